This is an optimization exercise on Yosys and OpenROAD, whose aim is small area, not a production implementation.
In this exercise RTL edits were held to simulation tests only and were not proved equivalent to the original.
Runs are listed by start time; runs that overlapped did not see each other's results, and the first one shown may already differ from the original design.
The series may have gaps, and a smaller design here may also do less where the tests do not look.
Power is estimated from default activity; no workload was simulated.

$ cat flow/config.mk
export PLATFORM = sky130hd
export DESIGN_NAME = ethernet_perf_counter_snapshot
export DESIGN_NICKNAME = ethernet_perf_counter_snapshot
export VERILOG_FILES = /design/flow/design.v
export SDC_FILE = /design/flow/constraint.sdc
export NUM_CORES = 4
export LEC_CHECK = 0
export CAP_MARGIN = 20
export CORE_MARGIN = 2
export CORE_UTILIZATION = 40
export SLEW_MARGIN = 20
$ cat flow/constraint.sdc
create_clock -name core_clock -period 8.0 [get_ports {clk}]
set_input_delay 1.6000 -clock core_clock [delete_from_list [all_inputs] [get_ports {clk}]]
set_output_delay 1.6000 -clock core_clock [all_outputs]
set_load 0.01 [all_outputs]
$ cat flow/design.v
module ethernet_perf_counter_snapshot #(
  parameter int unsigned AUTO_PERIOD = 1000
) (
  input  logic        clk,
  input  logic        rst,
  input  logic [63:0] rx_frames,
  input  logic [63:0] rx_crc_err,
  input  logic [63:0] rx_bytes,
  input  logic [63:0] tx_frames,
  input  logic [63:0] tx_bytes,
  input  logic        snap_req,
  input  logic        clear_req,
  output logic        snap_done,
  output logic        busy,
  output logic [15:0] snap_seq,
  input  logic        rd_en,
  input  logic [4:0]  rd_addr,
  output logic        rd_valid,
  output logic [31:0] rd_data
);
  localparam int unsigned   TW     = (AUTO_PERIOD > 1) ? $clog2(AUTO_PERIOD) : 1;
  localparam bit            T_EN   = (AUTO_PERIOD != 0);
  localparam logic [TW-1:0] T_LAST = (AUTO_PERIOD > 0) ? TW'(AUTO_PERIOD - 1) : '0;
  logic [2:0]    ph;
  logic [TW-1:0] timer;
  logic          snap_pend;
  logic          clear_pend;
  logic          zc;    
  logic          zp;    
  logic [63:0] cur  [5];
  logic [63:0] prev [5];
  logic [63:0] live [5];
  logic idle, tick, req_any, clear_now, start, clear_do;
  assign live[0] = rx_frames;
  assign live[1] = rx_crc_err;
  assign live[2] = rx_bytes;
  assign live[3] = tx_frames;
  assign live[4] = tx_bytes;
  assign idle      = (ph == 3'd0);
  assign tick      = T_EN && (timer == T_LAST);
  assign req_any   = snap_pend | snap_req | tick;
  assign clear_now = clear_pend | clear_req;
  assign start     = idle && !clear_now && req_any;
  assign clear_do  = idle && clear_now;
  assign busy      = (ph != 3'd0) && (ph != 3'd7);
  assign snap_done = (ph == 3'd7);
  always_ff @(posedge clk) begin
    if (rst) begin
      timer <= '0;
    end else if (start || tick) begin
      timer <= '0;
    end else if (T_EN) begin
      timer <= timer + 1'b1;
    end
  end
  always_ff @(posedge clk) begin
    if (rst) begin
      ph         <= 3'd0;
      snap_pend  <= 1'b0;
      clear_pend <= 1'b0;
      snap_seq   <= '0;
      zc         <= 1'b1;
      zp         <= 1'b1;
    end else begin
      ph         <= idle ? {2'b00, start} : ph + 3'd1;
      snap_pend  <= req_any & (!idle | clear_now);
      clear_pend <= !idle & clear_now;
      if (clear_do) begin
        snap_seq <= '0;
        zc       <= 1'b1;
        zp       <= 1'b1;
      end else begin
        if (start) begin
          zc <= 1'b0;
          zp <= zc;
        end
        if (ph == 3'd6) begin
          snap_seq <= snap_seq + 16'd1;
        end
      end
    end
  end
  always_ff @(posedge clk) begin
    if (start) begin
      for (int i = 0; i < 5; i++) begin
        prev[i] <= cur[i];
        cur[i]  <= live[i];
      end
    end
  end
  logic [63:0] mc, mp, df, dl;
  logic        back;
  logic [31:0] rd_word;
  always_comb begin
    mc = '0;
    mp = '0;
    for (int i = 0; i < 5; i++) begin
      if (rd_addr[4:2] == 3'(i)) begin
        mc = mc | (cur[i]  & {64{!zc}});
        mp = mp | (prev[i] & {64{!zp}});
      end
    end
    {back, df} = {1'b0, mc} - {1'b0, mp};
    dl = back ? mc : df;
    case (rd_addr[1:0])
      2'd0:    rd_word = mc[31:0];
      2'd1:    rd_word = mc[63:32];
      2'd2:    rd_word = dl[31:0];
      default: rd_word = dl[63:32];
    endcase
    if (rd_addr == 5'd20) begin
      rd_word = {busy, 15'd0, snap_seq};
    end
  end
  always_ff @(posedge clk) begin
    if (rst) begin
      rd_valid <= 1'b0;
      rd_data  <= '0;
    end else begin
      rd_valid <= rd_en;
      if (rd_en) begin
        rd_data <= rd_word;
      end
    end
  end
endmodule
$ cat flow/run.sh
#!/bin/bash
# synth_recipe.tcl (not shown) runs the flow's synth.tcl, then flattens the netlist and writes it again
# the make line also repeats each setting of config.mk as NAME=value (left out here)
make -C /OpenROAD-flow-scripts/flow DESIGN_CONFIG=/design/flow/config.mk WORK_HOME=/design/flow/orfs CLKGATE_MAP_FILE= SYNTH_SCRIPT=/design/flow/synth_recipe.tcl finish
==> results of run 1 <==
## report_power, final
group	internal, W	total, W	switching (W)
clock network	0.00213	0.00365	0.00152
registers	0.00435	0.00447	0.000122
logic	0.000675	0.00177	0.00109
## per-stage QoR
| step | total power, W | setup TNS, ns | area (um^2) |
|---|---|---|---|
| finish | 0.009895 | 0 | 39200 |
| global route | 0.01023 | 0 | 39200 |
| CTS | 0.009956 | 0 | 39200 |
| detailed placement | 0.006295 | 0 | 36600 |
| global placement | 0.006302 | 0 | 36600 |
| floorplan | 0.005683 | -9373.20 | 31480 |
## worst register-to-register path, stage by stage (launching register included)
cell	delay, ns
dfxtp_2	0.65
buf_4	0.63
a21o_1	0.27
ha_1	0.35
nand2_1	0.21
nor2_1	0.52
a31oi_1	0.20
o31ai_1	0.54
o21a_2	0.46
buf_4	0.46
nor2_2	0.23
a211oi_1	0.81
a2111oi_1	0.12
## worst min path at each step
stage	from	slack [ns]	endpoint
2_1_floorplan	cur[1][0]	0.43	prev[1][0]
3_3_place_gp	cur[3][28]	0.43	prev[3][28]
3_5_place_dp	cur[4][61]	0.43	prev[4][61]
4_1_cts	cur[2][9]	0.42	prev[2][9]
5_1_grt	cur[2][9]	0.44	prev[2][9]
6_report	cur[2][9]	0.43	prev[2][9]
## layer usage
layer  wire (um)  GRT usage [%]  vias to the layer above
met3        5440          3.547                      142
met1       43830          33.63                    10832
met2       46440          38.22                      780
met4        2408          6.618                        2
li1            -              -                    10146
met5          13              0                        -
## cell families (layout without fill, tap and decap cells)
kind of cell	after synthesis	after routing	synth area share, %
AO/OA/AOI/OAI	776	776	15.91
flip-flops	706	706	65.30
AND/OR/NAND/NOR	495	495	6.929
buffers and inverters	167	602	2.088
multiplexers	155	155	5.004
adder cells (fa/ha/maj)	71	71	2.848
XOR/XNOR	69	69	1.921
other	0	1	0
## area by class of cell
cell class,count,area [um^2]
Fill cell,6802,38390
Sequential cell,706,20540
Multi-Input combinational cell,1566,10310
Timing Repair Buffer,435,4338
Clock buffer,89,2014
Tap cell,1040,1301
Clock inverter,50,589.3
Inverter,28,105.1
Antenna cell,1,2.502
## flip-flops by register name, indices dropped and copies added, names as in the netlist
register    cells
clear_pend      1
cur           320
ph              3
prev          320
rd_data        32
rd_valid        1
snap_pend       1
snap_seq       16
timer          10
zc              1
zp              1
## cell usage after synthesis (12+ instances only)
master    count  share of area [%]
xor2_1       36                1.0
buf_1        14               0.17
a21o_1      104                2.5
clkbuf_1    103                1.2
nand4_1      15               0.30
nand3_1      29               0.46
edfxtp_1    640                 61
and3_1       14               0.28
mux2i_1     146                4.6
dfxtp_1      66                4.2
ha_1         70                2.8
xnor2_1      33               0.92
nor3_1       23               0.37
nor2_1      249                3.0
buf_2        21               0.33
a21oi_1     311                4.9
a31oi_1      15               0.30
nand2_1     104                1.2
o21ai_0      72                1.1
o221ai_1     17               0.47
a211oi_1     13               0.31
inv_1        26               0.31
a22oi_1     129                3.1
o211ai_1     13               0.31
and2_1       12               0.24
## placed cells by master (no fill, tap or decap), drive strengths merged, types with 12 or more instances in the layout
cell type and instances:
buf 57, dfxtp 66, a21oi 313, clkbuf 89
nand2 104, edfxtp 640, nor2 250, nand3 30
clkinv 31, and2 12, a21o 104, a211oi 13
nor3 24, o211ai 13, o221ai 17, clkdlybuf4s50 378
a22oi 129, and3 14, inv 34, ha 70
xor2 36, o21ai 80, mux2i 146, xnor2 33
nand4 15, a31oi 15
==> metrics.yaml, run 1 <==
syn_to_final_growth_pct: 24.63
r2r_setup_slack_ns: 2.38
grt_use_total_pct: 23.79
stdcell_count: 3915
endpoint_kind: "flip-flop"
fmax_mhz: 139.5
vias_per_cell: 5.594
clk_latency_ns: 0.65
htreeDepth: 3
grt_max_degree: 197
synthFlopType: "edfxtp_1"
ys_warn_count: 4
setup_ws_ns: 0.8309
hold_ws_ns: 0.4278
nets: 3217
ys_ff_latch: 706
fin_crit_ns: 7.169
synthCells: 2439
fp.dieH_um: 284.4
die_area_um2: 80900
preCtsSetupSlack_ns: 0.2570
critPathCapture: "rd_data[1]"
fp-row-count: 102
wl_um: 98130
cts_buffers: 79
dp_hpwl_um: 72850
postCtsSetupBuffers: 0
netlist_area_um2: 31460
wire_per_inst_um: 25.06
synth.avg_cell_area_um2: 12.90
finalHoldViolCount: 0
io_buffers: 380
worst_path_largest_cell_delay_ns: 0.81
path_class: "in -> reg"
worst_pin_slew_ns: 1.352
grt_pass1_vias: 21742
synth_nets: 2840
slew_violations: 0
antenna_left: 0
cts.repair.resized: 0
overflow: 0
fp.dieW_um: 284.4
initialDrtViolationCount: 2018
holdPathStages: 0
vdd_drop_max_uv: 172.9
required_ns: 8.47
path_depth: 17
crit_path_top_delay_cell: "a211oi_1"
r2r_end: "rd_data[1]"
yosysSeqAreaShare_pct: 65.30
reg2reg_depth: 12
grt_pass1_wl_um: 143600
cp-startpoint: "rd_addr[2]"
dp_cells: 3775
crit_chain: "clkdlybuf4s50_1 -> nor3b_2 -> buf_12 -> buf_12 -> a22oi_1 -> a21oi_1 -> ha_1 -> nand3_1 -> nor2_1 -> nand3_1 -> nor3_1 -> o21a_1 -> o21a_2 -> buf_4 -> nor2_2 -> a211oi_1 -> a2111oi_1"
cts_tree: "done"
drc: 0
setup_viol: 0
path_buf_inv: 4
cts_sinks: 706
clkTransAtPathRegs_ns: 0.06
timing.critical_path.max_delay_family: "compound AO/OA/AOI/OAI gates"
status: "timing/DRC/antenna clean"
arrival_ns: 7.64
hold_path.class: "reg -> reg"
worstReg2RegStart: "zp"
coreArea_um2: 77590
maxCapViolations: 0
first_pass_iters: 7
vias: 21902
critPathMaxFanout: 49
synthDistinctLibCells: 82
post-route-period-util_pct: 89.61
antenna_found_initial: 1
powerDensity_nw_per_um2: 252.4
gp_congestion: 0.9530
cts_hold_buf: 0
critPathLaunchType: "input port"
slew_headroom_pct: 9.848
final_util_pct: 50.52
drive_gt1_share_pct: 7.203
start_util_pct: 40.54
rsz0062_at_grt: "false"
clockRootBuffer: "clkbuf_16"
cellLeakagePower_nw: 13.83
synth_async_sr_flop_share_pct: 0
clockBufferDepth: 3
fin_skew_ns: 0.04309
io-pin-count: 381
synth_edf_count: 640
==> inputs of run 2 (changes only) <==
--- a/flow/design.v
+++ b/flow/design.v
@@ -91,15 +91,41 @@
   logic [63:0] mc, mp, df, dl;
   logic        back;
+  logic [63:0] g0, p0, gg, pp;
+  logic [64:0] cy;
   logic [31:0] rd_word;
+  logic [4:0]  sc, sp;
   always_comb begin
     mc = '0;
     mp = '0;
     for (int i = 0; i < 5; i++) begin
-      if (rd_addr[4:2] == 3'(i)) begin
-        mc = mc | (cur[i]  & {64{!zc}});
-        mp = mp | (prev[i] & {64{!zp}});
+      sc[i] = (rd_addr[4:2] == 3'(i)) && !zc && !rst;
+      sp[i] = (rd_addr[4:2] == 3'(i)) && !zp && !rst;
+      mc = mc | (cur[i]  & {64{sc[i]}});
+      mp = mp | (prev[i] & {64{sp[i]}});
+    end
+    g0 = mc & ~mp;
+    p0 = mc ^ ~mp;
+    gg = g0;
+    pp = p0;
+    for (int l = 0; l < 6; l++) begin
+      for (int i = 0; i < 64; i++) begin
+        if ((i % (2 << l)) == ((2 << l) - 1)) begin
+          gg[i] = gg[i] | (pp[i] & gg[i - (1 << l)]);
+          pp[i] = pp[i] & pp[i - (1 << l)];
+        end
       end
     end
-    {back, df} = {1'b0, mc} - {1'b0, mp};
+    for (int l = 4; l >= 0; l--) begin
+      for (int i = 0; i < 64; i++) begin
+        if ((i % (2 << l)) == ((1 << l) - 1) && i >= (2 << l)) begin
+          gg[i] = gg[i] | (pp[i] & gg[i - (1 << l)]);
+          pp[i] = pp[i] & pp[i - (1 << l)];
+        end
+      end
+    end
+    cy[0] = 1'b1;
+    for (int i = 1; i <= 64; i++) cy[i] = gg[i-1] | pp[i-1];
+    df   = p0 ^ cy[63:0];
+    back = !cy[64];
     dl = back ? mc : df;
     case (rd_addr[1:0])
@@ -109,17 +135,12 @@
       default: rd_word = dl[63:32];
     endcase
-    if (rd_addr == 5'd20) begin
+    if (rd_addr == 5'd20 && !rst) begin
       rd_word = {busy, 15'd0, snap_seq};
     end
   end
   always_ff @(posedge clk) begin
-    if (rst) begin
-      rd_valid <= 1'b0;
-      rd_data  <= '0;
-    end else begin
-      rd_valid <= rd_en;
-      if (rd_en) begin
-        rd_data <= rd_word;
-      end
+    rd_valid <= rd_en && !rst;
+    if (rd_en || rst) begin
+      rd_data <= rd_word;
     end
   end
==> metrics.yaml, run 2 <==
slew_violations: 0  # unchanged
synth_edf_count: 672  # was 640
cts_hold_buf: 0  # unchanged
vias: 18723  # was 21902
antennaDiodeCount: 0  # was 1
final_common_cell: "edfxtp_1"  # unchanged
hold_path.class: "reg -> reg"  # unchanged
ys_ff_latch: 706  # unchanged
fill_cells: 5881  # was 6802
grt_use_total_pct: 21.83  # was 23.79%
dp_hpwl_um: 57220  # was 72850 um
synthCells: 1870  # was 2439
nets: 2682  # was 3217
synth_top_area_share_pct: 70.32  # was 61.10%
biggestRegsByFlops: "cur (320), prev (320), rd_data (32)"  # unchanged
synth_most_common_cell: "edfxtp_1"  # unchanged
post-route-period-util_pct: 86.25  # was 89.61%
required_ns: 8.36  # was 8.47 ns
grt_pass1_vias: 18838  # was 21742
antenna_found_initial: 2  # was 1
coreArea_um2: 71240  # was 77590 um^2
ys_warn_count: 4  # unchanged
grt_max_degree: 211  # was 197
initialDrtViolationCount: 2327  # was 2018
vias_per_cell: 5.689  # was 5.594
status: "timing/DRC/antenna clean"  # unchanged
synth_top_cells_by_count: "edfxtp_1, nand2_1, a222oi_1, inv_1, nor2_1"  # was edfxtp_1, a21oi_1, nor2_1, mux2i_1, a22oi_1
start_util_pct: 40.28  # was 40.54%
setup_viol: 0  # unchanged
cellLeakagePower_nw: 12.98  # was 13.83 nW
synth.area.top_cells: "edfxtp_1, a222oi_1, ha_1"  # was edfxtp_1, a21oi_1, mux2i_1
fin_crit_ns: 6.900  # was 7.169 ns
fin_skew_ns: 0.02316  # was 0.04309 ns
drive_gt1_share_pct: 8.159  # was 7.203%
syn_to_final_growth_pct: 26.80  # was 24.63%
synth_fa_ha_area_share_pct: 3.096  # was 2.848%
antenna_left: 0  # unchanged
powerDensity_nw_per_um2: 256.8  # was 252.4 nW/um^2
yosys.area_share.simple_pct: 5.538  # was 6.929%
clkTransAtPathRegs_ns: 0.06  # about the same
first_pass_iters: 6  # was 7
overflow: 0  # unchanged
htreeDepth: 3  # unchanged
layout_common_cells: "edfxtp_1, clkdlybuf4s50_1, nand2_1, a222oi_1, inv_1"  # was edfxtp_1, clkdlybuf4s50_1, a21oi_1, nor2_1, mux2i_1
cts_sinks: 706  # unchanged
io_buffers: 380  # unchanged
fmax_mhz: 144.9  # was 139.5 MHz
die_area_um2: 73900  # was 80900 um^2
synthFlopType: "edfxtp_1"  # unchanged
synth_top_cell_by_area: "edfxtp_1"  # unchanged
finalPower_w: 0.009344  # was 0.009895 W
final.setup.tns_ns: 0  # unchanged
fp.dieW_um: 271.8  # was 284.4 um
netlist_area_um2: 28700  # was 31460 um^2
grt_pass1_wl_um: 119400  # was 143600 um
path_class: "in -> reg"  # unchanged
arrival_ns: 7.26  # was 7.64 ns
endpoint_kind: "flip-flop"  # unchanged
drc: 0  # unchanged
clockBufferDepth: 3  # unchanged
maxCapViolations: 0  # unchanged
clockRootBuffer: "clkbuf_16"  # unchanged
final_util_pct: 51.07  # was 50.52%
wl_um: 82660  # was 98130 um
cts_tree: "done"  # unchanged
fp-row-count: 98  # was 102
synth_compound_area_share_pct: 12.95  # was 15.91%
cts.repair.resized: 0  # unchanged
slew_headroom_pct: 32.36  # was 9.848%
synth_nets: 2271  # was 2840
cts_buffers: 76  # was 79
io-pin-count: 381  # unchanged
critPathLaunchType: "input port"  # unchanged
synthDistinctLibCells: 69  # was 82
yosysSeqAreaShare_pct: 72.70  # was 65.30%
worst_pin_slew_ns: 1.015  # was 1.352 ns
synth_xor_area_share_pct: 2.411  # was 1.921%
rsz0062_at_grt: "false"  # unchanged
synth_async_sr_flop_share_pct: 0  # unchanged
gp_congestion: 0.8715  # was 0.9530
postCtsSetupBuffers: 0  # unchanged
fp.dieH_um: 271.8  # was 284.4 um
synth_mux_area_share_pct: 0.8590  # was 5.004%
finalHoldViolCount: 0  # unchanged
clk_latency_ns: 0.62  # was 0.65 ns
critPathMaxFanout: 31  # was 49
wire_per_inst_um: 25.12  # was 25.06 um
vdd_drop_max_uv: 140.2  # was 172.9 uV
synth_comb_area_leader: "compound AO/OA/AOI/OAI gates"  # unchanged
synth.avg_cell_area_um2: 15.34  # was 12.90 um^2
run 2: path summary, 6_finish.rpt:
path	from	end	slack, ns	depth (start not counted)
worst min register to register	cur[1][41]	prev[1][41]	0.44	0
worst max-delay path	rd_addr[4]	rd_data[8]	1.10	18
worst min-delay path	cur[1][41]	prev[1][41]	0.44	0
worst max register to register	zp	rd_data[31]	2.46	17
run 2: cells by family (layout without fill, tap and decap cells):
logic type,count (synthesis),after routing
multiplexers,14,14
XOR/XNOR,79,79
flip-flops,706,706
adder cells (fa/ha/maj),71,71
AO/OA/AOI/OAI,468,468
buffers and inverters,181,652
AND/OR/NAND/NOR,351,351
run 2: layer usage:
metal,vias up,wire [um],global-route usage (%)
met5,-,13,0
met4,2,1969,6.738
met3,106,5815,3.667
met2,891,41610,37.50
met1,9335,33250,28.36
li1,8389,-,-
run 2: worst max-delay path, stage by stage:
cell	delay, ns
clkdlybuf4s50_1	0.46
or3_1	0.54
nor2_4	0.54
buf_12	0.30
a222oi_1	0.12
inv_1	0.08
a221oi_1	0.05
ha_1	0.39
a21oi_2	0.15
o21ai_1	0.12
a221o_1	0.44
a211o_1	0.40
a211o_1	0.41
a221oi_4	0.52
o21ai_4	0.17
nand2_1	0.35
o221ai_1	0.20
o32a_1	0.39
run 2: report_power, final:
group	internal, W	switching, W
sequential	0.00442	0.000160
combinational	0.000602	0.000741
clock	0.00199	0.00143
total	0.00702	0.00233
run 2: final cells by class:
| class | count | area (um^2) | share of cell area (%) |
|---|---|---|---|
| clock buffer | 91 | 2085 | 5.729 |
| clock inverter | 47 | 362.8 | 0.9972 |
| inverter | 91 | 341.6 | 0.9388 |
| multi-input combinational | 983 | 7232 | 19.88 |
| sequential | 706 | 20860 | 57.33 |
| tap | 950 | 1189 | 3.267 |
| timing repair buffer | 423 | 4317 | 11.86 |
run 2: metrics by stage:
stage	area (um^2)	hold slack (ns)	setup slack, ns	std cells
after floorplan	28740	0.4252	-9.643	1870
after global placement	33910	0.4344	0.6528	3152
after detailed placement	33910	0.4333	0.5108	3152
after CTS	36360	0.4315	1.141	3290
after global routing	36390	0.4449	0.7393	3291
final	36390	0.4412	1.100	3291
==> inputs of run 3 (changes only) <==
--- a/flow/config.mk
+++ b/flow/config.mk
@@ -9,3 +9,4 @@
 export CORE_MARGIN = 2
 export CORE_UTILIZATION = 40
+export CTS_BUF_LIST = sky130_fd_sc_hd__clkbuf_4
 export SLEW_MARGIN = 20
==> metrics.yaml, run 3 <==
cts_sinks: 706  # unchanged
initialDrtViolationCount: 2178  # was 2327
dpl_cell_area_um2: 33910  # unchanged
preCtsSetupSlack_ns: 0.5108  # unchanged
fp.dieW_um: 271.8  # unchanged
cts_hold_buf: 0  # unchanged
multiInputGateArea_um2: 7232  # unchanged
dp_hpwl_um: 57220  # unchanged
arrival_ns: 7.35  # was 7.26 ns
slew_headroom_pct: 31.77  # was 32.36%
setup_viol: 0  # unchanged
cts_buffers: 181  # was 76
yosysSeqAreaShare_pct: 72.70  # unchanged
clockBufferDepth: 3  # unchanged
maxCapViolations: 0  # unchanged
cts_tree: "done"  # unchanged
clockRootBuffer: "clkbuf_4"  # was clkbuf_16
postCtsSetupBuffers: 0  # unchanged
ys_ff_latch: 706  # unchanged
gp_congestion: 0.8715  # unchanged
worst_path_largest_cell_delay_ns: 0.57  # was 0.54 ns
synth_most_common_cell: "edfxtp_1"  # unchanged
final_common_cell: "edfxtp_1"  # unchanged
rsz0062_at_grt: "false"  # unchanged
htreeDepth: 4  # was 3
crit_path_top_delay_cell: "nor2_4"  # was or3_1
fin_skew_ns: 0.07018  # was 0.02316 ns
synthCells: 1870  # unchanged
hold_path.class: "reg -> reg"  # unchanged
grt_use_total_pct: 22.29  # was 21.83%
grt_pass1_vias: 19789  # was 18838
synthDistinctLibCells: 69  # unchanged
vdd_drop_max_uv: 113.2  # was 140.2 uV
cpMostUsedCell: "buf_12"  # was a211o_1
layout_common_cells: "edfxtp_1, clkdlybuf4s50_1, clkbuf_4, nand2_1, a222oi_1"  # was edfxtp_1, clkdlybuf4s50_1, nand2_1, a222oi_1, inv_1
hold_ws_ns: 0.4190  # was 0.4412 ns
die_area_um2: 73900  # unchanged
synth_top_area_share_pct: 70.32  # unchanged
io_buffers: 380  # unchanged
synth.avg_cell_area_um2: 15.34  # unchanged
fp.dieH_um: 271.8  # unchanged
synth_nets: 2271  # unchanged
intPower_w: 0.006701  # was 0.007015 W
design_area_um2: 36300  # was 36390 um^2
fmax_mhz: 152.0  # was 144.9 MHz
first_pass_iters: 7  # was 6
syn_to_final_growth_pct: 26.49  # was 26.80%
worstReg2RegStart: "zc"  # was zp
swShare_pct: 25.97  # was 24.92%
hold_start: "cur[2][17]"  # was cur[1][41]
coreArea_um2: 71240  # unchanged
regArea_um2: 20860  # unchanged
setup_ws_ns: 1.422  # was 1.100 ns
wire_per_inst_um: 24.17  # was 25.12 um
endpoint_kind: "flip-flop"  # unchanged
cp-startpoint: "rd_addr[4]"  # unchanged
io-pin-count: 381  # unchanged
grt_max_degree: 211  # unchanged
antenna_found_initial: 3  # was 2
netlist_area_um2: 28700  # unchanged
required_ns: 8.78  # was 8.36 ns
slew_violations: 0  # unchanged
finalHoldViolCount: 0  # unchanged
p_switching_w: 0.002350  # was 0.002328 W
critPathMaxFanout: 31  # unchanged
critPathLaunchType: "input port"  # unchanged
vias_per_cell: 5.606  # was 5.689
fill_cells: 6023  # was 5881
power_frac_seq_pct: 50.6  # was 49.0%
fp-row-count: 98  # unchanged
fin_crit_ns: 6.578  # was 6.900 ns
synth_async_sr_flop_share_pct: 0  # unchanged
clkPwrFrac_pct: 34.6  # was 36.6%
start_util_pct: 40.28  # unchanged
wl_um: 83910  # was 82660 um
synth_edf_count: 672  # unchanged
path_class: "in -> reg"  # unchanged
antenna_left: 0  # unchanged
cellLeakagePower_nw: 13.17  # was 12.98 nW
combPwrFrac_pct: 14.8  # was 14.4%
powerDensity_nw_per_um2: 249.4  # was 256.8 nW/um^2
synthFlopType: "edfxtp_1"  # unchanged
drc: 0  # unchanged
timing.critical_path.max_delay_family: "simple AND/OR/NAND/NOR gates"  # was compound AO/OA/AOI/OAI gates
vias: 19464  # was 18723
grt_pass1_wl_um: 121700  # was 119400 um
nets: 2787  # was 2682
path_buf_inv: 4  # was 3
cts.repair.resized: 0  # unchanged
synth_top_cell_by_area: "edfxtp_1"  # unchanged
clk_latency_ns: 1.01  # was 0.62 ns
crit_chain: "clkdlybuf4s50_1 -> or3_1 -> nor2_4 -> buf_12 -> a222oi_1 -> inv_1 -> a221oi_1 -> ha_1 -> and4_1 -> nor3b_2 -> a22oi_1 -> a2111oi_0 -> a211o_1 -> a221oi_4 -> o21a_2 -> nor2_2 -> buf_12 -> and3_1 -> a2bb2oi_1"  # was clkdlybuf4s50_1 -> or3_1 -> nor2_4 -> buf_12 -> a222oi_1 -> inv_1 -> a221oi_1 -> ha_1 -> a21oi_2 -> o21ai_1 -> a221o_1 -> a211o_1 -> a211o_1 -> a221oi_4 -> o21ai_4 -> nand2_1 -> o221ai_1 -> o32a_1
worst_pin_slew_ns: 1.023  # was 1.015 ns
drive_gt1_share_pct: 14.13  # was 8.159%
overflow: 0  # unchanged
post-route-period-util_pct: 82.23  # was 86.25%
ys_warn_count: 4  # unchanged
synth_top_cells_by_count: "edfxtp_1, nand2_1, a222oi_1, inv_1, nor2_1"  # unchanged
status: "timing/DRC/antenna clean"  # unchanged
clkTransAtPathRegs_ns: 0.06  # about the same
biggestRegsByFlops: "cur (320), prev (320), rd_data (32)"  # unchanged
synth.area.top_cells: "edfxtp_1, a222oi_1, ha_1"  # unchanged
==> run 3: cell counts after synthesis <==
Identical to the previous run, type by type.
==> run 3: area by class of cell <==
class                   instances  area share (%)
diodes                          2         0.01379
clock buffers                 259           5.357
clock inverters                58           1.124
inverters                      91          0.9411
multi-input cells             983           19.92
flip-flops and latches        706           57.47
well taps                     950           3.275
repair buffers                423           11.89
==> run 3: worst paths after layout <==
path	endpoint	slack, ns	cells past startpoint
worst max-delay path	rd_data[29]	1.42	19
worst min-delay path	prev[2][17]	0.42	0
worst max register to register	rd_data[29]	2.45	18
worst min register to register	prev[2][17]	0.42	0
==> run 3: logic make-up (layout without fill, tap and decap cells) <==
kind of cell | Yosys count | after routing | share of synthesized area, %
buf+inv | 181 | 831 | 2.451
fa+ha+maj | 71 | 71 | 3.096
xor+xnor | 79 | 79 | 2.411
compound gates | 468 | 468 | 12.95
mux | 14 | 14 | 0.8590
other cells | 0 | 2 | 0
simple gates | 351 | 351 | 5.538
flops | 706 | 706 | 72.70
==> run 3: per-layer routing <==
layer / vias to the layer above / track usage (%) / wire [um]
met1: 9629 / 27.75 / 32540
met3: 111 / 5.801 / 6994
met4: 2 / 7.548 / 1837
li1: 8720 / - / -
met5: - / 0 / 13
met2: 1002 / 37.80 / 42530
==> run 3: worst register-to-register path, stage by stage (launching register included) <==
cell and delay (ns):
dfxtp_1 0.50, nand2b_1 0.28, nor2_4 0.17, a22oi_1 0.30, nand2_1 0.08, a221oi_1 0.47
inv_1 0.12, ha_1 0.35, nand2_1 0.09, nor3_1 0.51, nand3_1 0.20, a2111oi_0 0.37
a211o_1 0.34, a221oi_4 0.17, o21a_2 0.27, nor2_2 0.46, buf_12 0.23, and3_1 0.17
a2bb2oi_1 0.25
==> run 3: power groups by stage <==
stage	registers [W]	clock network [W]	logic [W]
after floorplan	0.00472	0	0.000754
after global placement	0.00465	0	0.00131
after detailed placement	0.00465	0	0.00133
after CTS	0.00458	0.00323	0.00134
after global routing	0.00460	0.00341	0.00145
final	0.00458	0.00313	0.00134
==> run 3: stage by stage <==
step	util, %	setup TNS (ns)	power (W)	instances
after floorplan	-	-6138.70	0.005471	1870
after CTS	50.90	0	0.009141	3469
after global routing	50.94	0	0.009460	3471
final	50.95	0	0.009051	3472
after global placement	47.60	0	0.005961	3152
after detailed placement	47.60	0	0.005981	3152
==> inputs of run 4 (changes only) <==
==> flow/flow/run.sh (new file) <==
#!/bin/bash
# Standard ORFS layout, with the port buffers made from the smallest buffer cell.
set -euo pipefail
bash standard.sh finish \
  "BUFFER_PORTS_ARGS=-buffer_cell sky130_fd_sc_hd__buf_1" \
  > standard_flow.log 2>&1
==> flow/standard.sh (new file) <==
#!/bin/bash
# synth_recipe.tcl (not shown) runs the flow's synth.tcl, then flattens the netlist and writes it again
# the make line also repeats each setting of config.mk as NAME=value (left out here)
make -C /OpenROAD-flow-scripts/flow DESIGN_CONFIG=/design/flow/config.mk WORK_HOME=/design/flow/orfs CLKGATE_MAP_FILE= SYNTH_SCRIPT=/design/flow/synth_recipe.tcl "${@:-finish}"
removed: flow/run.sh
==> metrics.yaml, run 4 <==
status: "timing/DRC/antenna clean"  # unchanged
worst_path_largest_cell_delay_ns: 0.64  # was 0.57 ns
wl_met1_um: 33460  # was 32540 um
final_common_cell: "edfxtp_1"  # unchanged
cts_hold_buf: 0  # unchanged
io-pin-count: 381  # unchanged
rsz0062_at_grt: "false"  # unchanged
synth.avg_cell_area_um2: 15.34  # unchanged
vdd_drop_max_uv: 145.7  # was 113.2 uV
synth_nets: 2271  # unchanged
cpMostUsedCell: "buf_4"  # was buf_12
slew_headroom_pct: 32.20  # was 31.77%
biggestRegsByFlops: "cur (320), prev (320), rd_data (32)"  # unchanged
drc: 0  # unchanged
critPathMaxFanout: 33  # was 31
finalHoldViolCount: 0  # unchanged
fill_cells: 6290  # was 6023
synth_top_cells_by_count: "edfxtp_1, nand2_1, a222oi_1, inv_1, nor2_1"  # unchanged
r2r_setup_slack_ns: 2.13  # was 2.45 ns
synth_edf_count: 672  # unchanged
grt_max_degree: 181  # was 211
drive_gt1_share_pct: 14.13  # about the same
top_layer: "met5"  # unchanged
clockRootBuffer: "clkbuf_4"  # unchanged
grt_pass1_vias: 19362  # was 19789
coreArea_um2: 71240  # unchanged
fp.dieH_um: 271.8  # unchanged
path_buf_inv: 4  # unchanged
synth_async_sr_flop_share_pct: 0  # unchanged
required_ns: 8.79  # was 8.78 ns
clk_latency_ns: 1.04  # was 1.01 ns
reg2reg_depth: 18  # unchanged
fp-row-count: 98  # unchanged
synth_top_cell_by_area: "edfxtp_1"  # unchanged
synth_most_common_cell: "edfxtp_1"  # unchanged
initialDrtViolationCount: 2624  # was 2178
powerDensity_nw_per_um2: 262.1  # was 249.4 nW/um^2
vias: 19414  # was 19464
gp_congestion: 0.8894  # was 0.8715
die_area_um2: 73900  # unchanged
wl_met2_um: 41140  # was 42530 um
cp-startpoint: "rd_addr[4]"  # unchanged
antenna_found_initial: 3  # unchanged
timing.critical_path.max_delay_family: "simple AND/OR/NAND/NOR gates"  # unchanged
cts.repair.resized: 0  # unchanged
synthDistinctLibCells: 69  # unchanged
io_buffers: 380  # unchanged
synthCells: 1870  # unchanged
dr_wl_met3_um: 6452  # was 6994 um
crit_path_top_delay_cell: "nor2_2"  # was nor2_4
worstReg2RegStart: "zp"  # was zc
cts_buffers: 184  # was 181
endpoint_kind: "flip-flop"  # unchanged
synthFlopType: "edfxtp_1"  # unchanged
r2r_end: "rd_data[31]"  # was rd_data[29]
fmax_mhz: 156.3  # was 152.0 MHz
clockBufferDepth: 3  # unchanged
critPathLaunchType: "input port"  # unchanged
ys_warn_count: 4  # unchanged
holdPathStages: 0  # unchanged
nets: 2790  # was 2787
synth.area.top_cells: "edfxtp_1, a222oi_1, ha_1"  # unchanged
fin_skew_ns: 0.07190  # was 0.07018 ns
post-route-period-util_pct: 79.95  # was 82.23%
postCtsSetupBuffers: 0  # unchanged
start_util_pct: 40.28  # unchanged
maxCapViolations: 0  # unchanged
ys_ff_latch: 706  # unchanged
htreeDepth: 4  # unchanged
cellLeakagePower_nw: 12.14  # was 13.17 nW
dp_hpwl_um: 56290  # was 57220 um
netlist_area_um2: 28700  # unchanged
path_class: "in -> reg"  # unchanged
final_util_pct: 47.59  # was 50.95%
hold_path.class: "reg -> reg"  # unchanged
first_pass_iters: 11  # was 7
arrival_ns: 7.18  # was 7.35 ns
finalPower_w: 0.008888  # was 0.009051 W
layout_common_cells: "edfxtp_1, buf_1, clkbuf_4, nand2_1, a222oi_1"  # was edfxtp_1, clkdlybuf4s50_1, clkbuf_4, nand2_1, a222oi_1
overflow: 0  # unchanged
clkTransAtPathRegs_ns: 0.06  # about the same
worstHoldEndpoint: "prev[4][50]"  # was prev[2][17]
preCtsSetupSlack_ns: 0.6493  # was 0.5108 ns
vias_per_cell: 5.569  # was 5.606
crit_chain: "buf_1 -> or3_1 -> nor3_2 -> buf_4 -> a222oi_1 -> inv_1 -> a221oi_1 -> ha_1 -> and4_1 -> nor3b_2 -> a22oi_1 -> a2111oi_0 -> a211o_1 -> a221oi_4 -> o21a_2 -> nor2_2 -> buf_4 -> a21oi_1 -> o32a_1"  # was clkdlybuf4s50_1 -> or3_1 -> nor2_4 -> buf_12 -> a222oi_1 -> inv_1 -> a221oi_1 -> ha_1 -> and4_1 -> nor3b_2 -> a22oi_1 -> a2111oi_0 -> a211o_1 -> a221oi_4 -> o21a_2 -> nor2_2 -> buf_12 -> and3_1 -> a2bb2oi_1
setup_ws_ns: 1.604  # was 1.422 ns
setup_viol: 0  # unchanged
fp.dieW_um: 271.8  # unchanged
slew_violations: 0  # unchanged
syn_to_final_growth_pct: 18.16  # was 26.49%
synth_top_area_share_pct: 70.32  # unchanged
wire_per_inst_um: 23.81  # was 24.17 um
wl_um: 82990  # was 83910 um
cts_sinks: 706  # unchanged
grt_pass1_wl_um: 119100  # was 121700 um
hold_start: "cur[4][50]"  # was cur[2][17]
cts_tree: "done"  # unchanged
grt_use_total_pct: 21.84  # was 22.29%
worst_pin_slew_ns: 1.017  # was 1.023 ns
yosysSeqAreaShare_pct: 72.70  # unchanged
fin_crit_ns: 6.396  # was 6.578 ns
antenna_left: 0  # unchanged
[run 4: cell counts after synthesis]
No cell type changed its count.
[run 4: layer usage]
layer | track usage [%] | vias to the layer above
met1 | 28.26 | 9601
met3 | 5.246 | 132
met2 | 36.03 | 946
met5 | 0 | -
met4 | 7.634 | 4
li1 | - | 8731
[run 4: where the power goes]
group	internal (W)	switching (W)	total, W
registers	0.00442	0.000167	0.00459
clock network	0.00162	0.00152	0.00314
logic	0.000438	0.000727	0.00117
total	0.00647	0.00242	0.00889
[run 4: area by class of cell]
cell class / instances / area, um^2 / area share [%]
tap: 950 / 1189 / 3.506
sequential: 706 / 20860 / 61.52
multi-input combinational: 983 / 7232 / 21.33
timing repair buffer: 423 / 1901 / 5.606
clock inverter: 71 / 425.4 / 1.255
inverter: 91 / 341.6 / 1.007
clock buffer: 260 / 1952 / 5.757
antenna: 2 / 5.005 / 0.01476
[run 4: worst max path at each step]
stage / endpoint / cells past startpoint
2_1_floorplan: timer[2] / 6
3_3_place_gp: rd_data[31] / 17
3_5_place_dp: rd_data[31] / 19
4_1_cts: rd_data[31] / 19
5_1_grt: rd_data[26] / 19
6_report: rd_data[31] / 19
[run 4: logic make-up after synthesis]
group           count (synthesis)  share of synthesized area [%]
buf+inv                       181                          2.451
xor+xnor                       79                          2.411
mux                            14                         0.8590
compound gates                468                          12.95
simple gates                  351                          5.538
flops                         706                          72.70
fa+ha+maj                      71                          3.096
[run 4: stage by stage]
stage,cells,instance area (um^2),TNS [ns],hold WS (ns)
4_1_cts,3484,33900,0,0.4100
3_3_place_gp,3153,31520,0,0.4312
3_5_place_dp,3153,31520,0,0.4333
2_1_floorplan,1870,28740,-6138.70,0.4252
5_1_grt,3485,33900,0,0.4182
6_report,3486,33910,0,0.4154
[run 4: worst reg2reg max path, delay by kind of cell (launching register included)]
family	cells	cell delay, ns
compound gates	9	2.64
fa+ha+maj	1	0.30
buf+inv	3	0.74
flops	1	0.45
simple gates	5	1.51
==> inputs of run 5 (changes only) <==
--- a/flow/config.mk
+++ b/flow/config.mk
@@ -9,4 +9,6 @@
 export CORE_MARGIN = 2
 export CORE_UTILIZATION = 40
-export CTS_BUF_LIST = sky130_fd_sc_hd__clkbuf_4
+export CTS_BUF_LIST = sky130_fd_sc_hd__clkbuf_8
+export CTS_CLUSTER_DIAMETER = 50
+export CTS_CLUSTER_SIZE = 16
 export SLEW_MARGIN = 20
==> metrics.yaml, run 5 <==
vdd_drop_max_uv: 168.9  # was 145.7 uV
crit_path_top_delay_cell: "nor2_2"  # unchanged
cellLeakagePower_nw: 11.67  # was 12.14 nW
synth_comb_area_leader: "compound AO/OA/AOI/OAI gates"  # unchanged
final_util_pct: 46.82  # was 47.59%
cts_sinks: 706  # unchanged
cts_hold_buf: 0  # unchanged
r2r_end: "rd_data[31]"  # unchanged
maxCapViolations: 0  # unchanged
clockRootBuffer: "clkbuf_8"  # was clkbuf_4
cp-startpoint: "rd_addr[4]"  # unchanged
yosysSeqAreaShare_pct: 72.70  # unchanged
synth_top_cell_by_area: "edfxtp_1"  # unchanged
clk_latency_ns: 0.71  # was 1.04 ns
synth_most_common_cell: "edfxtp_1"  # unchanged
timing.critical_path.max_delay_family: "compound AO/OA/AOI/OAI gates"  # was simple AND/OR/NAND/NOR gates
synth_top_cells_by_count: "edfxtp_1, nand2_1, a222oi_1, inv_1, nor2_1"  # unchanged
finalHoldViolCount: 0  # unchanged
start_util_pct: 40.28  # unchanged
yosys.area_share.simple_pct: 5.538  # unchanged
antenna_found_initial: 2  # was 3
status: "timing/DRC/antenna clean"  # unchanged
powerDensity_nw_per_um2: 254.2  # was 262.1 nW/um^2
worst_path_largest_cell_delay_ns: 0.62  # was 0.64 ns
initialDrtViolationCount: 2608  # was 2624
fp-row-count: 98  # unchanged
io-pin-count: 381  # unchanged
synthCells: 1870  # unchanged
synthFlopType: "edfxtp_1"  # unchanged
die_area_um2: 73900  # unchanged
netlist_area_um2: 28700  # unchanged
critPathLaunchType: "input port"  # unchanged
endpoint_kind: "flip-flop"  # unchanged
cts_tree: "done"  # unchanged
layout_common_cells: "edfxtp_1, buf_1, nand2_1, a222oi_1, inv_1"  # was edfxtp_1, buf_1, clkbuf_4, nand2_1, a222oi_1
grt_use_total_pct: 21.39  # was 21.84%
overflow: 0  # unchanged
vias: 18757  # was 19414
cts.repair.resized: 0  # unchanged
fp.dieH_um: 271.8  # unchanged
hold_start: "cur[0][63]"  # was cur[4][50]
rsz0062_at_grt: "false"  # unchanged
arrival_ns: 7.16  # was 7.18 ns
crit_chain: "buf_1 -> or3_1 -> nor3_2 -> buf_4 -> a222oi_1 -> inv_1 -> a221oi_1 -> ha_1 -> and4_1 -> nor3b_2 -> a22oi_1 -> a2111oi_0 -> a211o_1 -> a221oi_4 -> o21a_2 -> nor2_2 -> buf_4 -> a21oi_1 -> o32a_1"  # unchanged
preCtsSetupSlack_ns: 0.6493  # unchanged
worstHoldEndpoint: "prev[0][63]"  # was prev[4][50]
synth.avg_cell_area_um2: 15.34  # unchanged
worst_pin_slew_ns: 1.049  # was 1.017 ns
cpMostUsedCell: "buf_4"  # unchanged
fp.dieW_um: 271.8  # unchanged
clkTransAtPathRegs_ns: 0.10  # was 0.06 ns
synth_xor_area_share_pct: 2.411  # unchanged
postCtsSetupBuffers: 0  # unchanged
gp_congestion: 0.8894  # unchanged
first_pass_iters: 9  # was 11
clockBufferDepth: 3  # unchanged
worstReg2RegStart: "zp"  # unchanged
synth_edf_count: 672  # unchanged
slew_violations: 0  # unchanged
drc: 0  # unchanged
grt_pass1_vias: 18440  # was 19362
final_common_cell: "edfxtp_1"  # unchanged
path_buf_inv: 4  # unchanged
wl_um: 81730  # was 82990 um
grt_pass1_wl_um: 116800  # was 119100 um
required_ns: 8.46  # was 8.79 ns
holdPathStages: 0  # unchanged
grt_max_degree: 181  # unchanged
coreArea_um2: 71240  # unchanged
ys_ff_latch: 706  # unchanged
fmax_mhz: 149.3  # was 156.3 MHz
io_buffers: 380  # unchanged
wire_per_inst_um: 24.77  # was 23.81 um
fin_crit_ns: 6.697  # was 6.396 ns
slew_headroom_pct: 29.83  # was 32.20%
antenna_left: 0  # unchanged
setup_viol: 0  # unchanged
r2r_setup_slack_ns: 2.15  # was 2.13 ns
ys_warn_count: 4  # unchanged
dp_hpwl_um: 56290  # unchanged
synth.area.top_cells: "edfxtp_1, a222oi_1, ha_1"  # unchanged
synthDistinctLibCells: 69  # unchanged
synth_async_sr_flop_share_pct: 0  # unchanged
htreeDepth: 3  # was 4
synth_compound_area_share_pct: 12.95  # unchanged
synth_top_area_share_pct: 70.32  # unchanged
synth_mux_area_share_pct: 0.8590  # unchanged
syn_to_final_growth_pct: 16.23  # was 18.16%
drive_gt1_share_pct: 9.203  # was 14.13%
fill_cells: 6217  # was 6290
vias_per_cell: 5.684  # was 5.569
nets: 2686  # was 2790
setup_ws_ns: 1.303  # was 1.604 ns
synth_nets: 2271  # unchanged
reg2reg_depth: 18  # unchanged
biggestRegsByFlops: "cur (320), prev (320), rd_data (32)"  # unchanged
post-route-period-util_pct: 83.72  # was 79.95%
critPathMaxFanout: 33  # unchanged
hold_path.class: "reg -> reg"  # unchanged
synth_fa_ha_area_share_pct: 3.096  # unchanged
fin_skew_ns: 0.04200  # was 0.07190 ns
path_class: "in -> reg"  # unchanged
cts_buffers: 80  # was 184
[run 5: worst max path at each step]
stage	end	slack, ns	depth (start not counted)
6_report	rd_data[31]	1.30	19
5_1_grt	rd_data[31]	1.05	19
4_1_cts	rd_data[31]	1.40	19
3_5_place_dp	rd_data[31]	0.65	19
3_3_place_gp	rd_data[31]	0.70	17
2_1_floorplan	timer[2]	-9.64	6
[run 5: cells by family (layout without fill, tap and decap cells)]
| group | Yosys count | after routing |
|---|---|---|
| buffers and inverters | 181 | 658 |
| xor gates and xnor gates | 79 | 79 |
| AOI/OAI and AO/OA | 468 | 468 |
| muxes | 14 | 14 |
| and+or+nand+nor | 351 | 351 |
| other | 0 | 3 |
| DFF | 706 | 706 |
| adders and majority gates | 71 | 71 |
[run 5: area by class of cell]
class	count	area (um^2)	area share, %
Tap cell	950	1189	3.564
Sequential cell	706	20860	62.54
Timing Repair Buffer	423	1901	5.698
Inverter	91	341.6	1.024
Clock buffer	83	1142	3.425
Multi-Input combinational cell	983	7232	21.68
Clock inverter	61	680.7	2.041
Antenna cell	3	7.507	0.02251
[run 5: per-stage QoR]
step	total power (W)	std cells	TNS, ns	area (um^2)	hold slack, ns
4_1_cts	0.008546	3297	0	33350	0.4435
3_3_place_gp	0.005786	3153	0	31520	0.4312
2_1_floorplan	0.005471	1870	-6138.70	28740	0.4252
5_1_grt	0.008807	3298	0	33350	0.4558
6_report	0.008479	3300	0	33350	0.4404
3_5_place_dp	0.005808	3153	0	31520	0.4333
[run 5: metal layers]
| metal | wire length (um) | GRT usage (%) |
|---|---|---|
| met5 | 13 | 0 |
| met3 | 6770 | 3.800 |
| met4 | 1742 | 6.073 |
| met2 | 40370 | 36.11 |
| met1 | 32830 | 28.43 |
[run 5: where the power goes]
group / switching (W) / internal [W] / leakage (nW)
logic: 0.000723 / 0.000438 / 4.14
registers: 0.000165 / 0.00441 / 6.61
clock network: 0.00150 / 0.00124 / 0.927
==> inputs of run 6 (changes only) <==
--- a/flow/config.mk
+++ b/flow/config.mk
@@ -9,6 +9,6 @@
 export CORE_MARGIN = 2
 export CORE_UTILIZATION = 40
-export CTS_BUF_LIST = sky130_fd_sc_hd__clkbuf_8
-export CTS_CLUSTER_DIAMETER = 50
-export CTS_CLUSTER_SIZE = 16
+export CTS_BUF_LIST = sky130_fd_sc_hd__clkbuf_4
+export CTS_CLUSTER_DIAMETER = 40
+export CTS_CLUSTER_SIZE = 10
 export SLEW_MARGIN = 20
==> metrics.yaml, run 6 <==
ys_warn_count: 4  # unchanged
post-route-period-util_pct: 81.05  # was 83.72%
postCtsSetupBuffers: 0  # unchanged
met3_usage_pct: 3.897  # was 3.800%
slew_headroom_pct: 28.99  # was 29.83%
timing.critical_path.max_delay_family: "compound AO/OA/AOI/OAI gates"  # unchanged
setup_ws_ns: 1.516  # was 1.303 ns
synth_top_cells_by_count: "edfxtp_1, nand2_1, a222oi_1, inv_1, nor2_1"  # unchanged
critPathCapture: "rd_data[31]"  # unchanged
rsz0062_at_grt: "false"  # unchanged
initialDrtViolationCount: 2720  # was 2608
cts_hold_buf: 0  # unchanged
final_util_pct: 46.51  # was 46.82%
wire_per_inst_um: 24.43  # was 24.77 um
intPower_w: 0.006013  # was 0.006090 W
critPathMaxFanout: 33  # unchanged
fmax_mhz: 154.2  # was 149.3 MHz
overflow: 0  # unchanged
grt_use_total_pct: 21.39  # about the same
power_frac_seq_pct: 55.4  # was 54.0%
clkPwrFrac_pct: 30.5  # was 32.3%
r2r_setup_slack_ns: 2.16  # was 2.15 ns
final.setup.tns_ns: 0  # unchanged
dpl_cell_area_um2: 31520  # unchanged
use_met1_pct: 28.55  # was 28.43%
use_met2_pct: 35.99  # was 36.11%
finalHoldViolCount: 0  # unchanged
synth_edf_count: 672  # unchanged
required_ns: 8.67  # was 8.46 ns
clk_latency_ns: 0.92  # was 0.71 ns
synth_top_area_share_pct: 70.32  # unchanged
final_common_cell: "edfxtp_1"  # unchanged
worst_pin_slew_ns: 1.062  # was 1.049 ns
swShare_pct: 27.15  # was 28.18%
p_switching_w: 0.002241  # was 0.002389 W
synth_most_common_cell: "edfxtp_1"  # unchanged
io-pin-count: 381  # unchanged
vias: 18954  # was 18757
path_buf_inv: 4  # unchanged
cts_buffers: 105  # was 80
synth.area.top_cells: "edfxtp_1, a222oi_1, ha_1"  # unchanged
synthFlopType: "edfxtp_1"  # unchanged
grt_pass1_vias: 18598  # was 18440
synth.avg_cell_area_um2: 15.34  # unchanged
htreeDepth: 3  # unchanged
combPwrFrac_pct: 14.1  # was 13.7%
dp_hpwl_um: 56290  # unchanged
vdd_drop_max_uv: 152.8  # was 168.9 uV
ys_ff_latch: 706  # unchanged
antenna_left: 0  # unchanged
antenna_found_initial: 3  # was 2
gp_congestion: 0.8894  # unchanged
cts_sinks: 706  # unchanged
status: "timing/DRC/antenna clean"  # unchanged
cts_tree: "done"  # unchanged
synthDistinctLibCells: 69  # unchanged
fp.dieW_um: 271.8  # unchanged
grt_busiest_layer: "met2"  # unchanged
first_pass_iters: 13  # was 9
crit_chain: "buf_1 -> or3_1 -> nor3_2 -> buf_4 -> a222oi_1 -> inv_1 -> a221oi_1 -> ha_1 -> and4_1 -> nor3b_2 -> a22oi_1 -> a2111oi_0 -> a211o_1 -> a221oi_4 -> o21a_2 -> nor2_2 -> buf_4 -> a21oi_1 -> o32a_1"  # unchanged
worstReg2RegStart: "zp"  # unchanged
cp-startpoint: "rd_addr[4]"  # unchanged
clockRootBuffer: "clkbuf_4"  # was clkbuf_8
arrival_ns: 7.15  # was 7.16 ns
layout_common_cells: "edfxtp_1, buf_1, nand2_1, clkbuf_4, a222oi_1"  # was edfxtp_1, buf_1, nand2_1, a222oi_1, inv_1
setup_viol: 0  # unchanged
synth_nets: 2271  # unchanged
fin_crit_ns: 6.484  # was 6.697 ns
fin_skew_ns: 0.06435  # was 0.04200 ns
drc: 0  # unchanged
wl_um: 81760  # was 81730 um
grt_max_degree: 181  # unchanged
io_buffers: 380  # unchanged
yosysSeqAreaShare_pct: 72.70  # unchanged
synth_top_cell_by_area: "edfxtp_1"  # unchanged
path_class: "in -> reg"  # unchanged
synth_async_sr_flop_share_pct: 0  # unchanged
nets: 2711  # was 2686
die_area_um2: 73900  # unchanged
syn_to_final_growth_pct: 15.46  # was 16.23%
fp-row-count: 98  # unchanged
drive_gt1_share_pct: 10.54  # was 9.203%
vias_per_cell: 5.665  # was 5.684
cpMostUsedCell: "buf_4"  # unchanged
path_depth: 19  # unchanged
critPathLaunchType: "input port"  # unchanged
hold_path.class: "reg -> reg"  # unchanged
start_util_pct: 40.28  # unchanged
netlist_area_um2: 28700  # unchanged
clockBufferDepth: 3  # unchanged
coreArea_um2: 71240  # unchanged
clkTransAtPathRegs_ns: 0.11  # was 0.10 ns
fp.dieH_um: 271.8  # unchanged
worst_path_largest_cell_delay_ns: 0.61  # was 0.62 ns
r2r_end: "rd_data[31]"  # unchanged
grt_pass1_wl_um: 117200  # was 116800 um
design_area_um2: 33130  # was 33350 um^2
biggestRegsByFlops: "cur (320), prev (320), rd_data (32)"  # unchanged
preCtsSetupSlack_ns: 0.6493  # unchanged
powerDensity_nw_per_um2: 249.1  # was 254.2 nW/um^2
crit_path_top_delay_cell: "nor2_2"  # unchanged
reg2reg_depth: 18  # unchanged
slew_violations: 0  # unchanged
cts.repair.resized: 0  # unchanged
synthCells: 1870  # unchanged
cellLeakagePower_nw: 11.66  # was 11.67 nW
endpoint_kind: "flip-flop"  # unchanged
maxCapViolations: 0  # unchanged
## run 6: cell counts after synthesis
Identical to the previous run, type by type.
## run 6: metrics by stage
stage / hold WS, ns / instances / power [W]
after floorplan: 0.4252 / 1870 / 0.005471
after global placement: 0.4312 / 3153 / 0.005786
after detailed placement: 0.4333 / 3153 / 0.005808
after CTS: 0.4319 / 3341 / 0.008324
after global routing: 0.4325 / 3346 / 0.008587
final: 0.4320 / 3346 / 0.008254
## run 6: worst min-delay path by stage
stage,startpoint,to,cells past startpoint
floorplan,cur[4][0],prev[4][0],0
global placement,cur[2][41],prev[2][41],0
detailed placement,cur[3][34],prev[3][34],0
CTS,cur[0][58],prev[0][58],0
global route,cur[1][51],prev[1][51],0
finish,cur[0][58],prev[0][58],0
## run 6: final cells by class
type	count	area (um^2)
Timing Repair Buffer	423	1901
Fill cell	6290	38110
Clock buffer	129	968.4
Tap cell	950	1189
Multi-Input combinational cell	983	7232
Antenna cell	5	12.51
Sequential cell	706	20860
Clock inverter	59	626.9
Inverter	91	341.6
## run 6: per-layer routing
| metal | routed length [um] | part of all wire (%) | up-vias |
|---|---|---|---|
| met5 | 13 | 0.016 | - |
| met3 | 6096 | 7.5 | 134 |
| li1 | - | - | 8497 |
| met4 | 1769 | 2.2 | 2 |
| met1 | 33240 | 41 | 9418 |
| met2 | 40630 | 50 | 903 |
## run 6: logic make-up after synthesis
| group | after synthesis | share of synthesized area, % |
|---|---|---|
| AOI/OAI and AO/OA | 468 | 12.95 |
| DFF | 706 | 72.70 |
| muxes | 14 | 0.8590 |
| and+or+nand+nor | 351 | 5.538 |
| xor gates and xnor gates | 79 | 2.411 |
| adders and majority gates | 71 | 3.096 |
| buffers and inverters | 181 | 2.451 |
## run 6: power by group through the flow
stage | clock, W | combinational [W] | sequential, W
6_report | 0.00252 | 0.00116 | 0.00458
5_1_grt | 0.00273 | 0.00126 | 0.00460
4_1_cts | 0.00259 | 0.00116 | 0.00458
3_5_place_dp | 0 | 0.00115 | 0.00466
3_3_place_gp | 0 | 0.00113 | 0.00465
2_1_floorplan | 0 | 0.000754 | 0.00472
==> inputs of run 7 (changes only) <==
--- a/flow/config.mk
+++ b/flow/config.mk
@@ -8,7 +8,8 @@
 export CAP_MARGIN = 20
 export CORE_MARGIN = 2
-export CORE_UTILIZATION = 40
+export CORE_UTILIZATION = 60
 export CTS_BUF_LIST = sky130_fd_sc_hd__clkbuf_4
 export CTS_CLUSTER_DIAMETER = 40
 export CTS_CLUSTER_SIZE = 10
+export PLACE_DENSITY = 0.7
 export SLEW_MARGIN = 20
==> metrics.yaml, run 7 <==
synth_most_common_cell: "edfxtp_1"  # unchanged
synth_async_sr_flop_share_pct: 0  # unchanged
biggestRegsByFlops: "cur (320), prev (320), rd_data (32)"  # unchanged
antenna_found_initial: 3  # unchanged
yosysSeqAreaShare_pct: 72.70  # unchanged
grt_max_degree: 198  # was 181
cellLeakagePower_nw: 11.46  # was 11.66 nW
fmax_mhz: 151.4  # was 154.2 MHz
critPathMaxFanout: 22  # was 33
synth_nets: 2271  # unchanged
initialDrtViolationCount: 2824  # was 2720
drc: 0  # unchanged
synth_top_area_share_pct: 70.32  # unchanged
multiInputGateArea_um2: 7232  # unchanged
wire_per_inst_um: 25.33  # was 24.43 um
fill_cells: 3337  # was 6290
htreeDepth: 3  # unchanged
setup_viol: 0  # unchanged
post-route-period-util_pct: 82.55  # was 81.05%
dp_cells: 2812  # was 3153
clk_latency_ns: 0.89  # was 0.92 ns
finalHoldViolCount: 0  # unchanged
slew_violations: 0  # unchanged
final_common_cell: "edfxtp_1"  # unchanged
ys_warn_count: 4  # unchanged
clkPwrFrac_pct: 27.9  # was 30.5%
regArea_um2: 20860  # unchanged
required_ns: 8.61  # was 8.67 ns
io-pin-count: 381  # unchanged
syn_to_final_growth_pct: 12.66  # was 15.46%
swShare_pct: 26.29  # was 27.15%
fp-row-count: 80  # was 98
critPathCapture: "rd_data[5]"  # was rd_data[31]
reg2reg_depth: 18  # unchanged
vdd_drop_max_uv: 144.2  # was 152.8 uV
synthCells: 1870  # unchanged
hold_path.class: "reg -> reg"  # unchanged
p_switching_w: 0.002077  # was 0.002241 W
dp_hpwl_um: 50500  # was 56290 um
first_pass_iters: 9  # was 13
cp-startpoint: "rst"  # was rd_addr[4]
slew_headroom_pct: 26.63  # was 28.99%
endpoint_kind: "flip-flop"  # unchanged
cts.repair.resized: 0  # unchanged
grt_pass1_wl_um: 111500  # was 117200 um
wl_um: 75030  # was 81760 um
overflow: 0  # unchanged
design_area_um2: 32330  # was 33130 um^2
cts_tree: "done"  # unchanged
die_area_um2: 49590  # was 73900 um^2
intPower_w: 0.005826  # was 0.006013 W
worst_pin_slew_ns: 1.097  # was 1.062 ns
stdcell_count: 2962  # was 3346
dpl_cell_area_um2: 31050  # was 31520 um^2
fin_skew_ns: 0.05323  # was 0.06435 ns
cts_sinks: 706  # unchanged
vias: 19045  # was 18954
clkTransAtPathRegs_ns: 0.10  # was 0.11 ns
antenna_left: 0  # unchanged
arrival_ns: 7.21  # was 7.15 ns
fp.dieW_um: 222.7  # was 271.8 um
start_util_pct: 60.48  # was 40.28%
ys_ff_latch: 706  # unchanged
synth.area.top_cells: "edfxtp_1, a222oi_1, ha_1"  # unchanged
fin_crit_ns: 6.604  # was 6.484 ns
coreArea_um2: 47450  # was 71240 um^2
r2r_setup_slack_ns: 2.22  # was 2.16 ns
status: "timing/DRC/antenna clean"  # unchanged
clockRootBuffer: "clkbuf_4"  # unchanged
clockBufferDepth: 3  # unchanged
postCtsSetupBuffers: 0  # unchanged
maxCapViolations: 0  # unchanged
netlist_area_um2: 28700  # unchanged
vias_per_cell: 6.430  # was 5.665
final_util_pct: 68.14  # was 46.51%
synth_top_cells_by_count: "edfxtp_1, nand2_1, a222oi_1, inv_1, nor2_1"  # unchanged
grt_use_total_pct: 30.15  # was 21.39%
cts_hold_buf: 0  # unchanged
synthFlopType: "edfxtp_1"  # unchanged
combPwrFrac_pct: 14.5  # was 14.1%
drive_gt1_share_pct: 9.044  # was 10.54%
critPathLaunchType: "input port"  # unchanged
fp.dieH_um: 222.7  # was 271.8 um
power_frac_seq_pct: 57.6  # was 55.4%
synthDistinctLibCells: 69  # unchanged
synth.avg_cell_area_um2: 15.34  # unchanged
powerDensity_nw_per_um2: 244.5  # was 249.1 nW/um^2
io_buffers: 380  # unchanged
nets: 2694  # was 2711
layout_common_cells: "edfxtp_1, buf_1, nand2_1, a222oi_1, clkbuf_4"  # was edfxtp_1, buf_1, nand2_1, clkbuf_4, a222oi_1
grt_pass1_vias: 19000  # was 18598
cts_buffers: 94  # was 105
r2r_end: "rd_data[5]"  # was rd_data[31]
worstReg2RegStart: "zc"  # was zp
synth_edf_count: 672  # unchanged
rsz0062_at_grt: "false"  # unchanged
path_class: "in -> reg"  # unchanged
synth_top_cell_by_area: "edfxtp_1"  # unchanged
holdPathStages: 0  # unchanged
gp_congestion: 0.9308  # was 0.8894
-- run 7: cell counts after synthesis --
Identical to the previous run, type by type.
-- run 7: worst min path at each step --
stage,start,endpoint,slack (ns)
after global routing,cur[3][30],prev[3][30],0.46
after CTS,cur[2][28],prev[2][28],0.45
final,cur[3][30],prev[3][30],0.43
after floorplan,cur[4][0],prev[4][0],0.43
after global placement,cur[2][45],prev[2][45],0.43
after detailed placement,cur[2][60],prev[2][60],0.43
-- run 7: cell type report --
cell class	count	area share [%]
clock buffers	108	2.508
clock inverters	39	1.432
repair buffers	417	5.701
multi-input cells	983	22.37
diodes	3	0.02322
flip-flops and latches	706	64.53
well taps	615	2.380
inverters	91	1.057
-- run 7: power groups by stage --
stage	Clock [W]	Combinational (W)	Sequential, W
after floorplan	0	0.000754	0.00472
after global placement	0	0.00110	0.00462
after detailed placement	0	0.00113	0.00463
after CTS	0.00225	0.00113	0.00455
after global routing	0.00239	0.00123	0.00458
final	0.00220	0.00115	0.00455
-- run 7: cells by family (layout without fill, tap and decap cells) --
family,count (synthesis),in the layout,share of synthesized area (%)
buffers and inverters,181,655,2.451
other,0,3,0
AO/OA/AOI/OAI,468,468,12.95
flip-flops,706,706,72.70
multiplexers,14,14,0.8590
XOR/XNOR,79,79,2.411
AND/OR/NAND/NOR,351,351,5.538
adder cells (fa/ha/maj),71,71,3.096
-- run 7: per-layer routing --
layer | GRT usage, % | up-vias | share of wire [%]
met1 | 39.97 | 9289 | 38
met5 | 0 | - | 0
met3 | 5.832 | 164 | 9.3
met4 | 12.34 | 0 | 3.8
li1 | - | 8427 | -
met2 | 49.49 | 1165 | 49
-- run 7: per-stage QoR --
stage | hold WS (ns) | setup slack (ns) | setup TNS (ns) | power, W
floorplan | 0.4252 | -9.643 | -6138.70 | 0.005471
global placement | 0.4291 | 0.7410 | 0 | 0.005726
detailed placement | 0.4320 | 0.6035 | 0 | 0.005758
CTS | 0.4501 | 1.511 | 0 | 0.007931
global route | 0.4583 | 1.144 | 0 | 0.008193
finish | 0.4288 | 1.396 | 0 | 0.007903
-- run 7: critical path: stages --
cell and delay, ns:
buf_1 0.46, nor2_1 0.12, nand2_1 0.14, nor3_2 0.06, buf_4 0.24, buf_4 0.27
a222oi_1 0.38, inv_1 0.08, a221oi_1 0.25, ha_1 0.34, a21oi_2 0.18, o21ai_1 0.11
a221o_1 0.44, a211o_1 0.39, a211o_1 0.40, a221oi_4 0.48, o21a_2 0.46, nor2_2 0.08
buf_4 0.26, mux4_1 0.26, a21o_1 0.17
==> inputs of run 8 (changes only) <==
--- a/flow/config.mk
+++ b/flow/config.mk
@@ -9,7 +9,7 @@
 export CORE_MARGIN = 2
 export CORE_UTILIZATION = 60
-export CTS_BUF_LIST = sky130_fd_sc_hd__clkbuf_4
+export CTS_BUF_LIST = sky130_fd_sc_hd__clkbuf_8
 export CTS_CLUSTER_DIAMETER = 40
-export CTS_CLUSTER_SIZE = 10
+export CTS_CLUSTER_SIZE = 24
 export PLACE_DENSITY = 0.7
 export SLEW_MARGIN = 20
==> metrics.yaml, run 8 <==
fill_cells: 3251  # was 3337
cts_buffers: 84  # was 94
dp_hpwl_um: 50500  # unchanged
grt_pass1_wl_um: 111800  # was 111500 um
powerDensity_nw_per_um2: 258.3  # was 244.5 nW/um^2
synthCells: 1870  # unchanged
endpoint_kind: "flip-flop"  # unchanged
worst_path_largest_cell_delay_ns: 0.49  # was 0.48 ns
hold_path.class: "reg -> reg"  # unchanged
ys_warn_count: 4  # unchanged
wl_met1_um: 28660  # was 28550 um
netlist_area_um2: 28700  # unchanged
finalPower_w: 0.008520  # was 0.007903 W
combPwrFrac_pct: 13.4  # was 14.5%
finalHoldViolCount: 0  # unchanged
setup_viol: 0  # unchanged
drive_gt1_share_pct: 9.091  # was 9.044%
synth_nets: 2271  # unchanged
cts.repair.resized: 0  # unchanged
fin_crit_ns: 6.801  # was 6.604 ns
gp_congestion: 0.9308  # unchanged
arrival_ns: 7.25  # was 7.21 ns
cellLeakagePower_nw: 11.73  # was 11.46 nW
wl_um: 75680  # was 75030 um
antenna_found_initial: 1  # was 3
fin_skew_ns: 0.03401  # was 0.05323 ns
synth_most_common_cell: "edfxtp_1"  # unchanged
overflow: 0  # unchanged
path_class: "in -> reg"  # unchanged
first_pass_iters: 11  # was 9
top_layer: "met4"  # unchanged
synth.area.top_cells: "edfxtp_1, a222oi_1, ha_1"  # unchanged
syn_to_final_growth_pct: 14.93  # was 12.66%
crit_chain: "buf_1 -> nor2_1 -> nand2_1 -> nor3_2 -> buf_4 -> buf_4 -> a222oi_1 -> inv_1 -> a221oi_1 -> ha_1 -> a21oi_2 -> o21ai_1 -> a221o_1 -> a211o_1 -> a211o_1 -> a221oi_4 -> o21a_2 -> nor2_2 -> buf_4 -> mux4_1 -> a21o_1"  # unchanged
slew_headroom_pct: 25.07  # was 26.63%
wire_per_inst_um: 25.48  # was 25.33 um
worst_pin_slew_ns: 1.124  # was 1.097 ns
postCtsSetupBuffers: 0  # unchanged
multiInputGateArea_um2: 7232  # unchanged
final.setup.tns_ns: 0  # unchanged
htreeDepth: 3  # unchanged
fp.dieH_um: 222.7  # unchanged
synth_top_area_share_pct: 70.32  # unchanged
drc: 0  # unchanged
p_switching_w: 0.002326  # was 0.002077 W
synth.avg_cell_area_um2: 15.34  # unchanged
start_util_pct: 60.48  # unchanged
clockBufferDepth: 3  # unchanged
synth_top_cell_by_area: "edfxtp_1"  # unchanged
fp-row-count: 80  # unchanged
power_frac_seq_pct: 53.5  # was 57.6%
final_common_cell: "edfxtp_1"  # unchanged
biggestRegsByFlops: "cur (320), prev (320), rd_data (32)"  # unchanged
die_area_um2: 49590  # unchanged
rsz0062_at_grt: "false"  # unchanged
layout_common_cells: "edfxtp_1, buf_1, nand2_1, a222oi_1, inv_1"  # was edfxtp_1, buf_1, nand2_1, a222oi_1, clkbuf_4
grt_max_degree: 198  # unchanged
yosysSeqAreaShare_pct: 72.70  # unchanged
synth_edf_count: 672  # unchanged
slew_violations: 0  # unchanged
intPower_w: 0.006194  # was 0.005826 W
cts_sinks: 706  # unchanged
fp.dieW_um: 222.7  # unchanged
crit_path_top_delay_cell: "buf_1"  # was a221oi_4
io_buffers: 380  # unchanged
nets: 2684  # was 2694
synthFlopType: "edfxtp_1"  # unchanged
coreArea_um2: 47450  # unchanged
vias_per_cell: 6.410  # was 6.430
clk_latency_ns: 0.70  # was 0.89 ns
final_util_pct: 69.51  # was 68.14%
vdd_drop_max_uv: 187.7  # was 144.2 uV
critPathLaunchType: "input port"  # unchanged
required_ns: 8.45  # was 8.61 ns
synth_async_sr_flop_share_pct: 0  # unchanged
grt_use_total_pct: 30.34  # was 30.15%
io-pin-count: 381  # unchanged
ys_ff_latch: 706  # unchanged
regArea_um2: 20860  # unchanged
swShare_pct: 27.30  # was 26.29%
status: "timing/DRC/antenna clean"  # unchanged
clkPwrFrac_pct: 33.1  # was 27.9%
cts_tree: "done"  # unchanged
post-route-period-util_pct: 85.02  # was 82.55%
vias: 19039  # was 19045
synthDistinctLibCells: 69  # unchanged
fmax_mhz: 147.0  # was 151.4 MHz
dr_wl_met3_um: 6864  # was 6953 um
critPathMaxFanout: 22  # unchanged
clkTransAtPathRegs_ns: 0.07  # was 0.10 ns
initialDrtViolationCount: 2786  # was 2824
wl_met2_um: 37170  # was 36660 um
grt_pass1_vias: 18986  # was 19000
cts_hold_buf: 0  # unchanged
cpMostUsedCell: "buf_4"  # unchanged
synth_top_cells_by_count: "edfxtp_1, nand2_1, a222oi_1, inv_1, nor2_1"  # unchanged
antenna_left: 0  # unchanged
clockRootBuffer: "clkbuf_8"  # was clkbuf_4
maxCapViolations: 0  # unchanged
[run 8: final cells by class]
type / instances / share of cell area [%]
sequential: 706 / 63.25
multi-input combinational: 983 / 21.93
timing repair buffer: 417 / 5.589
clock buffer: 88 / 3.673
tap: 615 / 2.333
clock inverter: 69 / 2.178
inverter: 91 / 1.036
antenna: 1 / 0.007588
[run 8: cells by family after synthesis]
logic type / after synthesis / share of synthesized area (%)
compound gates: 468 / 12.95
xor+xnor: 79 / 2.411
fa+ha+maj: 71 / 3.096
buf+inv: 181 / 2.451
flops: 706 / 72.70
mux: 14 / 0.8590
simple gates: 351 / 5.538
[run 8: per-layer routing]
layer	vias up	GRT usage (%)
li1	8412	-
met3	176	5.713
met2	1140	50.14
met4	0	12.95
met1	9311	39.79
met5	-	0
[run 8: stage by stage]
stage | cells | hold WS, ns | instance area (um^2) | setup WS, ns
after detailed placement | 2812 | 0.4320 | 31050 | 0.6035
after global routing | 2969 | 0.4540 | 32980 | 0.9534
after floorplan | 1870 | 0.4252 | 28740 | -9.643
final | 2970 | 0.4415 | 32980 | 1.199
after global placement | 2812 | 0.4291 | 31050 | 0.7410
after CTS | 2969 | 0.4457 | 32980 | 1.324
[run 8: worst paths after layout]
path,startpoint,to,slack [ns],cells past startpoint
max,rst,rd_data[5],1.20,21
min,cur[3][56],prev[3][56],0.44,0
max reg2reg,zc,rd_data[5],2.24,18
min reg2reg,cur[3][56],prev[3][56],0.44,0
[run 8: worst max-delay path: cells and delay by family]
family | cells | cell delay (ns)
fa+ha+maj | 1 | 0.34
buf+inv | 5 | 1.34
compound gates | 10 | 3.24
mux | 1 | 0.26
simple gates | 4 | 0.41
[run 8: power groups by stage]
| stage | registers, W | logic, W | clock network, W |
|---|---|---|---|
| after floorplan | 0.00472 | 0.000754 | 0 |
| after global placement | 0.00462 | 0.00110 | 0 |
| after detailed placement | 0.00463 | 0.00113 | 0 |
| after CTS | 0.00455 | 0.00113 | 0.00286 |
| after global routing | 0.00458 | 0.00123 | 0.00300 |
| final | 0.00456 | 0.00114 | 0.00282 |
==> inputs of run 9 (changes only) <==
--- a/flow/config.mk
+++ b/flow/config.mk
@@ -6,10 +6,10 @@
 export NUM_CORES = 4
 export LEC_CHECK = 0
-export CAP_MARGIN = 20
+export CAP_MARGIN = 5
 export CORE_MARGIN = 2
 export CORE_UTILIZATION = 60
-export CTS_BUF_LIST = sky130_fd_sc_hd__clkbuf_8
+export CTS_BUF_LIST = sky130_fd_sc_hd__clkbuf_4
 export CTS_CLUSTER_DIAMETER = 40
-export CTS_CLUSTER_SIZE = 24
+export CTS_CLUSTER_SIZE = 10
 export PLACE_DENSITY = 0.7
-export SLEW_MARGIN = 20
+export SLEW_MARGIN = 5
==> metrics.yaml, run 9 <==
path_buf_inv: 5  # unchanged
overflow: 0  # unchanged
cts_tree: "done"  # unchanged
synth.area.top_cells: "edfxtp_1, a222oi_1, ha_1"  # unchanged
post-route-period-util_pct: 82.55  # was 85.02%
status: "timing/DRC/antenna clean"  # unchanged
clockBufferDepth: 3  # unchanged
synth_comb_area_leader: "compound AO/OA/AOI/OAI gates"  # unchanged
io_buffers: 380  # unchanged
coreArea_um2: 47450  # unchanged
path_class: "in -> reg"  # unchanged
antenna_found_initial: 3  # was 1
synthFlopType: "edfxtp_1"  # unchanged
synth_top_cell_by_area: "edfxtp_1"  # unchanged
worst_path_largest_cell_delay_ns: 0.48  # was 0.49 ns
cts_buffers: 94  # was 84
grt_pass1_vias: 19000  # was 18986
grt_use_total_pct: 30.15  # was 30.34%
clkTransAtPathRegs_ns: 0.10  # was 0.07 ns
fp.dieW_um: 222.7  # unchanged
dp_hpwl_um: 50500  # unchanged
biggestRegsByFlops: "cur (320), prev (320), rd_data (32)"  # unchanged
arrival_ns: 7.21  # was 7.25 ns
timing.critical_path.max_delay_family: "compound AO/OA/AOI/OAI gates"  # unchanged
slew_violations: 0  # unchanged
endpoint_kind: "flip-flop"  # unchanged
initialDrtViolationCount: 2824  # was 2786
io-pin-count: 381  # unchanged
worst_pin_slew_ns: 1.097  # was 1.124 ns
final.setup.tns_ns: 0  # unchanged
dp_cells: 2812  # unchanged
first_pass_iters: 9  # was 11
clk_latency_ns: 0.89  # was 0.70 ns
critPathLaunchType: "input port"  # unchanged
synth_xor_area_share_pct: 2.411  # unchanged
synth_most_common_cell: "edfxtp_1"  # unchanged
vdd_drop_max_uv: 144.2  # was 187.7 uV
cts.repair.resized: 0  # unchanged
synth_edf_count: 672  # unchanged
preCtsSetupSlack_ns: 0.6035  # unchanged
clockRootBuffer: "clkbuf_4"  # was clkbuf_8
nets: 2694  # was 2684
antenna_left: 0  # unchanged
rsz0062_at_grt: "false"  # unchanged
fmax_mhz: 151.4  # was 147.0 MHz
cpMostUsedCell: "buf_4"  # unchanged
setup_viol: 0  # unchanged
cellLeakagePower_nw: 11.46  # was 11.73 nW
grt_pass1_wl_um: 111500  # was 111800 um
synth_compound_area_share_pct: 12.95  # unchanged
drc: 0  # unchanged
powerDensity_nw_per_um2: 244.5  # was 258.3 nW/um^2
ys_ff_latch: 706  # unchanged
slew_headroom_pct: 26.63  # was 25.07%
vias: 19045  # was 19039
stdcell_count: 2962  # was 2970
synthDistinctLibCells: 69  # unchanged
critPathMaxFanout: 22  # unchanged
postCtsSetupBuffers: 0  # unchanged
die_area_um2: 49590  # unchanged
final_common_cell: "edfxtp_1"  # unchanged
netlist_area_um2: 28700  # unchanged
wire_per_inst_um: 25.33  # was 25.48 um
synth_top_cells_by_count: "edfxtp_1, nand2_1, a222oi_1, inv_1, nor2_1"  # unchanged
drive_gt1_share_pct: 9.044  # was 9.091%
start_util_pct: 60.48  # unchanged
cts_hold_buf: 0  # unchanged
grt_max_degree: 198  # unchanged
synth_top_area_share_pct: 70.32  # unchanged
hold_path.class: "reg -> reg"  # unchanged
synth_async_sr_flop_share_pct: 0  # unchanged
synthCells: 1870  # unchanged
fin_crit_ns: 6.604  # was 6.801 ns
setup_ws_ns: 1.396  # was 1.199 ns
fp-row-count: 80  # unchanged
cts_sinks: 706  # unchanged
crit_path_top_delay_cell: "a221oi_4"  # was buf_1
wl_um: 75030  # was 75680 um
htreeDepth: 3  # unchanged
finalHoldViolCount: 0  # unchanged
gp_congestion: 0.9308  # unchanged
syn_to_final_growth_pct: 12.66  # was 14.93%
synth.avg_cell_area_um2: 15.34  # unchanged
synth_fa_ha_area_share_pct: 3.096  # unchanged
ys_warn_count: 4  # unchanged
fp.dieH_um: 222.7  # unchanged
synth_mux_area_share_pct: 0.8590  # unchanged
fin_skew_ns: 0.05323  # was 0.03401 ns
maxCapViolations: 0  # unchanged
layout_common_cells: "edfxtp_1, buf_1, nand2_1, a222oi_1, clkbuf_4"  # was edfxtp_1, buf_1, nand2_1, a222oi_1, inv_1
synth_nets: 2271  # unchanged
yosysSeqAreaShare_pct: 72.70  # unchanged
vias_per_cell: 6.430  # was 6.410
crit_chain: "buf_1 -> nor2_1 -> nand2_1 -> nor3_2 -> buf_4 -> buf_4 -> a222oi_1 -> inv_1 -> a221oi_1 -> ha_1 -> a21oi_2 -> o21ai_1 -> a221o_1 -> a211o_1 -> a211o_1 -> a221oi_4 -> o21a_2 -> nor2_2 -> buf_4 -> mux4_1 -> a21o_1"  # unchanged
yosys.area_share.simple_pct: 5.538  # unchanged
required_ns: 8.61  # was 8.45 ns
## run 9: cell count changes in the layout (fill, tap and decap cells not counted), sizes merged
cell | before | now
clkinv | 23 | 17
bufinv | 7 | 10
clkbuf | 89 | 109
clkinvlp | 2 | 1
inv | 128 | 102
diode | 1 | 3
## run 9: final timing paths
path	from	to	slack, ns	cells past startpoint
max	rst	rd_data[5]	1.40	21
max reg2reg	zc	rd_data[5]	2.22	18
min	cur[3][30]	prev[3][30]	0.43	0
min reg2reg	cur[3][30]	prev[3][30]	0.43	0
## run 9: routing by layer
metal,vias up,GRT usage (%),wire length [um]
li1,8427,-,-
met1,9289,39.97,28550
met2,1165,49.49,36660
met3,164,5.832,6953
met4,0,12.34,2858
met5,-,0,0
## run 9: logic make-up (layout without fill, tap and decap cells)
family          Yosys count  in the layout
xor+xnor                 79             79
flops                   706            706
mux                      14             14
fa+ha+maj                71             71
compound gates          468            468
simple gates            351            351
other cells               0              3
buf+inv                 181            655
## run 9: layout make-up
| class | count | area [um^2] |
|---|---|---|
| sequential | 706 | 20860 |
| clock buffer | 108 | 810.8 |
| fill | 3337 | 15120 |
| clock inverter | 39 | 462.9 |
| multi-input combinational | 983 | 7232 |
| tap | 615 | 769.5 |
| antenna | 3 | 7.507 |
| inverter | 91 | 341.6 |
| timing repair buffer | 417 | 1843 |
## run 9: stage by stage
stage	utilization (%)	total power, W	hold WS (ns)	cell area [um^2]
finish	68.14	0.007903	0.4288	32330
global route	68.13	0.008193	0.4583	32320
CTS	68.12	0.007931	0.4501	32320
detailed placement	65.44	0.005758	0.4320	31050
global placement	65.44	0.005726	0.4291	31050
floorplan	-	0.005471	0.4252	28740
## run 9: where the power goes
group	internal (W)	switching, W
clock	0.000984	0.00122
sequential	0.00441	0.000142
combinational	0.000431	0.000715
==> inputs of run 10 (changes only) <==
--- a/flow/config.mk
+++ b/flow/config.mk
@@ -6,10 +6,10 @@
 export NUM_CORES = 4
 export LEC_CHECK = 0
-export CAP_MARGIN = 5
+export CAP_MARGIN = 20
 export CORE_MARGIN = 2
-export CORE_UTILIZATION = 60
+export CORE_UTILIZATION = 70
 export CTS_BUF_LIST = sky130_fd_sc_hd__clkbuf_4
-export CTS_CLUSTER_DIAMETER = 40
+export CTS_CLUSTER_DIAMETER = 30
 export CTS_CLUSTER_SIZE = 10
-export PLACE_DENSITY = 0.7
-export SLEW_MARGIN = 5
+export PLACE_DENSITY = 0.8
+export SLEW_MARGIN = 20
==> metrics.yaml, run 10 <==
status: "timing/DRC/antenna clean"  # unchanged
grt_pass1_wl_um: 110500  # was 111500 um
finalHoldViolCount: 0  # unchanged
worstReg2RegStart: "zc"  # unchanged
holdPathStages: 0  # unchanged
fin_skew_ns: 0.05135  # was 0.05323 ns
setup_viol: 0  # unchanged
htreeDepth: 3  # unchanged
nets: 2716  # was 2694
synthFlopType: "edfxtp_1"  # unchanged
grt_pass1_vias: 19381  # was 19000
layout_common_cells: "edfxtp_1, buf_1, nand2_1, clkbuf_4, a222oi_1"  # was edfxtp_1, buf_1, nand2_1, a222oi_1, clkbuf_4
use_met1_pct: 44.49  # was 39.97%
cts_hold_buf: 0  # unchanged
stdcell_count: 2950  # was 2962
netlist_area_um2: 28700  # unchanged
worst_pin_slew_ns: 1.129  # was 1.097 ns
final_common_cell: "edfxtp_1"  # unchanged
reg2reg_depth: 17  # was 18
biggestRegsByFlops: "cur (320), prev (320), rd_data (32)"  # unchanged
design_area_um2: 32900  # was 32330 um^2
io-pin-count: 381  # unchanged
wl_um: 75370  # was 75030 um
fp-row-count: 74  # was 80
vias: 19617  # was 19045
finalPower_w: 0.008600  # was 0.007903 W
dp_hpwl_um: 49300  # was 50500 um
arrival_ns: 7.26  # was 7.21 ns
rsz0062_at_grt: "false"  # unchanged
clockBufferDepth: 3  # unchanged
antenna_found_initial: 2  # was 3
cts_tree: "done"  # unchanged
drive_gt1_share_pct: 11.15  # was 9.044%
dpl_cell_area_um2: 30910  # was 31050 um^2
grt_busiest_layer: "met2"  # unchanged
slew_headroom_pct: 24.31  # was 26.63%
r2r_setup_slack_ns: 2.09  # was 2.22 ns
hold_path.class: "reg -> reg"  # unchanged
grt_use_total_pct: 35.31  # was 30.15%
synthCells: 1870  # unchanged
yosysSeqAreaShare_pct: 72.70  # unchanged
die_area_um2: 42630  # was 49590 um^2
grt_max_degree: 189  # was 198
synth_top_area_share_pct: 70.32  # unchanged
synth_most_common_cell: "edfxtp_1"  # unchanged
synth_nets: 2271  # unchanged
first_pass_iters: 8  # was 9
postCtsSetupBuffers: 0  # unchanged
cts_buffers: 117  # was 94
dp_cells: 2728  # was 2812
met3_usage_pct: 7.111  # was 5.832%
endpoint_kind: "flip-flop"  # unchanged
synth_edf_count: 672  # unchanged
required_ns: 8.68  # was 8.61 ns
syn_to_final_growth_pct: 14.64  # was 12.66%
clockRootBuffer: "clkbuf_4"  # unchanged
hold_ws_ns: 0.4448  # was 0.4288 ns
post-route-period-util_pct: 82.33  # was 82.55%
drc: 0  # unchanged
r2r_end: "rd_data[31]"  # was rd_data[5]
overflow: 0  # unchanged
clkTransAtPathRegs_ns: 0.10  # about the same
gp_congestion: 0.9682  # was 0.9308
fmax_mhz: 151.8  # was 151.4 MHz
antenna_left: 0  # unchanged
coreArea_um2: 40650  # was 47450 um^2
wire_per_inst_um: 25.55  # was 25.33 um
critPathMaxFanout: 18  # was 22
critPathLaunchType: "input port"  # unchanged
vias_per_cell: 6.650  # was 6.430
fin_crit_ns: 6.586  # was 6.604 ns
ys_warn_count: 4  # unchanged
synth.area.top_cells: "edfxtp_1, a222oi_1, ha_1"  # unchanged
use_met2_pct: 59.45  # was 49.49%
fp.dieW_um: 206.5  # was 222.7 um
slew_violations: 0  # unchanged
powerDensity_nw_per_um2: 261.4  # was 244.5 nW/um^2
vdd_drop_max_uv: 257.3  # was 144.2 uV
clk_latency_ns: 0.96  # was 0.89 ns
synth_async_sr_flop_share_pct: 0  # unchanged
cts.repair.resized: 0  # unchanged
hold_start: "cur[3][61]"  # was cur[3][30]
start_util_pct: 70.60  # was 60.48%
worstHoldEndpoint: "prev[3][61]"  # was prev[3][30]
synthDistinctLibCells: 69  # unchanged
initialDrtViolationCount: 2966  # was 2824
io_buffers: 380  # unchanged
synth.avg_cell_area_um2: 15.34  # unchanged
path_class: "in -> reg"  # unchanged
synth_top_cells_by_count: "edfxtp_1, nand2_1, a222oi_1, inv_1, nor2_1"  # unchanged
ys_ff_latch: 706  # unchanged
maxCapViolations: 0  # unchanged
cts_sinks: 706  # unchanged
fp.dieH_um: 206.5  # was 222.7 um
synth_top_cell_by_area: "edfxtp_1"  # unchanged
cellLeakagePower_nw: 11.78  # was 11.46 nW
## run 10: changes by cell type in the layout (fill, tap and decap cells not counted), sizes merged
cell and delta:
diode +2, inv -5, clkinv +26, bufinv +10, clkbuf +30, clkinvlp +9
buf -1
## run 10: report_power, final
| part | switching, W | internal, W |
|---|---|---|
| clock | 0.00137 | 0.00151 |
| sequential | 0.000151 | 0.00441 |
| combinational | 0.000726 | 0.000428 |
## run 10: worst max path at each step
| stage | slack [ns] | end | startpoint | cells past startpoint |
|---|---|---|---|---|
| final | 1.41 | rd_data[31] | rst | 19 |
| after floorplan | -9.64 | timer[2] | snap_req | 6 |
| after global placement | 0.84 | rd_data[31] | rst | 19 |
| after detailed placement | 0.76 | rd_data[31] | rst | 19 |
| after global routing | 1.18 | rd_data[31] | rst | 19 |
| after CTS | 1.70 | rd_data[31] | rst | 19 |
## run 10: kinds of logic after synthesis
group	share of synthesized area (%)
AO/OA/AOI/OAI	12.95
XOR/XNOR	2.411
adder cells (fa/ha/maj)	3.096
buffers and inverters	2.451
flip-flops	72.70
multiplexers	0.8590
AND/OR/NAND/NOR	5.538
## run 10: critical path, cell delays in order
cell       delay, ns
buf_1           0.08
buf_4           0.17
or3_1           0.46
nor2_4          0.46
buf_4           0.39
a222oi_1        0.15
nand2_1         0.19
ha_1            0.24
nand4_1         0.26
nor3_1          0.58
nand3_1         0.23
a2111oi_0       0.42
a211o_1         0.33
a221oi_4        0.16
o21a_2          0.26
nor2_2          0.51
buf_4           0.34
a21oi_1         0.06
o32a_1          0.33
## run 10: cell type report
cell class	count	area [um^2]
timing repair buffer	416	1827
tap	532	665.6
sequential	706	20860
clock inverter	79	928.4
fill	2180	7751
antenna	5	12.51
clock buffer	138	1036
inverter	91	341.6
multi-input combinational	983	7224
## run 10: layer usage
layer / share of wire (%) / up-vias
met4: 4.3 / 0
met5: 0 / -
met3: 11 / 226
met1: 35 / 9429
met2: 50 / 1439
li1: - / 8523
## run 10: stage by stage
stage,TNS (ns),utilization (%),worst slack [ns]
global placement,0,76.06,0.8360
global route,0,80.93,1.176
CTS,0,80.89,1.696
detailed placement,0,76.06,0.7553
floorplan,-6138.70,-,-9.643
finish,0,80.93,1.414
==> inputs of run 11 (changes only) <==
--- a/flow/config.mk
+++ b/flow/config.mk
@@ -8,8 +8,8 @@
 export CAP_MARGIN = 20
 export CORE_MARGIN = 2
-export CORE_UTILIZATION = 70
-export CTS_BUF_LIST = sky130_fd_sc_hd__clkbuf_4
-export CTS_CLUSTER_DIAMETER = 30
+export CORE_UTILIZATION = 60
+export CTS_BUF_LIST = sky130_fd_sc_hd__clkbuf_2 sky130_fd_sc_hd__clkbuf_4 sky130_fd_sc_hd__clkbuf_8
+export CTS_CLUSTER_DIAMETER = 40
 export CTS_CLUSTER_SIZE = 10
-export PLACE_DENSITY = 0.8
+export PLACE_DENSITY = 0.7
 export SLEW_MARGIN = 20
==> metrics.yaml, run 11 <==
design_area_um2: 32960  # was 32900 um^2
endpoint_kind: "flip-flop"  # unchanged
dp_hpwl_um: 50500  # was 49300 um
synth_top_area_share_pct: 70.32  # unchanged
netlist_area_um2: 28700  # unchanged
synth_nets: 2271  # unchanged
setup_viol: 0  # unchanged
grt_pass1_vias: 19038  # was 19381
syn_to_final_growth_pct: 14.87  # was 14.64%
powerDensity_nw_per_um2: 258.6  # was 261.4 nW/um^2
yosysSeqAreaShare_pct: 72.70  # unchanged
layout_common_cells: "edfxtp_1, buf_1, nand2_1, a222oi_1, clkbuf_8"  # was edfxtp_1, buf_1, nand2_1, clkbuf_4, a222oi_1
finalPower_w: 0.008525  # was 0.008600 W
path_class: "in -> reg"  # unchanged
wire_per_inst_um: 25.46  # was 25.55 um
slew_violations: 0  # unchanged
nets: 2694  # was 2716
final.setup.tns_ns: 0  # unchanged
worstReg2RegStart: "zc"  # unchanged
initialDrtViolationCount: 2794  # was 2966
synth.avg_cell_area_um2: 15.34  # unchanged
rsz0062_at_grt: "false"  # unchanged
dpl_cell_area_um2: 31050  # was 30910 um^2
vdd_drop_max_uv: 196.5  # was 257.3 uV
arrival_ns: 7.23  # was 7.26 ns
drive_gt1_share_pct: 9.087  # was 11.15%
wl_um: 75370  # about the same
synth_top_cell_by_area: "edfxtp_1"  # unchanged
clkTransAtPathRegs_ns: 0.06  # was 0.10 ns
antenna_found_initial: 1  # was 2
cts_sinks: 706  # unchanged
synthCells: 1870  # unchanged
finalHoldViolCount: 0  # unchanged
io-pin-count: 381  # unchanged
synthDistinctLibCells: 69  # unchanged
synth_top_cells_by_count: "edfxtp_1, nand2_1, a222oi_1, inv_1, nor2_1"  # unchanged
worst_pin_slew_ns: 1.122  # was 1.129 ns
cp-startpoint: "rst"  # unchanged
fp-row-count: 80  # was 74
critPathMaxFanout: 22  # was 18
cts.repair.resized: 0  # unchanged
postCtsSetupBuffers: 0  # unchanged
cts_tree: "done"  # unchanged
antenna_left: 0  # unchanged
final_common_cell: "edfxtp_1"  # unchanged
fin_crit_ns: 6.785  # was 6.586 ns
synth_most_common_cell: "edfxtp_1"  # unchanged
synth_async_sr_flop_share_pct: 0  # unchanged
fp.dieW_um: 222.7  # was 206.5 um
fin_skew_ns: 0.02991  # was 0.05135 ns
cts_buffers: 94  # was 117
post-route-period-util_pct: 84.81  # was 82.33%
coreArea_um2: 47450  # was 40650 um^2
status: "timing/DRC/antenna clean"  # unchanged
clk_latency_ns: 0.69  # was 0.96 ns
hold_start: "cur[3][30]"  # was cur[3][61]
critPathLaunchType: "input port"  # unchanged
drc: 0  # unchanged
clockBufferDepth: 3  # unchanged
synth.area.top_cells: "edfxtp_1, a222oi_1, ha_1"  # unchanged
ys_ff_latch: 706  # unchanged
fmax_mhz: 147.4  # was 151.8 MHz
cellLeakagePower_nw: 11.71  # was 11.78 nW
clockRootBuffer: "clkbuf_8"  # was clkbuf_4
gp_congestion: 0.9308  # was 0.9682
io_buffers: 380  # unchanged
hold_path.class: "reg -> reg"  # unchanged
maxCapViolations: 0  # unchanged
synth_edf_count: 672  # unchanged
grt_use_total_pct: 30.27  # was 35.31%
first_pass_iters: 8  # unchanged
slew_headroom_pct: 24.95  # was 24.31%
fp.dieH_um: 222.7  # was 206.5 um
start_util_pct: 60.48  # was 70.60%
grt_pass1_wl_um: 111800  # was 110500 um
biggestRegsByFlops: "cur (320), prev (320), rd_data (32)"  # unchanged
vias: 19042  # was 19617
ys_warn_count: 4  # unchanged
grt_max_degree: 198  # was 189
die_area_um2: 49590  # was 42630 um^2
overflow: 0  # unchanged
required_ns: 8.44  # was 8.68 ns
cts_hold_buf: 0  # unchanged
synthFlopType: "edfxtp_1"  # unchanged
vias_per_cell: 6.433  # was 6.650
htreeDepth: 3  # unchanged
-- run 11: changes by cell type in the layout (fill, tap and decap cells not counted), sizes merged --
cell / before / now
buf: 415 / 416
diode: 5 / 1
bufinv: 20 / 9
clkinv: 43 / 16
inv: 97 / 98
clkinvlp: 10 / 3
clkbuf: 139 / 113
-- run 11: cell type report --
type	instances	area [um^2]
Fill cell	3246	14480
Antenna cell	1	2.502
Clock buffer	112	1479
Sequential cell	706	20860
Tap cell	615	769.5
Inverter	91	341.6
Clock inverter	35	434.2
Multi-Input combinational cell	983	7232
Timing Repair Buffer	417	1843
-- run 11: critical path, cell delays in order --
cell and delay [ns]:
buf_1 0.47, nor2_1 0.12, nand2_1 0.14, nor3_2 0.06
buf_4 0.24, buf_4 0.27, a222oi_1 0.39, inv_1 0.08
a221oi_1 0.25, ha_1 0.34, a21oi_2 0.18, o21ai_1 0.11
a221o_1 0.44, a211o_1 0.39, a211o_1 0.40, a221oi_4 0.49
o21a_2 0.46, nor2_2 0.08, buf_4 0.26, mux4_1 0.26
a21o_1 0.16
-- run 11: logic make-up (layout without fill, tap and decap cells) --
family,after synthesis,count (layout),share of synthesized area (%)
AND/OR/NAND/NOR,351,351,5.538
AO/OA/AOI/OAI,468,468,12.95
buffers and inverters,181,655,2.451
flip-flops,706,706,72.70
XOR/XNOR,79,79,2.411
adder cells (fa/ha/maj),71,71,3.096
multiplexers,14,14,0.8590
other,0,1,0
-- run 11: worst paths after layout --
check                           cells after the start  slack [ns]           to
worst max register to register                     18        2.26   rd_data[5]
worst max-delay path                               21        1.22   rd_data[5]
worst min register to register                      0        0.43  prev[3][30]
worst min-delay path                                0        0.43  prev[3][30]
-- run 11: power breakdown --
part           internal (W)  total [W]  switching, W
Clock               0.00151    0.00282       0.00131
Sequential          0.00442    0.00456      0.000143
Combinational      0.000431    0.00114      0.000713
-- run 11: metrics by stage --
| stage | utilization, % | instances | hold slack, ns | setup WS [ns] |
|---|---|---|---|---|
| detailed placement | 65.44 | 2812 | 0.4320 | 0.6035 |
| CTS | 69.47 | 2959 | 0.4378 | 1.312 |
| finish | 69.47 | 2960 | 0.4333 | 1.215 |
| global route | 69.47 | 2959 | 0.4567 | 0.9368 |
| floorplan | - | 1870 | 0.4252 | -9.643 |
| global placement | 65.44 | 2812 | 0.4291 | 0.7410 |
-- run 11: layer usage --
metal	track usage, %	up-vias	routed length, um
met3	5.700	171	6888
met5	0	-	0
met1	39.94	9304	28700
li1	-	8389	-
met4	12.60	0	2970
met2	49.89	1178	36810
==> inputs of run 12 (changes only) <==
==> flow/flow/run.sh (replaced) <==
#!/bin/bash
# Standard ORFS synthesis, then the standard layout with two changes: the port buffers are the
# smallest buffer cell, and the largest buffers and inverters are kept out of the layout's
# repair steps (the platform's own don't-use list is kept as well).
set -euo pipefail
PLATFORM_DONT_USE="sky130_fd_sc_hd__probe_p_8 sky130_fd_sc_hd__probec_p_8 sky130_fd_sc_hd__lpflow_bleeder_1 sky130_fd_sc_hd__lpflow_clkbufkapwr_1 sky130_fd_sc_hd__lpflow_clkbufkapwr_16 sky130_fd_sc_hd__lpflow_clkbufkapwr_2 sky130_fd_sc_hd__lpflow_clkbufkapwr_4 sky130_fd_sc_hd__lpflow_clkbufkapwr_8 sky130_fd_sc_hd__lpflow_clkinvkapwr_1 sky130_fd_sc_hd__lpflow_clkinvkapwr_16 sky130_fd_sc_hd__lpflow_clkinvkapwr_2 sky130_fd_sc_hd__lpflow_clkinvkapwr_4 sky130_fd_sc_hd__lpflow_clkinvkapwr_8 sky130_fd_sc_hd__lpflow_decapkapwr_12 sky130_fd_sc_hd__lpflow_decapkapwr_3 sky130_fd_sc_hd__lpflow_decapkapwr_4 sky130_fd_sc_hd__lpflow_decapkapwr_6 sky130_fd_sc_hd__lpflow_decapkapwr_8 sky130_fd_sc_hd__lpflow_inputiso0n_1 sky130_fd_sc_hd__lpflow_inputiso0p_1 sky130_fd_sc_hd__lpflow_inputiso1n_1 sky130_fd_sc_hd__lpflow_inputiso1p_1 sky130_fd_sc_hd__lpflow_inputisolatch_1 sky130_fd_sc_hd__lpflow_isobufsrc_1 sky130_fd_sc_hd__lpflow_isobufsrc_16 sky130_fd_sc_hd__lpflow_isobufsrc_2 sky130_fd_sc_hd__lpflow_isobufsrc_4 sky130_fd_sc_hd__lpflow_isobufsrc_8 sky130_fd_sc_hd__lpflow_isobufsrckapwr_16 sky130_fd_sc_hd__lpflow_lsbuf_lh_hl_isowell_tap_1 sky130_fd_sc_hd__lpflow_lsbuf_lh_hl_isowell_tap_2 sky130_fd_sc_hd__lpflow_lsbuf_lh_hl_isowell_tap_4 sky130_fd_sc_hd__lpflow_lsbuf_lh_isowell_4 sky130_fd_sc_hd__lpflow_lsbuf_lh_isowell_tap_1 sky130_fd_sc_hd__lpflow_lsbuf_lh_isowell_tap_2 sky130_fd_sc_hd__lpflow_lsbuf_lh_isowell_tap_4"
BIG="sky130_fd_sc_hd__buf_8 sky130_fd_sc_hd__buf_12 sky130_fd_sc_hd__buf_16 sky130_fd_sc_hd__bufinv_8 sky130_fd_sc_hd__bufinv_16 sky130_fd_sc_hd__inv_8 sky130_fd_sc_hd__inv_12 sky130_fd_sc_hd__inv_16 sky130_fd_sc_hd__clkinv_8 sky130_fd_sc_hd__clkinv_16 sky130_fd_sc_hd__clkbuf_16"
bash standard.sh synth > synth.log 2>&1
bash standard.sh finish \
  "BUFFER_PORTS_ARGS=-buffer_cell sky130_fd_sc_hd__buf_1" \
  "DONT_USE_CELLS=$PLATFORM_DONT_USE $BIG" \
  > layout.log 2>&1
--- a/flow/config.mk
+++ b/flow/config.mk
@@ -9,5 +9,5 @@
 export CORE_MARGIN = 2
 export CORE_UTILIZATION = 60
-export CTS_BUF_LIST = sky130_fd_sc_hd__clkbuf_2 sky130_fd_sc_hd__clkbuf_4 sky130_fd_sc_hd__clkbuf_8
+export CTS_BUF_LIST = sky130_fd_sc_hd__clkbuf_4
 export CTS_CLUSTER_DIAMETER = 40
 export CTS_CLUSTER_SIZE = 10
==> metrics.yaml, run 12 <==
status: "timing/DRC/antenna clean"  # unchanged
synth_most_common_cell: "edfxtp_1"  # unchanged
path_buf_inv: 4  # was 5
clockBufferDepth: 3  # unchanged
path_class: "in -> reg"  # unchanged
fin_crit_ns: 6.489  # was 6.785 ns
layout_common_cells: "edfxtp_1, buf_1, nand2_1, a222oi_1, clkbuf_4"  # was edfxtp_1, buf_1, nand2_1, a222oi_1, clkbuf_8
fp.dieH_um: 222.7  # unchanged
overflow: 0  # unchanged
preCtsSetupSlack_ns: 0.6675  # was 0.6035 ns
post-route-period-util_pct: 81.11  # was 84.81%
fin_skew_ns: 0.07848  # was 0.02991 ns
final_common_cell: "edfxtp_1"  # unchanged
yosysSeqAreaShare_pct: 72.70  # unchanged
required_ns: 8.67  # was 8.44 ns
met3_usage_pct: 5.382  # was 5.700%
grt_pass1_vias: 19015  # was 19038
crit_chain: "buf_1 -> nand2b_1 -> nor2_4 -> buf_2 -> a222oi_1 -> inv_1 -> a221oi_1 -> ha_1 -> a21oi_1 -> o21ai_0 -> a22oi_1 -> a211oi_1 -> a211o_1 -> a221oi_4 -> o21a_2 -> nor2_2 -> buf_2 -> mux4_1 -> a21o_1"  # was buf_1 -> nor2_1 -> nand2_1 -> nor3_2 -> buf_4 -> buf_4 -> a222oi_1 -> inv_1 -> a221oi_1 -> ha_1 -> a21oi_2 -> o21ai_1 -> a221o_1 -> a211o_1 -> a211o_1 -> a221oi_4 -> o21a_2 -> nor2_2 -> buf_4 -> mux4_1 -> a21o_1
netlist_area_um2: 28700  # unchanged
synth_top_area_share_pct: 70.32  # unchanged
use_met2_pct: 49.78  # was 49.89%
finalPower_w: 0.007713  # was 0.008525 W
cpMostUsedCell: "buf_2"  # was buf_4
worst_pin_slew_ns: 1.063  # was 1.122 ns
worst_path_largest_cell_delay_ns: 0.67  # was 0.49 ns
cellLeakagePower_nw: 11.62  # was 11.71 nW
synthFlopType: "edfxtp_1"  # unchanged
power_frac_seq_pct: 59.1  # was 53.5%
antenna_left: 0  # unchanged
ys_ff_latch: 706  # unchanged
io-pin-count: 381  # unchanged
drive_gt1_share_pct: 11.49  # was 9.087%
critPathMaxFanout: 22  # unchanged
biggestRegsByFlops: "cur (320), prev (320), rd_data (32)"  # unchanged
intPower_w: 0.005566  # was 0.006362 W
finalHoldViolCount: 0  # unchanged
synth_top_cell_by_area: "edfxtp_1"  # unchanged
maxCapViolations: 0  # unchanged
rsz0062_at_grt: "false"  # unchanged
synth.area.top_cells: "edfxtp_1, a222oi_1, ha_1"  # unchanged
design_area_um2: 32250  # was 32960 um^2
cts_hold_buf: 0  # unchanged
wire_per_inst_um: 24.62  # was 25.46 um
endpoint_kind: "flip-flop"  # unchanged
synthDistinctLibCells: 69  # unchanged
clk_latency_ns: 0.92  # was 0.69 ns
cts_buffers: 100  # was 94
clockRootBuffer: "clkbuf_4"  # was clkbuf_8
synthCells: 1870  # unchanged
vias_per_cell: 6.328  # was 6.433
start_util_pct: 60.48  # unchanged
cts_tree: "done"  # unchanged
die_area_um2: 49590  # unchanged
synth.avg_cell_area_um2: 15.34  # unchanged
vdd_drop_max_uv: 174.6  # was 196.5 uV
wl_um: 74650  # was 75370 um
setup_ws_ns: 1.511  # was 1.215 ns
grt_busiest_layer: "met2"  # unchanged
swShare_pct: 27.83  # was 25.37%
grt_use_total_pct: 30.23  # was 30.27%
synth_nets: 2271  # unchanged
grt_max_degree: 56  # was 198
fmax_mhz: 154.1  # was 147.4 MHz
use_met1_pct: 40.82  # was 39.94%
antenna_found_initial: 2  # was 1
final_util_pct: 67.96  # was 69.47%
first_pass_iters: 10  # was 8
synth_edf_count: 672  # unchanged
fp-row-count: 80  # unchanged
postCtsSetupBuffers: 0  # unchanged
synth_async_sr_flop_share_pct: 0  # unchanged
clkPwrFrac_pct: 26.1  # was 33.1%
io_buffers: 380  # unchanged
critPathLaunchType: "input port"  # unchanged
reg2reg_depth: 18  # unchanged
crit_path_top_delay_cell: "nor2_4"  # was a221oi_4
slew_violations: 0  # unchanged
timing.critical_path.max_delay_family: "compound AO/OA/AOI/OAI gates"  # unchanged
cts_sinks: 706  # unchanged
coreArea_um2: 47450  # unchanged
vias: 19187  # was 19042
dpl_cell_area_um2: 31060  # was 31050 um^2
p_switching_w: 0.002146  # was 0.002163 W
combPwrFrac_pct: 14.8  # was 13.4%
synth_top_cells_by_count: "edfxtp_1, nand2_1, a222oi_1, inv_1, nor2_1"  # unchanged
powerDensity_nw_per_um2: 239.2  # was 258.6 nW/um^2
setup_viol: 0  # unchanged
clkTransAtPathRegs_ns: 0.11  # was 0.06 ns
fp.dieW_um: 222.7  # unchanged
initialDrtViolationCount: 2509  # was 2794
gp_congestion: 0.9113  # was 0.9308
drc: 0  # unchanged
dp_hpwl_um: 53860  # was 50500 um
nets: 2749  # was 2694
slew_headroom_pct: 29.16  # was 24.95%
hold_path.class: "reg -> reg"  # unchanged
grt_pass1_wl_um: 112000  # was 111800 um
path_depth: 19  # was 21
arrival_ns: 7.16  # was 7.23 ns
cts.repair.resized: 0  # unchanged
ys_warn_count: 4  # unchanged
htreeDepth: 3  # unchanged
syn_to_final_growth_pct: 12.37  # was 14.87%
holdPathStages: 0  # unchanged
## run 12: cell counts after synthesis
No cell type changed its count.
## run 12: layout make-up
cell class,count,area (um^2)
sequential,706,20860
fill,3467,15200
multi-input combinational,983,7232
timing repair buffer,466,1863
clock buffer,116,870.8
tap,615,769.5
inverter,91,341.6
clock inverter,49,294.0
antenna,6,15.01
## run 12: stage by stage
| step | TNS (ns) | hold WS, ns | instances |
|---|---|---|---|
| 2_1_floorplan | -6138.70 | 0.4252 | 1870 |
| 3_3_place_gp | 0 | 0.4307 | 2861 |
| 3_5_place_dp | 0 | 0.4339 | 2861 |
| 4_1_cts | 0 | 0.4249 | 3026 |
| 5_1_grt | 0 | 0.4416 | 3030 |
| 6_report | 0 | 0.4263 | 3032 |
## run 12: power groups by stage
| stage | Combinational [W] | Sequential (W) | Clock (W) |
|---|---|---|---|
| final | 0.00114 | 0.00456 | 0.00201 |
| after global routing | 0.00123 | 0.00458 | 0.00219 |
| after CTS | 0.00113 | 0.00456 | 0.00205 |
| after detailed placement | 0.00112 | 0.00464 | 0 |
| after global placement | 0.00110 | 0.00463 | 0 |
| after floorplan | 0.000754 | 0.00472 | 0 |
## run 12: worst register-to-register path, cell delays in order (launching register included)
cell and delay, ns:
dfxtp_1 0.38, nand2b_1 0.25, nor2_4 0.67, buf_2 0.45, a222oi_1 0.15, inv_1 0.10
a221oi_1 0.06, ha_1 0.41, a21oi_1 0.08, o21ai_0 0.49, a22oi_1 0.26, a211oi_1 0.26
a211o_1 0.29, a221oi_4 0.16, o21a_2 0.25, nor2_2 0.47, buf_2 0.32, mux4_1 0.32
a21o_1 0.17
## run 12: routing by layer
metal  up-vias  share of wire [%]
li1       8555                  -
met1      9402                 39
met2      1067                 50
met3       163                8.6
met4         0                3.3
met5         -                  0
## run 12: worst paths after layout
| path | from | to | slack (ns) |
|---|---|---|---|
| setup / recovery | rd_addr[2] | rd_data[5] | 1.51 |
| hold / removal | cur[1][49] | prev[1][49] | 0.43 |
| setup reg to reg | zp | rd_data[5] | 2.22 |
| hold reg to reg | cur[1][49] | prev[1][49] | 0.43 |
## run 12: cell families (layout without fill, tap and decap cells)
| kind of cell | Yosys count | in the layout | synth area share [%] |
|---|---|---|---|
| AO/OA/AOI/OAI | 468 | 468 | 12.95 |
| XOR/XNOR | 79 | 79 | 2.411 |
| adder cells (fa/ha/maj) | 71 | 71 | 3.096 |
| buffers and inverters | 181 | 722 | 2.451 |
| flip-flops | 706 | 706 | 72.70 |
| multiplexers | 14 | 14 | 0.8590 |
| other | 0 | 6 | 0 |
| AND/OR/NAND/NOR | 351 | 351 | 5.538 |
==> inputs of run 13 (changes only) <==
==> flow/flow/run.sh (replaced) <==
#!/bin/bash
# Standard ORFS synthesis, then the standard layout with three changes: the port buffers are the
# smallest buffer cell, the largest buffers and inverters are kept out of the layout's
# repair steps (the platform's own don't-use list is kept as well), and the clock tree has a
# strong root and upper levels with small leaf buffers.
set -euo pipefail
PLATFORM_DONT_USE="sky130_fd_sc_hd__probe_p_8 sky130_fd_sc_hd__probec_p_8 sky130_fd_sc_hd__lpflow_bleeder_1 sky130_fd_sc_hd__lpflow_clkbufkapwr_1 sky130_fd_sc_hd__lpflow_clkbufkapwr_16 sky130_fd_sc_hd__lpflow_clkbufkapwr_2 sky130_fd_sc_hd__lpflow_clkbufkapwr_4 sky130_fd_sc_hd__lpflow_clkbufkapwr_8 sky130_fd_sc_hd__lpflow_clkinvkapwr_1 sky130_fd_sc_hd__lpflow_clkinvkapwr_16 sky130_fd_sc_hd__lpflow_clkinvkapwr_2 sky130_fd_sc_hd__lpflow_clkinvkapwr_4 sky130_fd_sc_hd__lpflow_clkinvkapwr_8 sky130_fd_sc_hd__lpflow_decapkapwr_12 sky130_fd_sc_hd__lpflow_decapkapwr_3 sky130_fd_sc_hd__lpflow_decapkapwr_4 sky130_fd_sc_hd__lpflow_decapkapwr_6 sky130_fd_sc_hd__lpflow_decapkapwr_8 sky130_fd_sc_hd__lpflow_inputiso0n_1 sky130_fd_sc_hd__lpflow_inputiso0p_1 sky130_fd_sc_hd__lpflow_inputiso1n_1 sky130_fd_sc_hd__lpflow_inputiso1p_1 sky130_fd_sc_hd__lpflow_inputisolatch_1 sky130_fd_sc_hd__lpflow_isobufsrc_1 sky130_fd_sc_hd__lpflow_isobufsrc_16 sky130_fd_sc_hd__lpflow_isobufsrc_2 sky130_fd_sc_hd__lpflow_isobufsrc_4 sky130_fd_sc_hd__lpflow_isobufsrc_8 sky130_fd_sc_hd__lpflow_isobufsrckapwr_16 sky130_fd_sc_hd__lpflow_lsbuf_lh_hl_isowell_tap_1 sky130_fd_sc_hd__lpflow_lsbuf_lh_hl_isowell_tap_2 sky130_fd_sc_hd__lpflow_lsbuf_lh_hl_isowell_tap_4 sky130_fd_sc_hd__lpflow_lsbuf_lh_isowell_4 sky130_fd_sc_hd__lpflow_lsbuf_lh_isowell_tap_1 sky130_fd_sc_hd__lpflow_lsbuf_lh_isowell_tap_2 sky130_fd_sc_hd__lpflow_lsbuf_lh_isowell_tap_4"
BIG="sky130_fd_sc_hd__buf_8 sky130_fd_sc_hd__buf_12 sky130_fd_sc_hd__buf_16 sky130_fd_sc_hd__bufinv_8 sky130_fd_sc_hd__bufinv_16 sky130_fd_sc_hd__inv_8 sky130_fd_sc_hd__inv_12 sky130_fd_sc_hd__inv_16 sky130_fd_sc_hd__clkinv_8 sky130_fd_sc_hd__clkinv_16"
CTS="-sink_clustering_enable -repair_clock_nets -root_buf sky130_fd_sc_hd__clkbuf_16 -tree_buf sky130_fd_sc_hd__clkbuf_8 -sink_clustering_buffer sky130_fd_sc_hd__clkbuf_4 -buf_list sky130_fd_sc_hd__clkbuf_4 -sink_clustering_size 10 -sink_clustering_max_diameter 40"
bash standard.sh synth > synth.log 2>&1
bash standard.sh finish \
  "CTS_ARGS=$CTS" \
  "BUFFER_PORTS_ARGS=-buffer_cell sky130_fd_sc_hd__buf_1" \
  "DONT_USE_CELLS=$PLATFORM_DONT_USE $BIG" \
  > layout.log 2>&1
--- a/flow/config.mk
+++ b/flow/config.mk
@@ -9,7 +9,4 @@
 export CORE_MARGIN = 2
 export CORE_UTILIZATION = 60
-export CTS_BUF_LIST = sky130_fd_sc_hd__clkbuf_4
-export CTS_CLUSTER_DIAMETER = 40
-export CTS_CLUSTER_SIZE = 10
 export PLACE_DENSITY = 0.7
 export SLEW_MARGIN = 20
==> metrics.yaml, run 13 <==
antenna_found_initial: 0  # was 2
grt_use_total_pct: 30.45  # was 30.23%
dpl_cell_area_um2: 31150  # was 31060 um^2
gp_congestion: 0.9270  # was 0.9113
synth_nets: 2271  # unchanged
worstReg2RegStart: "zc"  # was zp
synth_top_area_share_pct: 70.32  # unchanged
wire_per_inst_um: 24.91  # was 24.62 um
synth_top_cell_by_area: "edfxtp_1"  # unchanged
yosysSeqAreaShare_pct: 72.70  # unchanged
final_common_cell: "edfxtp_1"  # unchanged
fp-row-count: 80  # unchanged
netlist_area_um2: 28700  # unchanged
die_area_um2: 49590  # unchanged
clk_latency_ns: 0.62  # was 0.92 ns
antennaDiodeCount: 0  # was 6
grt_max_degree: 51  # was 56
hold_path.class: "reg -> reg"  # unchanged
cp-startpoint: "rd_addr[2]"  # unchanged
fin_skew_ns: 0.03851  # was 0.07848 ns
maxCapViolations: 0  # unchanged
coreArea_um2: 47450  # unchanged
required_ns: 8.36  # was 8.67 ns
cts_hold_buf: 0  # unchanged
cts_sinks: 706  # unchanged
slew_headroom_pct: 30.29  # was 29.16%
cts_tree: "done"  # unchanged
synth_top_cells_by_count: "edfxtp_1, nand2_1, a222oi_1, inv_1, nor2_1"  # unchanged
postCtsSetupBuffers: 0  # unchanged
clockRootBuffer: "clkbuf_16"  # was clkbuf_4
fp.dieH_um: 222.7  # unchanged
layout_common_cells: "edfxtp_1, buf_1, nand2_1, a222oi_1, buf_2"  # was edfxtp_1, buf_1, nand2_1, a222oi_1, clkbuf_4
finalHoldViolCount: 0  # unchanged
syn_to_final_growth_pct: 12.80  # was 12.37%
start_util_pct: 60.48  # unchanged
synth_async_sr_flop_share_pct: 0  # unchanged
overflow: 0  # unchanged
arrival_ns: 7.22  # was 7.16 ns
fp.dieW_um: 222.7  # unchanged
worst_path_largest_cell_delay_ns: 0.45  # was 0.67 ns
nets: 2760  # was 2749
dp_hpwl_um: 55160  # was 53860 um
synth_most_common_cell: "edfxtp_1"  # unchanged
antenna_left: 0  # unchanged
crit_path_top_delay_cell: "nor2_2"  # was nor2_4
initialDrtViolationCount: 2280  # was 2509
fin_crit_ns: 6.853  # was 6.489 ns
synth.avg_cell_area_um2: 15.34  # unchanged
clkTransAtPathRegs_ns: 0.11  # about the same
cellLeakagePower_nw: 11.71  # was 11.62 nW
post-route-period-util_pct: 85.66  # was 81.11%
ys_ff_latch: 706  # unchanged
ys_warn_count: 4  # unchanged
drc: 0  # unchanged
grt_pass1_vias: 19266  # was 19015
wl_um: 75380  # was 74650 um
clockBufferDepth: 3  # unchanged
cts.repair.resized: 0  # unchanged
path_class: "in -> reg"  # unchanged
synth.area.top_cells: "edfxtp_1, a222oi_1, ha_1"  # unchanged
biggestRegsByFlops: "cur (320), prev (320), rd_data (32)"  # unchanged
powerDensity_nw_per_um2: 240.8  # was 239.2 nW/um^2
setup_viol: 0  # unchanged
grt_pass1_wl_um: 112100  # was 112000 um
hold_start: "cur[2][40]"  # was cur[1][49]
worst_pin_slew_ns: 1.046  # was 1.063 ns
status: "timing/DRC/antenna clean"  # unchanged
vdd_drop_max_uv: 144.0  # was 174.6 uV
drive_gt1_share_pct: 11.65  # was 11.49%
io_buffers: 380  # unchanged
vias_per_cell: 6.327  # was 6.328
htreeDepth: 3  # unchanged
synth_edf_count: 672  # unchanged
fmax_mhz: 145.9  # was 154.1 MHz
cts_buffers: 94  # was 100
endpoint_kind: "flip-flop"  # unchanged
io-pin-count: 381  # unchanged
rsz0062_at_grt: "false"  # unchanged
critPathLaunchType: "input port"  # unchanged
design_area_um2: 32370  # was 32250 um^2
crit_chain: "buf_1 -> nand2b_1 -> nor2_4 -> buf_2 -> buf_2 -> a222oi_1 -> nand2_1 -> ha_1 -> nand4_1 -> nor3_1 -> buf_2 -> nand3_1 -> a2111oi_0 -> a211o_1 -> a221oi_4 -> o21a_2 -> nor2_2 -> buf_2 -> a21oi_1 -> o32a_1"  # was buf_1 -> nand2b_1 -> nor2_4 -> buf_2 -> a222oi_1 -> inv_1 -> a221oi_1 -> ha_1 -> a21oi_1 -> o21ai_0 -> a22oi_1 -> a211oi_1 -> a211o_1 -> a221oi_4 -> o21a_2 -> nor2_2 -> buf_2 -> mux4_1 -> a21o_1
synthCells: 1870  # unchanged
slew_violations: 0  # unchanged
first_pass_iters: 7  # was 10
synthDistinctLibCells: 69  # unchanged
synthFlopType: "edfxtp_1"  # unchanged
cpMostUsedCell: "buf_2"  # unchanged
critPathMaxFanout: 12  # was 22
vias: 19144  # was 19187
hold_ws_ns: 0.4377  # was 0.4263 ns
## run 13: through the flow
step                std cells  power, W  setup slack [ns]  utilization [%]   TNS, ns
floorplan                1870  0.005471            -9.643                -  -6138.70
global placement         2878  0.005733            0.7695            65.65         0
detailed placement       2878  0.005767            0.6668            65.65         0
CTS                      3026  0.007824             1.274            68.22         0
global route             3026  0.008085            0.8736            68.22         0
finish                   3026  0.007795             1.147            68.22         0
## run 13: logic make-up after synthesis
| logic type | count (synthesis) | share of synthesized area, % |
|---|---|---|
| buffers and inverters | 181 | 2.451 |
| muxes | 14 | 0.8590 |
| xor gates and xnor gates | 79 | 2.411 |
| adders and majority gates | 71 | 3.096 |
| DFF | 706 | 72.70 |
| AOI/OAI and AO/OA | 468 | 12.95 |
| and+or+nand+nor | 351 | 5.538 |
## run 13: final cells by class
cell class,instances,area (um^2)
Sequential cell,706,20860
Fill cell,3432,15080
Multi-Input combinational cell,983,7232
Timing Repair Buffer,483,1943
Clock buffer,109,975.9
Tap cell,615,769.5
Inverter,91,341.6
Clock inverter,39,245.2
## run 13: worst max-delay path, delay by kind of cell
| kind | cells | cell delay (ns) |
|---|---|---|
| AOI/OAI and AO/OA | 7 | 1.61 |
| buffers and inverters | 5 | 1.82 |
| adders and majority gates | 1 | 0.23 |
| and+or+nand+nor | 7 | 1.93 |
## run 13: metal layers
metal | track usage (%) | up-vias | routed length, um
met3 | 5.118 | 164 | 6716
met5 | 0 | - | 0
met2 | 50.88 | 1121 | 37430
li1 | - | 8559 | -
met1 | 40.12 | 9300 | 28590
met4 | 12.38 | 0 | 2643
## run 13: final timing paths
kind | to | depth (start not counted) | slack, ns
worst max register to register | rd_data[31] | 19 | 2.17
worst min-delay path | prev[2][40] | 0 | 0.44
worst min register to register | prev[2][40] | 0 | 0.44
worst max-delay path | rd_data[31] | 20 | 1.15
## run 13: report_power, final
group          leakage (nW)  internal (W)  switching (W)  total, W
logic                  4.42      0.000427       0.000714   0.00114
registers              6.61       0.00441       0.000151   0.00456
clock network         0.685      0.000834        0.00126   0.00209
total                  11.7       0.00567        0.00213   0.00780
==> inputs of run 14 (changes only) <==
==> flow/flow/run.sh (replaced) <==
#!/bin/bash
# Standard ORFS synthesis, then the standard layout with three changes: the port buffers are the
# smallest buffer cell, the largest buffers and inverters are kept out of the layout's
# repair steps (the platform's own don't-use list is kept as well), and clock tree synthesis
# adds no dummy loads and has a strong root buffer.
set -euo pipefail
PLATFORM_DONT_USE="sky130_fd_sc_hd__probe_p_8 sky130_fd_sc_hd__probec_p_8 sky130_fd_sc_hd__lpflow_bleeder_1 sky130_fd_sc_hd__lpflow_clkbufkapwr_1 sky130_fd_sc_hd__lpflow_clkbufkapwr_16 sky130_fd_sc_hd__lpflow_clkbufkapwr_2 sky130_fd_sc_hd__lpflow_clkbufkapwr_4 sky130_fd_sc_hd__lpflow_clkbufkapwr_8 sky130_fd_sc_hd__lpflow_clkinvkapwr_1 sky130_fd_sc_hd__lpflow_clkinvkapwr_16 sky130_fd_sc_hd__lpflow_clkinvkapwr_2 sky130_fd_sc_hd__lpflow_clkinvkapwr_4 sky130_fd_sc_hd__lpflow_clkinvkapwr_8 sky130_fd_sc_hd__lpflow_decapkapwr_12 sky130_fd_sc_hd__lpflow_decapkapwr_3 sky130_fd_sc_hd__lpflow_decapkapwr_4 sky130_fd_sc_hd__lpflow_decapkapwr_6 sky130_fd_sc_hd__lpflow_decapkapwr_8 sky130_fd_sc_hd__lpflow_inputiso0n_1 sky130_fd_sc_hd__lpflow_inputiso0p_1 sky130_fd_sc_hd__lpflow_inputiso1n_1 sky130_fd_sc_hd__lpflow_inputiso1p_1 sky130_fd_sc_hd__lpflow_inputisolatch_1 sky130_fd_sc_hd__lpflow_isobufsrc_1 sky130_fd_sc_hd__lpflow_isobufsrc_16 sky130_fd_sc_hd__lpflow_isobufsrc_2 sky130_fd_sc_hd__lpflow_isobufsrc_4 sky130_fd_sc_hd__lpflow_isobufsrc_8 sky130_fd_sc_hd__lpflow_isobufsrckapwr_16 sky130_fd_sc_hd__lpflow_lsbuf_lh_hl_isowell_tap_1 sky130_fd_sc_hd__lpflow_lsbuf_lh_hl_isowell_tap_2 sky130_fd_sc_hd__lpflow_lsbuf_lh_hl_isowell_tap_4 sky130_fd_sc_hd__lpflow_lsbuf_lh_isowell_4 sky130_fd_sc_hd__lpflow_lsbuf_lh_isowell_tap_1 sky130_fd_sc_hd__lpflow_lsbuf_lh_isowell_tap_2 sky130_fd_sc_hd__lpflow_lsbuf_lh_isowell_tap_4"
BIG="sky130_fd_sc_hd__buf_8 sky130_fd_sc_hd__buf_12 sky130_fd_sc_hd__buf_16 sky130_fd_sc_hd__bufinv_8 sky130_fd_sc_hd__bufinv_16 sky130_fd_sc_hd__inv_8 sky130_fd_sc_hd__inv_12 sky130_fd_sc_hd__inv_16 sky130_fd_sc_hd__clkinv_8 sky130_fd_sc_hd__clkinv_16"
CTS="-sink_clustering_enable -repair_clock_nets -root_buf sky130_fd_sc_hd__clkbuf_16 -sink_clustering_size 12 -sink_clustering_max_diameter 40 -buf_list sky130_fd_sc_hd__clkbuf_4 -dont_use_dummy_load"
bash standard.sh synth > synth.log 2>&1
bash standard.sh finish \
  "CTS_ARGS=$CTS" \
  "BUFFER_PORTS_ARGS=-buffer_cell sky130_fd_sc_hd__buf_1" \
  "DONT_USE_CELLS=$PLATFORM_DONT_USE $BIG" \
  > layout.log 2>&1
--- a/flow/config.mk
+++ b/flow/config.mk
@@ -9,4 +9,7 @@
 export CORE_MARGIN = 2
 export CORE_UTILIZATION = 60
+export CTS_BUF_LIST = sky130_fd_sc_hd__clkbuf_4
+export CTS_CLUSTER_DIAMETER = 40
+export CTS_CLUSTER_SIZE = 10
 export PLACE_DENSITY = 0.7
 export SLEW_MARGIN = 20
==> metrics.yaml, run 14 <==
rsz0062_at_grt: "false"  # unchanged
critPathLaunchType: "input port"  # unchanged
arrival_ns: 7.20  # was 7.22 ns
path_buf_inv: 5  # unchanged
fin_skew_ns: 0.08103  # was 0.03851 ns
die_area_um2: 49590  # unchanged
fp.dieH_um: 222.7  # unchanged
clockBufferDepth: 3  # unchanged
worst_path_largest_cell_delay_ns: 0.45  # about the same
io_buffers: 380  # unchanged
syn_to_final_growth_pct: 11.47  # was 12.80%
clk_latency_ns: 0.62  # about the same
fp.dieW_um: 222.7  # unchanged
synth_edf_count: 672  # unchanged
initialDrtViolationCount: 2404  # was 2280
overflow: 0  # unchanged
timing.critical_path.max_delay_family: "simple AND/OR/NAND/NOR gates"  # unchanged
grt_pass1_wl_um: 111900  # was 112100 um
finalPower_w: 0.007491  # was 0.007795 W
path_class: "in -> reg"  # unchanged
finalHoldViolCount: 0  # unchanged
final_util_pct: 67.42  # was 68.22%
start_util_pct: 60.48  # unchanged
nets: 2757  # was 2760
fp-row-count: 80  # unchanged
reg2reg_depth: 18  # was 19
biggestRegsByFlops: "cur (320), prev (320), rd_data (32)"  # unchanged
hold_start: "cur[2][40]"  # unchanged
dp_hpwl_um: 55160  # unchanged
grt_max_degree: 51  # unchanged
synth_nets: 2271  # unchanged
antennaDiodeCount: 0  # unchanged
antenna_left: 0  # unchanged
crit_path_top_delay_cell: "nor2_2"  # unchanged
maxCapViolations: 0  # unchanged
vdd_drop_max_uv: 139.4  # was 144.0 uV
cts_tree: "done"  # unchanged
r2r_end: "rd_data[0]"  # was rd_data[31]
drive_gt1_share_pct: 9.686  # was 11.65%
cellLeakagePower_nw: 11.51  # was 11.71 nW
cts_buffers: 91  # was 94
power_frac_seq_pct: 60.9  # was 58.5%
gp_congestion: 0.9270  # unchanged
postCtsSetupBuffers: 0  # unchanged
fin_crit_ns: 6.895  # was 6.853 ns
synth_top_cell_by_area: "edfxtp_1"  # unchanged
endpoint_kind: "flip-flop"  # unchanged
worst_pin_slew_ns: 1.063  # was 1.046 ns
wl_um: 75170  # was 75380 um
wire_per_inst_um: 25.32  # was 24.91 um
clkPwrFrac_pct: 23.8  # was 26.9%
holdPathStages: 0  # unchanged
cts_sinks: 706  # unchanged
grt_pass1_vias: 19180  # was 19266
first_pass_iters: 9  # was 7
required_ns: 8.31  # was 8.36 ns
layout_common_cells: "edfxtp_1, buf_1, nand2_1, a222oi_1, buf_2"  # unchanged
synth.area.top_cells: "edfxtp_1, a222oi_1, ha_1"  # unchanged
synthFlopType: "edfxtp_1"  # unchanged
antenna_found_initial: 0  # unchanged
post-route-period-util_pct: 86.18  # was 85.66%
slew_headroom_pct: 29.15  # was 30.29%
worstReg2RegStart: "zp"  # was zc
swShare_pct: 26.37  # was 27.26%
intPower_w: 0.005516  # was 0.005670 W
cts.repair.resized: 0  # unchanged
fill_cells: 3456  # was 3432
powerDensity_nw_per_um2: 234.2  # was 240.8 nW/um^2
grt_use_total_pct: 30.42  # was 30.45%
vias_per_cell: 6.443  # was 6.327
hold_path.class: "reg -> reg"  # unchanged
fmax_mhz: 145.0  # was 145.9 MHz
clkTransAtPathRegs_ns: 0.10  # was 0.11 ns
synth_top_area_share_pct: 70.32  # unchanged
status: "timing/DRC/antenna clean"  # unchanged
p_switching_w: 0.001975  # was 0.002125 W
htreeDepth: 3  # unchanged
r2r_setup_slack_ns: 2.15  # was 2.17 ns
cpMostUsedCell: "buf_2"  # unchanged
yosysSeqAreaShare_pct: 72.70  # unchanged
setup_viol: 0  # unchanged
slew_violations: 0  # unchanged
cts_hold_buf: 0  # unchanged
final_common_cell: "edfxtp_1"  # unchanged
synth_async_sr_flop_share_pct: 0  # unchanged
ys_warn_count: 4  # unchanged
clockRootBuffer: "clkbuf_16"  # unchanged
synth.avg_cell_area_um2: 15.34  # unchanged
synthCells: 1870  # unchanged
coreArea_um2: 47450  # unchanged
synth_most_common_cell: "edfxtp_1"  # unchanged
vias: 19130  # was 19144
ys_ff_latch: 706  # unchanged
synth_top_cells_by_count: "edfxtp_1, nand2_1, a222oi_1, inv_1, nor2_1"  # unchanged
critPathMaxFanout: 12  # unchanged
combPwrFrac_pct: 15.3  # was 14.6%
synthDistinctLibCells: 69  # unchanged
io-pin-count: 381  # unchanged
final.setup.tns_ns: 0  # unchanged
netlist_area_um2: 28700  # unchanged
worstHoldEndpoint: "prev[2][40]"  # unchanged
crit_chain: "buf_1 -> nand2b_1 -> nor2_4 -> buf_2 -> buf_2 -> a222oi_1 -> nand2_1 -> ha_1 -> nand4_1 -> nor3_1 -> buf_2 -> nand3_1 -> a2111oi_0 -> a211o_1 -> a221oi_4 -> o21a_2 -> nor2_2 -> buf_2 -> a21oi_1 -> o32a_1"  # unchanged
drc: 0  # unchanged
-- run 14: cell counts after synthesis --
Identical to the previous run, type by type.
-- run 14: worst reg2reg max path, delay by kind of cell, from the launching register on --
kind / cells / cell delay [ns]
and+or+nand+nor: 4 / 0.89
muxes: 1 / 0.60
DFF: 1 / 0.46
AOI/OAI and AO/OA: 9 / 2.56
adders and majority gates: 1 / 0.35
buffers and inverters: 3 / 0.75
-- run 14: metal layers --
metal  routed length [um]  part of all wire, %  global-route usage, %
met1                29030                   39                  40.13
met5                    0                    0                      0
met2                37120                   49                  50.59
met4                 2736                  3.6                  12.41
met3                 6287                  8.4                  5.316
-- run 14: area by class of cell --
type	instances	area, um^2	share of cell area (%)
multi-input cells	983	7232	22.61
repair buffers	483	1943	6.075
inverters	91	341.6	1.068
well taps	615	769.5	2.406
flip-flops and latches	706	20860	65.21
clock buffers	91	840.8	2.629
-- run 14: power by group through the flow --
stage               Clock [W]  Combinational, W  Sequential (W)
floorplan                   0          0.000754         0.00472
global placement            0           0.00110         0.00463
detailed placement          0           0.00113         0.00464
CTS                   0.00182           0.00113         0.00456
global route          0.00195           0.00124         0.00458
finish                0.00179           0.00114         0.00456
-- run 14: worst max-delay path by stage --
stage          startpoint  slack [ns]          end  depth (start not counted)
6_report       rd_addr[2]        1.11  rd_data[31]                         20
5_1_grt               rst        0.83   rd_data[0]                         20
4_1_cts        rd_addr[3]        1.24   rd_data[0]                         19
3_5_place_dp   rd_addr[3]        0.67   rd_data[0]                         19
3_3_place_gp   rd_addr[3]        0.77  rd_data[31]                         20
2_1_floorplan    snap_req       -9.64     timer[2]                          6
-- run 14: cell families (layout without fill, tap and decap cells) --
group           count (synthesis)  count (layout)  share of synthesized area [%]
compound gates                468             468                          12.95
xor+xnor                       79              79                          2.411
fa+ha+maj                      71              71                          3.096
buf+inv                       181             665                          2.451
flops                         706             706                          72.70
mux                            14              14                         0.8590
simple gates                  351             351                          5.538
-- run 14: through the flow --
| step | hold WS, ns | instances | area, um^2 | worst slack, ns |
|---|---|---|---|---|
| 2_1_floorplan | 0.4252 | 1870 | 28740 | -9.643 |
| 3_3_place_gp | 0.4286 | 2878 | 31150 | 0.7695 |
| 3_5_place_dp | 0.4329 | 2878 | 31150 | 0.6668 |
| 4_1_cts | 0.4021 | 2969 | 31990 | 1.235 |
| 5_1_grt | 0.4076 | 2969 | 31990 | 0.8269 |
| 6_report | 0.4049 | 2969 | 31990 | 1.105 |
==> inputs of run 15 (changes only) <==
==> flow/flow/run.sh (replaced) <==
#!/bin/bash
# Standard ORFS synthesis, then the standard layout with three changes: the port buffers are the
# smallest buffer cell, the largest buffers and inverters are kept out of the layout's
# repair steps (the platform's own don't-use list is kept as well), and clock tree synthesis
# adds no dummy loads.
set -euo pipefail
PLATFORM_DONT_USE="sky130_fd_sc_hd__probe_p_8 sky130_fd_sc_hd__probec_p_8 sky130_fd_sc_hd__lpflow_bleeder_1 sky130_fd_sc_hd__lpflow_clkbufkapwr_1 sky130_fd_sc_hd__lpflow_clkbufkapwr_16 sky130_fd_sc_hd__lpflow_clkbufkapwr_2 sky130_fd_sc_hd__lpflow_clkbufkapwr_4 sky130_fd_sc_hd__lpflow_clkbufkapwr_8 sky130_fd_sc_hd__lpflow_clkinvkapwr_1 sky130_fd_sc_hd__lpflow_clkinvkapwr_16 sky130_fd_sc_hd__lpflow_clkinvkapwr_2 sky130_fd_sc_hd__lpflow_clkinvkapwr_4 sky130_fd_sc_hd__lpflow_clkinvkapwr_8 sky130_fd_sc_hd__lpflow_decapkapwr_12 sky130_fd_sc_hd__lpflow_decapkapwr_3 sky130_fd_sc_hd__lpflow_decapkapwr_4 sky130_fd_sc_hd__lpflow_decapkapwr_6 sky130_fd_sc_hd__lpflow_decapkapwr_8 sky130_fd_sc_hd__lpflow_inputiso0n_1 sky130_fd_sc_hd__lpflow_inputiso0p_1 sky130_fd_sc_hd__lpflow_inputiso1n_1 sky130_fd_sc_hd__lpflow_inputiso1p_1 sky130_fd_sc_hd__lpflow_inputisolatch_1 sky130_fd_sc_hd__lpflow_isobufsrc_1 sky130_fd_sc_hd__lpflow_isobufsrc_16 sky130_fd_sc_hd__lpflow_isobufsrc_2 sky130_fd_sc_hd__lpflow_isobufsrc_4 sky130_fd_sc_hd__lpflow_isobufsrc_8 sky130_fd_sc_hd__lpflow_isobufsrckapwr_16 sky130_fd_sc_hd__lpflow_lsbuf_lh_hl_isowell_tap_1 sky130_fd_sc_hd__lpflow_lsbuf_lh_hl_isowell_tap_2 sky130_fd_sc_hd__lpflow_lsbuf_lh_hl_isowell_tap_4 sky130_fd_sc_hd__lpflow_lsbuf_lh_isowell_4 sky130_fd_sc_hd__lpflow_lsbuf_lh_isowell_tap_1 sky130_fd_sc_hd__lpflow_lsbuf_lh_isowell_tap_2 sky130_fd_sc_hd__lpflow_lsbuf_lh_isowell_tap_4"
BIG="sky130_fd_sc_hd__buf_8 sky130_fd_sc_hd__buf_12 sky130_fd_sc_hd__buf_16 sky130_fd_sc_hd__bufinv_8 sky130_fd_sc_hd__bufinv_16 sky130_fd_sc_hd__inv_8 sky130_fd_sc_hd__inv_12 sky130_fd_sc_hd__inv_16 sky130_fd_sc_hd__clkinv_8 sky130_fd_sc_hd__clkinv_16 sky130_fd_sc_hd__clkbuf_16"
CTS="-sink_clustering_enable -repair_clock_nets -sink_clustering_size 10 -sink_clustering_max_diameter 40 -buf_list sky130_fd_sc_hd__clkbuf_4 -dont_use_dummy_load"
bash standard.sh synth > synth.log 2>&1
bash standard.sh finish \
  "CTS_ARGS=$CTS" \
  "BUFFER_PORTS_ARGS=-buffer_cell sky130_fd_sc_hd__buf_1" \
  "DONT_USE_CELLS=$PLATFORM_DONT_USE $BIG" \
  > layout.log 2>&1
==> metrics.yaml, run 15 <==
fin_skew_ns: 0.09848  # was 0.08103 ns
clockRootBuffer: "clkbuf_4"  # was clkbuf_16
wl_um: 74410  # was 75170 um
required_ns: 8.67  # was 8.31 ns
cellLeakagePower_nw: 11.39  # was 11.51 nW
io_buffers: 380  # unchanged
htreeDepth: 3  # unchanged
initialDrtViolationCount: 2413  # was 2404
vdd_drop_max_uv: 169.8  # was 139.4 uV
syn_to_final_growth_pct: 10.95  # was 11.47%
powerDensity_nw_per_um2: 231.9  # was 234.2 nW/um^2
dp_hpwl_um: 53860  # was 55160 um
netlist_area_um2: 28700  # unchanged
setup_viol: 0  # unchanged
layout_common_cells: "edfxtp_1, buf_1, nand2_1, a222oi_1, clkbuf_4"  # was edfxtp_1, buf_1, nand2_1, a222oi_1, buf_2
cts.repair.resized: 0  # unchanged
cts_buffers: 100  # was 91
path_class: "in -> reg"  # unchanged
coreArea_um2: 47450  # unchanged
synth_top_cell_by_area: "edfxtp_1"  # unchanged
hold_path.class: "reg -> reg"  # unchanged
fin_crit_ns: 6.543  # was 6.895 ns
fmax_mhz: 152.8  # was 145.0 MHz
grt_use_total_pct: 30.11  # was 30.42%
holdPathStages: 0  # unchanged
fp.dieH_um: 222.7  # unchanged
cts_hold_buf: 0  # unchanged
postCtsSetupBuffers: 0  # unchanged
arrival_ns: 7.21  # was 7.20 ns
drive_gt1_share_pct: 9.378  # was 9.686%
synthCells: 1870  # unchanged
cts_tree: "done"  # unchanged
hold_start: "cur[2][10]"  # was cur[2][40]
gp_congestion: 0.9113  # was 0.9270
met3_usage_pct: 5.078  # was 5.316%
ys_ff_latch: 706  # unchanged
endpoint_kind: "flip-flop"  # unchanged
synth_nets: 2271  # unchanged
clockBufferDepth: 3  # unchanged
critPathLaunchType: "input port"  # unchanged
synthDistinctLibCells: 69  # unchanged
biggestRegsByFlops: "cur (320), prev (320), rd_data (32)"  # unchanged
synth_most_common_cell: "edfxtp_1"  # unchanged
grt_pass1_wl_um: 111500  # was 111900 um
nets: 2749  # was 2757
r2r_end: "rd_data[12]"  # was rd_data[0]
fp-row-count: 80  # unchanged
finalHoldViolCount: 0  # unchanged
finalPower_w: 0.007382  # was 0.007491 W
fill_cells: 3501  # was 3456
reg2reg_depth: 18  # unchanged
rsz0062_at_grt: "false"  # unchanged
worstHoldEndpoint: "prev[2][10]"  # was prev[2][40]
synth_edf_count: 672  # unchanged
final_common_cell: "edfxtp_1"  # unchanged
synth.avg_cell_area_um2: 15.34  # unchanged
ys_warn_count: 4  # unchanged
synth_top_cells_by_count: "edfxtp_1, nand2_1, a222oi_1, inv_1, nor2_1"  # unchanged
vias_per_cell: 6.424  # was 6.443
use_met1_pct: 40.79  # was 40.13%
start_util_pct: 60.48  # unchanged
fp.dieW_um: 222.7  # unchanged
slew_violations: 0  # unchanged
grt_pass1_vias: 18934  # was 19180
synth_async_sr_flop_share_pct: 0  # unchanged
r2r_setup_slack_ns: 2.15  # about the same
use_met2_pct: 49.69  # was 50.59%
critPathMaxFanout: 21  # was 12
grt_max_degree: 56  # was 51
synth.area.top_cells: "edfxtp_1, a222oi_1, ha_1"  # unchanged
antenna_left: 0  # unchanged
drc: 0  # unchanged
antenna_found_initial: 2  # was 0
dpl_cell_area_um2: 31060  # was 31150 um^2
design_area_um2: 31840  # was 31990 um^2
first_pass_iters: 8  # was 9
grt_busiest_layer: "met2"  # unchanged
maxCapViolations: 0  # unchanged
vias: 19073  # was 19130
post-route-period-util_pct: 81.78  # was 86.18%
cts_sinks: 706  # unchanged
clkTransAtPathRegs_ns: 0.09  # was 0.10 ns
die_area_um2: 49590  # unchanged
synthFlopType: "edfxtp_1"  # unchanged
overflow: 0  # unchanged
io-pin-count: 381  # unchanged
slew_headroom_pct: 27.87  # was 29.15%
status: "timing/DRC/antenna clean"  # unchanged
clk_latency_ns: 0.92  # was 0.62 ns
wire_per_inst_um: 25.06  # was 25.32 um
yosysSeqAreaShare_pct: 72.70  # unchanged
synth_top_area_share_pct: 70.32  # unchanged
worstReg2RegStart: "zp"  # unchanged
worst_pin_slew_ns: 1.082  # was 1.063 ns
-- run 15: cell counts after synthesis --
Identical to the previous run, type by type.
-- run 15: kinds of logic (layout without fill, tap and decap cells) --
| logic type | after synthesis | count (layout) | synth area share [%] |
|---|---|---|---|
| compound gates | 468 | 468 | 12.95 |
| xor+xnor | 79 | 79 | 2.411 |
| fa+ha+maj | 71 | 71 | 3.096 |
| buf+inv | 181 | 657 | 2.451 |
| flops | 706 | 706 | 72.70 |
| mux | 14 | 14 | 0.8590 |
| other cells | 0 | 8 | 0 |
| simple gates | 351 | 351 | 5.538 |
-- run 15: worst max-delay path, stage by stage --
cell and delay (ns):
buf_1 0.39, nand2b_1 0.25, nor2_4 0.71, buf_2 0.39, a222oi_1 0.13, inv_1 0.08
a221oi_1 0.05, ha_1 0.40, a21oi_1 0.21, o21ai_1 0.17, a221o_1 0.37, a211o_1 0.32
a211o_1 0.39, a221oi_4 0.47, o21ai_4 0.21, nand2_1 0.18, buf_2 0.30, mux2_2 0.38
a21oi_1 0.17
-- run 15: per-layer routing --
layer | part of all wire, % | vias up
li1 | - | 8497
met1 | 39 | 9359
met2 | 50 | 1049
met3 | 8.3 | 168
met4 | 3.4 | 0
met5 | 0 | -
-- run 15: how the worst max path moves through the flow --
| stage | startpoint | endpoint | slack (ns) |
|---|---|---|---|
| 6_report | rd_addr[2] | rd_data[12] | 1.46 |
| 5_1_grt | rd_addr[2] | rd_data[12] | 1.19 |
| 4_1_cts | rd_addr[3] | rd_data[12] | 1.59 |
| 3_5_place_dp | rd_addr[3] | rd_data[5] | 0.67 |
| 3_3_place_gp | rd_addr[3] | rd_data[5] | 0.75 |
| 2_1_floorplan | snap_req | timer[2] | -9.64 |
-- run 15: where the power goes --
group          internal [W]  switching [W]
clock              0.000570        0.00111
combinational      0.000429       0.000711
sequential          0.00441       0.000151
-- run 15: layout make-up --
cell class	count	area, um^2	area share (%)
flip-flops and latches	706	20860	65.52
multi-input cells	983	7232	22.72
repair buffers	466	1863	5.852
well taps	615	769.5	2.417
clock buffers	100	750.7	2.358
inverters	91	341.6	1.073
diodes	8	20.02	0.06288
-- run 15: stage by stage --
stage               instances  TNS (ns)  hold WS [ns]  setup WS (ns)  util, %
floorplan                1870  -6138.70        0.4252         -9.643        -
global placement         2861         0        0.4307         0.7517    65.47
detailed placement       2861         0        0.4339         0.6675    65.47
CTS                      2961         0        0.3844          1.594    67.05
global route             2965         0        0.4100          1.190    67.08
finish                   2969         0        0.3755          1.457    67.10
==> inputs of run 16 (changes only) <==
--- a/flow/config.mk
+++ b/flow/config.mk
@@ -8,8 +8,8 @@
 export CAP_MARGIN = 20
 export CORE_MARGIN = 2
-export CORE_UTILIZATION = 60
+export CORE_UTILIZATION = 50
 export CTS_BUF_LIST = sky130_fd_sc_hd__clkbuf_4
 export CTS_CLUSTER_DIAMETER = 40
 export CTS_CLUSTER_SIZE = 10
-export PLACE_DENSITY = 0.7
+export PLACE_DENSITY = 0.6
 export SLEW_MARGIN = 20
==> metrics.yaml, run 16 <==
worst_pin_slew_ns: 0.9845  # was 1.082 ns
setup_ws_ns: 1.671  # was 1.457 ns
required_ns: 8.60  # was 8.67 ns
antenna_left: 0  # unchanged
cts_tree: "done"  # unchanged
clockBufferDepth: 3  # unchanged
synth_top_cell_by_area: "edfxtp_1"  # unchanged
nets: 2765  # was 2749
rsz0062_at_grt: "false"  # unchanged
first_pass_iters: 7  # was 8
fill_cells: 4662  # was 3501
io-pin-count: 381  # unchanged
postCtsSetupBuffers: 0  # unchanged
cts_sinks: 706  # unchanged
path_class: "in -> reg"  # unchanged
wire_per_inst_um: 25.23  # was 25.06 um
hold_ws_ns: 0.3881  # was 0.3755 ns
setup_viol: 0  # unchanged
synth_comb_area_leader: "compound AO/OA/AOI/OAI gates"  # unchanged
crit_path_top_delay_cell: "buf_2"  # was nor2_4
worstReg2RegStart: "zc"  # was zp
maxCapViolations: 0  # unchanged
fp.dieW_um: 243.6  # was 222.7 um
htreeDepth: 3  # unchanged
cts.repair.resized: 0  # unchanged
critPathMaxFanout: 23  # was 21
grt_max_degree: 47  # was 56
coreArea_um2: 56600  # was 47450 um^2
die_area_um2: 59320  # was 49590 um^2
finalHoldViolCount: 0  # unchanged
synth_most_common_cell: "edfxtp_1"  # unchanged
synthFlopType: "edfxtp_1"  # unchanged
grt_use_total_pct: 26.31  # was 30.11%
clkTransAtPathRegs_ns: 0.10  # was 0.09 ns
grt_pass1_wl_um: 115800  # was 111500 um
hold_start: "cur[4][8]"  # was cur[2][10]
biggestRegsByFlops: "cur (320), prev (320), rd_data (32)"  # unchanged
fp.dieH_um: 243.6  # was 222.7 um
clk_latency_ns: 0.92  # about the same
synthDistinctLibCells: 69  # unchanged
vias_per_cell: 6.062  # was 6.424
drc: 0  # unchanged
grt_pass1_vias: 18759  # was 18934
io_buffers: 380  # unchanged
regArea_um2: 20860  # unchanged
synth_xor_area_share_pct: 2.411  # unchanged
fin_crit_ns: 6.329  # was 6.543 ns
hold_path.class: "reg -> reg"  # unchanged
ys_warn_count: 4  # unchanged
gp_congestion: 0.9118  # was 0.9113
cellLeakagePower_nw: 11.46  # was 11.39 nW
arrival_ns: 6.93  # was 7.21 ns
worst_path_largest_cell_delay_ns: 0.63  # was 0.71 ns
synth_nets: 2271  # unchanged
antenna_found_initial: 2  # unchanged
timing.critical_path.max_delay_family: "compound AO/OA/AOI/OAI gates"  # unchanged
synth_top_area_share_pct: 70.32  # unchanged
crit_chain: "buf_1 -> or3_1 -> nor3_2 -> buf_2 -> a222oi_1 -> and3_1 -> inv_1 -> ha_1 -> a21oi_1 -> o21ai_1 -> a221o_1 -> a211o_1 -> a211o_1 -> a221oi_4 -> o21a_2 -> nor2_2 -> buf_2 -> mux4_1 -> a21o_1"  # was buf_1 -> nand2b_1 -> nor2_4 -> buf_2 -> a222oi_1 -> inv_1 -> a221oi_1 -> ha_1 -> a21oi_1 -> o21ai_1 -> a221o_1 -> a211o_1 -> a211o_1 -> a221oi_4 -> o21ai_4 -> nand2_1 -> buf_2 -> mux2_2 -> a21oi_1
initialDrtViolationCount: 2212  # was 2413
critPathLaunchType: "input port"  # unchanged
vdd_drop_max_uv: 130.9  # was 169.8 uV
cp-startpoint: "rd_addr[4]"  # was rd_addr[2]
cts_hold_buf: 0  # unchanged
synth_async_sr_flop_share_pct: 0  # unchanged
final_common_cell: "edfxtp_1"  # unchanged
ys_ff_latch: 706  # unchanged
preCtsSetupSlack_ns: 0.9280  # was 0.6675 ns
synth_fa_ha_area_share_pct: 3.096  # unchanged
cts_buffers: 106  # was 100
dp_hpwl_um: 57790  # was 53860 um
slew_violations: 0  # unchanged
synth_edf_count: 672  # unchanged
layout_common_cells: "edfxtp_1, buf_1, nand2_1, a222oi_1, clkbuf_4"  # unchanged
fin_skew_ns: 0.1126  # was 0.09848 ns
synthCells: 1870  # unchanged
powerDensity_nw_per_um2: 231.5  # was 231.9 nW/um^2
slew_headroom_pct: 34.37  # was 27.87%
synth_top_cells_by_count: "edfxtp_1, nand2_1, a222oi_1, inv_1, nor2_1"  # unchanged
clockRootBuffer: "clkbuf_4"  # unchanged
syn_to_final_growth_pct: 11.85  # was 10.95%
synth.area.top_cells: "edfxtp_1, a222oi_1, ha_1"  # unchanged
overflow: 0  # unchanged
status: "timing/DRC/antenna clean"  # unchanged
netlist_area_um2: 28700  # unchanged
post-route-period-util_pct: 79.12  # was 81.78%
synth_mux_area_share_pct: 0.8590  # unchanged
fmax_mhz: 158.0  # was 152.8 MHz
start_util_pct: 50.69  # was 60.48%
path_buf_inv: 4  # unchanged
synth_compound_area_share_pct: 12.95  # unchanged
fp-row-count: 87  # was 80
synth.avg_cell_area_um2: 15.34  # unchanged
multiInputGateArea_um2: 7224  # was 7232 um^2
yosys.area_share.simple_pct: 5.538  # unchanged
wl_um: 78810  # was 74410 um
vias: 18931  # was 19073
yosysSeqAreaShare_pct: 72.70  # unchanged
endpoint_kind: "flip-flop"  # unchanged
drive_gt1_share_pct: 9.992  # was 9.378%
run 16: cell count changes in the layout (fill, tap and decap cells not counted):
cell      change
buf_6         +1
diode_2       -3
o21ai_2       +1
o21ai_4       -1
clkbuf_4      +6
buf_2        +11
buf_4         -2
run 16: logic make-up after synthesis:
| group | Yosys count |
|---|---|
| flip-flops | 706 |
| AO/OA/AOI/OAI | 468 |
| AND/OR/NAND/NOR | 351 |
| buffers and inverters | 181 |
| XOR/XNOR | 79 |
| adder cells (fa/ha/maj) | 71 |
| multiplexers | 14 |
run 16: layer usage:
layer | GRT usage, % | wire length [um]
met1 | 35.83 | 32080
met2 | 44.00 | 39060
met3 | 3.966 | 5516
met4 | 7.999 | 2149
met5 | 0 | 0
run 16: where the power goes:
part / switching, W / internal (W)
Combinational: 0.000717 / 0.000427
Clock: 0.00112 / 0.000603
Sequential: 0.000149 / 0.00441
Total: 0.00199 / 0.00544
run 16: layout make-up:
type | count | share of cell area, %
antenna | 5 | 0.03898
clock buffer | 106 | 2.479
inverter | 91 | 1.064
multi-input combinational | 983 | 22.51
sequential | 706 | 65.00
tap | 756 | 2.947
timing repair buffer | 476 | 5.965
run 16: through the flow:
stage | power, W | setup TNS [ns] | instance area, um^2 | cells | util (%)
after global placement | 0.005751 | 0 | 31280 | 3011 | 55.25
after floorplan | 0.005471 | -6138.70 | 28740 | 1870 | -
after CTS | 0.007479 | 0 | 32080 | 3118 | 56.68
after detailed placement | 0.005768 | 0 | 31290 | 3012 | 55.27
after global routing | 0.007749 | 0 | 32090 | 3123 | 56.70
final | 0.007431 | 0 | 32090 | 3123 | 56.70
run 16: worst register-to-register path: stages, from the launching register on:
cell and delay [ns]:
dfxtp_1 0.51, nand2b_1 0.28, nor2_4 0.07, buf_2 0.27
a222oi_1 0.41, and3_1 0.32, inv_1 0.07, ha_1 0.32
a21oi_1 0.08, o21ai_0 0.50, a22oi_1 0.25, a2111oi_0 0.48
a211o_1 0.33, a221oi_4 0.16, o21a_2 0.39, nor2_2 0.15
buf_2 0.28, mux4_1 0.33, a21o_1 0.17
run 16: worst paths after layout:
path	depth (start not counted)	endpoint	slack [ns]
setup / recovery	19	rd_data[5]	1.67
hold / removal	0	prev[4][8]	0.39
setup reg to reg	18	rd_data[5]	2.34
hold reg to reg	0	prev[4][8]	0.39

re-timing with driven ports:
No port has a modelled driver above. Below, the same layouts with a new extraction and two added sets of constraints.
Step 1 (the two cells are an assumption about what drives the block):
set clk [get_ports {clk}]
set_driving_cell -lib_cell sky130_fd_sc_hd__clkbuf_16 $clk
set_driving_cell -lib_cell sky130_fd_sc_hd__buf_2 [delete_from_list [all_inputs] $clk]
Step 2, shift: input delay + t, output delay - t, t = (earliest + latest rising clock arrival at the registers) / 2. This alone moves slack from input paths to output paths.
a / b / c = no drivers / after step 1 / after step 2; a / b = the first two.
run | t, ns | setup WS [ns] | worst setup path at the end
run 1 | 0.693 | 0.831 / 0.837 / 0.144 | input to register
run 2 | 0.664 | 1.100 / 1.137 / 0.473 | input to register
run 3 | 1.031 | 1.422 / 1.456 / 0.425 | input to register
run 4 | 1.069 | 1.604 / 1.628 / 0.559 | input to register
run 5 | 0.752 | 1.303 / 1.322 / 0.570 | input to register
run 6 | 0.947 | 1.516 / 1.527 / 0.580 | input to register
run 7 | 0.913 | 1.396 / 1.423 / 0.509 | input to register
run 8 | 0.744 | 1.199 / 1.227 / 0.483 | input to register
run 9 | 0.913 | 1.396 / 1.423 / 0.509 | input to register
run 10 | 0.986 | 1.414 / 1.445 / 0.459 | input to register
run 11 | 0.731 | 1.215 / 1.243 / 0.512 | input to register
run 12 | 0.938 | 1.511 / 1.527 / 0.589 | input to register
run 13 | 0.659 | 1.147 / 1.169 / 0.511 | input to register
run 14 | 0.639 | 1.105 / 1.131 / 0.492 | input to register
run 15 | 0.929 | 1.457 / 1.471 / 0.542 | input to register
run 16 | 0.920 | 1.671 / 1.676 / 0.756 | input to register
After both steps setup and hold are still met in every run listed. The setup slack of run 4, which loses most, moves by +0.024 ns with the drivers and by -1.045 ns with both steps.
